This is an optimization exercise on Yosys and OpenROAD, whose aim is small area, a short achievable clock period and few clock cycles per item, not a production implementation. RTL that was checked went through simulation tests only; none was proved equivalent to the original. The runs stand in the order in which they began. Some may have run side by side, so a run need not build on the results above it, and the first need not be the original design. Some runs may be left out. An edit can pass the tests and still lose a function that they never use. Function not checked in runs 3 to 5: the RTL went through the layout flow alone. Power figures rest on the tool's default switching activity, not on a simulated workload.

===== flow/design.v =====
package lgbs_pkg;
  localparam int EXT_W = 31;
  localparam int LIM_W = 11;
  localparam int BLK_W = 34;
  localparam int THR_W = 12;
  localparam logic [THR_W-1:0] THR_SAT = 12'd2048;
  localparam logic [1:0] ST_OK        = 2'd0;
  localparam logic [1:0] ST_EXTENT    = 2'd1;
  localparam logic [1:0] ST_GIVEN_THR = 2'd2;
  localparam logic [1:0] ST_AUTO_THR  = 2'd3;
  localparam logic [2:0] REG_MAX_BLOCK_X = 3'd0;
  localparam logic [2:0] REG_MAX_BLOCK_Y = 3'd1;
  localparam logic [2:0] REG_MAX_BLOCK_Z = 3'd2;
  localparam logic [2:0] REG_MAX_GRID_X  = 3'd3;
  localparam logic [2:0] REG_MAX_GRID_Y  = 3'd4;
  localparam logic [2:0] REG_MAX_GRID_Z  = 3'd5;
  localparam logic [2:0] REG_MAX_THREADS = 3'd6;
  typedef enum logic {MDU_MUL, MDU_DIV} mdu_op_t;
  typedef struct packed {
    logic    start;
    mdu_op_t op;
  } mdu_req_t;
  typedef struct packed {
    logic busy;
    logic done;
  } mdu_rsp_t;
endpackage
module lgbs_mdu (
  input  logic                      clk,
  input  logic                      rst_n,
  input  lgbs_pkg::mdu_req_t        req,
  input  logic [63:0]               opa,
  input  logic [lgbs_pkg::BLK_W-1:0] opb,
  output lgbs_pkg::mdu_rsp_t        rsp,
  output logic [63:0]               res,
  output logic [lgbs_pkg::BLK_W-1:0] rem
);
  logic                       busy_r;
  logic                       done_r;
  lgbs_pkg::mdu_op_t          op_r;
  logic [6:0]                 cnt_r;
  logic [63:0]                acc_r;
  logic [63:0]                a_r;
  logic [lgbs_pkg::BLK_W-1:0] b_r;
  logic [lgbs_pkg::BLK_W-1:0] rem_r;
  logic [lgbs_pkg::BLK_W:0]   trial;
  logic [lgbs_pkg::BLK_W:0]   diff;
  logic                       fits;
  assign trial = {rem_r, a_r[63]};
  assign diff  = trial - {1'b0, b_r};
  assign fits  = (trial >= {1'b0, b_r});
  always_ff @(posedge clk) begin
    if (!rst_n) begin
      busy_r <= 1'b0;
      done_r <= 1'b0;
    end else begin
      done_r <= 1'b0;
      if (req.start) begin
        busy_r <= 1'b1;
        op_r   <= req.op;
        a_r    <= opa;
        b_r    <= opb;
        acc_r  <= '0;
        rem_r  <= '0;
        cnt_r  <= (req.op == lgbs_pkg::MDU_MUL) ? 7'(lgbs_pkg::BLK_W) : 7'd64;
      end else if (busy_r) begin
        if (op_r == lgbs_pkg::MDU_MUL) begin
          if (b_r[0]) acc_r <= acc_r + a_r;
          a_r <= {a_r[62:0], 1'b0};
          b_r <= {1'b0, b_r[lgbs_pkg::BLK_W-1:1]};
        end else begin
          if (fits) rem_r <= diff[lgbs_pkg::BLK_W-1:0];
          else      rem_r <= trial[lgbs_pkg::BLK_W-1:0];
          a_r   <= {a_r[62:0], 1'b0};
          acc_r <= {acc_r[62:0], fits};
        end
        cnt_r <= cnt_r - 7'd1;
        if (cnt_r == 7'd1) begin
          busy_r <= 1'b0;
          done_r <= 1'b1;
        end
      end
    end
  end
  assign rsp.busy = busy_r;
  assign rsp.done = done_r;
  assign res      = acc_r;
  assign rem      = rem_r;
endmodule
module launch_grid_block_splitter (
  input  logic         clk,
  input  logic         rst_n,
  input  logic         in_tvalid,
  output logic         in_tready,
  input  logic [191:0] in_tdata,
  input  logic         in_tuser,
  output logic         out_tvalid,
  input  logic         out_tready,
  output logic [191:0] out_tdata,
  input  logic         cfg_valid,
  output logic         cfg_ready,
  input  logic [2:0]   cfg_index,
  input  logic [30:0]  cfg_data
);
  localparam int EW = lgbs_pkg::EXT_W;
  localparam int LW = lgbs_pkg::LIM_W;
  localparam int BW = lgbs_pkg::BLK_W;
  localparam int TW = lgbs_pkg::THR_W;
  typedef enum logic [3:0] {
    S_IDLE, S_EXT, S_BLK, S_BLKW, S_GLOOP, S_AFIN, S_RHO, S_SQ, S_MOD,
    S_GCD, S_GCDW, S_APPLY, S_EXACT, S_BMUL, S_OUT
  } state_t;
  state_t          state_r;
  logic [LW-1:0]   mb_r [3];
  logic [EW-1:0]   mg_r [3];
  logic [LW-1:0]   mt_r;
  logic [1:0]      dims_r;
  logic [1:0]      dim_r;
  logic            given_r;
  logic [EW-1:0]   glob_r [3];
  logic [EW-1:0]   loc_r [3];
  logic [EW-1:0]   grid_r [3];
  logic [BW-1:0]   blk_r [3];
  logic [1:0]      status_r;
  logic [TW-1:0]   thr_r;
  logic [EW-1:0]   n_r;
  logic [EW-1:0]   x_r;
  logic [EW-1:0]   anchor_r;
  logic [39:0]     span_r;
  logic [39:0]     k_r;
  logic [EW-1:0]   f_r;
  logic [EW-1:0]   ga_r;
  logic [EW-1:0]   gb_r;
  logic            out_valid_r;
  logic [191:0]    out_data_r;
  lgbs_pkg::mdu_req_t mdu_req;
  lgbs_pkg::mdu_rsp_t mdu_rsp;
  logic [63:0]        mdu_opa;
  logic [BW-1:0]      mdu_opb;
  logic [63:0]        mdu_res;
  logic [BW-1:0]      mdu_rem;
  logic [EW-1:0]      cur_glob;
  logic [EW-1:0]      cur_loc;
  logic [EW-1:0]      cur_mb;
  logic [EW-1:0]      cur_mg;
  logic [EW+LW-1:0]   ext_lim;
  logic [EW-1:0]      b_lim;
  logic [EW-1:0]      b_sel;
  logic               last_dim;
  logic [EW-1:0]      x_new;
  logic [EW-1:0]      d_abs;
  logic [EW:0]        ceil_num;
  function automatic logic [TW-1:0] thr_mul(logic [TW-1:0] t, logic [BW-1:0] v);
    logic [TW-1:0]   vs;
    logic [2*TW-1:0] p;
    vs = (v > 34'd2047) ? lgbs_pkg::THR_SAT : v[TW-1:0];
    p  = t * vs;
    thr_mul = (p > 24'd2047) ? lgbs_pkg::THR_SAT : p[TW-1:0];
  endfunction
  lgbs_mdu u_mdu (
    .clk   (clk),
    .rst_n (rst_n),
    .req   (mdu_req),
    .opa   (mdu_opa),
    .opb   (mdu_opb),
    .rsp   (mdu_rsp),
    .res   (mdu_res),
    .rem   (mdu_rem)
  );
  assign cur_glob = glob_r[dim_r];
  assign cur_loc  = loc_r[dim_r];
  assign cur_mb   = EW'(mb_r[dim_r]);
  assign cur_mg   = mg_r[dim_r];
  assign ext_lim  = mb_r[dim_r] * mg_r[dim_r];
  assign b_lim    = (cur_glob < cur_mb) ? cur_glob : cur_mb;
  assign b_sel    = (given_r && (cur_loc < b_lim)) ? cur_loc : b_lim;
  assign last_dim = (dim_r == dims_r - 2'd1);
  assign ceil_num = {1'b0, cur_glob} + {1'b0, b_sel} - (EW+1)'(1);
  assign x_new    = mdu_rem[EW-1:0];
  assign d_abs    = (x_new >= anchor_r) ? (x_new - anchor_r) : (anchor_r - x_new);
  always_comb begin
    mdu_req.start = 1'b0;
    mdu_req.op    = lgbs_pkg::MDU_DIV;
    mdu_opa       = '0;
    mdu_opb       = '0;
    case (state_r)
      S_BLK: begin
        mdu_req.start = given_r;
        mdu_opa       = 64'(ceil_num);
        mdu_opb       = BW'(b_sel);
      end
      S_RHO: begin
        mdu_req.start = (k_r <= span_r) && (f_r <= EW'(1));
        mdu_req.op    = lgbs_pkg::MDU_MUL;
        mdu_opa       = 64'(x_r);
        mdu_opb       = BW'(x_r);
      end
      S_SQ: begin
        mdu_req.start = mdu_rsp.done;
        mdu_opa       = mdu_res + 64'd1;
        mdu_opb       = BW'(n_r);
      end
      S_GCD: begin
        mdu_req.start = (gb_r != '0);
        mdu_opa       = 64'(ga_r);
        mdu_opb       = BW'(gb_r);
      end
      S_APPLY: begin
        mdu_req.start = (f_r != n_r);
        mdu_opa       = 64'(n_r);
        mdu_opb       = BW'(f_r);
      end
      S_EXACT: begin
        mdu_req.start = mdu_rsp.done;
        mdu_req.op    = lgbs_pkg::MDU_MUL;
        mdu_opa       = 64'(blk_r[dim_r]);
        mdu_opb       = BW'(f_r);
      end
      default: ;
    endcase
  end
  assign in_tready  = (state_r == S_IDLE);
  assign cfg_ready  = 1'b1;
  assign out_tvalid = out_valid_r;
  assign out_tdata  = out_data_r;
  always_ff @(posedge clk) begin
    if (!rst_n) begin
      state_r     <= S_IDLE;
      out_valid_r <= 1'b0;
      mb_r[0]     <= 11'd1024;
      mb_r[1]     <= 11'd1024;
      mb_r[2]     <= 11'd64;
      mg_r[0]     <= 31'd2147483647;
      mg_r[1]     <= 31'd65535;
      mg_r[2]     <= 31'd65535;
      mt_r        <= 11'd1024;
    end else begin
      if (cfg_valid) begin
        case (cfg_index)
          lgbs_pkg::REG_MAX_BLOCK_X: mb_r[0] <= cfg_data[LW-1:0];
          lgbs_pkg::REG_MAX_BLOCK_Y: mb_r[1] <= cfg_data[LW-1:0];
          lgbs_pkg::REG_MAX_BLOCK_Z: mb_r[2] <= cfg_data[LW-1:0];
          lgbs_pkg::REG_MAX_GRID_X:  mg_r[0] <= cfg_data;
          lgbs_pkg::REG_MAX_GRID_Y:  mg_r[1] <= cfg_data;
          lgbs_pkg::REG_MAX_GRID_Z:  mg_r[2] <= cfg_data;
          lgbs_pkg::REG_MAX_THREADS: mt_r    <= cfg_data[LW-1:0];
          default: ;
        endcase
      end
      if (out_valid_r && out_tready && state_r != S_OUT) out_valid_r <= 1'b0;
      case (state_r)
        S_IDLE: begin
          if (in_tvalid) begin
            dims_r    <= (in_tdata[1:0] == 2'd0) ? 2'd1 : in_tdata[1:0];
            given_r   <= in_tuser;
            glob_r[0] <= (in_tdata[32:2] == '0) ? EW'(1) : in_tdata[32:2];
            glob_r[1] <= (in_tdata[63:33] == '0) ? EW'(1) : in_tdata[63:33];
            glob_r[2] <= (in_tdata[94:64] == '0) ? EW'(1) : in_tdata[94:64];
            loc_r[0]  <= (in_tdata[125:95] == '0) ? EW'(1) : in_tdata[125:95];
            loc_r[1]  <= (in_tdata[156:126] == '0) ? EW'(1) : in_tdata[156:126];
            loc_r[2]  <= (in_tdata[187:157] == '0) ? EW'(1) : in_tdata[187:157];
            for (int i = 0; i < 3; i++) begin
              grid_r[i] <= EW'(1);
              blk_r[i]  <= BW'(1);
            end
            status_r <= lgbs_pkg::ST_OK;
            thr_r    <= TW'(1);
            dim_r    <= 2'd0;
            state_r  <= S_EXT;
          end
        end
        S_EXT: begin
          if ((EW+LW)'(cur_glob) > ext_lim) status_r <= lgbs_pkg::ST_EXTENT;
          if (last_dim) begin
            dim_r <= 2'd0;
            if (status_r != lgbs_pkg::ST_OK || (EW+LW)'(cur_glob) > ext_lim)
              state_r <= S_OUT;
            else
              state_r <= S_BLK;
          end else begin
            dim_r <= dim_r + 2'd1;
          end
        end
        S_BLK: begin
          if (given_r) begin
            blk_r[dim_r] <= BW'(b_sel);
            thr_r        <= thr_mul(thr_r, BW'(b_sel));
            state_r      <= S_BLKW;
          end else begin
            grid_r[dim_r] <= cur_glob;
            if (last_dim) begin
              dim_r   <= 2'd0;
              thr_r   <= TW'(1);
              state_r <= S_GLOOP;
            end else begin
              dim_r <= dim_r + 2'd1;
            end
          end
        end
        S_BLKW: begin
          if (mdu_rsp.done) begin
            grid_r[dim_r] <= mdu_res[EW-1:0];
            if (last_dim) begin
              if (thr_r > TW'(mt_r)) status_r <= lgbs_pkg::ST_GIVEN_THR;
              state_r <= S_OUT;
            end else begin
              dim_r   <= dim_r + 2'd1;
              state_r <= S_BLK;
            end
          end
        end
        S_GLOOP: begin
          if (grid_r[dim_r] > cur_mg) begin
            n_r      <= grid_r[dim_r];
            x_r      <= EW'(2);
            anchor_r <= EW'(2);
            span_r   <= 40'd2;
            k_r      <= 40'd1;
            f_r      <= EW'(1);
            state_r  <= S_RHO;
          end else begin
            thr_r <= thr_mul(thr_r, blk_r[dim_r]);
            if (last_dim) state_r <= S_AFIN;
            else          dim_r   <= dim_r + 2'd1;
          end
        end
        S_AFIN: begin
          if (thr_r > TW'(mt_r)) status_r <= lgbs_pkg::ST_AUTO_THR;
          state_r <= S_OUT;
        end
        S_RHO: begin
          if ((k_r <= span_r) && (f_r <= EW'(1))) begin
            state_r <= S_SQ;
          end else begin
            span_r   <= {span_r[38:0], 1'b0};
            anchor_r <= x_r;
            k_r      <= 40'd1;
            if (f_r != EW'(1)) state_r <= S_APPLY;
          end
        end
        S_SQ: begin
          if (mdu_rsp.done) state_r <= S_MOD;
        end
        S_MOD: begin
          if (mdu_rsp.done) begin
            x_r     <= x_new;
            ga_r    <= d_abs;
            gb_r    <= n_r;
            state_r <= S_GCD;
          end
        end
        S_GCD: begin
          if (gb_r == '0) begin
            f_r     <= ga_r;
            k_r     <= k_r + 40'd1;
            state_r <= S_RHO;
          end else begin
            state_r <= S_GCDW;
          end
        end
        S_GCDW: begin
          if (mdu_rsp.done) begin
            ga_r    <= gb_r;
            gb_r    <= mdu_rem[EW-1:0];
            state_r <= S_GCD;
          end
        end
        S_APPLY: begin
          if (f_r != n_r) begin
            state_r <= S_EXACT;
          end else begin
            blk_r[dim_r]  <= {blk_r[dim_r][BW-2:0], 1'b0};
            grid_r[dim_r] <= EW'(({1'b0, n_r} + (EW+1)'(1)) >> 1);
            state_r       <= S_GLOOP;
          end
        end
        S_EXACT: begin
          if (mdu_rsp.done) begin
            grid_r[dim_r] <= mdu_res[EW-1:0];
            state_r       <= S_BMUL;
          end
        end
        S_BMUL: begin
          if (mdu_rsp.done) begin
            blk_r[dim_r] <= mdu_res[BW-1:0];
            state_r      <= S_GLOOP;
          end
        end
        S_OUT: begin
          if (!out_valid_r || out_tready) begin
            out_valid_r <= 1'b1;
            if (status_r != lgbs_pkg::ST_OK) begin
              out_data_r <= {4'd0, status_r, 186'd0};
            end else begin
              out_data_r <= {4'd0, status_r,
                             blk_r[2][EW-1:0], blk_r[1][EW-1:0], blk_r[0][EW-1:0],
                             grid_r[2], grid_r[1], grid_r[0]};
            end
            state_r <= S_IDLE;
          end
        end
        default: state_r <= S_IDLE;
      endcase
    end
  end
endmodule

===== flow/run.sh =====
#!/bin/bash
# synth_recipe.tcl (not shown) runs the flow's synth.tcl, then flattens the netlist and writes it again
# the make line also repeats each setting of config.mk as NAME=value (left out here)
make -C /OpenROAD-flow-scripts/flow DESIGN_CONFIG=/design/flow/config.mk WORK_HOME=/design/flow/orfs CLKGATE_MAP_FILE= SYNTH_SCRIPT=/design/flow/synth_recipe.tcl finish

===== flow/config.mk =====
export PLATFORM = sky130hd
export DESIGN_NAME = launch_grid_block_splitter
export DESIGN_NICKNAME = launch_grid_block_splitter
export VERILOG_FILES = /design/flow/design.v
export SDC_FILE = /design/flow/constraint.sdc
export NUM_CORES = 4
export LEC_CHECK = 0
export CAP_MARGIN = 20
export CORE_MARGIN = 2
export CORE_UTILIZATION = 40
export SLEW_MARGIN = 20

===== flow/constraint.sdc =====
create_clock -name core_clock -period 12.5 [get_ports {clk}]
set_input_delay 2.5000 -clock core_clock [delete_from_list [all_inputs] [get_ports {clk}]]
set_output_delay 2.5000 -clock core_clock [all_outputs]
set_load 0.01 [all_outputs]

==> summary.md, run 1 <==
| Metric | Value |
|---|---|
| DR vias/cell | `5.751` |
| Fin Clk Skew | `57.74 ps` |
| Setup Crit Path Kind | `flip-flop to flip-flop` |
| Multi-input logic area | `0.04837 mm2` |
| Filler cells | `21357` |
| DIE AREA | `0.2295 mm2` |
| WHS | `454.1 ps` |
| Final setup vio count | `0` |
| Hold Crit Class | `flip-flop to flip-flop` |
| Vias in the first global route | `70519` |
| Total CTS buffers | `148` |
| Count of input and output buffers | `417` |
| RSZ-0062 raised after global routing | `false` |
| Critical Path End Type | `flip-flop` |
| Clk sink count | `1265` |
| Cell mode on critical path | `fa_1` |
| Clock slew at reported path FFs | `60 ps` |
| Post-synth EDFFs | `1119` |
| Share of cells above drive strength 1 | `6.754%` |
| Final instance area | `0.1029 mm2` |
| HPWL after DPL | `252300 um` |
| Synth area leaders | `edfxtp_1 37%, fa_1 10%, ha_1 8.0%, nand2_1 5.0%, nor2_1 3.9%` |
| Total GRT Usage | `28.09%` |
| Synth Cell Area | `0.09029 mm2` |
| Nets@finish | `10789` |
| Gpl congestion | `1.003` |
| Hold endpoint | `mb_r[0][9]` |
| CP max-delay cell | `fa_1` |
| Most used flip-flop cell after synthesis | `edfxtp_1` |
| Period Utilization, post-route | `94.40%` |
| Die width | `479.1 um` |
| Post-Synthesis Cells | `9366` |
| Post-synthesis register bit count | `1265` |
| Reg area | `0.03653 mm2` |
| DRT antenna net count | `0` |
| Max Cap Viol | `0` |
| Min Tclk post-route | `11800 ps` |
| Max stage delay on crit path | `560 ps` |
| Critical path peak fanout | `39` |
| Hold depth | `2` |
| CTS max path bufs | `3` |
| Final Hold Vio Count | `0` |
| Biggest area consumer among synthesized cells | `edfxtp_1` |
| CORE AREA | `0.2247 mm2` |
| # DRC | `0` |
| Reg2reg start | `dim_r[1]` |
| Vias | `72706` |
| CP Launch Point | `dim_r[1]` |
| WL/cell | `25.94 um` |
| Syn Area/Cell | `9.640 um2` |
| CTS tree | `built` |
| Initial antenna violation count | `20` |
| First-pass GRT wire length | `478100 um` |
| Clock root buffer | `clkbuf_16` |
| Total congestion overflow | `0` |
| DR pass1 iterations | `6` |
| Synth warnings | `6` |
| Rows | `174` |
| Clock latency on the worst-skew pair | `840 ps` |
| Max-slew violation count | `0` |
| Status | `timing/DRC/antenna clean` |
| Chip Height | `479.1 um` |
| Fmax | `84.74 MHz` |
| R2R Path End | `thr_r[6]` |
| Num ports | `427` |
| R2r worst-path depth | `45` |
| Finished Core Util | `45.79%` |
| Yosys cell types | `91` |
| Post-synth top area share | `37.22%` |
| FF-to-FF setup slack | `700 ps` |
| Hold path startpoint | `mb_r[0][9]` |
| Routed WL | `328000 um` |
| Seq/Total Area, Yosys | `40.45%` |
| Worst path arrival time | `12500 ps` |
| Largest net degree at the start of global routing | `127` |
| Slew Limit Headroom | `12.65%` |
| Initial Util | `40.19%` |
| Async S/R FF share, synth | `0%` |
| Initial DRC count | `8374` |
| CP required | `13200 ps` |
| CP startpoint kind | `flip-flop` |
| Htree depth | `4` |
| Post-DP Area | `0.09768 mm2` |
| Syn-to-layout area delta | `13.95%` |
| Worst slew pin tran | `1310 ps` |
[stage by stage]
stage                     cells  TNS, ps  setup WS (ps)
after floorplan            9389        0          602.6
final                     12643        0          699.5
after global routing      12633        0          39.40
after global placement    12351        0          107.9
after CTS                 12625        0          13.77
after detailed placement  12352   -669.4         -81.53
[metal layers]
metal  track usage, %  up-vias  share of wire (%)
li1                 -    32625                  -
met1            38.57    35995                 42
met2            42.72     3479                 44
met3            5.712      603                9.3
met4            12.72        4                5.3
met5                0        -              0.010
[repair_timing]
item / 4_1_cts / 5_1_grt
hold buffers: 0 / 0
endpoints found under the setup margin: 10 / 12
pin swaps: 1 / 2
setup buffers: 1 / 5
gates resized for setup: 0 / 11
[state kept, by name, summed over array words and instances, names as in the netlist, 33 cells and up, named ones only]
name / cells
out_tdata: 186
blk_r: 136
grid_r: 124
glob_r: 93
loc_r: 93
mg_r: 93
u_mdu.a_r: 64
u_mdu.acc_r: 64
k_r: 40
span_r: 39
u_mdu.rem_r: 34
mb_r: 33
[cell families after synthesis]
kind of cell | share of synthesized area [%]
compound gates | 12.97
xor+xnor | 3.337
fa+ha+maj | 18.28
buf+inv | 6.520
flops | 40.45
mux | 2.141
other cells | 0.008318
simple gates | 16.29
[layout make-up]
type	count	area share [%]
antenna	12	0.02919
sequential	1265	35.51
multi-input combinational	6584	47.01
clock buffer	185	3.837
clock inverter	87	1.071
tap	2992	3.639
timing repair buffer	631	5.663
inverter	887	3.246
[critical path: cells and delay by family, from the launching register on]
family | cells | cell delay (ps)
AO/OA/AOI/OAI | 19 | 3840
adder cells (fa/ha/maj) | 8 | 3810
multiplexers | 1 | 110
buffers and inverters | 8 | 1710
AND/OR/NAND/NOR | 9 | 1670
flip-flops | 1 | 500
[cells in the mapped netlist (59+ instances only)]
library cell and number:
a211oi_1 62, a21o_1 213, a21oi_1 692, a221oi_1 59, a22oi_1 118, and2_1 264
and3_1 177, clkbuf_1 565, dfxtp_1 146, edfxtp_1 1119, fa_1 465, ha_1 575
inv_1 875, mux4_2 65, nand2_1 1197, nand3_1 216, nand4_1 97, nor2_1 935
nor3_1 70, nor4_1 95, o21ai_0 243, xnor2_1 174, xor2_1 170
[worst max path at each step]
stage | end | slack, ps | cells past startpoint
after floorplan | out_data_r[186] | 600 | 5
after global placement | thr_r[6] | 110 | 47
after detailed placement | thr_r[6] | -80 | 47
after CTS | thr_r[6] | 10 | 47
after global routing | thr_r[6] | 40 | 48
final | thr_r[6] | 700 | 45
[placed cells by master (no fill, tap or decap), types with 44 or more instances in the layout]
| cell type | synthesis | routed |
|---|---|---|
| edfxtp_1 | 1119 | 1119 |
| nand3_1 | 216 | 215 |
| nand4_1 | 97 | 97 |
| nor3_1 | 70 | 65 |
| mux4_2 | 65 | 65 |
| o21bai_1 | 47 | 47 |
| clkbuf_16 | 0 | 152 |
| buf_4 | 13 | 211 |
| ha_1 | 575 | 572 |
| dfxtp_1 | 146 | 144 |
| nand2b_1 | 50 | 50 |
| fa_1 | 465 | 465 |
| clkdlybuf4s50_1 | 0 | 416 |
| a31oi_1 | 45 | 44 |
| a22oi_1 | 118 | 118 |
| inv_1 | 875 | 873 |
| a221oi_1 | 59 | 59 |
| nor2b_1 | 50 | 50 |
| o21ai_0 | 243 | 242 |
| a21oi_1 | 692 | 671 |
| and2_1 | 264 | 264 |
| nor4_1 | 95 | 93 |
| xnor2_1 | 174 | 174 |
| nor2_1 | 935 | 917 |
| and3_1 | 177 | 175 |
| a21o_1 | 213 | 211 |
| nand2_1 | 1197 | 1190 |
| a211oi_1 | 62 | 61 |
| xor2_1 | 170 | 170 |
Testbench counts, summed over its fixed seeds: cycles 2,559,748, items 320.
Power of run 1 is left out: the tool's default activity adds up to more than one toggle a clock period on the data nets, which glitch-free logic cannot reach.
==> inputs of run 2 (changes only) <==
==> flow/design.v (replaced) <==
package lgbs_pkg;
  localparam int EXT_W = 31;
  localparam int LIM_W = 11;
  localparam int BLK_W = 34;
  localparam int THR_W = 12;
  localparam logic [1:0] ST_OK        = 2'd0;
  localparam logic [1:0] ST_EXTENT    = 2'd1;
  localparam logic [1:0] ST_GIVEN_THR = 2'd2;
  localparam logic [1:0] ST_AUTO_THR  = 2'd3;
endpackage
module lgbs_mdu (
  input  logic        op_mul,    
  input  logic        op_div,    
  input  logic        bit_i,     
  input  logic        cin,       
  input  logic [33:0] acc,
  input  logic [33:0] x,
  input  logic [30:0] n,
  output logic [33:0] res,
  output logic        qbit
);
  logic [35:0] a, b, nn1, nn2, s1, c1, s2, c2, u, v1, v2;
  logic        ci;
  always_comb begin
    a   = {1'b0, acc, 1'b0};
    b   = (!op_div && bit_i) ? {2'b00, x} : 36'd0;
    ci  = op_div ? bit_i : cin;
    nn1 = ~{5'd0, n};
    nn2 = ~{4'd0, n, 1'b0};
    s1  = a ^ b ^ nn1;
    c1  = {((a[34:0] & b[34:0]) | (a[34:0] & nn1[34:0]) | (b[34:0] & nn1[34:0])), 1'b1};
    s2  = a ^ b ^ nn2;
    c2  = {((a[34:0] & b[34:0]) | (a[34:0] & nn2[34:0]) | (b[34:0] & nn2[34:0])), 1'b1};
    u   = a + b + {35'd0, ci};
    v1  = s1 + c1 + {35'd0, ci};
    v2  = s2 + c2 + {35'd0, ci};
    qbit = !v1[35];
    if (op_mul)      res = u[33:0];
    else if (!v2[35]) res = v2[33:0];
    else if (!v1[35]) res = v1[33:0];
    else              res = u[33:0];
  end
endmodule
module launch_grid_block_splitter (
  input  logic         clk,
  input  logic         rst_n,
  input  logic         in_tvalid,
  output logic         in_tready,
  input  logic [191:0] in_tdata,
  input  logic         in_tuser,
  output logic         out_tvalid,
  input  logic         out_tready,
  output logic [191:0] out_tdata,
  input  logic         cfg_valid,
  output logic         cfg_ready,
  input  logic [2:0]   cfg_index,
  input  logic [30:0]  cfg_data
);
  localparam logic [4:0]
    S_IDLE  = 5'd0,  S_DLOAD = 5'd1,  S_DCHK  = 5'd2,  S_EXTM  = 5'd3,
    S_EXTW  = 5'd4,  S_EXTC  = 5'd5,  S_TDIV  = 5'd6,  S_TDIVW = 5'd7,
    S_TCEIL = 5'd8,  S_THR   = 5'd9,  S_THRW  = 5'd10, S_THRR  = 5'd11,
    S_GLOOP = 5'd12, S_RINIT = 5'd13, S_RHO   = 5'd14, S_FSH   = 5'd15,
    S_AMUL  = 5'd16, S_AMULW = 5'd17, S_ADIV  = 5'd18, S_ADIVW = 5'd19,
    S_ASET  = 5'd20, S_FIN   = 5'd21, S_ZERO  = 5'd22, S_DONE  = 5'd23;
  localparam logic [1:0] OP_SQ = 2'd0, OP_MUL = 2'd1, OP_DIV = 2'd2;
  localparam logic [1:0] SRC_X = 2'd0, SRC_GZ = 2'd1, SRC_BZ = 2'd2, SRC_GB = 2'd3;
  localparam logic [1:0] NS_GZ = 2'd0, NS_BZ = 2'd1, NS_GB = 2'd2;
  localparam logic [1:0] GU_IDLE = 2'd0, GU_ABS = 2'd1, GU_ITER = 2'd2;
  function automatic logic [5:0] nbits(input logic [33:0] v);
    nbits = 6'd0;
    for (int j = 0; j < 34; j++) if (v[j]) nbits = 6'(j + 1);
  endfunction
  logic [4:0]  state_r;
  logic        rdy_r;
  logic        out_valid_r;
  logic [10:0] mb_r [3];
  logic [30:0] mg_r [3];
  logic [10:0] mt_r;
  logic [1:0]  nd_r;
  logic        tiled_r;
  logic [1:0]  dim_r;
  logic [1:0]  status_r;
  logic [11:0] thr_r;
  logic [30:0] gx_r, gy_r, gz_r;
  logic [33:0] bx_r, by_r, bz_r;
  logic        mu_busy_r;
  logic [1:0]  mu_op_r;
  logic [1:0]  mu_src_r;
  logic [1:0]  mu_ns_r;
  logic [5:0]  mu_i_r;
  logic        mu_bit_r;
  logic [33:0] acc_r;
  logic [33:0] x_r;
  logic [30:0] anchor_r;
  logic [33:0] k_r;
  logic [5:0]  e_r;
  logic        xnew_r;
  logic [1:0]  gu_st_r;
  logic [30:0] ga_r, gb_r;
  logic [4:0]  gk_r;
  logic [30:0] in_g, in_l, g_fix, l_fix;
  logic [1:0]  in_nd;
  always_comb begin
    case (dim_r)
      2'd0:    begin in_g = in_tdata[32:2];  in_l = in_tdata[125:95];  end
      2'd1:    begin in_g = in_tdata[63:33]; in_l = in_tdata[156:126]; end
      default: begin in_g = in_tdata[94:64]; in_l = in_tdata[187:157]; end
    endcase
    g_fix = {in_g[30:1], in_g[0] | (in_g == 31'd0)};
    l_fix = {in_l[30:1], in_l[0] | (in_l == 31'd0)};
    in_nd = (in_tdata[1:0] == 2'd0) ? 2'd1 : in_tdata[1:0];
  end
  logic [10:0] cur_mb;
  logic [30:0] cur_mg;
  assign cur_mb = mb_r[dim_r];
  assign cur_mg = mg_r[dim_r];
  logic [5:0] eb, bm, bg, sb;
  logic       lim_zero, ext_sure, ext_amb;
  logic       g_lt_mb, l_lt_m1, g_le_l, g_le_mb;
  logic [10:0] m1;
  logic [33:0] bsel;
  always_comb begin
    eb       = nbits({3'd0, gz_r});
    bm       = nbits({23'd0, cur_mb});
    bg       = nbits({3'd0, cur_mg});
    sb       = bm + bg;
    lim_zero = (cur_mb == 11'd0) || (cur_mg == 31'd0);
    ext_sure = lim_zero || (eb > sb);
    ext_amb  = !ext_sure && (eb + 6'd2 > sb);
    g_lt_mb  = (gz_r[30:11] == 20'd0) && (gz_r[10:0] < cur_mb);
    g_le_mb  = (gz_r[30:11] == 20'd0) && (gz_r[10:0] <= cur_mb);
    m1       = g_lt_mb ? gz_r[10:0] : cur_mb;
    l_lt_m1  = (bz_r[33:11] == 23'd0) && (bz_r[10:0] < m1);
    g_le_l   = ({3'd0, gz_r} <= bz_r);
    bsel     = l_lt_m1 ? bz_r : {23'd0, m1};
  end
  logic        mu_start;
  logic [1:0]  mu_op_n, mu_src_n, mu_ns_n;
  logic [33:0] mu_xload;
  logic        mu_xload_en;
  logic [33:0] src_now, src_run;
  logic [5:0]  src_bits;
  logic [30:0] mu_n;
  logic [33:0] mu_res;
  logic        mu_q;
  logic        mu_last;
  logic        mu_may_write;
  logic        mu_done;
  logic        mu_abort;
  always_comb begin
    case (mu_src_n)
      SRC_X:   src_now = x_r;
      SRC_GZ:  src_now = {3'd0, gz_r};
      SRC_BZ:  src_now = bz_r;
      default: src_now = {3'd0, gb_r};
    endcase
    case (mu_src_r)
      SRC_X:   src_run = x_r;
      SRC_GZ:  src_run = {3'd0, gz_r};
      SRC_BZ:  src_run = bz_r;
      default: src_run = {3'd0, gb_r};
    endcase
    src_bits = nbits(src_now);
    case (mu_ns_r)
      NS_GZ:   mu_n = gz_r;
      NS_BZ:   mu_n = bz_r[30:0];
      default: mu_n = gb_r;
    endcase
  end
  assign mu_last = mu_busy_r && (mu_i_r == 6'd0);
  lgbs_mdu u_mdu (
    .op_mul (mu_op_r == OP_MUL),
    .op_div (mu_op_r == OP_DIV),
    .bit_i  (mu_bit_r),
    .cin    (mu_op_r == OP_SQ && mu_i_r == 6'd0),
    .acc    (acc_r),
    .x      (x_r),
    .n      (mu_n),
    .res    (mu_res),
    .qbit   (mu_q)
  );
  logic [30:0] gd_ab, gd_ba, gd_abs, gd_min, gd_sh;
  logic        gd_lt;
  logic        gu_term, gu_one, gu_is1, gu_ready, gu_load, gu_found;
  logic [30:0] gu_odd;
  always_comb begin
    gd_ab  = ga_r - gb_r;
    gd_ba  = gb_r - ga_r;
    gd_lt  = ga_r < gb_r;
    gd_abs = gd_lt ? gd_ba : gd_ab;
    gd_min = gd_lt ? ga_r : gb_r;
    gd_sh  = gd_abs[1] ? {1'b0, gd_abs[30:1]} : {2'b00, gd_abs[30:2]};
    gu_one  = (ga_r == 31'd1) || (gb_r == 31'd1);
    gu_term = (ga_r == 31'd0) || (ga_r == gb_r) || gu_one;
    gu_odd  = gu_one ? 31'd1 : gb_r;
    gu_is1  = gu_one && (gk_r == 5'd0);
  end
  assign gu_found = (state_r == S_RHO) && (gu_st_r == GU_ITER) && gu_term && !gu_is1;
  assign gu_ready = (gu_st_r == GU_IDLE) || ((gu_st_r == GU_ITER) && gu_term && gu_is1);
  assign gu_load  = (state_r == S_RHO) && xnew_r && gu_ready;
  assign mu_may_write = !xnew_r || gu_load;
  assign mu_done  = mu_last && ((mu_op_r != OP_SQ) || mu_may_write);
  assign mu_abort = gu_found;
  logic [4:0] state_n;
  logic       last_dim;
  logic       g_gt_mg;
  logic [30:0] inc_in, inc_out;
  logic        inc_c;
  assign last_dim = (dim_r == 2'd2);
  assign g_gt_mg  = gz_r > cur_mg;
  assign inc_in   = (state_r == S_FSH) ? {1'b0, gz_r[30:1]} : x_r[30:0];
  assign inc_c    = (state_r == S_FSH) ? gz_r[0] : (acc_r != 34'd0);
  assign inc_out  = inc_in + {30'd0, inc_c};
  always_comb begin
    state_n     = state_r;
    mu_start    = 1'b0;
    mu_op_n     = OP_MUL;
    mu_src_n    = SRC_BZ;
    mu_ns_n     = NS_GZ;
    mu_xload    = 34'd0;
    mu_xload_en = 1'b0;
    case (state_r)
      S_IDLE:  if (in_tvalid && (!out_valid_r || out_tready)) state_n = S_DLOAD;
      S_DLOAD: begin
        if (dim_r < nd_r)  state_n = S_DCHK;
        else if (last_dim) state_n = S_FIN;
      end
      S_DCHK: begin
        if (ext_sure)     state_n = S_ZERO;
        else if (ext_amb) state_n = S_EXTM;
        else if (!tiled_r) state_n = S_GLOOP;
        else if (bsel != 34'd1 && !(g_le_mb && g_le_l)) state_n = S_TDIV;
        else state_n = S_THR;
      end
      S_EXTM: begin
        mu_start    = 1'b1;
        mu_op_n     = OP_MUL;
        mu_src_n    = SRC_GB;
        mu_xload    = {23'd0, cur_mb};
        mu_xload_en = 1'b1;
        state_n     = S_EXTW;
      end
      S_EXTW:  if (mu_done) state_n = S_EXTC;
      S_EXTC: begin
        if ({3'd0, gz_r} > acc_r) state_n = S_ZERO;
        else if (!tiled_r) state_n = S_GLOOP;
        else if (bsel != 34'd1 && !(g_le_mb && g_le_l)) state_n = S_TDIV;
        else state_n = S_THR;
      end
      S_TDIV: begin
        mu_start = 1'b1;
        mu_op_n  = OP_DIV;
        mu_src_n = SRC_GZ;
        mu_ns_n  = NS_BZ;
        state_n  = S_TDIVW;
      end
      S_TDIVW: if (mu_done) state_n = S_TCEIL;
      S_TCEIL: state_n = S_THR;
      S_THR: begin
        if (bz_r == 34'd1 || bz_r == 34'd0 || thr_r == 12'd0 || thr_r == 12'd1 ||
            bz_r[33:11] != 23'd0) begin
          state_n = last_dim ? S_FIN : S_DLOAD;
        end else begin
          mu_start    = 1'b1;
          mu_op_n     = OP_MUL;
          mu_src_n    = SRC_BZ;
          mu_xload    = {22'd0, thr_r};
          mu_xload_en = 1'b1;
          state_n     = S_THRW;
        end
      end
      S_THRW: if (mu_done) state_n = S_THRR;
      S_THRR: state_n = last_dim ? S_FIN : S_DLOAD;
      S_GLOOP: state_n = g_gt_mg ? S_RINIT : S_THR;
      S_RINIT: state_n = S_RHO;
      S_RHO: begin
        if (gu_found) begin
          state_n = S_FSH;
        end else if (!mu_busy_r) begin
          mu_start = 1'b1;
          mu_op_n  = OP_SQ;
          mu_src_n = SRC_X;
          mu_ns_n  = NS_GZ;
        end
      end
      S_FSH: begin
        if (gk_r == 5'd0) state_n = (gb_r == gz_r) ? S_GLOOP : S_AMUL;
      end
      S_AMUL: begin
        mu_start    = 1'b1;
        mu_op_n     = OP_MUL;
        mu_src_n    = SRC_GB;
        mu_xload    = bz_r;
        mu_xload_en = 1'b1;
        state_n     = S_AMULW;
      end
      S_AMULW: if (mu_done) state_n = S_ADIV;
      S_ADIV: begin
        mu_start = 1'b1;
        mu_op_n  = OP_DIV;
        mu_src_n = SRC_GZ;
        mu_ns_n  = NS_GB;
        state_n  = S_ADIVW;
      end
      S_ADIVW: if (mu_done) state_n = S_ASET;
      S_ASET:  state_n = S_GLOOP;
      S_FIN:   state_n = (thr_r > {1'b0, mt_r}) ? S_ZERO : S_DONE;
      S_ZERO:  if (dim_r == 2'd2) state_n = S_DONE;
      S_DONE:  state_n = S_IDLE;
      default: state_n = S_IDLE;
    endcase
  end
  assign in_tready  = rdy_r;
  assign cfg_ready  = 1'b1;
  assign out_tvalid = out_valid_r;
  assign out_tdata  = {4'd0, status_r, bz_r[30:0], by_r[30:0], bx_r[30:0], gz_r, gy_r, gx_r};
  always_ff @(posedge clk) begin
    if (!rst_n) begin
      state_r     <= S_IDLE;
      rdy_r       <= 1'b0;
      out_valid_r <= 1'b0;
      mu_busy_r   <= 1'b0;
      gu_st_r     <= GU_IDLE;
      xnew_r      <= 1'b0;
      mb_r[0]     <= 11'd1024;
      mb_r[1]     <= 11'd1024;
      mb_r[2]     <= 11'd64;
      mg_r[0]     <= 31'd2147483647;
      mg_r[1]     <= 31'd65535;
      mg_r[2]     <= 31'd65535;
      mt_r        <= 11'd1024;
    end else begin
      state_r <= state_n;
      rdy_r   <= (state_n == S_DONE);
      if (cfg_valid) begin
        case (cfg_index)
          3'd0: mb_r[0] <= cfg_data[10:0];
          3'd1: mb_r[1] <= cfg_data[10:0];
          3'd2: mb_r[2] <= cfg_data[10:0];
          3'd3: mg_r[0] <= cfg_data;
          3'd4: mg_r[1] <= cfg_data;
          3'd5: mg_r[2] <= cfg_data;
          3'd6: mt_r    <= cfg_data[10:0];
          default: ;
        endcase
      end
      if (out_valid_r && out_tready) out_valid_r <= 1'b0;
      if (mu_start) begin
        mu_busy_r <= 1'b1;
        mu_op_r   <= mu_op_n;
        mu_src_r  <= mu_src_n;
        mu_ns_r   <= mu_ns_n;
        mu_i_r    <= (src_bits == 6'd0) ? 6'd0 : src_bits - 6'd1;
        mu_bit_r  <= (src_bits != 6'd0);
        acc_r     <= 34'd0;
        if (mu_xload_en)         x_r <= mu_xload;
        else if (mu_op_n == OP_DIV) x_r <= 34'd0;
      end else if (mu_abort) begin
        mu_busy_r <= 1'b0;
      end else if (mu_busy_r) begin
        if (!mu_last) begin
          mu_i_r   <= mu_i_r - 6'd1;
          mu_bit_r <= src_run[mu_i_r - 6'd1];
          acc_r    <= mu_res;
          if (mu_op_r == OP_DIV) x_r <= {x_r[32:0], mu_q};
        end else if (mu_done) begin
          mu_busy_r <= 1'b0;
          if (mu_op_r == OP_SQ) begin
            x_r   <= mu_res;
            acc_r <= 34'd0;
          end else begin
            acc_r <= mu_res;
            if (mu_op_r == OP_DIV) x_r <= {x_r[32:0], mu_q};
          end
        end
      end
      if (state_r == S_RINIT) begin
        x_r      <= 34'd2;
        anchor_r <= 31'd2;
        k_r      <= 34'd1;
        e_r      <= 6'd1;
        xnew_r   <= 1'b0;
        gu_st_r  <= GU_IDLE;
      end else if (state_r == S_RHO) begin
        if (gu_found) begin
          gu_st_r <= GU_IDLE;
          gb_r    <= gu_odd;
          xnew_r  <= 1'b0;
        end else begin
          if (mu_done && mu_op_r == OP_SQ) xnew_r <= 1'b1;
          else if (gu_load)                xnew_r <= 1'b0;
          if (gu_load) begin
            ga_r    <= x_r[30:0];
            gb_r    <= anchor_r;
            gu_st_r <= GU_ABS;
            if (k_r[e_r]) begin
              anchor_r <= x_r[30:0];
              e_r      <= e_r + 6'd1;
              k_r      <= 34'd1;
            end else begin
              k_r <= k_r + 34'd1;
            end
          end else if (gu_st_r == GU_ABS) begin
            ga_r    <= gd_abs;
            gb_r    <= gz_r;
            gk_r    <= 5'd0;
            gu_st_r <= GU_ITER;
          end else if (gu_st_r == GU_ITER) begin
            if (gu_term) begin
              gu_st_r <= GU_IDLE;
            end else if (!ga_r[0] && !gb_r[0]) begin
              ga_r <= {1'b0, ga_r[30:1]};
              gb_r <= {1'b0, gb_r[30:1]};
              gk_r <= gk_r + 5'd1;
            end else if (!ga_r[0]) begin
              ga_r <= ga_r[1] ? {1'b0, ga_r[30:1]} : {2'b00, ga_r[30:2]};
            end else if (!gb_r[0]) begin
              gb_r <= gb_r[1] ? {1'b0, gb_r[30:1]} : {2'b00, gb_r[30:2]};
            end else begin
              ga_r <= gd_sh;
              gb_r <= gd_min;
            end
          end
        end
      end else if (state_r == S_FSH) begin
        if (gk_r != 5'd0) begin
          gb_r <= {gb_r[29:0], 1'b0};
          gk_r <= gk_r - 5'd1;
        end
      end else if (state_r == S_DCHK) begin
        gb_r <= cur_mg;
      end
      case (state_r)
        S_IDLE: begin
          if (state_n == S_DLOAD) begin
            nd_r     <= in_nd;
            tiled_r  <= in_tuser;
            dim_r    <= 2'd0;
            status_r <= 2'd0;
            thr_r    <= 12'd1;
          end
        end
        S_DLOAD: begin
          gx_r <= gy_r;
          gy_r <= gz_r;
          bx_r <= by_r;
          by_r <= bz_r;
          if (dim_r < nd_r) begin
            gz_r <= g_fix;
            bz_r <= tiled_r ? {3'd0, l_fix} : 34'd1;
          end else begin
            gz_r <= 31'd1;
            bz_r <= 34'd1;
            if (!last_dim) dim_r <= dim_r + 2'd1;
          end
        end
        S_DCHK, S_EXTC: begin
          if (state_n == S_ZERO) begin
            status_r <= 2'd1;
            dim_r    <= 2'd0;
          end else if (state_n != S_EXTM) begin
            bz_r <= bsel;
            if (g_le_mb && g_le_l) gz_r <= 31'd1;
          end
        end
        S_TCEIL: gz_r <= inc_out;
        S_THR: begin
          if (bz_r == 34'd1) begin
          end else if (bz_r == 34'd0 || thr_r == 12'd0) begin
            thr_r <= 12'd0;
          end else if (bz_r[33:11] != 23'd0) begin
            thr_r <= 12'd2048;
          end else if (thr_r == 12'd1) begin
            thr_r <= {1'b0, bz_r[10:0]};
          end
          if (state_n == S_DLOAD) dim_r <= dim_r + 2'd1;
        end
        S_THRR: begin
          thr_r <= (acc_r > 34'd2047) ? 12'd2048 : acc_r[11:0];
          if (state_n == S_DLOAD) dim_r <= dim_r + 2'd1;
        end
        S_FSH: begin
          if (gk_r == 5'd0 && gb_r == gz_r) begin
            gz_r <= inc_out;
            bz_r <= {bz_r[32:0], 1'b0};
          end
        end
        S_ADIV: bz_r <= acc_r;
        S_ASET: gz_r <= x_r[30:0];
        S_FIN: begin
          if (state_n == S_ZERO) begin
            status_r <= tiled_r ? 2'd2 : 2'd3;
            dim_r    <= 2'd0;
          end
        end
        S_ZERO: begin
          gx_r  <= gy_r;
          gy_r  <= gz_r;
          gz_r  <= 31'd0;
          bx_r  <= by_r;
          by_r  <= bz_r;
          bz_r  <= 34'd0;
          dim_r <= dim_r + 2'd1;
        end
        S_DONE: out_valid_r <= 1'b1;
        default: ;
      endcase
    end
  end
endmodule
==> summary.md, run 2 <==
| Metric | Value |
|---|---|
| Slew Limit Headroom | `15.73% (+3.1 points)` |
| Biggest area consumer among synthesized cells | `edfxtp_1` |
| Post-CTS Resized | `0 (unchanged)` |
| DRT antenna net count | `0 (unchanged)` |
| Pwr per Cell Area | `242.0 mW/mm2` |
| Share of cells above drive strength 1 | `7.453% (+0.70 points)` |
| Total GRT Usage | `35.23% (+7.1 points)` |
| Total congestion overflow | `0 (unchanged)` |
| Count of input and output buffers | `417 (unchanged)` |
| Most frequent cell after synthesis | `nand2_1` |
| RSZ-0062 raised after global routing | `false` |
| Post-synthesis register bit count | `575 (-55%)` |
| Initial DRC count | `6753 (-19%)` |
| Worst Path Buf+Inv | `3 (-5)` |
| Post-synth EDFFs | `427 (-62%)` |
| Vias in the first global route | `46483 (-34%)` |
| WL/cell | `29.98 um (+16%)` |
| Seq/Total Area, Yosys | `32.28% (-8.2 points)` |
| Final instance area | `0.05725 mm2 (-44%)` |
| Finished Core Util | `47.10% (+1.3 points)` |
| Worst slew pin tran | `1248 ps (-62.08 ps)` |
| Most common cell after layout, fill and taps aside | `nand2_1` |
| Worst path arrival time | `9210 ps (-3290 ps)` |
| CP delay by family, top | `compound AO/OA/AOI/OAI gates` |
| Syn-to-layout area delta | `17.06%` |
| Syn Area/Cell | `8.559 um2 (-11%)` |
| Post-DP Area | `0.05483 mm2 (-44%)` |
| Final setup vio count | `0 (unchanged)` |
| WHS | `441.8 ps (-12.30 ps)` |
| Hold_buf cts | `0 (unchanged)` |
| CTS max path bufs | `3 (unchanged)` |
| Chip Height | `353.7 um (-26%)` |
| Async S/R FF share, synth | `0% (unchanged)` |
| CP required | `12780 ps (-420 ps)` |
| Post-Synthesis Cells | `5714 (-39%)` |
| Rows | `128 (-26%)` |
| Critical path peak fanout | `46 (+18%)` |
| Die width | `353.7 um (-26%)` |
| Clock latency on the worst-skew pair | `700 ps (-140 ps)` |
| Fin Clk Skew | `48.11 ps (-9.629 ps)` |
| Critical Path End Type | `flip-flop` |
| Post-route setup slack | `3574 ps (+2875 ps)` |
| Clock slew at reported path FFs | `60 ps (about the same)` |
| Placement Setup Slack | `3720 ps (+3801 ps)` |
| Clk sink count | `575 (-55%)` |
| Peak VDD IR | `0.1427 mV` |
| Cell mode on critical path | `a21oi_1` |
| Sum of negative setup slack | `0 ps (unchanged)` |
| # DRC | `0 (unchanged)` |
| Post-CTS setup buffers | `0 (-1)` |
| Max reg flops | `93 (-50%)` |
| Most used flip-flop cell after synthesis | `edfxtp_1` |
| CORE AREA | `0.1216 mm2 (-46%)` |
| Vias | `49590 (-32%)` |
| Initial antenna violation count | `13 (-35%)` |
| DIE AREA | `0.1251 mm2 (-46%)` |
| CP max-delay cell | `a21oi_4` |
| Fmax | `112.0 MHz (+32%)` |
| DR vias/cell | `6.492 (+13%)` |
| Largest net degree at the start of global routing | `87 (-31%)` |
| DR pass1 iterations | `7 (+1)` |
| Yosys cell types | `107 (+18%)` |
| CTS tree | `built` |
| CP startpoint kind | `flip-flop` |
| Synth Cell Area | `0.04891 mm2 (-46%)` |
| Final Hold Vio Count | `0 (unchanged)` |
| Max stage delay on crit path | `910 ps (+350 ps)` |
| Gpl congestion | `1.001 (-0.17%)` |
| Synth area leaders | `edfxtp_1 26%, ha_1 8.2%, a21oi_1 6.2%, dfxtp_1 6.1%, nand2_1 5.1%` |
| Most frequent cells in the layout | `659 x nand2_1, 601 x a21oi_1, 427 x edfxtp_1, 416 x clkdlybuf4s50_1, 400 x nor2_1` |
| Period Utilization, post-route | `71.41% (-23 points)` |
| HPWL after DPL | `170200 um (-33%)` |
| Pleak | `22.15 nW` |
| Htree depth | `3 (-1)` |
| Synth warnings | `4 (-2)` |
| Nets@finish | `6575 (-39%)` |
| Routed WL | `229000 um (-30%)` |
| First-pass GRT wire length | `325900 um (-32%)` |
| Total CTS buffers | `74 (-50%)` |
| Max-slew violation count | `0 (unchanged)` |
| Clock root buffer | `clkbuf_16` |
| Num ports | `427 (unchanged)` |
| Hold Crit Class | `flip-flop to flip-flop` |
| Setup Crit Path Kind | `flip-flop to flip-flop` |
| Max Cap Viol | `0 (unchanged)` |
| Top post-synthesis cells by count | `661 x nand2_1, 604 x a21oi_1, 427 x edfxtp_1, 409 x nor2_1, 338 x clkbuf_1` |
| Initial Util | `40.23% (+0.047 points)` |
| Status | `timing/DRC/antenna clean` |
| Post-synth top area share | `26.22% (-11 points)` |
| Min Tclk post-route | `8926 ps (-2875 ps)` |
## run 2: power by group
group	internal (mW)	total [mW]	leakage [nW]	switching [mW]
sequential	2.59	2.95	5.09	0.356
clock	1.19	2.17	1.17	0.982
combinational	3.10	8.74	15.9	5.64
total	6.88	13.9	22.2	6.97
## run 2: logic make-up (layout without fill, tap and decap cells)
kind of cell / count (synthesis) / in the layout / share of synthesized area (%)
AOI/OAI and AO/OA: 1812 / 1812 / 24.69
xor gates and xnor gates: 218 / 218 / 3.904
adders and majority gates: 392 / 392 / 11.04
buffers and inverters: 738 / 1032 / 6.138
DFF: 575 / 575 / 32.28
muxes: 167 / 167 / 4.595
other: 2 / 8 / 0.01536
and+or+nand+nor: 1810 / 1810 / 17.34
## run 2: worst paths after layout
| check | from | end | slack [ps] | depth (start not counted) |
|---|---|---|---|---|
| worst max-delay path | dim_r[0] | gz_r[26] | 3570 | 31 |
| worst max register to register | dim_r[0] | gz_r[26] | 3570 | 31 |
| worst min register to register | gy_r[10] | gx_r[10] | 440 | 0 |
| worst min-delay path | gy_r[10] | gx_r[10] | 440 | 0 |
## run 2: routing by layer
layer  routed length (um)  track usage, %  up-vias
met2                97250           53.14     3420
met1                87130           45.23    23741
met3                29880           10.37      735
li1                     -               -    21668
met5                  200               0        -
met4                14550           19.21       26
## run 2: worst register-to-register path: cells and delay by family (launching register included)
| family | cells | cell delay, ps |
|---|---|---|
| simple gates | 4 | 410 |
| buf+inv | 3 | 750 |
| mux | 1 | 640 |
| flops | 1 | 410 |
| compound gates | 18 | 4200 |
| fa+ha+maj | 5 | 2090 |
## run 2: area by class of cell
| class | instances | area [um2] |
|---|---|---|
| antenna | 3 | 7.507 |
| clock buffer | 87 | 1921 |
| clock inverter | 46 | 476.7 |
| fill | 11726 | 64310 |
| inverter | 294 | 1104 |
| multi-input combinational | 4404 | 30340 |
| sequential | 575 | 15790 |
| tap | 1625 | 2033 |
| timing repair buffer | 605 | 5580 |
## run 2: stage by stage
step,instances,total power [mW]
after floorplan,5717,8.293
after global placement,7503,11.36
after detailed placement,7503,11.40
after CTS,7636,13.60
after global routing,7637,14.55
final,7639,13.85
Testbench counts for the RTL of run 2, summed over its fixed seeds: cycles 58,105, items 320.
==> inputs of run 3 (changes only) <==
==> flow/design.v (replaced) <==
package lgbs_pkg;
  localparam int EXT_W = 31;
  localparam int LIM_W = 11;
  localparam int BLK_W = 34;
  localparam int THR_W = 12;
  localparam logic [1:0] ST_OK        = 2'd0;
  localparam logic [1:0] ST_EXTENT    = 2'd1;
  localparam logic [1:0] ST_GIVEN_THR = 2'd2;
  localparam logic [1:0] ST_AUTO_THR  = 2'd3;
endpackage
module lgbs_mdu (
  input  logic        op_mul,    
  input  logic        op_div,    
  input  logic        bit_i,     
  input  logic        badd,      
  input  logic        cin,       
  input  logic [33:0] acc,
  input  logic [33:0] x,
  input  logic [30:0] n,
  output logic [33:0] res,
  output logic        qbit
);
  logic [35:0] a, b, nn1, nn2, s1, c1, s2, c2, u, v1, v2;
  logic        ci;
  always_comb begin
    a   = {1'b0, acc, 1'b0};
    b   = badd ? {2'b00, x} : 36'd0;
    ci  = op_div ? bit_i : cin;
    nn1 = ~{5'd0, n};
    nn2 = ~{4'd0, n, 1'b0};
    s1  = a ^ b ^ nn1;
    c1  = {((a[34:0] & b[34:0]) | (a[34:0] & nn1[34:0]) | (b[34:0] & nn1[34:0])), 1'b1};
    s2  = a ^ b ^ nn2;
    c2  = {((a[34:0] & b[34:0]) | (a[34:0] & nn2[34:0]) | (b[34:0] & nn2[34:0])), 1'b1};
    u   = a + b + {35'd0, ci};
    v1  = s1 + c1 + {35'd0, ci};
    v2  = s2 + c2 + {35'd0, ci};
    qbit = !v1[35];
    if (op_mul)       res = u[33:0];
    else if (!v2[35]) res = v2[33:0];
    else if (!v1[35]) res = v1[33:0];
    else              res = u[33:0];
  end
endmodule
module launch_grid_block_splitter (
  input  logic         clk,
  input  logic         rst_n,
  input  logic         in_tvalid,
  output logic         in_tready,
  input  logic [191:0] in_tdata,
  input  logic         in_tuser,
  output logic         out_tvalid,
  input  logic         out_tready,
  output logic [191:0] out_tdata,
  input  logic         cfg_valid,
  output logic         cfg_ready,
  input  logic [2:0]   cfg_index,
  input  logic [30:0]  cfg_data
);
  localparam logic [4:0]
    S_IDLE  = 5'd0,  S_DLOAD = 5'd1,  S_DCHK  = 5'd2,  S_EXTM  = 5'd3,
    S_EXTW  = 5'd4,  S_EXTC  = 5'd5,  S_TDIV  = 5'd6,  S_TDIVW = 5'd7,
    S_TCEIL = 5'd8,  S_THR   = 5'd9,  S_THRW  = 5'd10, S_THRR  = 5'd11,
    S_GLOOP = 5'd12, S_RINIT = 5'd13, S_RHO   = 5'd14, S_FSH   = 5'd15,
    S_AMUL  = 5'd16, S_AMULW = 5'd17, S_ADIV  = 5'd18, S_ADIVW = 5'd19,
    S_ASET  = 5'd20, S_FIN   = 5'd21, S_ZERO  = 5'd22, S_DONE  = 5'd23,
    S_DACT  = 5'd24;
  localparam logic [1:0] OP_SQ = 2'd0, OP_MUL = 2'd1, OP_DIV = 2'd2;
  localparam logic [1:0] SRC_X = 2'd0, SRC_GZ = 2'd1, SRC_BZ = 2'd2, SRC_GB = 2'd3;
  localparam logic [1:0] GU_IDLE = 2'd0, GU_ABS = 2'd1, GU_ITER = 2'd2;
  function automatic logic [5:0] msb_idx(input logic [33:0] v);
    logic [63:0] t;
    logic [5:0]  p;
    t    = {30'd0, v};
    p[5] = |t[63:32];
    t[31:0] = p[5] ? t[63:32] : t[31:0];
    p[4] = |t[31:16];
    t[15:0] = p[4] ? t[31:16] : t[15:0];
    p[3] = |t[15:8];
    t[7:0] = p[3] ? t[15:8] : t[7:0];
    p[2] = |t[7:4];
    t[3:0] = p[2] ? t[7:4] : t[3:0];
    p[1] = |t[3:2];
    t[1:0] = p[1] ? t[3:2] : t[1:0];
    p[0] = t[1];
    msb_idx = p;
  endfunction
  logic [4:0]  state_r;
  logic        rdy_r;
  logic        out_valid_r;
  logic [10:0] mb_r [3];
  logic [30:0] mg_r [3];
  logic [10:0] mt_r;
  logic [1:0]  nd_r;
  logic        tiled_r;
  logic [1:0]  dim_r;
  logic [1:0]  status_r;
  logic [11:0] thr_r;
  logic [30:0] gx_r, gy_r, gz_r;
  logic [33:0] bx_r, by_r, bz_r;
  logic        c_ext_r, c_amb_r, c_geq_r, c_b1_r;
  logic [5:0]  psum_r;
  logic        limz_r, gz0_r, l0_r;
  logic        mu_busy_r;
  logic        mu_sq_r, mu_mul_r, mu_div_r;
  logic [1:0]  mu_src_r;
  logic [5:0]  mu_i_r;
  logic        mu_bit_r;
  logic        mu_badd_r;
  logic [33:0] acc_r;
  logic [33:0] x_r;
  logic [30:0] anchor_r;
  logic [33:0] k_r;
  logic [5:0]  e_r;
  logic        xnew_r;
  logic [1:0]  gu_st_r;
  logic [30:0] ga_r, gb_r;
  logic [4:0]  gk_r;
  logic [30:0] in_g, in_l;
  logic [1:0]  in_nd;
  always_comb begin
    case (dim_r)
      2'd0:    begin in_g = in_tdata[32:2];  in_l = in_tdata[125:95];  end
      2'd1:    begin in_g = in_tdata[63:33]; in_l = in_tdata[156:126]; end
      default: begin in_g = in_tdata[94:64]; in_l = in_tdata[187:157]; end
    endcase
    in_nd = (in_tdata[1:0] == 2'd0) ? 2'd1 : in_tdata[1:0];
  end
  logic [10:0] cur_mb;
  logic [30:0] cur_mg;
  assign cur_mb = mb_r[dim_r];
  assign cur_mg = mg_r[dim_r];
  logic        mu_start;
  logic [1:0]  mu_op_n, mu_src_n, mu_run_n;
  logic [33:0] mu_xload;
  logic        mu_xload_en;
  logic [33:0] src_now, src_run;
  logic [5:0]  src_msb;
  logic        src_nz;
  logic [33:0] mu_res;
  logic        mu_q;
  logic        mu_last;
  logic        mu_may_write;
  logic        mu_done;
  always_comb begin
    case (mu_src_n)
      SRC_X:   src_now = x_r;
      SRC_GZ:  src_now = {3'd0, gz_r};
      SRC_BZ:  src_now = bz_r;
      default: src_now = {3'd0, gb_r};
    endcase
    case (mu_src_r)
      SRC_X:   src_run = x_r;
      SRC_GZ:  src_run = {3'd0, gz_r};
      SRC_BZ:  src_run = bz_r;
      default: src_run = {3'd0, gb_r};
    endcase
    src_msb = msb_idx(src_now);
    src_nz  = (src_now != 34'd0);
  end
  assign mu_last = mu_busy_r && (mu_i_r == 6'd0);
  lgbs_mdu u_mdu (
    .op_mul (mu_mul_r),
    .op_div (mu_div_r),
    .bit_i  (mu_bit_r),
    .badd   (mu_badd_r),
    .cin    (mu_sq_r && mu_i_r == 6'd0),
    .acc    (acc_r),
    .x      (x_r),
    .n      (gz_r),
    .res    (mu_res),
    .qbit   (mu_q)
  );
  logic [30:0] gzf, lf;
  logic [5:0]  pm, pg;
  logic        lim_zero, ext_sure, ext_amb;
  logic        g_lt_mb, l_lt_m1, g_le_l, g_le_mb;
  logic [10:0] m1;
  logic [30:0] bsel;
  always_comb begin
    gzf      = {gz_r[30:1], gz_r[0] | gz0_r};
    lf       = {bz_r[30:1], bz_r[0] | l0_r};
    pm       = msb_idx({23'd0, cur_mb});
    pg       = msb_idx({3'd0, cur_mg});
    lim_zero = (cur_mb == 11'd0) || (cur_mg == 31'd0);
    ext_sure = limz_r || (src_msb > psum_r + 6'd1);
    ext_amb  = !ext_sure && (src_msb >= psum_r);
    g_lt_mb  = (gzf[30:11] == 20'd0) && (gzf[10:0] < x_r[10:0]);
    g_le_mb  = (gzf[30:11] == 20'd0) && (gzf[10:0] <= x_r[10:0]);
    m1       = g_lt_mb ? gzf[10:0] : x_r[10:0];
    l_lt_m1  = (lf[30:11] == 20'd0) && (lf[10:0] < m1);
    g_le_l   = (gzf <= lf);
    bsel     = l_lt_m1 ? lf : {20'd0, m1};
  end
  logic [31:0] gd_ab;
  logic [30:0] gd_ba, gd_abs, gd_min, gd_sh;
  logic        gd_lt;
  logic        gu_term, gu_one, gu_is1, gu_ready, gu_load, gu_found;
  always_comb begin
    gd_ab  = {1'b0, ga_r} - {1'b0, gb_r};
    gd_ba  = gb_r - ga_r;
    gd_lt  = gd_ab[31];
    gd_abs = gd_lt ? gd_ba : gd_ab[30:0];
    gd_min = gd_lt ? ga_r : gb_r;
    gd_sh  = gd_abs[1] ? {1'b0, gd_abs[30:1]} : {2'b00, gd_abs[30:2]};
    gu_one  = (gb_r == 31'd1);
    gu_term = (ga_r == 31'd0) || (ga_r == gb_r) || gu_one;
    gu_is1  = gu_one && (gk_r == 5'd0);
  end
  assign gu_found = (state_r == S_RHO) && (gu_st_r == GU_ITER) && gu_term && !gu_is1;
  assign gu_ready = (gu_st_r == GU_IDLE) || ((gu_st_r == GU_ITER) && gu_term && gu_is1);
  assign gu_load  = (state_r == S_RHO) && xnew_r && gu_ready;
  assign mu_may_write = !xnew_r || gu_load;
  assign mu_done  = mu_last && (!mu_sq_r || mu_may_write);
  logic [4:0]  state_n;
  logic        last_dim;
  logic        g_gt_mg;
  logic [30:0] inc_in, inc_out;
  logic        inc_c;
  logic        need_div;
  assign last_dim = (dim_r == 2'd2);
  assign g_gt_mg  = gz_r > cur_mg;
  assign inc_in   = (state_r == S_FSH) ? {1'b0, gz_r[30:1]} : x_r[30:0];
  assign inc_c    = (state_r == S_FSH) ? gz_r[0] : (acc_r != 34'd0);
  assign inc_out  = inc_in + {30'd0, inc_c};
  assign need_div = !c_b1_r && !c_geq_r;
  always_comb begin
    state_n     = state_r;
    mu_start    = 1'b0;
    mu_op_n     = OP_MUL;
    mu_src_n    = SRC_BZ;
    mu_run_n    = SRC_BZ;
    mu_xload    = 34'd0;
    mu_xload_en = 1'b0;
    case (state_r)
      S_IDLE:  if (in_tvalid && (!out_valid_r || out_tready)) state_n = S_DLOAD;
      S_DLOAD: begin
        if (dim_r < nd_r)  state_n = S_DCHK;
        else if (last_dim) state_n = S_FIN;
      end
      S_DCHK: begin
        mu_src_n = SRC_GZ;
        state_n  = S_DACT;
      end
      S_DACT: begin
        if (c_ext_r)       state_n = S_ZERO;
        else if (c_amb_r)  state_n = S_EXTM;
        else if (!tiled_r) state_n = S_GLOOP;
        else if (need_div) state_n = S_TDIV;
        else               state_n = S_THR;
      end
      S_EXTM: begin
        mu_start = 1'b1;
        mu_op_n  = OP_MUL;
        mu_src_n = SRC_GB;
        mu_run_n = SRC_GB;
        state_n  = S_EXTW;
      end
      S_EXTW:  if (mu_done) state_n = S_EXTC;
      S_EXTC: begin
        if ({3'd0, gz_r} > acc_r) state_n = S_ZERO;
        else if (!tiled_r)        state_n = S_GLOOP;
        else if (need_div)        state_n = S_TDIV;
        else                      state_n = S_THR;
      end
      S_TDIV: begin
        mu_start = 1'b1;
        mu_op_n  = OP_DIV;
        mu_src_n = SRC_GZ;
        mu_run_n = SRC_GB;
        state_n  = S_TDIVW;
      end
      S_TDIVW: if (mu_done) state_n = S_TCEIL;
      S_TCEIL: state_n = S_THR;
      S_THR: begin
        if (bz_r == 34'd1 || bz_r == 34'd0 || thr_r == 12'd0 || thr_r == 12'd1 ||
            bz_r[33:11] != 23'd0) begin
          state_n = last_dim ? S_FIN : S_DLOAD;
        end else begin
          mu_start    = 1'b1;
          mu_op_n     = OP_MUL;
          mu_src_n    = SRC_BZ;
          mu_run_n    = SRC_BZ;
          mu_xload    = {22'd0, thr_r};
          mu_xload_en = 1'b1;
          state_n     = S_THRW;
        end
      end
      S_THRW: if (mu_done) state_n = S_THRR;
      S_THRR: state_n = last_dim ? S_FIN : S_DLOAD;
      S_GLOOP: state_n = g_gt_mg ? S_RINIT : S_THR;
      S_RINIT: state_n = S_RHO;
      S_RHO: begin
        if (gu_found) state_n = S_FSH;
        if (!mu_busy_r) begin
          mu_start = 1'b1;
          mu_op_n  = OP_SQ;
          mu_src_n = SRC_X;
          mu_run_n = SRC_X;
        end
      end
      S_FSH: begin
        if (gk_r == 5'd0) state_n = (gb_r == gz_r) ? S_GLOOP : S_AMUL;
      end
      S_AMUL: begin
        mu_start    = 1'b1;
        mu_op_n     = OP_MUL;
        mu_src_n    = SRC_GB;
        mu_run_n    = SRC_GB;
        mu_xload    = bz_r;
        mu_xload_en = 1'b1;
        state_n     = S_AMULW;
      end
      S_AMULW: if (mu_done) state_n = S_ADIV;
      S_ADIV: begin
        mu_start = 1'b1;
        mu_op_n  = OP_DIV;
        mu_src_n = SRC_GZ;
        mu_run_n = SRC_GB;
        state_n  = S_ADIVW;
      end
      S_ADIVW: if (mu_done) state_n = S_ASET;
      S_ASET:  state_n = S_GLOOP;
      S_FIN:   state_n = (thr_r > {1'b0, mt_r}) ? S_ZERO : S_DONE;
      S_ZERO:  if (dim_r == 2'd2) state_n = S_DONE;
      S_DONE:  state_n = S_IDLE;
      default: state_n = S_IDLE;
    endcase
  end
  assign in_tready  = rdy_r;
  assign cfg_ready  = 1'b1;
  assign out_tvalid = out_valid_r;
  assign out_tdata  = {4'd0, status_r, bz_r[30:0], by_r[30:0], bx_r[30:0], gz_r, gy_r, gx_r};
  always_ff @(posedge clk) begin
    if (!rst_n) begin
      state_r     <= S_IDLE;
      rdy_r       <= 1'b0;
      out_valid_r <= 1'b0;
      mu_busy_r   <= 1'b0;
      gu_st_r     <= GU_IDLE;
      xnew_r      <= 1'b0;
      mb_r[0]     <= 11'd1024;
      mb_r[1]     <= 11'd1024;
      mb_r[2]     <= 11'd64;
      mg_r[0]     <= 31'd2147483647;
      mg_r[1]     <= 31'd65535;
      mg_r[2]     <= 31'd65535;
      mt_r        <= 11'd1024;
    end else begin
      state_r <= state_n;
      rdy_r   <= (state_n == S_DONE);
      if (cfg_valid) begin
        case (cfg_index)
          3'd0: mb_r[0] <= cfg_data[10:0];
          3'd1: mb_r[1] <= cfg_data[10:0];
          3'd2: mb_r[2] <= cfg_data[10:0];
          3'd3: mg_r[0] <= cfg_data;
          3'd4: mg_r[1] <= cfg_data;
          3'd5: mg_r[2] <= cfg_data;
          3'd6: mt_r    <= cfg_data[10:0];
          default: ;
        endcase
      end
      if (state_r == S_DONE)                  out_valid_r <= 1'b1;
      else if (out_valid_r && out_tready)     out_valid_r <= 1'b0;
      if (mu_start)                     mu_busy_r <= 1'b1;
      else if (state_r == S_RINIT)      mu_busy_r <= 1'b0;
      else if (mu_done)                 mu_busy_r <= 1'b0;
      if (state_r == S_RINIT) begin
        xnew_r  <= 1'b0;
        gu_st_r <= GU_IDLE;
      end else if (state_r == S_RHO) begin
        if (gu_found) begin
          gu_st_r <= GU_IDLE;
        end else begin
          if (mu_done && mu_sq_r) xnew_r <= 1'b1;
          else if (gu_load)       xnew_r <= 1'b0;
          if (gu_load)                                gu_st_r <= GU_ABS;
          else if (gu_st_r == GU_ABS)                 gu_st_r <= GU_ITER;
          else if (gu_st_r == GU_ITER && gu_term)     gu_st_r <= GU_IDLE;
        end
      end
    end
  end
  always_ff @(posedge clk) begin
    if (mu_start) begin
      mu_sq_r  <= (mu_op_n == OP_SQ);
      mu_mul_r <= (mu_op_n == OP_MUL);
      mu_div_r <= (mu_op_n == OP_DIV);
      mu_src_r <= mu_run_n;
      mu_i_r   <= src_msb;
      mu_bit_r <= src_nz;
      mu_badd_r <= src_nz && (mu_op_n != OP_DIV);
      acc_r    <= 34'd0;
      if (mu_xload_en)            x_r <= mu_xload;
      else if (mu_op_n == OP_DIV) x_r <= 34'd0;
    end else if (state_r == S_RINIT) begin
      x_r <= 34'd2;
    end else if (state_r == S_DLOAD) begin
      x_r <= {23'd0, cur_mb};
    end else if (mu_busy_r) begin
      if (!mu_last) begin
        mu_i_r   <= mu_i_r - 6'd1;
        mu_bit_r <= src_run[mu_i_r - 6'd1];
        mu_badd_r <= src_run[mu_i_r - 6'd1] && !mu_div_r;
        acc_r    <= mu_res;
        if (mu_div_r) x_r <= {x_r[32:0], mu_q};
      end else if (mu_done) begin
        if (mu_sq_r) begin
          x_r <= mu_res;
        end else begin
          acc_r <= mu_res;
          if (mu_div_r) x_r <= {x_r[32:0], mu_q};
        end
      end
    end
    if (state_r == S_RINIT) begin
      anchor_r <= 31'd2;
      k_r      <= 34'd1;
      e_r      <= 6'd1;
    end else if (state_r == S_RHO) begin
      if (gu_found) begin
      end else if (gu_load) begin
        ga_r <= x_r[30:0];
        gb_r <= anchor_r;
        if (k_r[e_r]) begin
          anchor_r <= x_r[30:0];
          e_r      <= e_r + 6'd1;
          k_r      <= 34'd1;
        end else begin
          k_r <= k_r + 34'd1;
        end
      end else if (gu_st_r == GU_ABS) begin
        ga_r <= gd_abs;
        gb_r <= gz_r;
        gk_r <= 5'd0;
      end else if (gu_st_r == GU_ITER && !gu_term) begin
        if (!ga_r[0] && !gb_r[0]) begin
          ga_r <= {1'b0, ga_r[30:1]};
          gb_r <= {1'b0, gb_r[30:1]};
          gk_r <= gk_r + 5'd1;
        end else if (!ga_r[0]) begin
          ga_r <= ga_r[1] ? {1'b0, ga_r[30:1]} : {2'b00, ga_r[30:2]};
        end else if (!gb_r[0]) begin
          gb_r <= gb_r[1] ? {1'b0, gb_r[30:1]} : {2'b00, gb_r[30:2]};
        end else begin
          ga_r <= gd_sh;
          gb_r <= gd_min;
        end
      end
    end else if (state_r == S_FSH) begin
      if (gk_r != 5'd0) begin
        gb_r <= {gb_r[29:0], 1'b0};
        gk_r <= gk_r - 5'd1;
      end
    end else if (state_r == S_DLOAD) begin
      gb_r <= cur_mg;
    end else if (state_r == S_TDIV || state_r == S_ADIV) begin
      gb_r <= gz_r;
    end
    case (state_r)
      S_IDLE: begin
        nd_r    <= in_nd;
        tiled_r <= in_tuser;
        dim_r   <= 2'd0;
        thr_r   <= 12'd1;
      end
      S_DLOAD: begin
        status_r <= 2'd0;
        psum_r   <= pm + pg;
        limz_r   <= lim_zero;
        gz0_r    <= (in_g == 31'd0);
        l0_r     <= (in_l == 31'd0);
        gx_r <= gy_r;
        gy_r <= gz_r;
        bx_r <= by_r;
        by_r <= bz_r;
        if (dim_r < nd_r) begin
          gz_r <= in_g;
          bz_r <= tiled_r ? {3'd0, in_l} : 34'd1;
        end else begin
          gz_r <= 31'd1;
          bz_r <= 34'd1;
          if (!last_dim) dim_r <= dim_r + 2'd1;
        end
      end
      S_DCHK: begin
        c_ext_r <= ext_sure;
        c_amb_r <= ext_amb;
        c_geq_r <= g_le_mb && g_le_l;
        c_b1_r  <= (bsel == 31'd1);
        bz_r    <= {3'd0, bsel};
        gz_r    <= (g_le_mb && g_le_l) ? 31'd1 : gzf;
      end
      S_DACT, S_EXTC: begin
        if (state_n == S_ZERO) begin
          status_r <= 2'd1;
          dim_r    <= 2'd0;
        end
      end
      S_TDIV:  gz_r <= bz_r[30:0];
      S_ADIV: begin
        gz_r <= gb_r;
        bz_r <= acc_r;
      end
      S_TCEIL: gz_r <= inc_out;
      S_THR: begin
        if (bz_r == 34'd1) begin
        end else if (bz_r == 34'd0 || thr_r == 12'd0) begin
          thr_r <= 12'd0;
        end else if (bz_r[33:11] != 23'd0) begin
          thr_r <= 12'd2048;
        end else if (thr_r == 12'd1) begin
          thr_r <= {1'b0, bz_r[10:0]};
        end
        if (state_n == S_DLOAD) dim_r <= dim_r + 2'd1;
      end
      S_THRR: begin
        thr_r <= (acc_r > 34'd2047) ? 12'd2048 : acc_r[11:0];
        if (state_n == S_DLOAD) dim_r <= dim_r + 2'd1;
      end
      S_FSH: begin
        if (gk_r == 5'd0 && gb_r == gz_r) begin
          gz_r <= inc_out;
          bz_r <= {bz_r[32:0], 1'b0};
        end
      end
      S_ASET: gz_r <= x_r[30:0];
      S_FIN: begin
        if (state_n == S_ZERO) begin
          status_r <= tiled_r ? 2'd2 : 2'd3;
          dim_r    <= 2'd0;
        end
      end
      S_ZERO: begin
        gx_r  <= gy_r;
        gy_r  <= gz_r;
        gz_r  <= 31'd0;
        bx_r  <= by_r;
        by_r  <= bz_r;
        bz_r  <= 34'd0;
        dim_r <= dim_r + 2'd1;
      end
      default: ;
    endcase
  end
endmodule
--- a/flow/config.mk
+++ b/flow/config.mk
@@ -5,7 +5,8 @@
 export SDC_FILE = /design/flow/constraint.sdc
 export NUM_CORES = 4
 export LEC_CHECK = 0
-export CAP_MARGIN = 20
+export CAP_MARGIN = 50
 export CORE_MARGIN = 2
 export CORE_UTILIZATION = 40
-export SLEW_MARGIN = 20
+export SETUP_SLACK_MARGIN = 5
+export SLEW_MARGIN = 50
==> summary.md, run 3 <==
| Metric | Value |
|---|---|
| Top post-synthesis cells by count | `756 x nand2_1, 448 x a21oi_1, 428 x inv_1, 387 x clkbuf_1, 381 x o21ai_0` |
| Critical path peak fanout | `48 (+4.3%)` |
| Critical Path End Type | `flip-flop` |
| Clock slew at reported path FFs | `60 ps (about the same)` |
| Most frequent cells in the layout | `748 x nand2_1, 428 x a21oi_1, 427 x inv_1, 416 x clkdlybuf4s50_1, 357 x o21ai_0` |
| Fmax | `152.0 MHz (+36%)` |
| Sum of negative setup slack | `0 ps (unchanged)` |
| HPWL after DPL | `170200 um (about the same)` |
| Post-Synthesis Cells | `5969 (+4.5%)` |
| Initial DRC count | `6752 (-0.015%)` |
| Clock latency on the worst-skew pair | `690 ps (about the same)` |
| Htree depth | `3 (unchanged)` |
| Share of cells above drive strength 1 | `7.752% (+0.30 points)` |
| Max reg flops | `93 (unchanged)` |
| Synth area leaders | `edfxtp_1 20%, dfxtp_1 10%, ha_1 8.9%, nand2_1 5.8%, a21oi_1 4.6%` |
| Hold_buf cts | `0 (unchanged)` |
| Initial antenna violation count | `25 (+12)` |
| Post-synth EDFFs | `335 (-22%)` |
| CP startpoint kind | `flip-flop` |
| # DRC | `0 (unchanged)` |
| Post-synth top area share | `20.45% (-5.8 points)` |
| Vias | `49841 (+0.51%)` |
| Post-CTS Resized | `0 (unchanged)` |
| Count of input and output buffers | `417 (unchanged)` |
| Die width | `354.7 um (+0.28%)` |
| Clk sink count | `588 (+2.3%)` |
| Synth Cell Area | `0.04919 mm2 (+0.57%)` |
| Synth warnings | `4 (unchanged)` |
| Worst slew pin tran | `869.4 ps (-378.8 ps)` |
| Yosys cell types | `104 (-2.8%)` |
| Final Hold Vio Count | `0 (unchanged)` |
| Largest net degree at the start of global routing | `79 (-9.2%)` |
| Max-slew violation count | `0 (unchanged)` |
| Total CTS buffers | `72 (-2.7%)` |
| Worst path arrival time | `7110 ps (-2100 ps)` |
| DR vias/cell | `6.337 (-2.4%)` |
| Detailed-routed wire length on met2 | `97870 um (+0.64%)` |
| Total GRT Usage | `34.62% (-0.60 points)` |
| Nets@finish | `6821 (+3.7%)` |
| CTS tree | `built` |
| Rows | `128 (unchanged)` |
| Setup Crit Path Kind | `flip-flop to flip-flop` |
| DR pass1 iterations | `9 (+2)` |
| Syn-to-layout area delta | `17.71%` |
| Hold Crit Class | `flip-flop to flip-flop` |
| Met3 wire length | `27050 um (-9.4%)` |
| Post-synthesis register bit count | `588 (+2.3%)` |
| Max Cap Viol | `0 (unchanged)` |
| Final setup vio count | `0 (unchanged)` |
| Post-CTS setup buffers | `0 (unchanged)` |
| CORE AREA | `0.1219 mm2 (+0.26%)` |
| Routed WL | `226000 um (-1.3%)` |
| Fin Clk Skew | `30.78 ps (-17.33 ps)` |
| CTS max path bufs | `3 (unchanged)` |
| Gpl congestion | `1.015 (+1.4%)` |
| Top layer in use | `met5` |
| Initial Util | `40.36% (+0.12 points)` |
| Seq/Total Area, Yosys | `30.75% (-1.5 points)` |
| DRT antenna net count | `0 (unchanged)` |
| First-pass GRT wire length | `323900 um (-0.60%)` |
| Vias in the first global route | `46628 (+0.31%)` |
| Syn Area/Cell | `8.240 um2 (-3.7%)` |
| Min Tclk post-route | `6579 ps (-2347 ps)` |
| M1 wire length | `90120 um (+3.4%)` |
| Slew Limit Headroom | `42.04% (+26 points)` |
| Num ports | `427 (unchanged)` |
| FF-to-FF setup slack | `5920 ps (+2350 ps)` |
| DIE AREA | `0.1258 mm2 (+0.57%)` |
| Total congestion overflow | `0 (unchanged)` |
| RSZ-0062 raised after global routing | `false` |
| Most common cell after layout, fill and taps aside | `nand2_1` |
| Biggest area consumer among synthesized cells | `edfxtp_1` |
| WL/cell | `28.73 um (-4.2%)` |
| Period Utilization, post-route | `52.63% (-19 points)` |
| Most used flip-flop cell after synthesis | `edfxtp_1` |
| Chip Height | `354.7 um (+0.28%)` |
| Status | `timing/DRC/antenna clean` |
| CP required | `13030 ps (+250 ps)` |
| Async S/R FF share, synth | `0% (unchanged)` |
| Clock root buffer | `clkbuf_16` |
| Most frequent cell after synthesis | `nand2_1` |
==> run 3: changes by cell type in the layout (fill, tap and decap cells not counted), sizes merged, moves of 52 or more <==
cell and delta:
a221oi -57, dfxtp +105, a21oi -156, inv +134
a21boi +68, o221ai +62, nand2 +95, o21ai +115
a22oi +52, edfxtp -92
==> run 3: critical path: stages, from the launching register on <==
cell	delay, ps
dfxtp_1	310
buf_4	360
and4b_1	260
buf_4	540
a22oi_2	290
buf_4	260
a221o_1	400
nor3_1	270
o221ai_1	210
nand2b_1	270
a2111o_1	540
a21o_1	180
o21ai_0	410
nor2_1	90
o21ai_0	580
ha_1	360
nor2b_1	140
o21a_1	160
o21a_1	150
o21ai_0	160
nand2b_1	80
a21oi_1	150
o21bai_1	110
nor2_1	120
==> run 3: per-stage QoR <==
step                      setup slack [ps]  cells  cell area, um2  hold WS [ps]  util (%)
final                                 5921   7865           57900         446.3     47.51
after detailed placement              6151   7720           55280         431.1     45.36
after global routing                  5706   7862           57890         456.3     47.50
after global placement                5884   7703           54860         426.9     45.01
after CTS                             6124   7853           57760         446.6     47.40
after floorplan                       6944   5972           49200         435.2         -
==> run 3: worst paths after layout <==
check | end | start | depth (start not counted)
hold / removal | gx_r[15] | gy_r[15] | 0
setup / recovery | c_amb_r | state_r[1] | 23
hold reg to reg | gx_r[15] | gy_r[15] | 0
setup reg to reg | c_amb_r | state_r[1] | 23
==> run 3: logic make-up after synthesis <==
kind of cell    Yosys count  synth area share [%]
xor+xnor                215                 3.828
fa+ha+maj               417                 11.63
simple gates           1835                 17.13
compound gates         1810                 24.54
flops                   588                 30.75
other cells               2               0.01527
buf+inv                 907                 7.291
mux                     195                 4.821
==> run 3: cell type report <==
cell class / instances / area (um2)
repair buffers: 603 / 5693
diodes: 9 / 22.52
inverters: 430 / 1614
clock buffers: 99 / 2074
clock inverters: 34 / 411.6
multi-input cells: 4477 / 30920
fillers: 11941 / 63980
flip-flops and latches: 588 / 15130
well taps: 1625 / 2033
==> run 3: metal layers <==
metal,GRT usage [%],vias to the layer above
li1,-,22125
met1,44.73,24020
met2,52.96,3039
met3,11.20,631
met4,14.53,26
met5,0.9057,-
Power of run 3 is not shown: the default activity estimate is doubtful for this run.
==> inputs of run 4 (changes only) <==
--- a/flow/config.mk
+++ b/flow/config.mk
@@ -5,8 +5,7 @@
 export SDC_FILE = /design/flow/constraint.sdc
 export NUM_CORES = 4
 export LEC_CHECK = 0
-export CAP_MARGIN = 50
+export CAP_MARGIN = 20
 export CORE_MARGIN = 2
 export CORE_UTILIZATION = 40
-export SETUP_SLACK_MARGIN = 5
-export SLEW_MARGIN = 50
+export SLEW_MARGIN = 20
==> summary.md, run 4 <==
| Metric | Value |
|---|---|
| Top post-synthesis cells by count | `756 x nand2_1, 448 x a21oi_1, 428 x inv_1, 387 x clkbuf_1, 381 x o21ai_0` |
| First-pass GRT wire length | `322000 um (-0.60%)` |
| Worst-path cell chain | `inv_1 > ha_1 > nand2_1 > nor3_1 > nand2_1 > o21ai_0 > buf_4 > inv_1 > ha_1 > nand2b_1 > a211o_1 > a311oi_1 > or2_2 > a41oi_1 > a31oi_1 > or2_2 > a21o_1 > a211o_1 > a221oi_1 > a221o_1` |
| Synth Cell Area | `0.04919 mm2 (unchanged)` |
| Min Tclk post-route | `6895 ps (+316.8 ps)` |
| Most used flip-flop cell after synthesis | `edfxtp_1` |
| Clock latency on the worst-skew pair | `680 ps (about the same)` |
| Initial DRC count | `6595 (-2.3%)` |
| HPWL after DPL | `169200 um (-0.56%)` |
| Vias | `49550 (-0.58%)` |
| Gpl congestion | `1.015 (unchanged)` |
| Mux cell area share after synthesis | `4.821% (unchanged)` |
| Post-synth top area share | `20.45% (unchanged)` |
| WL/cell | `28.72 um (about the same)` |
| Final setup vio count | `0 (unchanged)` |
| Largest net degree at the start of global routing | `79 (unchanged)` |
| Async S/R FF share, synth | `0% (unchanged)` |
| Most frequent cells in the layout | `752 x nand2_1, 445 x a21oi_1, 428 x inv_1, 416 x clkdlybuf4s50_1, 371 x o21ai_0` |
| Initial antenna violation count | `20 (-20%)` |
| Syn Area/Cell | `8.240 um2 (unchanged)` |
| DIE AREA | `0.1258 mm2 (unchanged)` |
| CORE AREA | `0.1219 mm2 (unchanged)` |
| Max Cap Viol | `0 (unchanged)` |
| Share of cells above drive strength 1 | `6.739% (-1.0 points)` |
| Final instance area | `0.05738 mm2 (-0.90%)` |
| Max reg flops | `93 (unchanged)` |
| Compound-cell area share of the yosys netlist | `24.54% (unchanged)` |
| Adder-Cell Fraction of Synth Area | `11.63% (unchanged)` |
| DR pass1 iterations | `8 (-1)` |
| Fraction of the mapped netlist area in simple logic gates | `17.13% (unchanged)` |
| Fin Clk Skew | `22.89 ps (-7.893 ps)` |
| Clock root buffer | `clkbuf_16` |
| RSZ-0062 raised after global routing | `false` |
| Post-CTS Resized | `0 (unchanged)` |
| Total CTS buffers | `75 (+4.2%)` |
| Worst slew pin tran | `1262 ps (+392.7 ps)` |
| Max stage delay on crit path | `870 ps (+290 ps)` |
| Post-synth EDFFs | `335 (unchanged)` |
| Sum of negative setup slack | `0 ps (unchanged)` |
| Final Hold Vio Count | `0 (unchanged)` |
| Htree depth | `3 (unchanged)` |
| Hold Crit Class | `flip-flop to flip-flop` |
| Clock slew at reported path FFs | `60 ps (about the same)` |
| Total GRT Usage | `34.54% (-0.085 points)` |
| Clk sink count | `588 (unchanged)` |
| Placed cells | `7704 (-0.21%)` |
| Period Utilization, post-route | `55.16% (+2.5 points)` |
| Num ports | `427 (unchanged)` |
| CP required | `12930 ps (-100 ps)` |
| Post-Synthesis Cells | `5969 (unchanged)` |
| Fmax | `145.0 MHz (-4.6%)` |
| Synth area leaders | `edfxtp_1 20%, dfxtp_1 10%, ha_1 8.9%, nand2_1 5.8%, a21oi_1 4.6%` |
| # DRC | `0 (unchanged)` |
| CP max-delay cell | `nor3_1` |
| Vias in the first global route | `45780 (-1.8%)` |
| DR vias/cell | `6.314 (-0.37%)` |
| DRT antenna net count | `0 (unchanged)` |
| Initial Util | `40.36% (unchanged)` |
| Most common cell after layout, fill and taps aside | `nand2_1` |
| Biggest area consumer among synthesized cells | `edfxtp_1` |
| Die width | `354.7 um (unchanged)` |
| CTS tree | `built` |
| Worst path arrival time | `7320 ps (+210 ps)` |
| Count of input and output buffers | `417 (unchanged)` |
| Status | `timing/DRC/antenna clean` |
| Nets@finish | `6805 (-0.23%)` |
| Critical Path End Type | `flip-flop` |
| CTS max path bufs | `3 (unchanged)` |
| Routed WL | `225400 um (-0.25%)` |
| Synth warnings | `4 (unchanged)` |
| Finished Core Util | `47.08% (-0.43 points)` |
| Slew Limit Headroom | `15.09% (-27 points)` |
| Syn-to-layout area delta | `16.65%` |
| Seq/Total Area, Yosys | `30.75% (unchanged)` |
| Main combinational cell family by area after synthesis | `compound AO/OA/AOI/OAI gates` |
| CP startpoint kind | `flip-flop` |
| Hold_buf cts | `0 (unchanged)` |
| Yosys cell types | `104 (unchanged)` |
| Most frequent cell after synthesis | `nand2_1` |
| Max-slew violation count | `0 (unchanged)` |
| Setup Crit Path Kind | `flip-flop to flip-flop` |
| Rows | `128 (unchanged)` |
| Post-CTS setup buffers | `0 (unchanged)` |
| Layout Cells excl Fill | `7848 (-0.22%)` |
| Chip Height | `354.7 um (unchanged)` |
| Post-synthesis register bit count | `588 (unchanged)` |
| Xor and xnor area share after synthesis | `3.828% (unchanged)` |
| Critical path peak fanout | `20 (-58%)` |
| Total congestion overflow | `0 (unchanged)` |
| Post-DP Area | `0.05488 mm2 (-0.73%)` |
## run 4: cell counts after synthesis
Identical to the previous run, type by type.
## run 4: path summary, 6_finish.rpt
| check | from | end | slack, ps | cells after the start |
|---|---|---|---|---|
| min reg2reg | gy_r[15] | gx_r[15] | 450 | 0 |
| max reg2reg | mu_i_r[0] | x_r[13] | 5600 | 20 |
| min | gy_r[15] | gx_r[15] | 450 | 0 |
| max | mu_i_r[0] | x_r[13] | 5600 | 20 |
## run 4: cell type report
type	instances	area (um2)
fill	11977	64500
multi-input combinational	4477	30680
sequential	588	15120
timing repair buffer	584	5433
clock buffer	98	2095
tap	1625	2033
inverter	430	1614
clock inverter	41	385.4
antenna	5	12.51
## run 4: worst max-delay path, delay by kind of cell, from the launching register on
family                   cells  cell delay, ps
AO/OA/AOI/OAI                9            3620
adder cells (fa/ha/maj)      2             430
buffers and inverters        3             360
flip-flops                   1             380
AND/OR/NAND/NOR              6            1860
## run 4: logic make-up after synthesis
family | Yosys count
AO/OA/AOI/OAI | 1810
XOR/XNOR | 215
adder cells (fa/ha/maj) | 417
buffers and inverters | 907
flip-flops | 588
multiplexers | 195
other | 2
AND/OR/NAND/NOR | 1835
## run 4: per-stage QoR
stage,hold slack (ps),setup slack [ps]
4_1_cts,446.1,5808
2_1_floorplan,435.2,6944
3_3_place_gp,426.9,5884
3_5_place_dp,431.1,5835
5_1_grt,456.0,5364
6_report,445.4,5605
## run 4: per-layer routing
metal / vias to the layer above / GRT usage (%) / wire length (um)
li1: 22075 / - / -
met1: 23821 / 45.74 / 90560
met2: 3042 / 52.62 / 97380
met3: 596 / 9.933 / 26820
met4: 16 / 14.26 / 10440
met5: - / 0 / 195
Power of run 4 is not shown: the default activity estimate is doubtful for this run.
==> inputs of run 5 (changes only) <==
--- a/flow/design.v
+++ b/flow/design.v
@@ -64,9 +64,8 @@
     S_GLOOP = 5'd12, S_RINIT = 5'd13, S_RHO   = 5'd14, S_FSH   = 5'd15,
     S_AMUL  = 5'd16, S_AMULW = 5'd17, S_ADIV  = 5'd18, S_ADIVW = 5'd19,
     S_ASET  = 5'd20, S_FIN   = 5'd21, S_ZERO  = 5'd22, S_DONE  = 5'd23,
-    S_DACT  = 5'd24;
+    S_DACT  = 5'd24, S_EXTS  = 5'd25, S_THRM  = 5'd26;
   localparam logic [1:0] OP_SQ = 2'd0, OP_MUL = 2'd1, OP_DIV = 2'd2;
-  localparam logic [1:0] SRC_X = 2'd0, SRC_GZ = 2'd1, SRC_BZ = 2'd2, SRC_GB = 2'd3;
   localparam logic [1:0] GU_IDLE = 2'd0, GU_ABS = 2'd1, GU_ITER = 2'd2;
   function automatic logic [5:0] msb_idx(input logic [33:0] v);
     logic [63:0] t;
@@ -103,8 +102,9 @@
   logic        limz_r, gz0_r, l0_r;
   logic        mu_busy_r;
   logic        mu_sq_r, mu_mul_r, mu_div_r;
-  logic [1:0]  mu_src_r;
+  logic        mu_srcx_r;
   logic [5:0]  mu_i_r;
+  logic        mu_last_r;
   logic        mu_bit_r;
   logic        mu_badd_r;
   logic [33:0] acc_r;
@@ -131,40 +131,31 @@
   assign cur_mb = mb_r[dim_r];
   assign cur_mg = mg_r[dim_r];
   logic        mu_start;
-  logic [1:0]  mu_op_n, mu_src_n, mu_run_n;
-  logic [33:0] mu_xload;
-  logic        mu_xload_en;
+  logic [1:0]  mu_op_n;
+  logic        mu_srcx_n;
   logic [33:0] src_now, src_run;
   logic [5:0]  src_msb;
   logic        src_nz;
   logic [33:0] mu_res;
   logic        mu_q;
-  logic        mu_last;
   logic        mu_may_write;
   logic        mu_done;
-  always_comb begin
-    case (mu_src_n)
-      SRC_X:   src_now = x_r;
-      SRC_GZ:  src_now = {3'd0, gz_r};
-      SRC_BZ:  src_now = bz_r;
-      default: src_now = {3'd0, gb_r};
-    endcase
-    case (mu_src_r)
-      SRC_X:   src_run = x_r;
-      SRC_GZ:  src_run = {3'd0, gz_r};
-      SRC_BZ:  src_run = bz_r;
-      default: src_run = {3'd0, gb_r};
-    endcase
-    src_msb = msb_idx(src_now);
-    src_nz  = (src_now != 34'd0);
-  end
-  assign mu_last = mu_busy_r && (mu_i_r == 6'd0);
+  logic        nbit;
+  assign src_now = mu_srcx_n ? x_r : {3'd0, gb_r};
+  assign src_run = mu_srcx_r ? x_r : {3'd0, gb_r};
+  assign src_msb = msb_idx(src_now);
+  assign src_nz  = (src_now != 34'd0);
+  assign nbit    = src_run[mu_i_r - 6'd1];
+  logic        sq_skip;
+  logic        sbit;
+  assign sq_skip = (mu_op_n == OP_SQ) && (src_msb != 6'd0);
+  assign sbit    = src_now[src_msb - 6'd1];
   lgbs_mdu u_mdu (
     .op_mul (mu_mul_r),
     .op_div (mu_div_r),
     .bit_i  (mu_bit_r),
     .badd   (mu_badd_r),
-    .cin    (mu_sq_r && mu_i_r == 6'd0),
+    .cin    (mu_sq_r && mu_last_r),
     .acc    (acc_r),
     .x      (x_r),
     .n      (gz_r),
@@ -193,25 +184,31 @@
     bsel     = l_lt_m1 ? lf : {20'd0, m1};
   end
   logic [31:0] gd_ab;
-  logic [30:0] gd_ba, gd_abs, gd_min, gd_sh;
-  logic        gd_lt;
+  logic [30:0] gd_ba, gd_abs, gd_min, gd_sh, ga_sh, gb_sh;
+  logic        gd_lt, both_even;
   logic        gu_term, gu_one, gu_is1, gu_ready, gu_load, gu_found;
   always_comb begin
-    gd_ab  = {1'b0, ga_r} - {1'b0, gb_r};
-    gd_ba  = gb_r - ga_r;
-    gd_lt  = gd_ab[31];
-    gd_abs = gd_lt ? gd_ba : gd_ab[30:0];
-    gd_min = gd_lt ? ga_r : gb_r;
-    gd_sh  = gd_abs[1] ? {1'b0, gd_abs[30:1]} : {2'b00, gd_abs[30:2]};
-    gu_one  = (gb_r == 31'd1);
-    gu_term = (ga_r == 31'd0) || (ga_r == gb_r) || gu_one;
-    gu_is1  = gu_one && (gk_r == 5'd0);
+    gd_ab     = {1'b0, ga_r} - {1'b0, gb_r};
+    gd_ba     = gb_r - ga_r;
+    gd_lt     = gd_ab[31];
+    gd_abs    = gd_lt ? gd_ba : gd_ab[30:0];
+    gd_min    = gd_lt ? ga_r : gb_r;
+    gd_sh     = gd_abs[1] ? {1'b0, gd_abs[30:1]} :
+                gd_abs[2] ? {2'b00, gd_abs[30:2]} : {3'b000, gd_abs[30:3]};
+    both_even = !ga_r[0] && !gb_r[0];
+    ga_sh     = (ga_r[1] || both_even) ? {1'b0, ga_r[30:1]} :
+                ga_r[2] ? {2'b00, ga_r[30:2]} : {3'b000, ga_r[30:3]};
+    gb_sh     = (gb_r[1] || both_even) ? {1'b0, gb_r[30:1]} :
+                gb_r[2] ? {2'b00, gb_r[30:2]} : {3'b000, gb_r[30:3]};
+    gu_one    = (gb_r == 31'd1);
+    gu_term   = (ga_r == 31'd0) || (ga_r == gb_r) || gu_one;
+    gu_is1    = gu_one && (gk_r == 5'd0);
   end
   assign gu_found = (state_r == S_RHO) && (gu_st_r == GU_ITER) && gu_term && !gu_is1;
   assign gu_ready = (gu_st_r == GU_IDLE) || ((gu_st_r == GU_ITER) && gu_term && gu_is1);
   assign gu_load  = (state_r == S_RHO) && xnew_r && gu_ready;
   assign mu_may_write = !xnew_r || gu_load;
-  assign mu_done  = mu_last && (!mu_sq_r || mu_may_write);
+  assign mu_done  = mu_busy_r && mu_last_r && (!mu_sq_r || mu_may_write);
   logic [4:0]  state_n;
   logic        last_dim;
   logic        g_gt_mg;
@@ -224,104 +221,103 @@
   assign inc_c    = (state_r == S_FSH) ? gz_r[0] : (acc_r != 34'd0);
   assign inc_out  = inc_in + {30'd0, inc_c};
   assign need_div = !c_b1_r && !c_geq_r;
+  logic ext_gt, thr_gt, act_go, go_tdiv, go_zext, dim_done, thr_mul;
+  assign ext_gt   = {3'd0, gz_r} > acc_r;
+  assign thr_gt   = thr_r > {1'b0, mt_r};
+  assign act_go   = ((state_r == S_DACT) && !c_ext_r && !c_amb_r) ||
+                    ((state_r == S_EXTC) && !ext_gt);
+  assign go_tdiv  = act_go && tiled_r && need_div;
+  assign go_zext  = ((state_r == S_DACT) && c_ext_r) || ((state_r == S_EXTC) && ext_gt);
+  assign thr_mul  = !(bz_r == 34'd1 || bz_r == 34'd0 || thr_r == 12'd0 || thr_r == 12'd1 ||
+                      bz_r[33:11] != 23'd0);
+  assign dim_done = (act_go && tiled_r && !need_div && c_b1_r) ||
+                    ((state_r == S_GLOOP) && !g_gt_mg && (bz_r == 34'd1)) ||
+                    ((state_r == S_THR) && !thr_mul) || (state_r == S_THRR);
   always_comb begin
-    state_n     = state_r;
-    mu_start    = 1'b0;
-    mu_op_n     = OP_MUL;
-    mu_src_n    = SRC_BZ;
-    mu_run_n    = SRC_BZ;
-    mu_xload    = 34'd0;
-    mu_xload_en = 1'b0;
+    state_n   = state_r;
+    mu_start  = 1'b0;
+    mu_op_n   = OP_MUL;
+    mu_srcx_n = 1'b0;
     case (state_r)
       S_IDLE:  if (in_tvalid && (!out_valid_r || out_tready)) state_n = S_DLOAD;
       S_DLOAD: begin
         if (dim_r < nd_r)  state_n = S_DCHK;
         else if (last_dim) state_n = S_FIN;
       end
-      S_DCHK: begin
-        mu_src_n = SRC_GZ;
-        state_n  = S_DACT;
-      end
+      S_DCHK:  state_n = S_DACT;
       S_DACT: begin
         if (c_ext_r)       state_n = S_ZERO;
         else if (c_amb_r)  state_n = S_EXTM;
         else if (!tiled_r) state_n = S_GLOOP;
         else if (need_div) state_n = S_TDIV;
+        else if (c_b1_r)   state_n = last_dim ? S_FIN : S_DLOAD;
         else               state_n = S_THR;
       end
-      S_EXTM: begin
+      S_EXTM:  state_n = S_EXTS;           
+      S_EXTS: begin                         
         mu_start = 1'b1;
         mu_op_n  = OP_MUL;
-        mu_src_n = SRC_GB;
-        mu_run_n = SRC_GB;
         state_n  = S_EXTW;
       end
       S_EXTW:  if (mu_done) state_n = S_EXTC;
       S_EXTC: begin
-        if ({3'd0, gz_r} > acc_r) state_n = S_ZERO;
+        if (ext_gt)               state_n = S_ZERO;
         else if (!tiled_r)        state_n = S_GLOOP;
         else if (need_div)        state_n = S_TDIV;
+        else if (c_b1_r)          state_n = last_dim ? S_FIN : S_DLOAD;
         else                      state_n = S_THR;
       end
-      S_TDIV: begin
+      S_TDIV: begin                         
         mu_start = 1'b1;
         mu_op_n  = OP_DIV;
-        mu_src_n = SRC_GZ;
-        mu_run_n = SRC_GB;
         state_n  = S_TDIVW;
       end
       S_TDIVW: if (mu_done) state_n = S_TCEIL;
       S_TCEIL: state_n = S_THR;
       S_THR: begin
-        if (bz_r == 34'd1 || bz_r == 34'd0 || thr_r == 12'd0 || thr_r == 12'd1 ||
-            bz_r[33:11] != 23'd0) begin
+        if (!thr_mul)
           state_n = last_dim ? S_FIN : S_DLOAD;
-        end else begin
-          mu_start    = 1'b1;
-          mu_op_n     = OP_MUL;
-          mu_src_n    = SRC_BZ;
-          mu_run_n    = SRC_BZ;
-          mu_xload    = {22'd0, thr_r};
-          mu_xload_en = 1'b1;
-          state_n     = S_THRW;
-        end
+        else
+          state_n = S_THRM;                 
+      end
+      S_THRM: begin
+        mu_start = 1'b1;
+        mu_op_n  = OP_MUL;
+        state_n  = S_THRW;
       end
       S_THRW: if (mu_done) state_n = S_THRR;
       S_THRR: state_n = last_dim ? S_FIN : S_DLOAD;
-      S_GLOOP: state_n = g_gt_mg ? S_RINIT : S_THR;
+      S_GLOOP: begin
+        if (g_gt_mg)              state_n = S_RINIT;
+        else if (bz_r != 34'd1)   state_n = S_THR;
+        else                      state_n = last_dim ? S_FIN : S_DLOAD;
+      end
       S_RINIT: state_n = S_RHO;
       S_RHO: begin
         if (gu_found) state_n = S_FSH;
         if (!mu_busy_r) begin
-          mu_start = 1'b1;
-          mu_op_n  = OP_SQ;
-          mu_src_n = SRC_X;
-          mu_run_n = SRC_X;
+          mu_start  = 1'b1;
+          mu_op_n   = OP_SQ;
+          mu_srcx_n = 1'b1;
         end
       end
       S_FSH: begin
         if (gk_r == 5'd0) state_n = (gb_r == gz_r) ? S_GLOOP : S_AMUL;
       end
-      S_AMUL: begin
-        mu_start    = 1'b1;
-        mu_op_n     = OP_MUL;
-        mu_src_n    = SRC_GB;
-        mu_run_n    = SRC_GB;
-        mu_xload    = bz_r;
-        mu_xload_en = 1'b1;
-        state_n     = S_AMULW;
+      S_AMUL: begin                         
+        mu_start = 1'b1;
+        mu_op_n  = OP_MUL;
+        state_n  = S_AMULW;
       end
-      S_AMULW: if (mu_done) state_n = S_ADIV;
+      S_AMULW: if (mu_done) state_n = S_ADIV;    
       S_ADIV: begin
         mu_start = 1'b1;
         mu_op_n  = OP_DIV;
-        mu_src_n = SRC_GZ;
-        mu_run_n = SRC_GB;
         state_n  = S_ADIVW;
       end
       S_ADIVW: if (mu_done) state_n = S_ASET;
       S_ASET:  state_n = S_GLOOP;
-      S_FIN:   state_n = (thr_r > {1'b0, mt_r}) ? S_ZERO : S_DONE;
+      S_FIN:   state_n = thr_gt ? S_ZERO : S_DONE;
       S_ZERO:  if (dim_r == 2'd2) state_n = S_DONE;
       S_DONE:  state_n = S_IDLE;
       default: state_n = S_IDLE;
@@ -348,7 +344,7 @@
       mt_r        <= 11'd1024;
     end else begin
       state_r <= state_n;
-      rdy_r   <= (state_n == S_DONE);
+      rdy_r   <= ((state_r == S_FIN) && !thr_gt) || ((state_r == S_ZERO) && (dim_r == 2'd2));
       if (cfg_valid) begin
         case (cfg_index)
           3'd0: mb_r[0] <= cfg_data[10:0];
@@ -361,11 +357,11 @@
           default: ;
         endcase
       end
-      if (state_r == S_DONE)                  out_valid_r <= 1'b1;
-      else if (out_valid_r && out_tready)     out_valid_r <= 1'b0;
-      if (mu_start)                     mu_busy_r <= 1'b1;
-      else if (state_r == S_RINIT)      mu_busy_r <= 1'b0;
-      else if (mu_done)                 mu_busy_r <= 1'b0;
+      if (state_r == S_DONE)              out_valid_r <= 1'b1;
+      else if (out_valid_r && out_tready) out_valid_r <= 1'b0;
+      if (mu_start)                mu_busy_r <= 1'b1;
+      else if (state_r == S_RINIT) mu_busy_r <= 1'b0;
+      else if (mu_done)            mu_busy_r <= 1'b0;
       if (state_r == S_RINIT) begin
         xnew_r  <= 1'b0;
         gu_st_r <= GU_IDLE;
@@ -375,35 +371,40 @@
         end else begin
           if (mu_done && mu_sq_r) xnew_r <= 1'b1;
           else if (gu_load)       xnew_r <= 1'b0;
-          if (gu_load)                                gu_st_r <= GU_ABS;
-          else if (gu_st_r == GU_ABS)                 gu_st_r <= GU_ITER;
-          else if (gu_st_r == GU_ITER && gu_term)     gu_st_r <= GU_IDLE;
+          if (gu_load)                            gu_st_r <= GU_ABS;
+          else if (gu_st_r == GU_ABS)             gu_st_r <= GU_ITER;
+          else if (gu_st_r == GU_ITER && gu_term) gu_st_r <= GU_IDLE;
         end
       end
     end
   end
   always_ff @(posedge clk) begin
     if (mu_start) begin
-      mu_sq_r  <= (mu_op_n == OP_SQ);
-      mu_mul_r <= (mu_op_n == OP_MUL);
-      mu_div_r <= (mu_op_n == OP_DIV);
-      mu_src_r <= mu_run_n;
-      mu_i_r   <= src_msb;
-      mu_bit_r <= src_nz;
-      mu_badd_r <= src_nz && (mu_op_n != OP_DIV);
-      acc_r    <= 34'd0;
-      if (mu_xload_en)            x_r <= mu_xload;
-      else if (mu_op_n == OP_DIV) x_r <= 34'd0;
-    end else if (state_r == S_RINIT) begin
-      x_r <= 34'd2;
-    end else if (state_r == S_DLOAD) begin
-      x_r <= {23'd0, cur_mb};
+      mu_sq_r   <= (mu_op_n == OP_SQ);
+      mu_mul_r  <= (mu_op_n == OP_MUL);
+      mu_div_r  <= (mu_op_n == OP_DIV);
+      mu_srcx_r <= mu_srcx_n;
+      if (sq_skip) begin
+        mu_i_r    <= src_msb - 6'd1;
+        mu_last_r <= (src_msb == 6'd1);
+        mu_bit_r  <= sbit;
+        mu_badd_r <= sbit;
+        acc_r     <= x_r;
+      end else begin
+        mu_i_r    <= src_msb;
+        mu_last_r <= (src_msb == 6'd0);
+        mu_bit_r  <= src_nz;
+        mu_badd_r <= src_nz && (mu_op_n != OP_DIV);
+        acc_r     <= 34'd0;
+      end
+      if (mu_op_n == OP_DIV) x_r <= 34'd0;
     end else if (mu_busy_r) begin
-      if (!mu_last) begin
-        mu_i_r   <= mu_i_r - 6'd1;
-        mu_bit_r <= src_run[mu_i_r - 6'd1];
-        mu_badd_r <= src_run[mu_i_r - 6'd1] && !mu_div_r;
-        acc_r    <= mu_res;
+      if (!mu_last_r) begin
+        mu_i_r    <= mu_i_r - 6'd1;
+        mu_last_r <= (mu_i_r == 6'd1);
+        mu_bit_r  <= nbit;
+        mu_badd_r <= nbit && !mu_div_r;
+        acc_r     <= mu_res;
         if (mu_div_r) x_r <= {x_r[32:0], mu_q};
       end else if (mu_done) begin
         if (mu_sq_r) begin
@@ -414,6 +415,12 @@
         end
       end
     end
+    case (state_r)
+      S_RINIT: x_r <= 34'd2;
+      S_DLOAD: x_r <= {23'd0, cur_mb};
+      S_THR, S_AMUL: x_r <= bz_r;
+      default: ;
+    endcase
     if (state_r == S_RINIT) begin
       anchor_r <= 31'd2;
       k_r      <= 34'd1;
@@ -435,15 +442,10 @@
         gb_r <= gz_r;
         gk_r <= 5'd0;
       end else if (gu_st_r == GU_ITER && !gu_term) begin
-        if (!ga_r[0] && !gb_r[0]) begin
-          ga_r <= {1'b0, ga_r[30:1]};
-          gb_r <= {1'b0, gb_r[30:1]};
-          gk_r <= gk_r + 5'd1;
-        end else if (!ga_r[0]) begin
-          ga_r <= ga_r[1] ? {1'b0, ga_r[30:1]} : {2'b00, ga_r[30:2]};
-        end else if (!gb_r[0]) begin
-          gb_r <= gb_r[1] ? {1'b0, gb_r[30:1]} : {2'b00, gb_r[30:2]};
-        end else begin
+        if (!ga_r[0]) ga_r <= ga_sh;
+        if (both_even) gk_r <= gk_r + 5'd1;
+        if (!gb_r[0])  gb_r <= gb_sh;
+        if (ga_r[0] && gb_r[0]) begin
           ga_r <= gd_sh;
           gb_r <= gd_min;
         end
@@ -454,10 +456,15 @@
         gk_r <= gk_r - 5'd1;
       end
     end else if (state_r == S_DLOAD) begin
+      gb_r <= in_g;
+    end else if (state_r == S_EXTM) begin
       gb_r <= cur_mg;
-    end else if (state_r == S_TDIV || state_r == S_ADIV) begin
+    end else if (state_r == S_THR) begin
+      gb_r <= {19'd0, thr_r};
+    end else if (go_tdiv || (state_r == S_AMULW && mu_done)) begin
       gb_r <= gz_r;
     end
+    if (dim_done) dim_r <= dim_r + 2'd1;
     case (state_r)
       S_IDLE: begin
         nd_r    <= in_nd;
@@ -493,16 +500,14 @@
         gz_r    <= (g_le_mb && g_le_l) ? 31'd1 : gzf;
       end
       S_DACT, S_EXTC: begin
-        if (state_n == S_ZERO) begin
+        if (go_zext) begin
           status_r <= 2'd1;
           dim_r    <= 2'd0;
         end
+        if (go_tdiv) gz_r <= bz_r[30:0];
       end
-      S_TDIV:  gz_r <= bz_r[30:0];
-      S_ADIV: begin
-        gz_r <= gb_r;
-        bz_r <= acc_r;
-      end
+      S_AMULW: if (mu_done) gz_r <= gb_r;
+      S_ADIV:  bz_r <= acc_r;
       S_TCEIL: gz_r <= inc_out;
       S_THR: begin
         if (bz_r == 34'd1) begin
@@ -513,11 +518,9 @@
         end else if (thr_r == 12'd1) begin
           thr_r <= {1'b0, bz_r[10:0]};
         end
-        if (state_n == S_DLOAD) dim_r <= dim_r + 2'd1;
       end
       S_THRR: begin
         thr_r <= (acc_r > 34'd2047) ? 12'd2048 : acc_r[11:0];
-        if (state_n == S_DLOAD) dim_r <= dim_r + 2'd1;
       end
       S_FSH: begin
         if (gk_r == 5'd0 && gb_r == gz_r) begin
@@ -527,7 +530,7 @@
       end
       S_ASET: gz_r <= x_r[30:0];
       S_FIN: begin
-        if (state_n == S_ZERO) begin
+        if (thr_gt) begin
           status_r <= tiled_r ? 2'd2 : 2'd3;
           dim_r    <= 2'd0;
         end
==> flow/flow/run.sh (new file) <==
#!/bin/bash
set -euo pipefail
SETUP_MARGIN=8
cp standard.sh standard.sh.txt
grep -v '^export SETUP_SLACK_MARGIN' config.mk > config.mk.new
echo "export SETUP_SLACK_MARGIN = ${SETUP_MARGIN}" >> config.mk.new
mv config.mk.new config.mk
bash standard.sh > standard.log 2>&1
==> flow/standard.sh (new file) <==
#!/bin/bash
# synth_recipe.tcl (not shown) runs the flow's synth.tcl, then flattens the netlist and writes it again
# the make line also repeats each setting of config.mk as NAME=value (left out here)
make -C /OpenROAD-flow-scripts/flow DESIGN_CONFIG=/design/flow/config.mk WORK_HOME=/design/flow/orfs CLKGATE_MAP_FILE= SYNTH_SCRIPT=/design/flow/synth_recipe.tcl "${@:-finish}"
--- a/flow/config.mk
+++ b/flow/config.mk
@@ -5,7 +5,8 @@
 export SDC_FILE = /design/flow/constraint.sdc
 export NUM_CORES = 4
 export LEC_CHECK = 0
-export CAP_MARGIN = 20
+export CAP_MARGIN = 50
 export CORE_MARGIN = 2
 export CORE_UTILIZATION = 40
-export SLEW_MARGIN = 20
+export SLEW_MARGIN = 50
+export SETUP_SLACK_MARGIN = 8
removed: flow/run.sh
==> summary.md, run 5 <==
| Metric | Value |
|---|---|
| Count of input and output buffers | `417 (unchanged)` |
| Post-synthesis register bit count | `588 (unchanged)` |
| CP max-delay cell | `fa_1` |
| Max reg flops | `93 (unchanged)` |
| Worst Path Buf+Inv | `6 (+3)` |
| Filler cells | `11226 (-6.3%)` |
| Layout Cells excl Fill | `8156 (+3.9%)` |
| Async S/R FF share, synth | `0% (unchanged)` |
| Setup Crit Path Kind | `flip-flop to flip-flop` |
| Share of cells above drive strength 1 | `18.16% (+11 points)` |
| Max-slew violation count | `0 (unchanged)` |
| Nets@finish | `7109 (+4.5%)` |
| Post-Synthesis Cells | `5833 (-2.3%)` |
| CP required | `12920 ps (about the same)` |
| Fin Clk Skew | `43.16 ps (+20.27 ps)` |
| CTS max path bufs | `3 (unchanged)` |
| CORE AREA | `0.1219 mm2 (unchanged)` |
| CP delay by family, top | `compound AO/OA/AOI/OAI gates` |
| HPWL after DPL | `179000 um (+5.8%)` |
| Post-synth EDFFs | `367 (+9.6%)` |
| Final setup vio count | `0 (unchanged)` |
| Routed WL | `253300 um (+12%)` |
| DIE AREA | `0.1258 mm2 (about the same)` |
| Most common cell after layout, fill and taps aside | `nand2_1` |
| Initial antenna violation count | `29 (+45%)` |
| Worst-path cell chain | `buf_12 > buf_12 > nand2_8 > fa_1 > inv_1 > ha_1 > nor2b_1 > o21a_1 > o21ai_2 > a21oi_4 > a2111oi_4 > buf_4 > o31ai_4 > a2111oi_4 > buf_4 > or3_4 > a211o_4 > a31oi_4 > buf_6 > nand4_1 > a32o_1` |
| Synth area leaders | `edfxtp_1 22%, ha_1 9.0%, dfxtp_1 9.0%, nand2_1 5.8%, a21oi_1 4.5%` |
| Clock latency on the worst-skew pair | `700 ps (+20 ps)` |
| Fmax | `196.4 MHz (+35%)` |
| DR pass1 iterations | `13 (+5)` |
| Placed cells | `7683 (-0.27%)` |
| Critical Path End Type | `flip-flop` |
| Chip Height | `354.7 um (about the same)` |
| DRT antenna net count | `0 (unchanged)` |
| Total CTS buffers | `74 (-1.3%)` |
| Num ports | `427 (unchanged)` |
| RSZ-0062 raised after global routing | `true` |
| Worst slew pin tran | `846.3 ps (-415.8 ps)` |
| CTS tree | `built` |
| Syn Area/Cell | `8.435 um2 (+2.4%)` |
| Worst path arrival time | `5510 ps (-1810 ps)` |
| Biggest area consumer among synthesized cells | `edfxtp_1` |
| Top post-synthesis cells by count | `756 x nand2_1, 439 x a21oi_1, 430 x inv_1, 367 x edfxtp_1, 354 x ha_1` |
| Max Cap Viol | `0 (unchanged)` |
| Multi-input logic area | `0.03339 mm2 (+8.8%)` |
| Slew Limit Headroom | `43.33% (+28 points)` |
| Initial DRC count | `8566 (+30%)` |
| Rows | `128 (unchanged)` |
| Gpl congestion | `1.031 (+1.5%)` |
| Post-synth top area share | `22.40% (+1.9 points)` |
| CP startpoint kind | `flip-flop` |
| # DRC | `0 (unchanged)` |
| Clock root buffer | `clkbuf_16` |
| Hold Crit Class | `flip-flop to flip-flop` |
| Clk sink count | `588 (unchanged)` |
| Largest net degree at the start of global routing | `111 (+41%)` |
| Htree depth | `3 (unchanged)` |
| First-pass GRT wire length | `352600 um (+9.5%)` |
| Total GRT Usage | `38.30% (+3.8 points)` |
| Initial Util | `40.37% (about the same)` |
| Syn-to-layout area delta | `31.54%` |
| Period Utilization, post-route | `40.72% (-14 points)` |
| Synth Cell Area | `0.04920 mm2 (about the same)` |
| Most frequent cells in the layout | `724 x nand2_1, 418 x inv_1, 412 x clkdlybuf4s50_1, 397 x buf_4, 370 x a21oi_1` |
| Yosys cell types | `107 (+2.9%)` |
| Critical path peak fanout | `7 (-65%)` |
| Synth warnings | `4 (unchanged)` |
| Total congestion overflow | `0 (unchanged)` |
| Reg area | `0.01546 mm2 (+2.2%)` |
| Final Hold Vio Count | `0 (unchanged)` |
| Vias | `52777 (+6.5%)` |
| Most frequent cell after synthesis | `nand2_1` |
| DR vias/cell | `6.471 (+2.5%)` |
| Status | `timing/DRC/antenna clean` |
| Die width | `354.7 um (about the same)` |
| Vias in the first global route | `48840 (+6.7%)` |
| Max stage delay on crit path | `500 ps (-370 ps)` |
| Seq/Total Area, Yosys | `31.39% (+0.64 points)` |
| Clock slew at reported path FFs | `60 ps (about the same)` |
| Min Tclk post-route | `5091 ps (-1805 ps)` |
| Sum of negative setup slack | `0 ps (unchanged)` |
| WL/cell | `31.06 um (+8.2%)` |
| Most used flip-flop cell after synthesis | `edfxtp_1` |
run 5: path summary, 6_finish.rpt:
| kind | startpoint | end | slack (ps) | cells after the start |
|---|---|---|---|---|
| setup / recovery | mu_badd_r | acc_r[32] | 7410 | 21 |
| hold reg to reg | gy_r[12] | gx_r[12] | 450 | 0 |
| setup reg to reg | mu_badd_r | acc_r[32] | 7410 | 21 |
| hold / removal | gy_r[12] | gx_r[12] | 450 | 0 |
run 5: area by class of cell:
class | instances | area share (%)
diodes | 16 | 0.06186
clock buffers | 101 | 3.321
clock inverters | 34 | 0.7888
inverters | 434 | 2.627
multi-input cells | 4401 | 51.59
flip-flops and latches | 588 | 23.88
well taps | 1625 | 3.142
repair buffers | 955 | 14.56
repair inverters | 2 | 0.02707
run 5: per-stage QoR:
stage / hold WS, ps / utilization (%) / setup WS, ps / cell area [um2]
finish: 446.2 / 53.10 / 7409 / 64720
global route: 458.8 / 53.08 / 7333 / 64690
CTS: 447.5 / 51.39 / 7492 / 62630
detailed placement: 432.8 / 46.11 / 5740 / 56200
global placement: 429.5 / 45.67 / 5494 / 55670
floorplan: 435.2 / - / 7800 / 49680
run 5: cells by family (layout without fill, tap and decap cells):
logic type	after synthesis	count (layout)	synth area share [%]
buf+inv	856	1526	6.889
flops	588	588	31.39
fa+ha+maj	421	421	11.73
simple gates	1760	1766	16.43
mux	190	190	4.755
compound gates	1795	1798	24.86
other cells	2	21	0.01526
xor+xnor	221	221	3.934
run 5: routing by layer:
| layer | routed length [um] | vias up | track usage (%) |
|---|---|---|---|
| met5 | 674 | - | 2.113 |
| met3 | 34420 | 1033 | 13.45 |
| met1 | 95920 | 25236 | 49.00 |
| met4 | 20810 | 34 | 24.24 |
| li1 | - | 22656 | - |
| met2 | 101500 | 3818 | 54.51 |
run 5: repair_timing:
action / 4_1_cts / 5_1_grt
cloned: 17 / 10
setup buffers: 196 / 90
gates resized for setup: 387 / 210
hold buffers: 0 / 0
pin swaps: 112 / 99
endpoints found under the setup margin: 319 / 257
Power of run 5 is not shown: the default activity estimate is doubtful for this run.
==> inputs of run 6 (changes only) <==
--- a/flow/design.v
+++ b/flow/design.v
@@ -111,7 +111,6 @@
   logic [33:0] x_r;
   logic [30:0] anchor_r;
   logic [33:0] k_r;
-  logic [5:0]  e_r;
   logic        xnew_r;
   logic [1:0]  gu_st_r;
   logic [30:0] ga_r, gb_r;
@@ -148,7 +147,9 @@
   assign nbit    = src_run[mu_i_r - 6'd1];
   logic        sq_skip;
   logic        sbit;
-  assign sq_skip = (mu_op_n == OP_SQ) && (src_msb != 6'd0);
+  logic        n_is1;
+  assign sq_skip = (src_msb != 6'd0);
+  assign n_is1   = (gz_r == 31'd1);
   assign sbit    = src_now[src_msb - 6'd1];
   lgbs_mdu u_mdu (
     .op_mul (mu_mul_r),
@@ -207,6 +208,8 @@
   assign gu_found = (state_r == S_RHO) && (gu_st_r == GU_ITER) && gu_term && !gu_is1;
   assign gu_ready = (gu_st_r == GU_IDLE) || ((gu_st_r == GU_ITER) && gu_term && gu_is1);
   assign gu_load  = (state_r == S_RHO) && xnew_r && gu_ready;
+  logic [33:0] k_inc;
+  assign k_inc = k_r + 34'd1;
   assign mu_may_write = !xnew_r || gu_load;
   assign mu_done  = mu_busy_r && mu_last_r && (!mu_sq_r || mu_may_write);
   logic [4:0]  state_n;
@@ -360,7 +363,7 @@
       if (state_r == S_DONE)              out_valid_r <= 1'b1;
       else if (out_valid_r && out_tready) out_valid_r <= 1'b0;
       if (mu_start)                mu_busy_r <= 1'b1;
-      else if (state_r == S_RINIT) mu_busy_r <= 1'b0;
+      else if (state_r == S_RINIT || gu_found) mu_busy_r <= 1'b0;
       else if (mu_done)            mu_busy_r <= 1'b0;
       if (state_r == S_RINIT) begin
         xnew_r  <= 1'b0;
@@ -388,8 +391,9 @@
         mu_i_r    <= src_msb - 6'd1;
         mu_last_r <= (src_msb == 6'd1);
         mu_bit_r  <= sbit;
-        mu_badd_r <= sbit;
-        acc_r     <= x_r;
+        mu_badd_r <= sbit && (mu_op_n != OP_DIV);
+        if (mu_op_n == OP_DIV) acc_r <= {33'd0, !n_is1};
+        else                   acc_r <= x_r;
       end else begin
         mu_i_r    <= src_msb;
         mu_last_r <= (src_msb == 6'd0);
@@ -397,7 +401,7 @@
         mu_badd_r <= src_nz && (mu_op_n != OP_DIV);
         acc_r     <= 34'd0;
       end
-      if (mu_op_n == OP_DIV) x_r <= 34'd0;
+      if (mu_op_n == OP_DIV) x_r <= {33'd0, sq_skip && n_is1};
     end else if (mu_busy_r) begin
       if (!mu_last_r) begin
         mu_i_r    <= mu_i_r - 6'd1;
@@ -418,25 +422,19 @@
     case (state_r)
       S_RINIT: x_r <= 34'd2;
       S_DLOAD: x_r <= {23'd0, cur_mb};
-      S_THR, S_AMUL: x_r <= bz_r;
+      S_THR, S_FSH: x_r <= bz_r;
       default: ;
     endcase
     if (state_r == S_RINIT) begin
       anchor_r <= 31'd2;
-      k_r      <= 34'd1;
-      e_r      <= 6'd1;
+      k_r      <= 34'd2;
     end else if (state_r == S_RHO) begin
       if (gu_found) begin
       end else if (gu_load) begin
         ga_r <= x_r[30:0];
         gb_r <= anchor_r;
-        if (k_r[e_r]) begin
-          anchor_r <= x_r[30:0];
-          e_r      <= e_r + 6'd1;
-          k_r      <= 34'd1;
-        end else begin
-          k_r <= k_r + 34'd1;
-        end
+        if ((k_r & k_inc) == 34'd0) anchor_r <= x_r[30:0];
+        k_r <= k_inc;
       end else if (gu_st_r == GU_ABS) begin
         ga_r <= gd_abs;
         gb_r <= gz_r;
==> summary.md, run 6 <==
| Metric | Value |
|---|---|
| Final Hold Vio Count | `0 (unchanged)` |
| Most common cell after layout, fill and taps aside | `nand2_1` |
| Post-synth top area share | `22.27% (-0.13 points)` |
| DRT antenna net count | `0 (unchanged)` |
| Initial DRC count | `8442 (-1.4%)` |
| Post-synthesis register bit count | `582 (-1.0%)` |
| Critical path peak fanout | `7 (unchanged)` |
| Gpl congestion | `1.016 (-1.5%)` |
| HPWL after DPL | `174300 um (-2.6%)` |
| Finished Core Util | `51.76% (-1.3 points)` |
| Critical Path End Type | `flip-flop` |
| Async S/R FF share, synth | `0% (unchanged)` |
| Synth area leaders | `edfxtp_1 22%, ha_1 9.7%, dfxtp_1 8.7%, nand2_1 5.4%, a21oi_1 4.3%` |
| Chip Height | `355.7 um (+0.29%)` |
| Rows | `129 (+0.78%)` |
| CP startpoint kind | `flip-flop` |
| WHS | `438.8 ps (-7.415 ps)` |
| Synth Cell Area | `0.04949 mm2 (+0.58%)` |
| Vias in the first global route | `49966 (+2.3%)` |
| Largest net degree at the start of global routing | `74 (-33%)` |
| Biggest area consumer among synthesized cells | `edfxtp_1` |
| Fin Clk Skew | `63.28 ps (+20.12 ps)` |
| Yosys cell types | `99 (-7.5%)` |
| CP Launch Point | `gz_r[17]` |
| Hold Crit Class | `flip-flop to flip-flop` |
| Share of cells above drive strength 1 | `15.82% (-2.3 points)` |
| Filler cells | `11576 (+3.1%)` |
| Syn-to-layout area delta | `28.97%` |
| Clock latency on the worst-skew pair | `710 ps (about the same)` |
| Routed WL | `250200 um (-1.2%)` |
| R2R Path End | `bz_r[1]` |
| Post-synth EDFFs | `367 (unchanged)` |
| DR vias/cell | `6.535 (+0.99%)` |
| DR pass1 iterations | `12 (-1)` |
| Total congestion overflow | `0 (unchanged)` |
| CTS max path bufs | `3 (unchanged)` |
| Hold_buf cts | `0 (unchanged)` |
| Total CTS buffers | `74 (unchanged)` |
| Placement Setup Slack | `5943 ps (+203.2 ps)` |
| Fmax | `183.2 MHz (-6.7%)` |
| DIE AREA | `0.1266 mm2 (+0.58%)` |
| Syn Area/Cell | `8.401 um2 (-0.41%)` |
| End point of the critical path | `bz_r[1]` |
| RSZ-0062 raised after global routing | `true` |
| Period Utilization, post-route | `43.66% (+2.9 points)` |
| # DRC | `0 (unchanged)` |
| Worst path arrival time | `5890 ps (+380 ps)` |
| Most used flip-flop cell after synthesis | `edfxtp_1` |
| R2r worst-path depth | `22 (+4.8%)` |
| Final setup vio count | `0 (unchanged)` |
| FF-to-FF setup slack | `7040 ps (-370 ps)` |
| Top post-synthesis cells by count | `710 x nand2_1, 449 x inv_1, 424 x a21oi_1, 407 x nor2_1, 383 x ha_1` |
| Post-route setup slack | `7042 ps (-367.3 ps)` |
| Clock slew at reported path FFs | `70 ps (about the same)` |
| Setup Crit Path Kind | `flip-flop to flip-flop` |
| Post-Synthesis Cells | `5891 (+0.99%)` |
| Nets@finish | `7140 (+0.44%)` |
| Vias | `53350 (+1.1%)` |
| Status | `timing/DRC/antenna clean` |
| CORE AREA | `0.1233 mm2 (+1.2%)` |
| Most frequent cell after synthesis | `nand2_1` |
| Total GRT Usage | `37.69% (-0.61 points)` |
| Count of input and output buffers | `417 (unchanged)` |
| First-pass GRT wire length | `351100 um (-0.41%)` |
| WL/cell | `30.65 um (-1.3%)` |
| Synth warnings | `4 (unchanged)` |
| Reg2reg start | `gz_r[17]` |
| Max reg flops | `93 (unchanged)` |
| Seq/Total Area, Yosys | `30.97% (-0.43 points)` |
| Num ports | `427 (unchanged)` |
| Initial Util | `40.13% (-0.24 points)` |
| CTS tree | `built` |
| Max Cap Viol | `0 (unchanged)` |
| Sum of negative setup slack | `0 ps (unchanged)` |
| Min Tclk post-route | `5458 ps (+367.3 ps)` |
| CP required | `12930 ps (about the same)` |
| Die width | `355.7 um (+0.29%)` |
| Most frequent cells in the layout | `689 x nand2_1, 437 x inv_1, 413 x clkdlybuf4s50_1, 392 x a21oi_1, 382 x nor2_1` |
| Clock root buffer | `clkbuf_16` |
| Htree depth | `3 (unchanged)` |
| Initial antenna violation count | `15 (-48%)` |
| Slew Limit Headroom | `45.54% (+2.2 points)` |
| Clk sink count | `582 (-1.0%)` |
| Max-slew violation count | `0 (unchanged)` |
| Worst slew pin tran | `811.5 ps (-34.73 ps)` |
## run 6: changes by cell type after synthesis, moves of 46 or more
cell | previous run | this run
nor2_1 | 339 | 407
o21ai_0 | 323 | 273
nor3_1 | 67 | 116
nand2_1 | 756 | 710
a211oi_1 | 29 | 89
a21boi_0 | 83 | 14
## run 6: through the flow
stage          cells  instance area [um2]
6_report        8164                63820
5_1_grt         8157                63810
4_1_cts         8065                62230
3_5_place_dp    7737                56180
3_3_place_gp    7721                55710
2_1_floorplan   5894                49670
## run 6: worst min path at each step
stage               start    endpoint  slack [ps]  depth (start not counted)
6_report         gy_r[28]    gx_r[28]         440                          0
5_1_grt          gy_r[26]    gx_r[26]         450                          0
4_1_cts          gy_r[28]    gx_r[28]         440                          0
3_5_place_dp     gy_r[28]    gx_r[28]         430                          0
3_3_place_gp     by_r[30]    bx_r[30]         430                          0
2_1_floorplan  mb_r[0][0]  mb_r[0][0]         430                          2
## run 6: cell families (layout without fill, tap and decap cells)
| family | Yosys count | in the layout | share of synthesized area, % |
|---|---|---|---|
| adders and majority gates | 450 | 450 | 12.39 |
| other | 2 | 13 | 0.01518 |
| xor gates and xnor gates | 181 | 181 | 3.203 |
| buffers and inverters | 881 | 1504 | 7.049 |
| and+or+nand+nor | 1846 | 1848 | 17.17 |
| muxes | 208 | 208 | 4.771 |
| DFF | 582 | 582 | 30.97 |
| AOI/OAI and AO/OA | 1741 | 1741 | 24.43 |
## run 6: final cells by class
class | instances | area, um2 | share of cell area, %
well taps | 1637 | 2048 | 3.209
diodes | 8 | 20.02 | 0.03137
inverters | 454 | 1762 | 2.760
repair buffers | 912 | 9056 | 14.19
clock inverters | 31 | 422.9 | 0.6626
repair inverters | 1 | 16.27 | 0.02549
flip-flops and latches | 582 | 15340 | 24.03
multi-input cells | 4433 | 33080 | 51.83
clock buffers | 106 | 2085 | 3.266
## run 6: what timing repair did
action                     CTS  global route
setup endpoints to repair  296           252
pin swaps                  129            69
resized for setup          387           152
cloned                      14             6
setup buffers              177            82
## run 6: metal layers
layer	track usage (%)	share of wire [%]	vias to the layer above
li1	-	-	22836
met1	47.91	37	25400
met2	55.25	41	4135
met3	11.62	14	973
met5	0.1509	0.016	-
met4	24.23	8.0	6
## run 6: critical path: stages (launching register included)
cell,delay (ps)
edfxtp_1,480
buf_4,250
nor4_1,360
nand3_1,130
nand3b_1,300
or2_2,390
nor3_4,240
a21o_4,230
mux2i_4,290
ha_4,240
a21o_1,150
a21o_1,150
a21o_1,150
a21o_1,160
a21o_1,170
a21oi_2,160
o21ai_2,90
or3_4,360
a211oi_4,280
a211oi_2,80
buf_4,190
mux2i_1,160
o221ai_1,140
Testbench counts for the RTL of run 6, summed over its fixed seeds: cycles 54,826, items 320.
Power of run 6 is not shown: the default activity estimate is doubtful for this run.
==> inputs of run 7 (changes only) <==
--- a/flow/design.v
+++ b/flow/design.v
@@ -103,7 +103,7 @@
   logic        mu_busy_r;
   logic        mu_sq_r, mu_mul_r, mu_div_r;
   logic        mu_srcx_r;
-  logic [5:0]  mu_i_r;
+  logic [5:0]  mu_j_r;      
   logic        mu_last_r;
   logic        mu_bit_r;
   logic        mu_badd_r;
@@ -144,7 +144,7 @@
   assign src_run = mu_srcx_r ? x_r : {3'd0, gb_r};
   assign src_msb = msb_idx(src_now);
   assign src_nz  = (src_now != 34'd0);
-  assign nbit    = src_run[mu_i_r - 6'd1];
+  assign nbit    = src_run[mu_j_r];
   logic        sq_skip;
   logic        sbit;
   logic        n_is1;
@@ -388,14 +388,14 @@
       mu_div_r  <= (mu_op_n == OP_DIV);
       mu_srcx_r <= mu_srcx_n;
       if (sq_skip) begin
-        mu_i_r    <= src_msb - 6'd1;
+        mu_j_r    <= src_msb - 6'd2;
         mu_last_r <= (src_msb == 6'd1);
         mu_bit_r  <= sbit;
         mu_badd_r <= sbit && (mu_op_n != OP_DIV);
         if (mu_op_n == OP_DIV) acc_r <= {33'd0, !n_is1};
         else                   acc_r <= x_r;
       end else begin
-        mu_i_r    <= src_msb;
+        mu_j_r    <= 6'd0;
         mu_last_r <= (src_msb == 6'd0);
         mu_bit_r  <= src_nz;
         mu_badd_r <= src_nz && (mu_op_n != OP_DIV);
@@ -404,8 +404,8 @@
       if (mu_op_n == OP_DIV) x_r <= {33'd0, sq_skip && n_is1};
     end else if (mu_busy_r) begin
       if (!mu_last_r) begin
-        mu_i_r    <= mu_i_r - 6'd1;
-        mu_last_r <= (mu_i_r == 6'd1);
+        mu_j_r    <= mu_j_r - 6'd1;
+        mu_last_r <= (mu_j_r == 6'd0);
         mu_bit_r  <= nbit;
         mu_badd_r <= nbit && !mu_div_r;
         acc_r     <= mu_res;
==> flow/flow/run.sh (replaced) <==
#!/bin/bash
set -euo pipefail
SETUP_MARGIN=8
cp standard.sh standard.sh.txt
grep -v '^export SETUP_SLACK_MARGIN\|^export BUFFER_PORTS_ARGS' config.mk > config.mk.new
echo "export SETUP_SLACK_MARGIN = ${SETUP_MARGIN}" >> config.mk.new
echo "export BUFFER_PORTS_ARGS = -buffer_cell sky130_fd_sc_hd__buf_1" >> config.mk.new
mv config.mk.new config.mk
bash standard.sh > standard.log 2>&1
--- a/flow/config.mk
+++ b/flow/config.mk
@@ -10,3 +10,4 @@
 export CORE_UTILIZATION = 40
 export SLEW_MARGIN = 50
 export SETUP_SLACK_MARGIN = 8
+export BUFFER_PORTS_ARGS = -buffer_cell sky130_fd_sc_hd__buf_1
==> summary.md, run 7 <==
| Metric | Value |
|---|---|
| Die width | `356.9 um (+0.32%)` |
| HPWL after DPL | `169100 um (-3.0%)` |
| Rows | `129 (unchanged)` |
| Share of cells above drive strength 1 | `18.07% (+2.3 points)` |
| R2r worst-path depth | `20 (-9.1%)` |
| Routed WL | `247900 um (-0.92%)` |
| Critical Path End Type | `flip-flop` |
| Post-Synthesis Cells | `5908 (+0.29%)` |
| DR pass1 iterations | `13 (+1)` |
| Main combinational cell family by area after synthesis | `compound AO/OA/AOI/OAI gates` |
| CP required | `13030 ps (+100 ps)` |
| Final setup vio count | `0 (unchanged)` |
| Fin Clk Skew | `40.91 ps (-22.37 ps)` |
| Synth area leaders | `edfxtp_1 22%, ha_1 9.7%, dfxtp_1 8.6%, nand2_1 5.1%, mux2i_1 3.9%` |
| Async S/R FF share, synth | `0% (unchanged)` |
| Compound-cell area share of the yosys netlist | `24.82% (+0.39 points)` |
| Syn-to-layout area delta | `26.28%` |
| WL/cell | `30.18 um (-1.5%)` |
| Fmax | `195.5 MHz (+6.7%)` |
| Layout Cells excl Fill | `8214 (+0.61%)` |
| Seq/Total Area, Yosys | `30.77% (-0.20 points)` |
| Total congestion overflow | `0 (unchanged)` |
| CORE AREA | `0.1236 mm2 (+0.26%)` |
| Top post-synthesis cells by count | `678 x nand2_1, 443 x inv_1, 402 x nor2_1, 385 x ha_1, 384 x a21oi_1` |
| Final Hold Vio Count | `0 (unchanged)` |
| First-pass GRT wire length | `345400 um (-1.6%)` |
| Count of input and output buffers | `417 (unchanged)` |
| Initial DRC count | `8173 (-3.2%)` |
| # DRC | `0 (unchanged)` |
| Clk sink count | `582 (unchanged)` |
| Yosys cell types | `115 (+16%)` |
| Mux cell area share after synthesis | `4.758% (-0.013 points)` |
| CTS tree | `built` |
| Adder-Cell Fraction of Synth Area | `12.38% (about the same)` |
| Post-synth EDFFs | `367 (unchanged)` |
| Max-slew violation count | `0 (unchanged)` |
| Critical path peak fanout | `6 (-1)` |
| Most frequent cell after synthesis | `nand2_1` |
| Vias | `53803 (+0.85%)` |
| Gpl congestion | `1.009 (-0.62%)` |
| Min Tclk post-route | `5114 ps (-343.6 ps)` |
| Fraction of the mapped netlist area in simple logic gates | `16.94% (-0.24 points)` |
| Vias in the first global route | `49393 (-1.1%)` |
| Filler cells | `11571 (-0.043%)` |
| Clock slew at reported path FFs | `60 ps (about the same)` |
| Largest net degree at the start of global routing | `85 (+15%)` |
| Post-synth top area share | `22.13% (-0.14 points)` |
| Most common cell after layout, fill and taps aside | `nand2_1` |
| CTS max path bufs | `3 (unchanged)` |
| DRT antenna net count | `0 (unchanged)` |
| Initial antenna violation count | `20 (+5)` |
| Nets@finish | `7196 (+0.78%)` |
| Post-synthesis register bit count | `582 (unchanged)` |
| Worst path arrival time | `5640 ps (-250 ps)` |
| Sum of negative setup slack | `0 ps (unchanged)` |
| CP startpoint kind | `flip-flop` |
| Most frequent cells in the layout | `644 x nand2_1, 420 x inv_1, 416 x buf_1, 370 x buf_4` |
| Clock latency on the worst-skew pair | `690 ps (-20 ps)` |
| Setup Crit Path Kind | `flip-flop to flip-flop` |
| Clock root buffer | `clkbuf_16` |
| Total CTS buffers | `73 (-1.4%)` |
| Worst slew pin tran | `855.1 ps (+43.58 ps)` |
| DIE AREA | `0.1274 mm2 (+0.64%)` |
| WHS | `438.7 ps (-0.09700 ps)` |
| Max reg flops | `93 (unchanged)` |
| Htree depth | `3 (unchanged)` |
| Total GRT Usage | `36.87% (-0.81 points)` |
| Synth warnings | `4 (unchanged)` |
| Placed cells | `7753 (+0.21%)` |
| Period Utilization, post-route | `40.91% (-2.7 points)` |
| Most used flip-flop cell after synthesis | `edfxtp_1` |
| Synth Cell Area | `0.04981 mm2 (+0.64%)` |
| Initial Util | `40.28% (+0.15 points)` |
| Hold depth | `0 (unchanged)` |
| RSZ-0062 raised after global routing | `true` |
| DR vias/cell | `6.550 (+0.24%)` |
| Num ports | `427 (unchanged)` |
| Syn Area/Cell | `8.430 um2 (+0.35%)` |
| Biggest area consumer among synthesized cells | `edfxtp_1` |
| Hold Crit Class | `flip-flop to flip-flop` |
| Slew Limit Headroom | `42.85% (-2.7 points)` |
| Chip Height | `356.9 um (+0.32%)` |
| Max Cap Viol | `0 (unchanged)` |
| Status | `timing/DRC/antenna clean` |
| Xor and xnor area share after synthesis | `3.376% (+0.17 points)` |
run 7: cell types whose count changed after synthesis, moves of 17 or more:
cell	delta
a21boi_0	+70
a21oi_1	-40
a221o_1	-21
a221oi_1	-21
a222oi_1	-17
mux2i_1	+20
nand2_1	-32
o211ai_1	-28
o21ai_0	+45
o221ai_1	+35
run 7: final timing paths:
kind,start,end,slack (ps)
worst max-delay path,acc_r[4],x_r[21],7390
worst min-delay path,by_r[7],bx_r[7],440
worst max register to register,acc_r[4],x_r[21],7390
worst min register to register,by_r[7],bx_r[7],440
run 7: metrics by stage:
| step | cell area [um2] | worst slack [ps] | util (%) |
|---|---|---|---|
| 3_3_place_gp | 53440 | 5907 | 43.22 |
| 5_1_grt | 62880 | 7308 | 50.86 |
| 2_1_floorplan | 50120 | 8004 | - |
| 3_5_place_dp | 53960 | 6122 | 43.65 |
| 6_report | 62900 | 7386 | 50.87 |
| 4_1_cts | 60610 | 7410 | 49.03 |
run 7: kinds of logic (layout without fill, tap and decap cells):
family	after synthesis	in the layout
fa+ha+maj	453	453
xor+xnor	192	192
simple gates	1806	1811
other cells	2	12
flops	582	582
compound gates	1786	1790
buf+inv	868	1518
mux	219	219
run 7: area by class of cell:
cell class,count,area [um2],area share (%)
diodes,7,17.52,0.02785
clock buffers,104,2087,3.318
clock inverters,29,294.0,0.4675
repair buffers,937,7051,11.21
inverters,447,1742,2.769
flip-flops and latches,582,15340,24.38
multi-input cells,4470,34310,54.55
repair inverters,1,8.758,0.01393
well taps,1637,2048,3.256
run 7: layer usage:
metal	GRT usage, %	vias up	part of all wire (%)
met5	0.5926	-	0.12
met4	24.25	25	8.3
met3	12.47	1144	14
met2	53.46	4117	41
met1	46.47	25534	37
li1	-	22983	-
run 7: critical path: stages (launching register included):
cell and delay, ps:
edfxtp_1 640, inv_1 230, fa_1 570, inv_2 50
ha_4 250, o21a_1 110, o21a_1 200, and3_4 180
o41ai_4 70, a311o_1 370, o21ai_4 130, o41ai_4 340
o21bai_4 140, a31o_4 270, a221oi_4 320, buf_12 180
buf_16 160, clkinvlp_4 130, buf_8 160, a211oi_4 240
a221o_1 170
run 7: repair_timing:
action | CTS | global route
hold buffers | 0 | 0
resized for setup | 454 | 248
setup buffers | 194 | 90
endpoints found under the setup margin | 244 | 252
gates cloned | 27 | 8
pin swaps | 130 | 147
Testbench counts for the RTL of run 7, summed over its fixed seeds: cycles 54,826, items 320.
Power of run 7 is not shown: the default activity estimate is doubtful for this run.
==> inputs of run 8 (changes only) <==
--- a/flow/design.v
+++ b/flow/design.v
@@ -224,9 +224,26 @@
   assign inc_c    = (state_r == S_FSH) ? gz_r[0] : (acc_r != 34'd0);
   assign inc_out  = inc_in + {30'd0, inc_c};
   assign need_div = !c_b1_r && !c_geq_r;
+  logic start, dload, tiled_now, dim_act;
+  assign start     = (state_r == S_IDLE) && in_tvalid && (!out_valid_r || out_tready);
+  assign dload     = (state_r == S_DLOAD) || start;
+  assign tiled_now = (state_r == S_IDLE) ? in_tuser : tiled_r;
+  assign dim_act   = (state_r == S_IDLE) || (dim_r < nd_r);
   logic ext_gt, thr_gt, act_go, go_tdiv, go_zext, dim_done, thr_mul;
-  assign ext_gt   = {3'd0, gz_r} > acc_r;
-  assign thr_gt   = thr_r > {1'b0, mt_r};
+  assign ext_gt   = c_ext_r;    
+  logic [11:0] thr_nx;
+  always_comb begin
+    thr_nx = thr_r;
+    if (state_r == S_THR) begin
+      if (bz_r == 34'd1)                       thr_nx = thr_r;
+      else if (bz_r == 34'd0 || thr_r == 12'd0) thr_nx = 12'd0;
+      else if (bz_r[33:11] != 23'd0)           thr_nx = 12'd2048;
+      else if (thr_r == 12'd1)                 thr_nx = {1'b0, bz_r[10:0]};
+    end else if (state_r == S_THRR) begin
+      thr_nx = (acc_r[33:11] != 23'd0) ? 12'd2048 : acc_r[11:0];
+    end
+  end
+  assign thr_gt   = thr_nx > {1'b0, mt_r};
   assign act_go   = ((state_r == S_DACT) && !c_ext_r && !c_amb_r) ||
                     ((state_r == S_EXTC) && !ext_gt);
   assign go_tdiv  = act_go && tiled_r && need_div;
@@ -236,16 +253,18 @@
   assign dim_done = (act_go && tiled_r && !need_div && c_b1_r) ||
                     ((state_r == S_GLOOP) && !g_gt_mg && (bz_r == 34'd1)) ||
                     ((state_r == S_THR) && !thr_mul) || (state_r == S_THRR);
+  logic fin_ev;
+  assign fin_ev   = last_dim && (dim_done || ((state_r == S_DLOAD) && !dim_act));
   always_comb begin
     state_n   = state_r;
     mu_start  = 1'b0;
     mu_op_n   = OP_MUL;
     mu_srcx_n = 1'b0;
     case (state_r)
-      S_IDLE:  if (in_tvalid && (!out_valid_r || out_tready)) state_n = S_DLOAD;
+      S_IDLE:  if (start) state_n = S_DCHK;
       S_DLOAD: begin
         if (dim_r < nd_r)  state_n = S_DCHK;
-        else if (last_dim) state_n = S_FIN;
+        else if (last_dim) state_n = thr_gt ? S_ZERO : S_DONE;
       end
       S_DCHK:  state_n = S_DACT;
       S_DACT: begin
@@ -253,7 +272,7 @@
         else if (c_amb_r)  state_n = S_EXTM;
         else if (!tiled_r) state_n = S_GLOOP;
         else if (need_div) state_n = S_TDIV;
-        else if (c_b1_r)   state_n = last_dim ? S_FIN : S_DLOAD;
+        else if (c_b1_r)   state_n = last_dim ? (thr_gt ? S_ZERO : S_DONE) : S_DLOAD;
         else               state_n = S_THR;
       end
       S_EXTM:  state_n = S_EXTS;           
@@ -267,7 +286,7 @@
         if (ext_gt)               state_n = S_ZERO;
         else if (!tiled_r)        state_n = S_GLOOP;
         else if (need_div)        state_n = S_TDIV;
-        else if (c_b1_r)          state_n = last_dim ? S_FIN : S_DLOAD;
+        else if (c_b1_r)          state_n = last_dim ? (thr_gt ? S_ZERO : S_DONE) : S_DLOAD;
         else                      state_n = S_THR;
       end
       S_TDIV: begin                         
@@ -279,7 +298,7 @@
       S_TCEIL: state_n = S_THR;
       S_THR: begin
         if (!thr_mul)
-          state_n = last_dim ? S_FIN : S_DLOAD;
+          state_n = last_dim ? (thr_gt ? S_ZERO : S_DONE) : S_DLOAD;
         else
           state_n = S_THRM;                 
       end
@@ -289,11 +308,11 @@
         state_n  = S_THRW;
       end
       S_THRW: if (mu_done) state_n = S_THRR;
-      S_THRR: state_n = last_dim ? S_FIN : S_DLOAD;
+      S_THRR: state_n = last_dim ? (thr_gt ? S_ZERO : S_DONE) : S_DLOAD;
       S_GLOOP: begin
         if (g_gt_mg)              state_n = S_RINIT;
         else if (bz_r != 34'd1)   state_n = S_THR;
-        else                      state_n = last_dim ? S_FIN : S_DLOAD;
+        else                      state_n = last_dim ? (thr_gt ? S_ZERO : S_DONE) : S_DLOAD;
       end
       S_RINIT: state_n = S_RHO;
       S_RHO: begin
@@ -320,7 +339,6 @@
       end
       S_ADIVW: if (mu_done) state_n = S_ASET;
       S_ASET:  state_n = S_GLOOP;
-      S_FIN:   state_n = thr_gt ? S_ZERO : S_DONE;
       S_ZERO:  if (dim_r == 2'd2) state_n = S_DONE;
       S_DONE:  state_n = S_IDLE;
       default: state_n = S_IDLE;
@@ -347,7 +365,7 @@
       mt_r        <= 11'd1024;
     end else begin
       state_r <= state_n;
-      rdy_r   <= ((state_r == S_FIN) && !thr_gt) || ((state_r == S_ZERO) && (dim_r == 2'd2));
+      rdy_r   <= (fin_ev && !thr_gt) || ((state_r == S_ZERO) && (dim_r == 2'd2));
       if (cfg_valid) begin
         case (cfg_index)
           3'd0: mb_r[0] <= cfg_data[10:0];
@@ -421,7 +439,10 @@
     end
     case (state_r)
       S_RINIT: x_r <= 34'd2;
-      S_DLOAD: x_r <= {23'd0, cur_mb};
+      default: ;
+    endcase
+    if (dload) x_r <= {23'd0, cur_mb};
+    case (state_r)
       S_THR, S_FSH: x_r <= bz_r;
       default: ;
     endcase
@@ -453,7 +474,7 @@
         gb_r <= {gb_r[29:0], 1'b0};
         gk_r <= gk_r - 5'd1;
       end
-    end else if (state_r == S_DLOAD) begin
+    end else if (dload) begin
       gb_r <= in_g;
     end else if (state_r == S_EXTM) begin
       gb_r <= cur_mg;
@@ -467,10 +488,13 @@
       S_IDLE: begin
         nd_r    <= in_nd;
         tiled_r <= in_tuser;
-        dim_r   <= 2'd0;
         thr_r   <= 12'd1;
       end
-      S_DLOAD: begin
+      S_EXTW: if (mu_done) c_ext_r <= !mu_q;    
+      S_DONE: dim_r <= 2'd0;
+      default: ;
+    endcase
+    if (dload) begin
         status_r <= 2'd0;
         psum_r   <= pm + pg;
         limz_r   <= lim_zero;
@@ -480,15 +504,16 @@
         gy_r <= gz_r;
         bx_r <= by_r;
         by_r <= bz_r;
-        if (dim_r < nd_r) begin
+        if (dim_act) begin
           gz_r <= in_g;
-          bz_r <= tiled_r ? {3'd0, in_l} : 34'd1;
+          bz_r <= tiled_now ? {3'd0, in_l} : 34'd1;
         end else begin
           gz_r <= 31'd1;
           bz_r <= 34'd1;
           if (!last_dim) dim_r <= dim_r + 2'd1;
         end
-      end
+    end
+    case (state_r)
       S_DCHK: begin
         c_ext_r <= ext_sure;
         c_amb_r <= ext_amb;
@@ -507,19 +532,7 @@
       S_AMULW: if (mu_done) gz_r <= gb_r;
       S_ADIV:  bz_r <= acc_r;
       S_TCEIL: gz_r <= inc_out;
-      S_THR: begin
-        if (bz_r == 34'd1) begin
-        end else if (bz_r == 34'd0 || thr_r == 12'd0) begin
-          thr_r <= 12'd0;
-        end else if (bz_r[33:11] != 23'd0) begin
-          thr_r <= 12'd2048;
-        end else if (thr_r == 12'd1) begin
-          thr_r <= {1'b0, bz_r[10:0]};
-        end
-      end
-      S_THRR: begin
-        thr_r <= (acc_r > 34'd2047) ? 12'd2048 : acc_r[11:0];
-      end
+      S_THR, S_THRR: thr_r <= thr_nx;
       S_FSH: begin
         if (gk_r == 5'd0 && gb_r == gz_r) begin
           gz_r <= inc_out;
@@ -527,12 +540,6 @@
         end
       end
       S_ASET: gz_r <= x_r[30:0];
-      S_FIN: begin
-        if (thr_gt) begin
-          status_r <= tiled_r ? 2'd2 : 2'd3;
-          dim_r    <= 2'd0;
-        end
-      end
       S_ZERO: begin
         gx_r  <= gy_r;
         gy_r  <= gz_r;
@@ -544,5 +551,10 @@
       end
       default: ;
     endcase
+    if (fin_ev && thr_gt) begin
+      status_r <= tiled_r ? 2'd2 : 2'd3;
+      dim_r    <= 2'd0;
+    end
+    if (!rst_n) dim_r <= 2'd0;
   end
 endmodule
==> summary.md, run 8 <==
| Metric | Value |
|---|---|
| Status | `timing/DRC/antenna clean` |
| Final setup vio count | `0 (unchanged)` |
| Min Tclk post-route | `5134 ps (+19.54 ps)` |
| Critical Path End Type | `flip-flop` |
| Period Utilization, post-route | `41.07% (+0.16 points)` |
| Post-synth EDFFs | `329 (-10%)` |
| DIE AREA | `0.1265 mm2 (-0.69%)` |
| Chip Height | `355.6 um (-0.35%)` |
| Compound-cell area share of the yosys netlist | `25.55% (+0.73 points)` |
| DR vias/cell | `6.473 (-1.2%)` |
| CP max-delay cell | `edfxtp_1` |
| CP required | `13020 ps (about the same)` |
| Max-slew violation count | `0 (unchanged)` |
| Total congestion overflow | `0 (unchanged)` |
| Post-Synthesis Cells | `6138 (+3.9%)` |
| DR pass1 iterations | `10 (-3)` |
| Syn Area/Cell | `8.058 um2 (-4.4%)` |
| Synth warnings | `4 (unchanged)` |
| Fin Clk Skew | `54.84 ps (+13.93 ps)` |
| Cell mode on critical path | `o21a_1` |
| Synth area leaders | `edfxtp_1 20%, dfxtp_1 10%, ha_1 8.1%, nand2_1 6.2%, a21oi_1 4.3%` |
| Routed WL | `239500 um (-3.4%)` |
| DRT antenna net count | `0 (unchanged)` |
| CTS tree | `built` |
| Top post-synthesis cells by count | `823 x nand2_1, 427 x a21oi_1, 414 x inv_1, 414 x nor2_1, 396 x o21ai_0` |
| Most frequent cell after synthesis | `nand2_1` |
| Clock root buffer | `clkbuf_16` |
| Biggest area consumer among synthesized cells | `edfxtp_1` |
| CTS max path bufs | `3 (unchanged)` |
| WL/cell | `28.52 um (-5.5%)` |
| Most common cell after layout, fill and taps aside | `nand2_1` |
| RSZ-0062 raised after global routing | `true` |
| Sum of negative setup slack | `0 ps (unchanged)` |
| Yosys cell types | `110 (-4.3%)` |
| Adder-Cell Fraction of Synth Area | `10.90% (-1.5 points)` |
| First-pass GRT wire length | `339400 um (-1.8%)` |
| Clock slew at reported path FFs | `60 ps (about the same)` |
| CP delay by family, top | `compound AO/OA/AOI/OAI gates` |
| Max reg flops | `93 (unchanged)` |
| Mux cell area share after synthesis | `4.397% (-0.36 points)` |
| Worst slew pin tran | `935.7 ps (+80.64 ps)` |
| Die width | `355.6 um (-0.35%)` |
| Synth Cell Area | `0.04946 mm2 (-0.70%)` |
| Clock latency on the worst-skew pair | `730 ps (+40 ps)` |
| Max Cap Viol | `0 (unchanged)` |
| Initial Util | `40.16% (-0.13 points)` |
| Async S/R FF share, synth | `0% (unchanged)` |
| Seq/Total Area, Yosys | `30.22% (-0.55 points)` |
| Hold Crit Class | `flip-flop to flip-flop` |
| Rows | `129 (unchanged)` |
| Total GRT Usage | `35.96% (-0.92 points)` |
| Placed cells | `7937 (+2.4%)` |
| Initial antenna violation count | `14 (-30%)` |
| Vias in the first global route | `49967 (+1.2%)` |
| Main combinational cell family by area after synthesis | `compound AO/OA/AOI/OAI gates` |
| Share of cells above drive strength 1 | `18.36% (+0.29 points)` |
| # DRC | `0 (unchanged)` |
| Gpl congestion | `1.019 (+1.0%)` |
| Largest net degree at the start of global routing | `104 (+22%)` |
| Fmax | `194.8 MHz (-0.38%)` |
| Post-synthesis register bit count | `582 (unchanged)` |
| Most frequent cells in the layout | `784 x nand2_1, 417 x buf_1, 402 x inv_1, 383 x buf_4, 371 x nor2_1` |
| Most used flip-flop cell after synthesis | `edfxtp_1` |
| CORE AREA | `0.1232 mm2 (-0.39%)` |
| Worst Path Buf+Inv | `3 (-3)` |
| Num ports | `427 (unchanged)` |
| WHS | `443.1 ps (+4.469 ps)` |
| Final instance area | `0.06262 mm2 (-0.45%)` |
| Count of input and output buffers | `417 (unchanged)` |
| Htree depth | `3 (unchanged)` |
| Setup Crit Path Kind | `flip-flop to flip-flop` |
| Total CTS buffers | `75 (+2.7%)` |
| CP startpoint kind | `flip-flop` |
| Critical path peak fanout | `6 (unchanged)` |
| Initial DRC count | `7516 (-8.0%)` |
| Slew Limit Headroom | `37.62% (-5.2 points)` |
| Nets@finish | `7306 (+1.5%)` |
| Clk sink count | `582 (unchanged)` |
| Worst path arrival time | `5660 ps (+20 ps)` |
| Syn-to-layout area delta | `26.60%` |
| Final Hold Vio Count | `0 (unchanged)` |
| Post-DP Area | `0.05329 mm2 (-1.2%)` |
| HPWL after DPL | `163800 um (-3.1%)` |
| Post-synth top area share | `19.98% (-2.2 points)` |
| Layout Cells excl Fill | `8399 (+2.3%)` |
| Max stage delay on crit path | `360 ps (-280 ps)` |
| Xor and xnor area share after synthesis | `3.491% (+0.11 points)` |
| Vias | `54364 (+1.0%)` |
| Fraction of the mapped netlist area in simple logic gates | `18.32% (+1.4 points)` |
| Hold_buf cts | `0 (unchanged)` |
-- run 8: cell types whose count changed in the layout (fill, tap and decap cells not counted), sizes merged, moves of 39 or more --
cell / delta
ha: -66
a21oi: +39
a22oi: +49
o21ai: +83
nand2: +146
a22o: -57
-- run 8: final timing paths --
check                start  endpoint  slack [ps]  cells past startpoint
setup / recovery    x_r[1]    c_b1_r        7370                     28
hold / removal    by_r[28]  bx_r[28]         440                      0
setup reg to reg    x_r[1]    c_b1_r        7370                     28
hold reg to reg   by_r[28]  bx_r[28]         440                      0
-- run 8: worst reg2reg max path, delay by kind of cell (launching register included) --
family / cells / cell delay [ps]
compound gates: 15 / 2230
simple gates: 6 / 730
buf+inv: 3 / 600
fa+ha+maj: 2 / 580
mux: 2 / 450
flops: 1 / 360
-- run 8: per-stage QoR --
stage          utilization [%]  setup slack [ps]
3_3_place_gp             42.99              5687
5_1_grt                  50.82              7175
4_1_cts                  48.76              7541
6_report                 50.84              7366
3_5_place_dp             43.27              5844
2_1_floorplan                -              7902
-- run 8: routing by layer --
| layer | wire length, um | share of wire [%] | GRT usage, % |
|---|---|---|---|
| met1 | 90680 | 38 | 46.69 |
| met2 | 97630 | 41 | 51.36 |
| met3 | 32070 | 13 | 10.58 |
| met4 | 18940 | 7.9 | 24.05 |
| met5 | 216 | 0.090 | 0.9057 |
-- run 8: cell families after synthesis --
logic type	after synthesis
xor+xnor	195
other cells	2
buf+inv	893
fa+ha+maj	392
flops	582
mux	193
simple gates	1994
compound gates	1887
-- run 8: final cells by class --
class                           instances  area (um2)
Fill cell                           11645       60540
Multi-Input combinational cell       4672       34540
Sequential cell                       582       15000
Timing Repair Buffer                  934        6782
Clock buffer                           99        2133
Tap cell                             1637        2048
Inverter                              423        1625
Clock inverter                         40       456.7
Antenna cell                           12       30.03
-- run 8: repair_timing --
item | in CTS | in global routing
endpoints found under the hold margin | 0 | 0
setup buffers | 169 | 109
cloned | 23 | 6
gates resized for setup | 518 | 283
pin swaps | 158 | 131
endpoints found under the setup margin | 309 | 308
Testbench counts for the RTL of run 8, summed over its fixed seeds: cycles 54,186, items 320.
Power of run 8 is not shown: the default activity estimate is doubtful for this run.
==> inputs of run 9 (changes only) <==
--- a/flow/flow/run.sh
+++ b/flow/flow/run.sh
@@ -1,6 +1,6 @@
 #!/bin/bash
 set -euo pipefail
-SETUP_MARGIN=8
+SETUP_MARGIN=9
 cp standard.sh standard.sh.txt
 grep -v '^export SETUP_SLACK_MARGIN\|^export BUFFER_PORTS_ARGS' config.mk > config.mk.new
 echo "export SETUP_SLACK_MARGIN = ${SETUP_MARGIN}" >> config.mk.new
--- a/flow/config.mk
+++ b/flow/config.mk
@@ -9,5 +9,5 @@
 export CORE_MARGIN = 2
 export CORE_UTILIZATION = 40
 export SLEW_MARGIN = 50
-export SETUP_SLACK_MARGIN = 8
+export SETUP_SLACK_MARGIN = 9
 export BUFFER_PORTS_ARGS = -buffer_cell sky130_fd_sc_hd__buf_1
==> summary.md, run 9 <==
| Metric | Value |
|---|---|
| Chip Height | `355.6 um (unchanged)` |
| Max Cap Viol | `0 (unchanged)` |
| Syn Area/Cell | `8.058 um2 (unchanged)` |
| Xor and xnor area share after synthesis | `3.491% (unchanged)` |
| Min Tclk post-route | `5304 ps (+170.2 ps)` |
| Initial Util | `40.16% (unchanged)` |
| Async S/R FF share, synth | `0% (unchanged)` |
| DIE AREA | `0.1265 mm2 (unchanged)` |
| Most frequent cell after synthesis | `nand2_1` |
| GR Layer Usage met1 | `46.69% (about the same)` |
| R2r worst-path depth | `19 (-32%)` |
| Largest net degree at the start of global routing | `85 (-18%)` |
| Post-synth EDFFs | `329 (unchanged)` |
| Met3 Track Usage GR | `17.80% (+7.2 points)` |
| Seq/Total Area, Yosys | `30.22% (unchanged)` |
| HPWL after DPL | `164100 um (+0.22%)` |
| Hold_buf cts | `0 (unchanged)` |
| GR Util met2 | `57.06% (+5.7 points)` |
| Sum of negative setup slack | `0 ps (unchanged)` |
| Most used flip-flop cell after synthesis | `edfxtp_1` |
| Compound-cell area share of the yosys netlist | `25.55% (unchanged)` |
| CORE AREA | `0.1232 mm2 (unchanged)` |
| Gpl congestion | `1.023 (+0.38%)` |
| Post-synth top area share | `19.98% (unchanged)` |
| Final Hold Vio Count | `0 (unchanged)` |
| Fmax | `188.5 MHz (-3.2%)` |
| Total CTS buffers | `73 (-2.7%)` |
| Routed WL | `276100 um (+15%)` |
| Setup Crit Path Kind | `flip-flop to flip-flop` |
| DR pass1 iterations | `22 (+12)` |
| RSZ-0062 raised after global routing | `true` |
| Synth warnings | `4 (unchanged)` |
| Synth area leaders | `edfxtp_1 20%, dfxtp_1 10%, ha_1 8.1%, nand2_1 6.2%, a21oi_1 4.3%` |
| Max-slew violation count | `0 (unchanged)` |
| Top Usage Layer GRT | `met2` |
| Initial antenna violation count | `20 (+6)` |
| FF-to-FF setup slack | `7200 ps (-170 ps)` |
| Vias in the first global route | `54434 (+8.9%)` |
| Post-Synthesis Cells | `6138 (unchanged)` |
| Mux cell area share after synthesis | `4.397% (unchanged)` |
| Status | `timing/DRC/antenna clean` |
| Hold path startpoint | `by_r[26]` |
| Synth Cell Area | `0.04946 mm2 (unchanged)` |
| R2R Path End | `c_b1_r` |
| First-pass GRT wire length | `374100 um (+10%)` |
| Total GRT Usage | `40.04% (+4.1 points)` |
| Clk sink count | `582 (unchanged)` |
| Num ports | `427 (unchanged)` |
| DR vias/cell | `6.650 (+2.7%)` |
| CTS tree | `built` |
| Adder-Cell Fraction of Synth Area | `10.90% (unchanged)` |
| Fraction of the mapped netlist area in simple logic gates | `18.32% (unchanged)` |
| Max reg flops | `93 (unchanged)` |
| Htree depth | `3 (unchanged)` |
| Yosys cell types | `110 (unchanged)` |
| Slew Limit Headroom | `20.20% (-17 points)` |
| Vias | `59245 (+9.0%)` |
| Hold Crit Class | `flip-flop to flip-flop` |
| Initial DRC count | `10435 (+39%)` |
| Clock root buffer | `clkbuf_16` |
| CP startpoint kind | `flip-flop` |
| Total congestion overflow | `0 (unchanged)` |
| Post-synthesis register bit count | `582 (unchanged)` |
| Share of cells above drive strength 1 | `32.02% (+14 points)` |
| CP required | `12950 ps (-70 ps)` |
| CTS max path bufs | `3 (unchanged)` |
| Filler cells | `10288 (-12%)` |
| Syn-to-layout area delta | `47.35%` |
| Top post-synthesis cells by count | `823 x nand2_1, 427 x a21oi_1, 414 x inv_1, 414 x nor2_1, 396 x o21ai_0` |
| Clock latency on the worst-skew pair | `770 ps (+40 ps)` |
| Rows | `129 (unchanged)` |
| Main combinational cell family by area after synthesis | `compound AO/OA/AOI/OAI gates` |
| Period Utilization, post-route | `42.43% (+1.4 points)` |
| Clock slew at reported path FFs | `60 ps (about the same)` |
| WL/cell | `30.99 um (+8.7%)` |
| Finished Core Util | `59.18% (+8.3 points)` |
| Worst path arrival time | `5760 ps (+100 ps)` |
| Biggest area consumer among synthesized cells | `edfxtp_1` |
| Die width | `355.6 um (unchanged)` |
| DRT antenna net count | `0 (unchanged)` |
| # DRC | `0 (unchanged)` |
| Worst slew pin tran | `1194 ps (+258.6 ps)` |
| Hold depth | `0 (unchanged)` |
| Fin Clk Skew | `83.05 ps (+28.21 ps)` |
| Nets@finish | `7812 (+6.9%)` |
| Most frequent cells in the layout | `745 x nand2_1, 583 x buf_4, 381 x inv_1, 343 x nor2_1, 329 x edfxtp_1` |
| Most common cell after layout, fill and taps aside | `nand2_1` |
| Critical path peak fanout | `8 (+2)` |
| Hold endpoint | `bx_r[26]` |
| Count of input and output buffers | `417 (unchanged)` |
| Critical Path End Type | `flip-flop` |
| Reg2reg start | `x_r[10]` |
| Final setup vio count | `0 (unchanged)` |
run 9: what timing repair did:
item	CTS	global route
hold endpoints to repair	0	0
setup buffers	487	250
pin swaps	331	233
resized for setup	1286	574
gates cloned	63	33
endpoints found under the setup margin	714	749
run 9: worst max-delay path by stage:
stage                     from        end  slack (ps)  cells after the start
floorplan           out_tready   gb_r[10]        7900                     10
global placement    state_r[1]    c_ext_r        5780                     21
detailed placement  state_r[1]    c_ext_r        5990                     21
CTS                  mu_badd_r    x_r[21]        7580                     20
global route         mu_badd_r  acc_r[20]        7050                     26
finish                 x_r[10]     c_b1_r        7200                     19
run 9: kinds of logic after synthesis:
kind of cell | Yosys count
AO/OA/AOI/OAI | 1887
buffers and inverters | 893
other | 2
AND/OR/NAND/NOR | 1994
multiplexers | 193
XOR/XNOR | 195
flip-flops | 582
adder cells (fa/ha/maj) | 392
run 9: cell type report:
cell class                 instances  area [um2]  share of cell area (%)
sequential                       582       15070                   20.68
antenna                           18       45.04                 0.06181
timing repair buffer            1426       13650                   18.73
inverter                         423        1673                   2.295
multi-input combinational       4687       37820                   51.90
clock buffer                     103        2116                   2.903
clock inverter                    32       445.4                  0.6112
timing repair inverter             1       8.758                 0.01202
tap                             1637        2048                   2.810
run 9: worst max-delay path, stage by stage, from the launching register on:
cell,delay (ps)
edfxtp_1,690
buf_4,320
inv_1,260
ha_1,270
or3_1,390
nor3_1,270
a21oi_4,190
buf_4,180
buf_4,160
a21oi_1,520
ha_1,280
a21oi_1,80
nor3_1,190
nor3_1,100
o21ai_2,130
nor3_2,90
mux2i_2,200
buf_4,190
nand2_8,80
o41ai_4,430
run 9: metrics by stage:
| stage | setup WS, ps | hold WS [ps] | instances | area (um2) |
|---|---|---|---|---|
| floorplan | 7903 | 429.5 | 6141 | 51120 |
| global route | 7053 | 439.8 | 8901 | 72860 |
| CTS | 7581 | 435.5 | 8601 | 67780 |
| detailed placement | 5992 | 431.3 | 7916 | 54070 |
| finish | 7196 | 450.8 | 8909 | 72880 |
| global placement | 5782 | 428.8 | 7905 | 53710 |
run 9: layer usage:
layer | part of all wire (%) | up-vias | wire length, um
li1 | - | 24565 | -
met1 | 34 | 27921 | 92860
met2 | 39 | 5022 | 108900
met3 | 16 | 1711 | 44850
met4 | 10 | 26 | 28660
met5 | 0.29 | - | 794
Power of run 9 is not shown: the default activity estimate is doubtful for this run.
==> inputs of run 10 (changes only) <==
--- a/flow/design.v
+++ b/flow/design.v
@@ -97,7 +97,7 @@
   logic [11:0] thr_r;
   logic [30:0] gx_r, gy_r, gz_r;
   logic [33:0] bx_r, by_r, bz_r;
-  logic        c_ext_r, c_amb_r, c_geq_r, c_b1_r;
+  logic        c_ext_r, c_geq_r, c_b1_r;
   logic [5:0]  psum_r;
   logic        limz_r, gz0_r, l0_r;
   logic        mu_busy_r;
@@ -149,7 +149,7 @@
   logic        sbit;
   logic        n_is1;
   assign sq_skip = (src_msb != 6'd0);
-  assign n_is1   = (gz_r == 31'd1);
+  assign n_is1   = (state_r == S_TDIV) ? (bz_r == 34'd1) : (gz_r == 31'd1);
   assign sbit    = src_now[src_msb - 6'd1];
   lgbs_mdu u_mdu (
     .op_mul (mu_mul_r),
@@ -244,13 +244,18 @@
     end
   end
   assign thr_gt   = thr_nx > {1'b0, mt_r};
-  assign act_go   = ((state_r == S_DACT) && !c_ext_r && !c_amb_r) ||
+  logic geq_now, b1_now, sel_nd, sel_b1;
+  assign geq_now  = g_le_mb && g_le_l;
+  assign b1_now   = (bsel == 31'd1);
+  assign sel_nd   = (state_r == S_DCHK) ? (!b1_now && !geq_now) : need_div;
+  assign sel_b1   = (state_r == S_DCHK) ? b1_now : c_b1_r;
+  assign act_go   = ((state_r == S_DCHK) && !ext_sure && !ext_amb) ||
                     ((state_r == S_EXTC) && !ext_gt);
-  assign go_tdiv  = act_go && tiled_r && need_div;
-  assign go_zext  = ((state_r == S_DACT) && c_ext_r) || ((state_r == S_EXTC) && ext_gt);
+  assign go_tdiv  = act_go && tiled_r && sel_nd;
+  assign go_zext  = ((state_r == S_DCHK) && ext_sure) || ((state_r == S_EXTC) && ext_gt);
   assign thr_mul  = !(bz_r == 34'd1 || bz_r == 34'd0 || thr_r == 12'd0 || thr_r == 12'd1 ||
                       bz_r[33:11] != 23'd0);
-  assign dim_done = (act_go && tiled_r && !need_div && c_b1_r) ||
+  assign dim_done = (act_go && tiled_r && !sel_nd && sel_b1) ||
                     ((state_r == S_GLOOP) && !g_gt_mg && (bz_r == 34'd1)) ||
                     ((state_r == S_THR) && !thr_mul) || (state_r == S_THRR);
   logic fin_ev;
@@ -266,13 +271,12 @@
         if (dim_r < nd_r)  state_n = S_DCHK;
         else if (last_dim) state_n = thr_gt ? S_ZERO : S_DONE;
       end
-      S_DCHK:  state_n = S_DACT;
-      S_DACT: begin
-        if (c_ext_r)       state_n = S_ZERO;
-        else if (c_amb_r)  state_n = S_EXTM;
+      S_DCHK: begin
+        if (ext_sure)      state_n = S_ZERO;
+        else if (ext_amb)  state_n = S_EXTM;
         else if (!tiled_r) state_n = S_GLOOP;
-        else if (need_div) state_n = S_TDIV;
-        else if (c_b1_r)   state_n = last_dim ? (thr_gt ? S_ZERO : S_DONE) : S_DLOAD;
+        else if (sel_nd)   state_n = S_TDIV;
+        else if (b1_now)   state_n = last_dim ? (thr_gt ? S_ZERO : S_DONE) : S_DLOAD;
         else               state_n = S_THR;
       end
       S_EXTM:  state_n = S_EXTS;           
@@ -480,7 +484,9 @@
       gb_r <= cur_mg;
     end else if (state_r == S_THR) begin
       gb_r <= {19'd0, thr_r};
-    end else if (go_tdiv || (state_r == S_AMULW && mu_done)) begin
+    end else if (state_r == S_DCHK) begin
+      gb_r <= gzf;                        
+    end else if ((state_r == S_EXTC) || (state_r == S_AMULW && mu_done)) begin
       gb_r <= gz_r;
     end
     if (dim_done) dim_r <= dim_r + 2'd1;
@@ -515,20 +521,22 @@
     end
     case (state_r)
       S_DCHK: begin
-        c_ext_r <= ext_sure;
-        c_amb_r <= ext_amb;
-        c_geq_r <= g_le_mb && g_le_l;
-        c_b1_r  <= (bsel == 31'd1);
+        c_geq_r <= geq_now;
+        c_b1_r  <= b1_now;
         bz_r    <= {3'd0, bsel};
-        gz_r    <= (g_le_mb && g_le_l) ? 31'd1 : gzf;
+        gz_r    <= geq_now ? 31'd1 : gzf;
+        if (go_zext) begin
+          status_r <= 2'd1;
+          dim_r    <= 2'd0;
+        end
       end
-      S_DACT, S_EXTC: begin
+      S_EXTC: begin
         if (go_zext) begin
           status_r <= 2'd1;
           dim_r    <= 2'd0;
         end
-        if (go_tdiv) gz_r <= bz_r[30:0];
       end
+      S_TDIV:  gz_r <= bz_r[30:0];
       S_AMULW: if (mu_done) gz_r <= gb_r;
       S_ADIV:  bz_r <= acc_r;
       S_TCEIL: gz_r <= inc_out;
--- a/flow/flow/run.sh
+++ b/flow/flow/run.sh
@@ -1,6 +1,6 @@
 #!/bin/bash
 set -euo pipefail
-SETUP_MARGIN=9
+SETUP_MARGIN=8
 cp standard.sh standard.sh.txt
 grep -v '^export SETUP_SLACK_MARGIN\|^export BUFFER_PORTS_ARGS' config.mk > config.mk.new
 echo "export SETUP_SLACK_MARGIN = ${SETUP_MARGIN}" >> config.mk.new
--- a/flow/config.mk
+++ b/flow/config.mk
@@ -9,5 +9,5 @@
 export CORE_MARGIN = 2
 export CORE_UTILIZATION = 40
 export SLEW_MARGIN = 50
-export SETUP_SLACK_MARGIN = 9
+export SETUP_SLACK_MARGIN = 8
 export BUFFER_PORTS_ARGS = -buffer_cell sky130_fd_sc_hd__buf_1
==> summary.md, run 10 <==
| Metric | Value |
|---|---|
| Status | `timing/DRC/antenna clean` |
| Post-synth top area share | `20.02% (+0.042 points)` |
| Total CTS buffers | `71 (-2.7%)` |
| Biggest area consumer among synthesized cells | `edfxtp_1` |
| Most frequent cell after synthesis | `nand2_1` |
| Chip Height | `354.2 um (-0.40%)` |
| Compound-cell area share of the yosys netlist | `25.37% (-0.18 points)` |
| Num ports | `427 (unchanged)` |
| Fin Clk Skew | `57.05 ps (-25.99 ps)` |
| Syn-to-layout area delta | `27.76%` |
| Critical path peak fanout | `5 (-3)` |
| Most frequent cells in the layout | `893 x nand2_1, 441 x buf_4, 415 x buf_1, 402 x inv_1, 383 x nor2_1` |
| Yosys cell types | `100 (-9.1%)` |
| Final instance area | `0.06267 mm2 (-14%)` |
| Worst Path Buf+Inv | `4 (-1)` |
| Syn Area/Cell | `8.081 um2 (+0.30%)` |
| Most common cell after layout, fill and taps aside | `nand2_1` |
| Hold Crit Class | `flip-flop to flip-flop` |
| CP required | `13090 ps (+140 ps)` |
| DRT antenna net count | `0 (unchanged)` |
| Fmax | `185.3 MHz (-1.7%)` |
| Fraction of the mapped netlist area in simple logic gates | `18.40% (+0.084 points)` |
| Clock root buffer | `clkbuf_16` |
| Worst path arrival time | `5980 ps (+220 ps)` |
| Most used flip-flop cell after synthesis | `edfxtp_1` |
| Nets@finish | `7347 (-6.0%)` |
| CTS max path bufs | `3 (unchanged)` |
| Vias | `54243 (-8.4%)` |
| CP startpoint kind | `flip-flop` |
| Async S/R FF share, synth | `0% (unchanged)` |
| Seq/Total Area, Yosys | `30.38% (+0.17 points)` |
| R2r worst-path depth | `26 (+7)` |
| Largest net degree at the start of global routing | `91 (+7.1%)` |
| Final Hold Vio Count | `0 (unchanged)` |
| FF-to-FF setup slack | `7100 ps (-90 ps)` |
| Hold path startpoint | `gy_r[29]` |
| Synth area leaders | `edfxtp_1 20%, dfxtp_1 10%, ha_1 8.4%, nand2_1 7.1%, o21ai_0 3.7%` |
| Xor and xnor area share after synthesis | `3.589% (+0.098 points)` |
| Synth Cell Area | `0.04905 mm2 (-0.81%)` |
| RSZ-0062 raised after global routing | `true` |
| DR pass1 iterations | `11 (-50%)` |
| DR vias/cell | `6.452 (-3.0%)` |
| Gpl congestion | `1.015 (-0.80%)` |
| Initial DRC count | `7525 (-28%)` |
| Sum of negative setup slack | `0 ps (unchanged)` |
| Clk sink count | `581 (-0.17%)` |
| Post-Synthesis Cells | `6070 (-1.1%)` |
| Hold_buf cts | `0 (unchanged)` |
| Critical Path End Type | `flip-flop` |
| Share of cells above drive strength 1 | `18.60% (-13 points)` |
| Total GRT Usage | `36.38% (-3.7 points)` |
| Filler cells | `11504 (+12%)` |
| Die width | `354.2 um (-0.40%)` |
| First-pass GRT wire length | `339900 um (-9.1%)` |
| # DRC | `0 (unchanged)` |
| Initial Util | `40.30% (+0.14 points)` |
| Clock latency on the worst-skew pair | `720 ps (-50 ps)` |
| HPWL after DPL | `169000 um (+3.0%)` |
| Post-DP Area | `0.05316 mm2 (-1.7%)` |
| Final setup vio count | `0 (unchanged)` |
| CP delay by family, top | `simple AND/OR/NAND/NOR gates` |
| CTS tree | `built` |
| Count of input and output buffers | `417 (unchanged)` |
| Max-slew violation count | `0 (unchanged)` |
| Top post-synthesis cells by count | `928 x nand2_1, 424 x inv_1, 412 x nor2_1, 382 x clkbuf_1, 360 x o21ai_0` |
| Min Tclk post-route | `5396 ps (+91.46 ps)` |
| Mux cell area share after synthesis | `3.999% (-0.40 points)` |
| Post-synth EDFFs | `327 (-0.61%)` |
| Vias in the first global route | `50143 (-7.9%)` |
| Hold depth | `0 (unchanged)` |
| Max reg flops | `93 (unchanged)` |
| R2R Path End | `dim_r[1]` |
| Htree depth | `3 (unchanged)` |
| Routed WL | `244900 um (-11%)` |
| Clock slew at reported path FFs | `60 ps (about the same)` |
| Synth warnings | `4 (unchanged)` |
| Slew Limit Headroom | `42.19% (+22 points)` |
| CP max-delay cell | `or4_4` |
| Main combinational cell family by area after synthesis | `compound AO/OA/AOI/OAI gates` |
| DIE AREA | `0.1255 mm2 (-0.81%)` |
| Reg2reg start | `gb_r[25]` |
| Setup Crit Path Kind | `flip-flop to flip-flop` |
| WL/cell | `29.13 um (-6.0%)` |
| Initial antenna violation count | `12 (-40%)` |
| Rows | `128 (-0.78%)` |
| Max stage delay on crit path | `610 ps (-80 ps)` |
| CORE AREA | `0.1217 mm2 (-1.2%)` |
| Post-synthesis register bit count | `581 (-0.17%)` |
| Total congestion overflow | `0 (unchanged)` |
| Crit path depth | `26 (+7)` |
| Max Cap Viol | `0 (unchanged)` |
| Hold endpoint | `gx_r[29]` |
| Adder-Cell Fraction of Synth Area | `11.10% (+0.20 points)` |
| Period Utilization, post-route | `43.16% (+0.73 points)` |
| Worst slew pin tran | `865.1 ps (-329.2 ps)` |
==> run 10: changes by cell type in the layout (fill, tap and decap cells not counted), sizes merged, moves of 32 or more <==
cell | before | now
a21oi | 428 | 321
a22oi | 171 | 234
buf | 1298 | 1004
clkbuf | 214 | 109
nand2 | 835 | 930
nand3 | 212 | 164
nor3 | 124 | 92
o211ai | 53 | 98
o21ai | 407 | 370
o221ai | 49 | 87
==> run 10: cell type report <==
type | count | area (um2) | share of cell area [%]
multi-input cells | 4609 | 33990 | 54.24
diodes | 7 | 17.52 | 0.02795
clock buffers | 95 | 1958 | 3.124
clock inverters | 33 | 432.9 | 0.6908
repair buffers | 1027 | 7631 | 12.18
flip-flops and latches | 581 | 14940 | 23.83
inverters | 430 | 1670 | 2.665
well taps | 1625 | 2033 | 3.244
==> run 10: how the worst max path moves through the flow <==
| stage | start | end |
|---|---|---|
| 2_1_floorplan | gb_r[24] | dim_r[1] |
| 3_3_place_gp | state_r[3] | mu_bit_r |
| 3_5_place_dp | state_r[1] | dim_r[0] |
| 4_1_cts | gb_r[25] | state_r[0] |
| 5_1_grt | gb_r[25] | dim_r[1] |
| 6_report | gb_r[25] | dim_r[1] |
==> run 10: cells by family after synthesis <==
kind of cell	count (synthesis)
DFF	581
buffers and inverters	893
other	2
xor gates and xnor gates	201
adders and majority gates	395
muxes	170
AOI/OAI and AO/OA	1816
and+or+nand+nor	2012
==> run 10: what timing repair did <==
action,CTS,global route
gates resized for setup,419,342
endpoints found under the setup margin,312,282
cloned,21,14
pin swaps,100,176
setup buffers,201,166
==> run 10: metal layers <==
layer  wire, um  vias to the layer above  share of wire (%)  global-route usage, %
li1           -                    23391                  -                      -
met2     103400                     3929                 42                  54.38
met4      20280                        8                8.3                  24.13
met3      33350                     1063                 14                  12.12
met1      87820                    25852                 36                  44.54
met5         45                        -              0.018                      0
==> run 10: through the flow <==
step,cells,setup WS [ps],util (%),hold slack [ps]
final,8407,7104,51.49,438.0
after detailed placement,7869,5811,43.67,430.4
after floorplan,6073,7306,-,429.5
after CTS,8219,7127,48.86,430.7
after global routing,8401,7004,51.48,454.3
after global placement,7851,5386,43.35,427.5
Testbench counts for the RTL of run 10, summed over its fixed seeds: cycles 53,545, items 320.
Power of run 10 is not shown: the default activity estimate is doubtful for this run.
==> inputs of run 11 (changes only) <==
--- a/flow/design.v
+++ b/flow/design.v
@@ -100,6 +100,7 @@
   logic        c_ext_r, c_geq_r, c_b1_r;
   logic [5:0]  psum_r;
   logic        limz_r, gz0_r, l0_r;
+  logic [5:0]  gmsb_r;      
   logic        mu_busy_r;
   logic        mu_sq_r, mu_mul_r, mu_div_r;
   logic        mu_srcx_r;
@@ -175,8 +176,8 @@
     pm       = msb_idx({23'd0, cur_mb});
     pg       = msb_idx({3'd0, cur_mg});
     lim_zero = (cur_mb == 11'd0) || (cur_mg == 31'd0);
-    ext_sure = limz_r || (src_msb > psum_r + 6'd1);
-    ext_amb  = !ext_sure && (src_msb >= psum_r);
+    ext_sure = limz_r || (gmsb_r > psum_r + 6'd1);
+    ext_amb  = !ext_sure && (gmsb_r >= psum_r);
     g_lt_mb  = (gzf[30:11] == 20'd0) && (gzf[10:0] < x_r[10:0]);
     g_le_mb  = (gzf[30:11] == 20'd0) && (gzf[10:0] <= x_r[10:0]);
     m1       = g_lt_mb ? gzf[10:0] : x_r[10:0];
@@ -505,6 +506,7 @@
         psum_r   <= pm + pg;
         limz_r   <= lim_zero;
         gz0_r    <= (in_g == 31'd0);
+        gmsb_r   <= msb_idx({3'd0, in_g});
         l0_r     <= (in_l == 31'd0);
         gx_r <= gy_r;
         gy_r <= gz_r;
==> summary.md, run 11 <==
| Metric | Value |
|---|---|
| Status | `timing/DRC/antenna clean` |
| Layout Cells excl Fill | `8241 (-2.0%)` |
| Fraction of the mapped netlist area in simple logic gates | `17.31% (-1.1 points)` |
| Post-synth EDFFs | `332 (+1.5%)` |
| Clk sink count | `586 (+0.86%)` |
| Most frequent cell after synthesis | `nand2_1` |
| DR vias/cell | `6.458 (about the same)` |
| Count of input and output buffers | `417 (unchanged)` |
| Min Tclk post-route | `5145 ps (-250.3 ps)` |
| Top post-synthesis cells by count | `812 x nand2_1, 461 x a21oi_1, 425 x inv_1, 408 x nor2_1, 349 x clkbuf_1` |
| Worst slew pin tran | `877.3 ps (+12.15 ps)` |
| DR pass1 iterations | `10 (-1)` |
| Async S/R FF share, synth | `0% (unchanged)` |
| Post-synthesis register bit count | `586 (+0.86%)` |
| Clock root buffer | `clkbuf_16` |
| Yosys cell types | `96 (-4.0%)` |
| Total GRT Usage | `36.62% (+0.24 points)` |
| Placement Setup Slack | `6292 ps (+480.8 ps)` |
| First-pass GRT wire length | `342900 um (+0.87%)` |
| Setup Crit Path Kind | `flip-flop to flip-flop` |
| Mux cell area share after synthesis | `5.211% (+1.2 points)` |
| Total CTS buffers | `74 (+4.2%)` |
| Die width | `354.2 um (about the same)` |
| Routed WL | `241900 um (-1.2%)` |
| Fmax | `194.4 MHz (+4.9%)` |
| Critical Path End Type | `flip-flop` |
| Clock slew at reported path FFs | `60 ps (about the same)` |
| R2r worst-path depth | `20 (-23%)` |
| Num ports | `427 (unchanged)` |
| Syn Area/Cell | `8.196 um2 (+1.4%)` |
| Chip Height | `354.2 um (about the same)` |
| Rows | `128 (unchanged)` |
| Most frequent cells in the layout | `763 x nand2_1, 416 x buf_1, 412 x a21oi_1, 401 x inv_1, 379 x buf_4` |
| Vias | `53220 (-1.9%)` |
| Worst path arrival time | `5660 ps (-320 ps)` |
| CTS max path bufs | `3 (unchanged)` |
| Most common cell after layout, fill and taps aside | `nand2_1` |
| WL/cell | `29.35 um (+0.75%)` |
| CP startpoint kind | `flip-flop` |
| Seq/Total Area, Yosys | `30.69% (+0.31 points)` |
| HPWL after DPL | `165200 um (-2.3%)` |
| Post-Synthesis Cells | `5985 (-1.4%)` |
| Synth area leaders | `edfxtp_1 20%, dfxtp_1 10%, ha_1 8.3%, nand2_1 6.2%, a21oi_1 4.7%` |
| Htree depth | `3 (unchanged)` |
| Post-synth top area share | `20.32% (+0.31 points)` |
| Cell mode on critical path | `inv_1` |
| Compound-cell area share of the yosys netlist | `24.97% (-0.40 points)` |
| CTS tree | `built` |
| Slew Limit Headroom | `41.44% (-0.75 points)` |
| Hold depth | `0 (unchanged)` |
| Crit path depth | `20 (-23%)` |
| Vias in the first global route | `49425 (-1.4%)` |
| Placed cells | `7781 (-1.1%)` |
| Max stage delay on crit path | `630 ps (+20 ps)` |
| DRT antenna net count | `0 (unchanged)` |
| Total congestion overflow | `0 (unchanged)` |
| Max Cap Viol | `0 (unchanged)` |
| RSZ-0062 raised after global routing | `true` |
| Syn-to-layout area delta | `26.57%` |
| Main combinational cell family by area after synthesis | `compound AO/OA/AOI/OAI gates` |
| Hold Crit Class | `flip-flop to flip-flop` |
| CORE AREA | `0.1217 mm2 (unchanged)` |
| Period Utilization, post-route | `41.16% (-2.0 points)` |
| Synth warnings | `4 (unchanged)` |
| CP required | `13020 ps (-70 ps)` |
| Initial Util | `40.30% (about the same)` |
| DIE AREA | `0.1254 mm2 (about the same)` |
| Post-route setup slack | `7355 ps (+250.3 ps)` |
| Most used flip-flop cell after synthesis | `edfxtp_1` |
| # DRC | `0 (unchanged)` |
| CP delay by family, top | `compound AO/OA/AOI/OAI gates` |
| Share of cells above drive strength 1 | `18.55% (-0.050 points)` |
| Adder-Cell Fraction of Synth Area | `11.05% (-0.050 points)` |
| Nets@finish | `7174 (-2.4%)` |
| Clock latency on the worst-skew pair | `710 ps (about the same)` |
| Biggest area consumer among synthesized cells | `edfxtp_1` |
| Initial DRC count | `8328 (+11%)` |
| Fin Clk Skew | `58.51 ps (+1.451 ps)` |
| Worst Path Buf+Inv | `5 (+1)` |
| Finished Core Util | `51.01% (-0.48 points)` |
| Critical path peak fanout | `6 (+1)` |
| CP max-delay cell | `edfxtp_1` |
| Final Hold Vio Count | `0 (unchanged)` |
| Synth Cell Area | `0.04905 mm2 (about the same)` |
| Final setup vio count | `0 (unchanged)` |
| Filler cells | `11603 (+0.86%)` |
| Max reg flops | `93 (unchanged)` |
| Xor and xnor area share after synthesis | `3.625% (+0.036 points)` |
| Largest net degree at the start of global routing | `69 (-24%)` |
| Gpl congestion | `1.034 (+1.9%)` |
| Initial antenna violation count | `13 (+1)` |
| Sum of negative setup slack | `0 ps (unchanged)` |
| Max-slew violation count | `0 (unchanged)` |
| Worst-path cell chain | `inv_1 > fa_1 > inv_1 > ha_4 > o21a_1 > o31ai_2 > buf_4 > a211o_1 > a211oi_2 > or4_4 > nand3b_1 > a31o_4 > a32oi_4 > buf_6 > nand2b_4 > a211oi_4 > or3_4 > buf_12 > a221o_1 > a221oi_2` |
## run 11: changes by cell type after synthesis, moves of 28 or more
| cell | delta |
|---|---|
| a21boi_0 | -81 |
| a21oi_1 | +140 |
| a22oi_1 | +38 |
| clkbuf_1 | -33 |
| mux2i_1 | +38 |
| nand2_1 | -116 |
| o211ai_1 | -28 |
| o21ai_0 | -64 |
## run 11: layer usage
metal | vias up | share of wire [%] | wire [um] | track usage [%]
li1 | 23049 | - | - | -
met1 | 25462 | 37 | 90150 | 47.04
met2 | 3766 | 41 | 99950 | 53.09
met3 | 923 | 13 | 32020 | 11.81
met4 | 20 | 8.0 | 19430 | 22.64
met5 | - | 0.12 | 295 | 0.4906
## run 11: through the flow
stage / instance area [um2] / hold slack (ps)
detailed placement: 53220 / 433.3
finish: 62090 / 425.3
floorplan: 49780 / 432.8
global placement: 52880 / 429.0
global route: 62070 / 444.5
CTS: 59770 / 425.0
## run 11: layout make-up
cell class	count	area (um2)	share of cell area (%)
well taps	1625	2033	3.275
inverters	430	1675	2.698
clock buffers	103	2207	3.555
repair buffers	932	6649	10.71
flip-flops and latches	586	15100	24.31
diodes	6	15.01	0.02418
repair inverters	1	8.758	0.01411
clock inverters	34	435.4	0.7013
multi-input cells	4524	33970	54.71
## run 11: path summary, 6_finish.rpt
| check | startpoint | endpoint | slack (ps) |
|---|---|---|---|
| setup / recovery | acc_r[2] | x_r[14] | 7350 |
| hold / removal | by_r[28] | bx_r[28] | 430 |
| setup reg to reg | acc_r[2] | x_r[14] | 7350 |
| hold reg to reg | by_r[28] | bx_r[28] | 430 |
## run 11: logic make-up (layout without fill, tap and decap cells)
family,Yosys count,after routing
AO/OA/AOI/OAI,1820,1822
flip-flops,586,586
multiplexers,220,220
buffers and inverters,883,1500
XOR/XNOR,203,203
other,2,11
adder cells (fa/ha/maj),393,393
AND/OR/NAND/NOR,1878,1881
## run 11: repair_timing
item / 4_1_cts / 5_1_grt
setup buffers: 188 / 98
hold buffers: 0 / 0
gates resized for setup: 462 / 261
gates cloned: 20 / 9
pin swaps: 163 / 119
endpoints found under the setup margin: 297 / 194
Testbench counts for the RTL of run 11, summed over its fixed seeds: cycles 53,545, items 320.
Power of run 11 is not shown: the default activity estimate is doubtful for this run.
==> inputs of run 12 (changes only) <==
--- a/flow/flow/run.sh
+++ b/flow/flow/run.sh
@@ -1,6 +1,6 @@
 #!/bin/bash
 set -euo pipefail
-SETUP_MARGIN=8
+SETUP_MARGIN=7
 cp standard.sh standard.sh.txt
 grep -v '^export SETUP_SLACK_MARGIN\|^export BUFFER_PORTS_ARGS' config.mk > config.mk.new
 echo "export SETUP_SLACK_MARGIN = ${SETUP_MARGIN}" >> config.mk.new
--- a/flow/config.mk
+++ b/flow/config.mk
@@ -9,5 +9,5 @@
 export CORE_MARGIN = 2
 export CORE_UTILIZATION = 40
 export SLEW_MARGIN = 50
-export SETUP_SLACK_MARGIN = 8
+export SETUP_SLACK_MARGIN = 7
 export BUFFER_PORTS_ARGS = -buffer_cell sky130_fd_sc_hd__buf_1
==> summary.md, run 12 <==
| Metric | Value |
|---|---|
| Final setup vio count | `0 (unchanged)` |
| Seq/Total Area, Yosys | `30.69% (unchanged)` |
| Total congestion overflow | `0 (unchanged)` |
| Count of input and output buffers | `417 (unchanged)` |
| Final Hold Vio Count | `0 (unchanged)` |
| Num ports | `427 (unchanged)` |
| Critical path peak fanout | `12 (+6)` |
| Htree depth | `3 (unchanged)` |
| Synth Cell Area | `0.04905 mm2 (unchanged)` |
| Synth area leaders | `edfxtp_1 20%, dfxtp_1 10%, ha_1 8.3%, nand2_1 6.2%, a21oi_1 4.7%` |
| Worst slew pin tran | `831.8 ps (-45.50 ps)` |
| Max-slew violation count | `0 (unchanged)` |
| Initial DRC count | `7181 (-14%)` |
| Clock root buffer | `clkbuf_16` |
| Post-synthesis register bit count | `586 (unchanged)` |
| Post-synth EDFFs | `332 (unchanged)` |
| Worst-path cell chain | `buf_4 > fa_1 > inv_1 > ha_1 > a21oi_1 > a21oi_1 > nor2_2 > a211oi_2 > or4_4 > nand3b_1 > a31o_2 > a32oi_4 > buf_4 > or3_1 > nand2_4 > mux2_2 > o211ai_1 > a31oi_1` |
| Hold Crit Class | `flip-flop to flip-flop` |
| Max reg flops | `93 (unchanged)` |
| # DRC | `0 (unchanged)` |
| RSZ-0062 raised after global routing | `true` |
| Syn Area/Cell | `8.196 um2 (unchanged)` |
| Largest net degree at the start of global routing | `79 (+14%)` |
| CP max-delay cell | `fa_1` |
| CORE AREA | `0.1217 mm2 (unchanged)` |
| Top post-synthesis cells by count | `812 x nand2_1, 461 x a21oi_1, 425 x inv_1, 408 x nor2_1, 349 x clkbuf_1` |
| Vias in the first global route | `47152 (-4.6%)` |
| Sum of negative setup slack | `0 ps (unchanged)` |
| HPWL after DPL | `163800 um (-0.84%)` |
| Initial Util | `40.30% (unchanged)` |
| Worst path arrival time | `5790 ps (+130 ps)` |
| Post-Synthesis Cells | `5985 (unchanged)` |
| Fin Clk Skew | `55.08 ps (-3.427 ps)` |
| Total GRT Usage | `34.33% (-2.3 points)` |
| Async S/R FF share, synth | `0% (unchanged)` |
| Clk sink count | `586 (unchanged)` |
| Share of cells above drive strength 1 | `9.865% (-8.7 points)` |
| WHS | `444.5 ps (+19.14 ps)` |
| Status | `timing/DRC/antenna clean` |
| Chip Height | `354.2 um (unchanged)` |
| DR pass1 iterations | `9 (-1)` |
| Critical Path End Type | `flip-flop` |
| Clock slew at reported path FFs | `60 ps (about the same)` |
| Gpl congestion | `1.014 (-1.9%)` |
| Total CTS buffers | `72 (-2.7%)` |
| Biggest area consumer among synthesized cells | `edfxtp_1` |
| Period Utilization, post-route | `43.00% (+1.8 points)` |
| Most used flip-flop cell after synthesis | `edfxtp_1` |
| Slew Limit Headroom | `44.31% (+2.9 points)` |
| Hold_buf cts | `0 (unchanged)` |
| Worst Path Buf+Inv | `3 (-2)` |
| DR vias/cell | `6.379 (-1.2%)` |
| First-pass GRT wire length | `322500 um (-6.0%)` |
| Initial antenna violation count | `19 (+6)` |
| DIE AREA | `0.1254 mm2 (unchanged)` |
| CTS tree | `built` |
| Setup Crit Path Kind | `flip-flop to flip-flop` |
| Syn-to-layout area delta | `15.52%` |
| Synth warnings | `4 (unchanged)` |
| Max stage delay on crit path | `560 ps (-70 ps)` |
| Clock latency on the worst-skew pair | `730 ps (+20 ps)` |
| Post-synth top area share | `20.32% (unchanged)` |
| CTS max path bufs | `3 (unchanged)` |
| Most frequent cell after synthesis | `nand2_1` |
| Most common cell after layout, fill and taps aside | `nand2_1` |
| Vias | `51029 (-4.1%)` |
| Fmax | `186.1 MHz (-4.3%)` |
| CP required | `12910 ps (-110 ps)` |
| Min Tclk post-route | `5374 ps (+229.3 ps)` |
| CP delay by family, top | `simple AND/OR/NAND/NOR gates` |
| Die width | `354.2 um (unchanged)` |
| Max Cap Viol | `0 (unchanged)` |
| WL/cell | `28.10 um (-4.2%)` |
| Rows | `128 (unchanged)` |
| Nets@finish | `6933 (-3.4%)` |
| CP startpoint kind | `flip-flop` |
| Routed WL | `224800 um (-7.0%)` |
| DRT antenna net count | `0 (unchanged)` |
| Most frequent cells in the layout | `803 x nand2_1, 447 x a21oi_1, 422 x inv_1, 416 x buf_1, 381 x nor2_1` |
| Yosys cell types | `96 (unchanged)` |
run 12: final timing paths:
path | cells after the start | end | from | slack [ps]
hold reg to reg | 0 | bx_r[5] | by_r[5] | 440
hold / removal | 0 | bx_r[5] | by_r[5] | 440
setup / recovery | 18 | x_r[0] | gz_r[8] | 7130
setup reg to reg | 18 | x_r[0] | gz_r[8] | 7130
run 12: cells by family (layout without fill, tap and decap cells):
kind of cell               count (synthesis)  in the layout  synth area share, %
and+or+nand+nor                         1878           1878                17.31
buffers and inverters                    883           1260                7.127
xor gates and xnor gates                 203            203                3.625
DFF                                      586            586                30.69
adders and majority gates                393            393                11.05
other                                      2             13              0.01531
muxes                                    220            220                5.211
AOI/OAI and AO/OA                       1820           1821                24.97
run 12: routing by layer:
layer  share of wire [%]  up-vias  wire, um  GRT usage [%]
met4                 6.6       16     14860          19.16
met1                  38    24315     86530          44.96
met2                  42     3414     93540          50.16
li1                    -    22543         -              -
met3                  13      741     29780          10.41
met5               0.044        -        99         0.8302
run 12: repair_timing:
item,4_1_cts,5_1_grt
pin swaps,12,11
gates cloned,2,2
gates resized for setup,66,68
setup buffers,28,25
hold endpoints to repair,0,0
endpoints found under the setup margin,97,92
run 12: layout make-up:
class / instances / area [um2]
Antenna cell: 8 / 20.02
Clock buffer: 104 / 2148
Clock inverter: 28 / 327.8
Fill cell: 12096 / 65050
Inverter: 430 / 1625
Multi-Input combinational cell: 4520 / 31400
Sequential cell: 586 / 15060
Tap cell: 1625 / 2033
Timing Repair Buffer: 698 / 4044
run 12: worst register-to-register path: stages, from the launching register on:
cell,delay [ps]
edfxtp_1,530
buf_4,300
fa_1,580
inv_1,40
ha_1,350
a21oi_1,250
a21oi_1,120
nor2_2,240
a211oi_2,130
or4_4,520
nand3b_1,110
a31o_2,260
a32oi_4,150
buf_4,210
or3_1,450
nand2_4,230
mux2_2,370
o211ai_1,140
a31oi_1,130
run 12: metrics by stage:
| step | setup WS (ps) | util [%] | instances | instance area [um2] |
|---|---|---|---|---|
| 2_1_floorplan | 7115 | - | 5988 | 49070 |
| 3_3_place_gp | 5522 | 43.16 | 7779 | 52540 |
| 3_5_place_dp | 6058 | 43.52 | 7798 | 52980 |
| 4_1_cts | 7000 | 46.02 | 7960 | 56020 |
| 5_1_grt | 6980 | 46.54 | 7992 | 56650 |
| 6_report | 7126 | 46.55 | 7999 | 56660 |
Power of run 12 is not shown: the default activity estimate is doubtful for this run.
==> inputs of run 13 (changes only) <==
--- a/flow/flow/run.sh
+++ b/flow/flow/run.sh
@@ -1,6 +1,6 @@
 #!/bin/bash
 set -euo pipefail
-SETUP_MARGIN=7
+SETUP_MARGIN=6
 cp standard.sh standard.sh.txt
 grep -v '^export SETUP_SLACK_MARGIN\|^export BUFFER_PORTS_ARGS' config.mk > config.mk.new
 echo "export SETUP_SLACK_MARGIN = ${SETUP_MARGIN}" >> config.mk.new
--- a/flow/config.mk
+++ b/flow/config.mk
@@ -9,5 +9,5 @@
 export CORE_MARGIN = 2
 export CORE_UTILIZATION = 40
 export SLEW_MARGIN = 50
-export SETUP_SLACK_MARGIN = 7
+export SETUP_SLACK_MARGIN = 6
 export BUFFER_PORTS_ARGS = -buffer_cell sky130_fd_sc_hd__buf_1
==> summary.md, run 13 <==
| Metric | Value |
|---|---|
| Status | `timing/DRC/antenna clean` |
| Num ports | `427 (unchanged)` |
| Critical path peak fanout | `17 (+5)` |
| Total GRT Usage | `34.44% (+0.11 points)` |
| Max-slew violation count | `0 (unchanged)` |
| Largest net degree at the start of global routing | `81 (+2.5%)` |
| Final Hold Vio Count | `0 (unchanged)` |
| Clock latency on the worst-skew pair | `690 ps (-40 ps)` |
| CP max-delay cell | `dfxtp_1` |
| Critical Path End Type | `flip-flop` |
| Fmax | `158.3 MHz (-15%)` |
| Most used flip-flop cell after synthesis | `edfxtp_1` |
| First-pass GRT wire length | `323800 um (+0.41%)` |
| Most frequent cell after synthesis | `nand2_1` |
| Async S/R FF share, synth | `0% (unchanged)` |
| Synth warnings | `4 (unchanged)` |
| CTS tree | `built` |
| Worst path arrival time | `6740 ps (+950 ps)` |
| Synth area leaders | `edfxtp_1 20%, dfxtp_1 10%, ha_1 8.3%, nand2_1 6.2%, a21oi_1 4.7%` |
| Filler cells | `12137 (+0.34%)` |
| CP required | `12930 ps (+20 ps)` |
| DRT antenna net count | `0 (unchanged)` |
| Share of cells above drive strength 1 | `7.958% (-1.9 points)` |
| Multi-input logic area | `0.03104 mm2 (-1.2%)` |
| Die width | `354.2 um (unchanged)` |
| Clock slew at reported path FFs | `70 ps (about the same)` |
| # DRC | `0 (unchanged)` |
| Max reg flops | `93 (unchanged)` |
| CTS max path bufs | `3 (unchanged)` |
| Routed WL | `225000 um (about the same)` |
| Chip Height | `354.2 um (unchanged)` |
| Final setup vio count | `0 (unchanged)` |
| Htree depth | `3 (unchanged)` |
| Rows | `128 (unchanged)` |
| Clk sink count | `586 (unchanged)` |
| Yosys cell types | `96 (unchanged)` |
| Most frequent cells in the layout | `806 x nand2_1, 456 x a21oi_1, 423 x inv_1, 416 x buf_1, 387 x nor2_1` |
| Period Utilization, post-route | `50.53% (+7.5 points)` |
| CP startpoint kind | `flip-flop` |
| RSZ-0062 raised after global routing | `true` |
| Seq/Total Area, Yosys | `30.69% (unchanged)` |
| Post-synth EDFFs | `332 (unchanged)` |
| Min Tclk post-route | `6316 ps (+941.8 ps)` |
| Max Cap Viol | `0 (unchanged)` |
| Post-route setup slack | `6184 ps (-941.8 ps)` |
| Synth Cell Area | `0.04905 mm2 (unchanged)` |
| DR pass1 iterations | `14 (+5)` |
| Post-synthesis register bit count | `586 (unchanged)` |
| Total CTS buffers | `72 (unchanged)` |
| Initial DRC count | `8103 (+13%)` |
| Count of input and output buffers | `417 (unchanged)` |
| Hold Crit Class | `flip-flop to flip-flop` |
| Clock root buffer | `clkbuf_16` |
| Sum of negative setup slack | `0 ps (unchanged)` |
| CORE AREA | `0.1217 mm2 (unchanged)` |
| Vias | `51367 (+0.66%)` |
| Post-Synthesis Cells | `5985 (unchanged)` |
| Syn Area/Cell | `8.196 um2 (unchanged)` |
| Initial antenna violation count | `21 (+2)` |
| FF-to-FF setup slack | `6180 ps (-940 ps)` |
| Max stage delay on crit path | `720 ps (+160 ps)` |
| Top post-synthesis cells by count | `812 x nand2_1, 461 x a21oi_1, 425 x inv_1, 408 x nor2_1, 349 x clkbuf_1` |
| Worst-path cell chain | `and3b_1 > buf_4 > nand4_4 > o32a_2 > o211a_4 > a221o_1 > a221oi_4 > a21oi_4 > ha_1 > inv_2 > mux4_2 > mux2_2 > o21ai_0 > a21oi_1 > a211oi_1 > a41oi_1 > a31o_1` |
| Post-synth top area share | `20.32% (unchanged)` |
| Fin Clk Skew | `63.24 ps (+8.160 ps)` |
| HPWL after DPL | `164700 um (+0.55%)` |
| Reg area | `0.01506 mm2 (about the same)` |
| Initial Util | `40.30% (unchanged)` |
| DR vias/cell | `6.470 (+1.4%)` |
| Total congestion overflow | `0 (unchanged)` |
| WL/cell | `28.34 um (+0.85%)` |
| Worst slew pin tran | `819.4 ps (-12.38 ps)` |
| Hold_buf cts | `0 (unchanged)` |
| Vias in the first global route | `47194 (+0.089%)` |
| DIE AREA | `0.1254 mm2 (unchanged)` |
| Biggest area consumer among synthesized cells | `edfxtp_1` |
| Setup Crit Path Kind | `flip-flop to flip-flop` |
| Syn-to-layout area delta | `13.45%` |
| Nets@finish | `6875 (-0.84%)` |
| Gpl congestion | `1.029 (+1.5%)` |
| Most common cell after layout, fill and taps aside | `nand2_1` |
| Slew Limit Headroom | `44.92% (+0.61 points)` |
| Placement Setup Slack | `5945 ps (-113.1 ps)` |
run 13: cell counts after synthesis:
No cell type changed its count.
run 13: path summary, 6_finish.rpt:
path,from,cells past startpoint,endpoint
min reg2reg,gy_r[22],0,gx_r[22]
min,gy_r[22],0,gx_r[22]
max,state_r[3],17,mu_bit_r
max reg2reg,state_r[3],17,mu_bit_r
run 13: logic make-up (layout without fill, tap and decap cells):
kind of cell             after synthesis  in the layout  synth area share (%)
other                                  2             11               0.01531
buffers and inverters                883           1202                 7.127
flip-flops                           586            586                 30.69
adder cells (fa/ha/maj)              393            393                 11.05
AND/OR/NAND/NOR                     1878           1878                 17.31
AO/OA/AOI/OAI                       1820           1821                 24.97
multiplexers                         220            220                 5.211
XOR/XNOR                             203            203                 3.625
run 13: repair_timing:
item	in CTS	in global routing
setup buffers	0	6
resized for setup	1	12
gates cloned	0	1
endpoints found under the hold margin	0	0
endpoints found under the setup margin	2	49
pin swaps	0	3
run 13: area by class of cell:
class	instances	area share, %
Antenna cell	6	0.02698
Clock buffer	102	3.660
Clock inverter	30	0.7105
Inverter	430	2.918
Multi-Input combinational cell	4520	55.78
Sequential cell	586	27.06
Tap cell	1625	3.654
Timing Repair Buffer	640	6.185
run 13: critical path, delay by kind of cell (launching register included):
kind	cells	cell delay, ps
DFF	1	720
adders and majority gates	1	500
and+or+nand+nor	2	560
AOI/OAI and AO/OA	10	2800
buffers and inverters	2	610
muxes	2	810
run 13: through the flow:
step | std cells | utilization, % | hold slack (ps) | cell area, um2
3_5_place_dp | 7786 | 43.50 | 431.0 | 52940
6_report | 7939 | 45.72 | 442.9 | 55650
4_1_cts | 7918 | 45.50 | 442.3 | 55380
3_3_place_gp | 7767 | 43.08 | 427.6 | 52440
2_1_floorplan | 5988 | - | 432.8 | 49060
5_1_grt | 7935 | 45.71 | 444.9 | 55640
run 13: per-layer routing:
| layer | GRT usage (%) | share of wire, % | vias to the layer above |
|---|---|---|---|
| met5 | 0 | 0.078 | - |
| met4 | 19.48 | 6.9 | 22 |
| met3 | 8.895 | 12 | 826 |
| met2 | 50.42 | 42 | 3397 |
| met1 | 45.96 | 39 | 24689 |
| li1 | - | - | 22433 |
Power of run 13 is not shown: the default activity estimate is doubtful for this run.
==> inputs of run 14 (changes only) <==
--- a/flow/flow/run.sh
+++ b/flow/flow/run.sh
@@ -1,6 +1,6 @@
 #!/bin/bash
 set -euo pipefail
-SETUP_MARGIN=6
+SETUP_MARGIN=7.5
 cp standard.sh standard.sh.txt
 grep -v '^export SETUP_SLACK_MARGIN\|^export BUFFER_PORTS_ARGS' config.mk > config.mk.new
 echo "export SETUP_SLACK_MARGIN = ${SETUP_MARGIN}" >> config.mk.new
--- a/flow/config.mk
+++ b/flow/config.mk
@@ -9,5 +9,5 @@
 export CORE_MARGIN = 2
 export CORE_UTILIZATION = 40
 export SLEW_MARGIN = 50
-export SETUP_SLACK_MARGIN = 6
+export SETUP_SLACK_MARGIN = 7.5
 export BUFFER_PORTS_ARGS = -buffer_cell sky130_fd_sc_hd__buf_1
==> summary.md, run 14 <==
| Metric | Value |
|---|---|
| Most used flip-flop cell after synthesis | `edfxtp_1` |
| Final setup vio count | `0 (unchanged)` |
| Clock latency on the worst-skew pair | `700 ps (about the same)` |
| Initial antenna violation count | `21 (unchanged)` |
| Synth Cell Area | `0.04905 mm2 (unchanged)` |
| Max Cap Viol | `0 (unchanged)` |
| Initial Util | `40.30% (unchanged)` |
| Largest net degree at the start of global routing | `96 (+19%)` |
| CTS tree | `built` |
| Syn-to-layout area delta | `21.11%` |
| Top Usage Layer GRT | `met2` |
| Htree depth | `3 (unchanged)` |
| CTS max path bufs | `3 (unchanged)` |
| GR Util met2 | `51.91% (+1.5 points)` |
| Worst-path cell chain | `buf_12 > buf_16 > nand2_8 > fa_1 > inv_2 > ha_4 > nand4_1 > or2_4 > a211o_1 > a211oi_2 > or4_4 > nand3b_1 > a31o_4 > a32oi_4 > nand2b_4 > a211oi_4 > or3_4 > buf_12 > a221o_1 > a221oi_2` |
| Crit path depth | `20 (+3)` |
| Status | `timing/DRC/antenna clean` |
| Met3 Track Usage GR | `10.32% (+1.4 points)` |
| Critical Path End Type | `flip-flop` |
| Post-Synthesis Cells | `5985 (unchanged)` |
| Worst slew pin tran | `814.4 ps (-4.951 ps)` |
| Min Tclk post-route | `5171 ps (-1145 ps)` |
| Chip Height | `354.2 um (unchanged)` |
| R2r worst-path depth | `20 (+3)` |
| Clock slew at reported path FFs | `60 ps (about the same)` |
| Max reg flops | `93 (unchanged)` |
| Initial DRC count | `7563 (-6.7%)` |
| Clock root buffer | `clkbuf_16` |
| Hold path startpoint | `by_r[19]` |
| Share of cells above drive strength 1 | `14.28% (+6.3 points)` |
| CP max-delay cell | `fa_1` |
| HPWL after DPL | `163100 um (-0.97%)` |
| Post-synth top area share | `20.32% (unchanged)` |
| DIE AREA | `0.1254 mm2 (unchanged)` |
| Worst path arrival time | `5670 ps (-1070 ps)` |
| RSZ-0062 raised after global routing | `true` |
| Cell mode on critical path | `buf_12` |
| Die width | `354.2 um (unchanged)` |
| Fin Clk Skew | `49.48 ps (-13.75 ps)` |
| Filler cells | `11750 (-3.2%)` |
| Final Hold Vio Count | `0 (unchanged)` |
| Total GRT Usage | `34.97% (+0.53 points)` |
| DR pass1 iterations | `10 (-4)` |
| Max-slew violation count | `0 (unchanged)` |
| Sum of negative setup slack | `0 ps (unchanged)` |
| Total CTS buffers | `71 (-1.4%)` |
| Period Utilization, post-route | `41.37% (-9.2 points)` |
| CP startpoint kind | `flip-flop` |
| Reg area | `0.01508 mm2 (+0.15%)` |
| Reg2reg start | `mu_badd_r` |
| Most frequent cells in the layout | `784 x nand2_1, 437 x a21oi_1, 416 x buf_1, 412 x inv_1, 375 x nor2_1` |
| Num ports | `427 (unchanged)` |
| First-pass GRT wire length | `328200 um (+1.3%)` |
| Rows | `128 (unchanged)` |
| Routed WL | `232300 um (+3.2%)` |
| Nets@finish | `7046 (+2.5%)` |
| WL/cell | `28.62 um (+0.98%)` |
| DR vias/cell | `6.408 (-0.96%)` |
| Yosys cell types | `96 (unchanged)` |
| Max stage delay on crit path | `510 ps (-210 ps)` |
| Total congestion overflow | `0 (unchanged)` |
| Worst Path Buf+Inv | `4 (+2)` |
| Hold Crit Class | `flip-flop to flip-flop` |
| Multi-input logic area | `0.03277 mm2 (+5.6%)` |
| Syn Area/Cell | `8.196 um2 (unchanged)` |
| CP delay by family, top | `compound AO/OA/AOI/OAI gates` |
| Finished Core Util | `48.81% (+3.1 points)` |
| Setup Crit Path Kind | `flip-flop to flip-flop` |
| Slew Limit Headroom | `45.38% (+0.46 points)` |
| CP Launch Point | `mu_badd_r` |
| Vias | `52003 (+1.2%)` |
| Post-synthesis register bit count | `586 (unchanged)` |
| # DRC | `0 (unchanged)` |
| Clk sink count | `586 (unchanged)` |
| Post-synth EDFFs | `332 (unchanged)` |
| Critical path peak fanout | `7 (-10)` |
| Async S/R FF share, synth | `0% (unchanged)` |
| Fmax | `193.4 MHz (+22%)` |
| DRT antenna net count | `0 (unchanged)` |
| Hold depth | `0 (unchanged)` |
| GR Layer Usage met1 | `43.89% (-2.1 points)` |
| Vias in the first global route | `47980 (+1.7%)` |
| Synth area leaders | `edfxtp_1 20%, dfxtp_1 10%, ha_1 8.3%, nand2_1 6.2%, a21oi_1 4.7%` |
| CP required | `13000 ps (+70 ps)` |
| Post-route setup slack | `7329 ps (+1145 ps)` |
| Count of input and output buffers | `417 (unchanged)` |
| Hold_buf cts | `0 (unchanged)` |
| Gpl congestion | `1.037 (+0.75%)` |
| Most common cell after layout, fill and taps aside | `nand2_1` |
| Biggest area consumer among synthesized cells | `edfxtp_1` |
| Most frequent cell after synthesis | `nand2_1` |
| CORE AREA | `0.1217 mm2 (unchanged)` |
| Top post-synthesis cells by count | `812 x nand2_1, 461 x a21oi_1, 425 x inv_1, 408 x nor2_1, 349 x clkbuf_1` |
| WHS | `438.5 ps (-4.465 ps)` |
| Seq/Total Area, Yosys | `30.69% (unchanged)` |
| Synth warnings | `4 (unchanged)` |
| Placement Setup Slack | `5924 ps (-20.64 ps)` |
-- run 14: kinds of logic after synthesis --
| group | after synthesis | synth area share [%] |
|---|---|---|
| adder cells (fa/ha/maj) | 393 | 11.05 |
| buffers and inverters | 883 | 7.127 |
| other | 2 | 0.01531 |
| multiplexers | 220 | 5.211 |
| XOR/XNOR | 203 | 3.625 |
| AO/OA/AOI/OAI | 1820 | 24.97 |
| AND/OR/NAND/NOR | 1878 | 17.31 |
| flip-flops | 586 | 30.69 |
-- run 14: layout make-up --
class,count,area share [%]
well taps,1625,3.422
clock buffers,97,3.399
multi-input cells,4521,55.16
flip-flops and latches,586,25.39
inverters,430,2.807
diodes,11,0.04634
repair buffers,810,8.964
repair inverters,1,0.01474
clock inverters,34,0.7961
-- run 14: repair_timing --
action | CTS | global route
resized for setup | 277 | 212
cloned | 8 | 9
setup buffers | 79 | 94
pin swaps | 60 | 87
setup endpoints to repair | 171 | 120
-- run 14: through the flow --
step           area [um2]  cells
2_1_floorplan       49150   5988
5_1_grt             59380   8104
3_3_place_gp        52460   7764
3_5_place_dp        52790   7778
4_1_cts             57400   7996
6_report            59410   8115
-- run 14: worst paths after layout --
path	end	slack, ps
worst min register to register	bx_r[19]	440
worst min-delay path	bx_r[19]	440
worst max-delay path	x_r[14]	7330
worst max register to register	x_r[14]	7330
-- run 14: per-layer routing --
| layer | vias to the layer above | share of wire, % |
|---|---|---|
| met4 | 16 | 8.1 |
| met1 | 24699 | 37 |
| li1 | 22798 | - |
| met2 | 3597 | 42 |
| met5 | - | 0.044 |
| met3 | 893 | 12 |
Power of run 14 is not shown: the default activity estimate is doubtful for this run.

==> re-timing with driven ports <==
In the flow no input, the clock included, has a driving cell. The finished layouts below were timed again as built, in two steps.
Step 1 sets driving cells, clkbuf_16 on the clock port and buf_2 on the other inputs (assumed; they add their load-dependent delay and slew).
Step 2 also shifts input and output timing later by t, the mid clock arrival at the registers, as if the neighbouring blocks saw the same clock.
Three values: ideal ports, drivers, drivers and shift; two values: the first two.
run | shift t [ns] | slack for setup (ns) | worst setup path at the end | clock arrival spread, ns | worst data-port slew with drivers (ns)
run 1 | 0.903 | 0.700 / 0.700 / 0.700 | register to register | 0.058 / 0.057 | 0.20
run 2 | 0.756 | 3.574 / 3.574 / 3.574 | register to register | 0.052 / 0.052 | 0.08
run 3 | 0.754 | 5.921 / 5.921 / 5.921 | register to register | 0.031 / 0.031 | 0.13
run 4 | 0.749 | 5.605 / 5.605 / 5.605 | register to register | 0.027 / 0.026 | 0.15
run 5 | 0.758 | 7.409 / 7.409 / 7.129 | input to register | 0.043 / 0.043 | 0.05
run 6 | 0.762 | 7.042 / 7.042 / 7.042 | register to register | 0.063 / 0.063 | 0.07
run 7 | 0.751 | 7.386 / 7.386 / 7.386 | register to register | 0.043 / 0.042 | 0.08
run 8 | 0.778 | 7.366 / 7.366 / 7.343 | input to register | 0.055 / 0.055 | 0.07
run 9 | 0.803 | 7.196 / 7.196 / 7.196 | register to register | 0.085 / 0.085 | 0.11
run 10 | 0.778 | 7.104 / 7.104 / 6.998 | input to register | 0.058 / 0.058 | 0.07
run 11 | 0.750 | 7.355 / 7.355 / 7.164 | input to register | 0.058 / 0.059 | 0.06
run 12 | 0.781 | 7.126 / 7.126 / 6.604 | input to register | 0.060 / 0.060 | 0.13
run 13 | 0.739 | 6.184 / 6.184 / 6.184 | register to register | 0.063 / 0.064 | 0.08
run 14 | 0.744 | 7.329 / 7.329 / 6.833 | input to register | 0.049 / 0.050 | 0.19
After both steps every run listed still meets setup and hold. The setup slack of run 12, which loses most, moves by 0.000 ns with the drivers and by -0.522 ns with both steps.
